Background: an optimization exercise with open tools, aiming at small area, a short achievable clock period and few clock cycles per item. Do not read the settings as production practice.
At most, simulation tests tie the RTL to the original design; equivalence was not proved.
Runs are listed by start time; runs that overlapped did not see each other's results, and the first one shown may already differ from the original design.
Some runs may be left out. An edit can pass the tests and still lose a function that they never use.
The RTL of runs 15, 16 and 18 was laid out without a check of its function.
Power and IR drop assume default switching activity.

$ cat flow/run.sh
#!/bin/bash
# synth_recipe.tcl (not shown) runs the flow's synth.tcl, then flattens the netlist and writes it again
# the make line also repeats each setting of config.mk as NAME=value (left out here)
make -C /OpenROAD-flow-scripts/flow DESIGN_CONFIG=/design/flow/config.mk WORK_HOME=/design/flow/orfs CLKGATE_MAP_FILE= SYNTH_SCRIPT=/design/flow/synth_recipe.tcl finish
$ cat flow/config.mk
export PLATFORM = sky130hd
export DESIGN_NAME = conv_engine
export DESIGN_NICKNAME = conv_engine
export VERILOG_FILES = /design/flow/design.v
export SDC_FILE = /design/flow/constraint.sdc
export NUM_CORES = 4
export LEC_CHECK = 0
export CAP_MARGIN = 20
export CORE_MARGIN = 2
export CORE_UTILIZATION = 40
export SLEW_MARGIN = 20
$ cat flow/constraint.sdc
create_clock -name core_clock -period 10.0 [get_ports {clk}]
set_input_delay 2.0000 -clock core_clock [delete_from_list [all_inputs] [get_ports {clk}]]
set_output_delay 2.0000 -clock core_clock [all_outputs]
set_load 0.01 [all_outputs]
$ cat flow/design.v
`default_nettype none
package fu_ctrl_pkg;
	typedef enum logic [1:0] {
		OP_LINEAR,
		OP_LEAKY,
		OP_LEAKY_POOL
	} fu_op_e;
	typedef enum logic [2:0] {
		S_IDLE,
		S_LOAD,
		S_DRAIN,
		S_EMIT
	} fu_state_e;
endpackage
`default_nettype wire
`default_nettype none
package fu_data_pkg;
	typedef logic signed [16-1:0] lane_t;
	typedef lane_t [4-1:0] lane_vec_t;
	typedef logic signed [2*16-1:0] prod_t;
endpackage
`default_nettype wire
`default_nettype none
`timescale 1ns/10ps
module fu_controller (
	input  wire                           clk,
	input  wire                           rst_n,
	input  wire                           start,
	input  wire fu_ctrl_pkg::fu_op_e                   op,
	input  wire                           in_valid,
	input  wire                           in_last,
	output logic                          in_ready,
	output logic                          shift_en,
	output logic                          clear_acc,
	output logic [$clog2(4)-1:0]   row_sel,
	output logic                          row_valid,
	output logic                          row_last,
	input  wire                           row_ready,
	input  wire                           out_fire,
	output fu_ctrl_pkg::fu_op_e                        cur_op,
	output logic                          done
);
	localparam int DRAIN_W = $clog2((2 * 4));
	localparam int ROW_W = $clog2(4);
	localparam logic [DRAIN_W-1:0] DRAIN_LAST = DRAIN_W'((2 * 4) - 1);
	localparam logic [ROW_W:0] ROWS = (ROW_W + 1)'(4);
	fu_ctrl_pkg::fu_state_e          state_q;
	logic [DRAIN_W-1:0] drain_q;
	logic [ROW_W:0]     row_q;
	logic               beat_fire;
	logic               row_fire;
	assign in_ready = (state_q == fu_ctrl_pkg::S_LOAD);
	assign beat_fire = in_valid && in_ready;
	assign shift_en = beat_fire || (state_q == fu_ctrl_pkg::S_DRAIN);
	assign clear_acc = (state_q == fu_ctrl_pkg::S_IDLE) && start;
	assign row_sel = row_q[ROW_W-1:0];
	assign row_valid = (state_q == fu_ctrl_pkg::S_EMIT) && (row_q != ROWS);
	assign row_last = (row_q == ROWS - 1'b1);
	assign row_fire = row_valid && row_ready;
	always_ff @(posedge clk or negedge rst_n) begin
		if (!rst_n) begin
			state_q <= fu_ctrl_pkg::S_IDLE;
			drain_q <= '0;
			row_q <= '0;
			cur_op <= fu_ctrl_pkg::OP_LINEAR;
			done <= 1'b0;
		end else begin
			done <= 1'b0;
			case (state_q)
				fu_ctrl_pkg::S_IDLE: begin
					if (start) begin
						cur_op <= op;
						state_q <= fu_ctrl_pkg::S_LOAD;
					end
				end
				fu_ctrl_pkg::S_LOAD: begin
					if (beat_fire && in_last) begin
						drain_q <= '0;
						state_q <= fu_ctrl_pkg::S_DRAIN;
					end
				end
				fu_ctrl_pkg::S_DRAIN: begin
					if (drain_q == DRAIN_LAST) begin
						row_q <= '0;
						state_q <= fu_ctrl_pkg::S_EMIT;
					end else begin
						drain_q <= drain_q + 1'b1;
					end
				end
				fu_ctrl_pkg::S_EMIT: begin
					if (row_fire) begin
						row_q <= row_q + 1'b1;
					end
					if (out_fire) begin
						done <= 1'b1;
						state_q <= fu_ctrl_pkg::S_IDLE;
					end
				end
				default: state_q <= fu_ctrl_pkg::S_IDLE;
			endcase
		end
	end
endmodule
`default_nettype wire
`default_nettype none
`timescale 1ns/10ps
module operand_skew (
	input  wire            clk,
	input  wire            rst_n,
	input  wire            shift_en,
	input  wire [4-1:0][16-1:0] vec_in,
	output logic [4-1:0][16-1:0]      vec_out
);
	for (genvar i = 0; i < 4; i++) begin : g_lane
		if (i == 0) begin : g_direct
			assign vec_out[0] = vec_in[0];
		end else begin : g_delay
			fu_data_pkg::lane_t tap_q [i];
			always_ff @(posedge clk or negedge rst_n) begin
				if (!rst_n) begin
					for (int s = 0; s < i; s++) begin
						tap_q[s] <= '0;
					end
				end else if (shift_en) begin
					tap_q[0] <= vec_in[i];
					for (int s = 1; s < i; s++) begin
						tap_q[s] <= tap_q[s-1];
					end
				end
			end
			assign vec_out[i] = tap_q[i-1];
		end
	end
endmodule
`default_nettype wire
`default_nettype none
`timescale 1ns/10ps
module pe_array (
	input  wire                          clk,
	input  wire                          rst_n,
	input  wire                          shift_en,
	input  wire                          clear_acc,
	input  wire [4-1:0][16-1:0]               ifm_edge,
	input  wire [4-1:0][16-1:0]               wgt_edge,
	input  wire [$clog2(4)-1:0]   row_sel,
	output logic [4-1:0][16-1:0]                    row_data
);
	fu_data_pkg::lane_t a_q [4][4-1];
	fu_data_pkg::lane_t b_q [4-1][4];
	fu_data_pkg::lane_t acc_q [4][4];
	for (genvar r = 0; r < 4; r++) begin : g_row
		for (genvar c = 0; c < 4; c++) begin : g_col
			fu_data_pkg::lane_t a_in;
			fu_data_pkg::lane_t b_in;
			fu_data_pkg::prod_t prod;
			if (c == 0) begin : g_a_edge
				assign a_in = ifm_edge[r];
			end else begin : g_a_fwd
				assign a_in = a_q[r][c-1];
			end
			if (r == 0) begin : g_b_edge
				assign b_in = wgt_edge[c];
			end else begin : g_b_fwd
				assign b_in = b_q[r-1][c];
			end
			assign prod = a_in * b_in;
			always_ff @(posedge clk) begin
				if (clear_acc) begin
					acc_q[r][c] <= '0;
				end else if (shift_en) begin
					acc_q[r][c] <= acc_q[r][c] + fu_data_pkg::lane_t'(prod >>> 9);
				end
			end
			if (c < 4 - 1) begin : g_a_reg
				always_ff @(posedge clk or negedge rst_n) begin
					if (!rst_n) begin
						a_q[r][c] <= '0;
					end else if (clear_acc) begin
						a_q[r][c] <= '0;
					end else if (shift_en) begin
						a_q[r][c] <= a_in;
					end
				end
			end
			if (r < 4 - 1) begin : g_b_reg
				always_ff @(posedge clk or negedge rst_n) begin
					if (!rst_n) begin
						b_q[r][c] <= '0;
					end else if (clear_acc) begin
						b_q[r][c] <= '0;
					end else if (shift_en) begin
						b_q[r][c] <= b_in;
					end
				end
			end
		end
	end
	always_comb begin
		for (int c = 0; c < 4; c++) begin
			row_data[c] = acc_q[row_sel][c];
		end
	end
endmodule
`default_nettype wire
`default_nettype none
`timescale 1ns/10ps
module leaky_relu_stage (
	input  wire         clk,
	input  wire         rst_n,
	input  wire fu_ctrl_pkg::fu_op_e cur_op,
	input  wire         up_valid,
	output logic        up_ready,
	input  wire [4-1:0][16-1:0] up_data,
	input  wire         up_last,
	output logic        dn_valid,
	input  wire         dn_ready,
	output logic [4-1:0][16-1:0]   dn_data,
	output logic        dn_last
);
	logic      full_q;
	logic      in_fire;
	logic      leaky_on;
	fu_data_pkg::prod_t     scaled [4];
	logic [4-1:0][16-1:0] act_vec;
	assign leaky_on = (cur_op == fu_ctrl_pkg::OP_LEAKY) || (cur_op == fu_ctrl_pkg::OP_LEAKY_POOL);
	assign up_ready = !full_q || dn_ready;
	assign in_fire = up_valid && up_ready;
	assign dn_valid = full_q;
	always_comb begin
		for (int i = 0; i < 4; i++) begin
			scaled[i] = $signed(up_data[i]) * 5;
			if (leaky_on && up_data[i][16-1]) begin
				act_vec[i] = fu_data_pkg::lane_t'(scaled[i] >>> 9);
			end else begin
				act_vec[i] = up_data[i];
			end
		end
	end
	always_ff @(posedge clk or negedge rst_n) begin
		if (!rst_n) begin
			full_q <= 1'b0;
		end else begin
			full_q <= in_fire || (full_q && !dn_ready);
		end
	end
	always_ff @(posedge clk) begin
		if (in_fire) begin
			dn_data <= act_vec;
			dn_last <= up_last;
		end
	end
endmodule
`default_nettype wire
`default_nettype none
`timescale 1ns/10ps
module maxpool_stage (
	input  wire         clk,
	input  wire         rst_n,
	input  wire fu_ctrl_pkg::fu_op_e cur_op,
	input  wire         up_valid,
	output logic        up_ready,
	input  wire [4-1:0][16-1:0] up_data,
	input  wire         up_last,
	output logic        out_valid,
	input  wire         out_ready,
	output logic [4-1:0][16-1:0]   out_data,
	output logic        out_last
);
	logic      pool_on;
	logic      odd_q;
	logic      hold_even;
	logic      full_q;
	logic      in_fire;
	logic [4-1:0][16-1:0] even_q;
	logic [4-1:0][16-1:0] pool_word;
	function automatic fu_data_pkg::lane_t lane_max(input fu_data_pkg::lane_t a, input fu_data_pkg::lane_t b);
		lane_max = (a > b) ? a : b;
	endfunction
	assign pool_on = (cur_op == fu_ctrl_pkg::OP_LEAKY_POOL);
	assign hold_even = pool_on && !odd_q;
	assign up_ready = hold_even || !full_q || out_ready;
	assign in_fire = up_valid && up_ready;
	assign out_valid = full_q;
	always_comb begin
		pool_word = '0;
		for (int j = 0; j < 4 / 2; j++) begin
			pool_word[j] = lane_max(lane_max(even_q[2*j], even_q[2*j+1]),
				lane_max(up_data[2*j], up_data[2*j+1]));
		end
	end
	always_ff @(posedge clk or negedge rst_n) begin
		if (!rst_n) begin
			full_q <= 1'b0;
			odd_q <= 1'b0;
		end else begin
			full_q <= (in_fire && !hold_even) || (full_q && !out_ready);
			if (in_fire && pool_on) begin
				odd_q <= !odd_q;
			end
		end
	end
	always_ff @(posedge clk) begin
		if (in_fire && hold_even) begin
			even_q <= up_data;
		end
		if (in_fire && !hold_even) begin
			out_data <= pool_on ? pool_word : up_data;
			out_last <= up_last;
		end
	end
endmodule
`default_nettype wire
`default_nettype none
`timescale 1ns/10ps
module conv_engine (
	input  wire                                 clk,
	input  wire                                 rst_n,
	input  wire                                 start,
	input  wire [1:0]                           op,
	input  wire                                 in_valid,
	output logic                                in_ready,
	input  wire [4*16-1:0]       in_ifm,
	input  wire [4*16-1:0]       in_wgt,
	input  wire                                 in_last,
	output logic                                out_valid,
	input  wire                                 out_ready,
	output logic [4*16-1:0]      out_data,
	output logic                                out_last,
	output logic                                done
);
	logic                        shift_en;
	logic                        clear_acc;
	logic [$clog2(4)-1:0] row_sel;
	fu_ctrl_pkg::fu_op_e                      cur_op;
	logic [4-1:0][16-1:0]                   ifm_edge;
	logic [4-1:0][16-1:0]                   wgt_edge;
	logic [4-1:0][16-1:0]                   in_ifm_v;
	logic [4-1:0][16-1:0]                   in_wgt_v;
	logic [4-1:0][16-1:0]                   out_data_v;
	logic                        row_valid;
	logic                        row_ready;
	logic [4-1:0][16-1:0]                   row_data;
	logic                        row_last;
	logic                        act_valid;
	logic                        act_ready;
	logic [4-1:0][16-1:0]                   act_data;
	logic                        act_last;
	assign in_ifm_v = in_ifm;
	assign in_wgt_v = in_wgt;
	assign out_data = out_data_v;
	fu_controller u_controller (
		.clk       (clk),
		.rst_n     (rst_n),
		.start     (start),
		.op        (fu_ctrl_pkg::fu_op_e'(op)),
		.in_valid  (in_valid),
		.in_last   (in_last),
		.in_ready  (in_ready),
		.shift_en  (shift_en),
		.clear_acc (clear_acc),
		.row_sel   (row_sel),
		.row_valid (row_valid),
		.row_last  (row_last),
		.row_ready (row_ready),
		.out_fire  (out_valid && out_ready && out_last),
		.cur_op    (cur_op),
		.done      (done)
	);
	operand_skew u_ifm_skew (
		.clk      (clk),
		.rst_n    (rst_n),
		.shift_en (shift_en),
		.vec_in   (in_ready ? in_ifm_v : '0),
		.vec_out  (ifm_edge)
	);
	operand_skew u_wgt_skew (
		.clk      (clk),
		.rst_n    (rst_n),
		.shift_en (shift_en),
		.vec_in   (in_ready ? in_wgt_v : '0),
		.vec_out  (wgt_edge)
	);
	pe_array u_pe_array (
		.clk       (clk),
		.rst_n     (rst_n),
		.shift_en  (shift_en),
		.clear_acc (clear_acc),
		.ifm_edge  (ifm_edge),
		.wgt_edge  (wgt_edge),
		.row_sel   (row_sel),
		.row_data  (row_data)
	);
	leaky_relu_stage u_leaky_relu (
		.clk    (clk),
		.rst_n  (rst_n),
		.cur_op (cur_op),
		.up_valid (row_valid),
		.up_ready (row_ready),
		.up_data  (row_data),
		.up_last  (row_last),
		.dn_valid (act_valid),
		.dn_ready (act_ready),
		.dn_data  (act_data),
		.dn_last  (act_last)
	);
	maxpool_stage u_maxpool (
		.clk       (clk),
		.rst_n     (rst_n),
		.cur_op    (cur_op),
		.up_valid  (act_valid),
		.up_ready  (act_ready),
		.up_data   (act_data),
		.up_last   (act_last),
		.out_valid (out_valid),
		.out_ready (out_ready),
		.out_data  (out_data_v),
		.out_last  (out_last)
	);
endmodule
`default_nettype wire
==> load_flow_metrics.sql, run 1 <==
INSERT INTO impl_metrics (metric_group, metric, value, unit) VALUES
('outcome', 'status', 'finished clean', ''),
('timing', 'fmax', '110.7', 'MHz'),
('power', 'pwr-share-comb', '62.1', '%'),
('final_layout', 'postLayoutCellArea', '0.1907', 'mm2'),
('route', 'wl_per_cell', '20.10', 'um'),
('global_route', 'pin_count_of_the_biggest_net_entering_global_routing', '189', ''),
('yosys', 'synth_sequential_area_ratio', '14.46', '%'),
('yosys', 'synthXorXnorAreaFrac', '3.914', '%'),
('hold_path', 'worstHoldPathType', 'reg -> reg', ''),
('floorplan', 'rows', '244', ''),
('floorplan', 'placeableCoreArea', '0.4424', 'mm2'),
('route', 'post_drt_via_cell_ratio', '5.147', ''),
('yosys', 'netlist_top_cells_area', 'sky130_fd_sc_hd__fa_1 (36%), sky130_fd_sc_hd__ha_1 (11%), sky130_fd_sc_hd__inv_1 (8.6%)', ''),
('floorplan', 'floorplan_die_height', '670.9', 'um'),
('final_layout', 'area_delta_synth_final', '7.207', '%'),
('place', 'placedInstanceArea', '0.1861', 'mm2'),
('yosys', 'synth_top_flop_cell', 'sky130_fd_sc_hd__dfrtp_1', ''),
('route', 'detail_route.iter0.violations', '9211', ''),
('yosys', 'synth.largest_area_cell', 'sky130_fd_sc_hd__fa_1', ''),
('yosys', 'ys_ff_latch', '1040', ''),
('route', 'postRouteAntennaNets', '0', ''),
('timing', 'final.hold.worst_slack', '0.4167', 'ns'),
('worst_setup_path', 'critical_path_peak_fanout', '18', ''),
('place', 'io_buffer_count', '203', ''),
('yosys', 'synth-async-reset-ratio', '56.73', '%'),
('timing', 'final.min_clock_period', '9.037', 'ns'),
('route', 'remaining_drc_errors', '0', ''),
('yosys', 'number_of_enable_flip_flop_cells_after_synthesis', '194', ''),
('clocking', 'path_clk_slew', '0.06', 'ns'),
('worst_setup_path', 'critical_path.slowest_cell', 'sky130_fd_sc_hd__dfrtp_1', ''),
('floorplan', 'io_pins', '204', ''),
('worst_setup_path', 'required_time_at_the_endpoint_of_the_critical_path', '10.70', 'ns'),
('power', 'net-switching-power', '21.43', 'mW'),
('floorplan', 'initial_core_util', '40.21', '%'),
('timing', 'hold_viol', '0', ''),
('route', 'vias', '132900', ''),
('clocking', 'cts_setup_buffers', '0', ''),
('power', 'cell_internal_pwr', '18.40', 'mW'),
('timing', 'rsz0062_at_grt', 'false', ''),
('clocking', 'cts_root_buf', 'sky130_fd_sc_hd__clkbuf_16', ''),
('yosys', 'yosys_warnings', '12', ''),
('place', 'detailed_place_hpwl', '410100', 'um'),
('yosys', 'post_synthesis_instance_area', '0.1779', 'mm2'),
('global_route', 'grt_pass1_vias', '139000', ''),
('worst_setup_path', 'crit-reg2reg-launch', 'u_pe_array.a_q[10][9]', ''),
('floorplan', 'floorplan.die_area', '0.4501', 'mm2'),
('power', 'max-vdd-ir-drop', '355.3', 'uV'),
('worst_setup_path', 'cp_num_buf_inv', '1', ''),
('yosys', 'synthMuxAreaShare', '0.5775', '%'),
('yosys', 'nets_in_the_synthesized_netlist', '25020', ''),
('floorplan', 'die_w', '670.9', 'um'),
('timing', 'report.final.setup_viol', '0', ''),
('power', 'seq_power_share', '25.1', '%'),
('yosys', 'synth_simple_gate_area_share', '17.11', '%'),
('worst_setup_path', 'end_kind', 'flop', ''),
('clocking', 'cts_repair_resize_count', '0', ''),
('worst_setup_path', 'critPathLaunchType', 'flop', ''),
('flow_run', 'timing.max_cap.violations', '0', ''),
('timing', 'final.period_utilization', '90.37', '%'),
('clocking', 'cts_buffers', '139', ''),
('yosys', 'post-synth-top-area-fraction', '35.65', '%'),
('yosys', 'fraction_of_the_mapped_netlist_area_in_compound_gates', '6.446', '%'),
('final_layout', 'finalNetCount', '24710', ''),
('yosys', 'synth.avg_cell_area', '8.839', 'um2'),
('worst_setup_path', 'critical-path-max-stage-delay', '0.95', 'ns'),
('global_route', 'initial_antenna_violation_count', '21', ''),
('timing', 'worst-slew-pin-transition', '1.187', 'ns'),
('route', 'drt-total-wl', '519000', 'um'),
('timing', 'finalMaxSlewViolations', '0', ''),
('yosys', 'netlist_top_cells_count', 'sky130_fd_sc_hd__inv_1 (4073), sky130_fd_sc_hd__nand2_1 (3625), sky130_fd_sc_hd__fa_1 (3168), sky130_fd_sc_hd__and2_1 (1622), sky130_fd_sc_hd__ha_1 (1596)', ''),
('timing', 'clock-skew-final', '0.06015', 'ns');
[cell families after synthesis]
logic type                 count (synthesis)
muxes                                     97
and+or+nand+nor                         6555
DFF                                     1040
adders and majority gates               4764
buffers and inverters                   5025
AOI/OAI and AO/OA                       1848
xor gates and xnor gates                 795
[layer usage]
layer	global-route usage [%]	up-vias	part of all wire, %
met3	2.817	754	6.3
met1	31.85	68090	43
met5	0	-	0.0073
met4	7.626	6	3.8
met2	38.61	3892	47
li1	-	60190	-
[power by group through the flow]
stage          clock network (mW)  registers (mW)  logic (mW)
6_report                     5.13            9.98        24.7
5_1_grt                      5.38            10.1        27.7
4_1_cts                      5.23            9.87        24.7
3_5_place_dp                    0            9.96        24.6
3_3_place_gp                    0            9.92        24.3
2_1_floorplan                   0            6.79        18.4
[sequential cells by signal (all words and copies together), names as in the netlist]
register and cells:
u_leaky_relu.dn_last 1, u_maxpool.odd_q 1, u_controller.done 1, u_controller.row_q 3, u_controller.cur_op 2, u_leaky_relu.dn_data 64
u_pe_array.b_q 192, u_maxpool.out_last 1, u_pe_array.acc_q 256, u_controller.drain_q 3, u_maxpool.even_q 64, u_maxpool.full_q 1
u_wgt_skew.g_lane.g_delay.tap_q 96, u_pe_array.a_q 192, u_controller.state_q 2, u_maxpool.out_data 64, u_ifm_skew.g_lane.g_delay.tap_q 96, u_leaky_relu.full_q 1
[area by class of cell]
type                            count  area, um2
Sequential cell                  1040      25710
Antenna cell                       12      30.03
Clock buffer                      185       4000
Fill cell                       43740     251700
Inverter                         4074      15290
Multi-Input combinational cell  14060     133400
Clock inverter                     54      530.5
Tap cell                         5904       7387
Timing Repair Buffer              496       4374
[cell usage in the layout (no fill, tap or decap), types with 256 or more instances in the layout]
master	count
sky130_fd_sc_hd__inv_1	4073
sky130_fd_sc_hd__nand2_1	3624
sky130_fd_sc_hd__fa_1	3168
sky130_fd_sc_hd__and2_1	1621
sky130_fd_sc_hd__ha_1	1591
sky130_fd_sc_hd__a21oi_1	871
sky130_fd_sc_hd__xnor2_1	634
sky130_fd_sc_hd__dfrtp_1	590
sky130_fd_sc_hd__nor2_1	446
sky130_fd_sc_hd__buf_4	282
sky130_fd_sc_hd__dfxtp_1	256
[stage by stage]
step                util, %  std cells  setup WS (ns)  total power [mW]
CTS                   43.10      25810          1.015             39.82
detailed placement    42.08      25570         0.2948             34.52
finish                43.11      25820         0.9634             39.84
global route          43.10      25820         0.5582             43.19
floorplan                 -      20120         0.7553             25.21
global placement      42.08      25570         0.2119             34.21
[worst paths after layout]
kind,end,slack (ns),cells after the start
worst max-delay path,u_pe_array.acc_q[14][15],0.96,30
worst min-delay path,u_wgt_skew.g_lane[3].g_delay.tap_q[1][12],0.42,2
worst max register to register,u_pe_array.acc_q[14][15],0.96,30
worst min register to register,u_wgt_skew.g_lane[3].g_delay.tap_q[1][12],0.42,2
max in group asynchronous,u_ifm_skew.g_lane[1].g_delay.tap_q[0][12],6.98,3
min in group asynchronous,u_pe_array.b_q[3][2],1.06,1
[worst register-to-register path, delay by kind of cell, from the launching register on]
| kind | cells | cell delay (ns) |
|---|---|---|
| adder cells (fa/ha/maj) | 8 | 3.73 |
| AND/OR/NAND/NOR | 6 | 0.97 |
| XOR/XNOR | 3 | 0.38 |
| AO/OA/AOI/OAI | 12 | 2.83 |
| flip-flops | 1 | 0.95 |
| buffers and inverters | 1 | 0.05 |
Testbench counts, summed over its fixed seeds: cycles 8,923, tiles 384.
--- run 2: outline of the changes from run 1 ---
flow/design.v: 420 -> 2813 lines; modules unchanged: 0
  fu_controller: edited, 79 -> 61 lines
  operand_skew: edited, 28 -> 27 lines
  pe_array: edited, 66 -> 2469 lines, shown in part
  leaky_relu_stage: edited, 46 -> 9 lines
  maxpool_stage: edited, 56 -> 94 lines
  conv_engine: edited, 105 -> 120 lines
  code outside the modules changed too, not shown
==> module fu_controller as of run 2 <==
module fu_controller (
	input  wire        clk,
	input  wire        rst_n,
	input  wire        start,
	input  wire [1:0]  op,
	input  wire        in_valid,
	input  wire        in_last,
	output logic       in_ready,
	input  wire        done,
	output logic [1:0] row,
	output logic       take,
	output logic       take_last,
	output logic [1:0] cur_op,
	output logic       busy,
	output logic       clear
);
	logic       load_q;
	logic [1:0] ph_q;
	logic [3:0] clr_q;
	logic       load_d;
	logic [1:0] ph_d;
	assign take = in_valid && load_q;
	assign take_last = take && in_last;
	assign clear = clr_q[0];
	always_comb begin
		load_d = load_q;
		ph_d = ph_q;
		if (start) begin
			load_d = 1'b1;
			ph_d = '0;
		end else if (take) begin
			ph_d = ph_q + 1'b1;
			if (ph_q == 2'd3 && in_last) begin
				load_d = 1'b0;
			end
		end
	end
	always_ff @(posedge clk or negedge rst_n) begin
		if (!rst_n) begin
			load_q <= 1'b0;
			ph_q <= '0;
			in_ready <= 1'b0;
			row <= '0;
			cur_op <= '0;
			busy <= 1'b0;
			clr_q <= '0;
		end else begin
			load_q <= load_d;
			ph_q <= ph_d;
			in_ready <= load_d && (ph_d == 2'd3);
			row <= start ? 2'd0 : row + 1'b1;
			clr_q <= start ? 4'b1111 : {1'b0, clr_q[3:1]};
			if (start) begin
				cur_op <= op;
				busy <= 1'b1;
			end else if (done) begin
				busy <= 1'b0;
			end
		end
	end
endmodule
==> module operand_skew as of run 2 <==
module operand_skew (
	input  wire                                  clk,
	input  wire                                  rst_n,
	input  wire [1:0]                            row,
	input  wire                                  take,
	input  wire                                  take_last,
	input  wire [4-1:0][16-1:0]   ifm,
	input  wire [4-1:0][16-1:0]   wgt,
	output logic [16-1:0]                x_q,
	output logic [4-1:0][16-1:0]  y_q,
	output logic                                 v_q,
	output logic                                 last_q
);
	always_ff @(posedge clk) begin
		x_q <= ifm[row];
		y_q <= wgt;
	end
	always_ff @(posedge clk or negedge rst_n) begin
		if (!rst_n) begin
			v_q <= 1'b0;
			last_q <= 1'b0;
		end else begin
			v_q <= take;
			last_q <= take_last;
		end
	end
endmodule
==> module pe_array, changes in run 2, first 55 of 2532 lines <==
@@ -1,66 +1,2469 @@
 module pe_array (
-	input  wire                          clk,
-	input  wire                          rst_n,
-	input  wire                          shift_en,
-	input  wire                          clear_acc,
-	input  wire [4-1:0][16-1:0]               ifm_edge,
-	input  wire [4-1:0][16-1:0]               wgt_edge,
-	input  wire [$clog2(4)-1:0]   row_sel,
-	output logic [4-1:0][16-1:0]                    row_data
+	input  wire        [15:0] x,
+	input  wire               x_valid,
+	input  wire [3:0]  [15:0] y,
+	output logic [3:0] [15:0] s_hi,
+	output logic [3:0] [15:0] c_hi,
+	output logic [3:0]        c9
 );
-	fu_data_pkg::lane_t a_q [4][4-1];
-	fu_data_pkg::lane_t b_q [4-1][4];
-	fu_data_pkg::lane_t acc_q [4][4];
-	for (genvar r = 0; r < 4; r++) begin : g_row
-		for (genvar c = 0; c < 4; c++) begin : g_col
-			fu_data_pkg::lane_t a_in;
-			fu_data_pkg::lane_t b_in;
-			fu_data_pkg::prod_t prod;
-			if (c == 0) begin : g_a_edge
-				assign a_in = ifm_edge[r];
-			end else begin : g_a_fwd
-				assign a_in = a_q[r][c-1];
-			end
-			if (r == 0) begin : g_b_edge
-				assign b_in = wgt_edge[c];
-			end else begin : g_b_fwd
-				assign b_in = b_q[r-1][c];
-			end
-			assign prod = a_in * b_in;
-			always_ff @(posedge clk) begin
-				if (clear_acc) begin
-					acc_q[r][c] <= '0;
-				end else if (shift_en) begin
-					acc_q[r][c] <= acc_q[r][c] + fu_data_pkg::lane_t'(prod >>> 9);
-				end
-			end
-			if (c < 4 - 1) begin : g_a_reg
-				always_ff @(posedge clk or negedge rst_n) begin
-					if (!rst_n) begin
-						a_q[r][c] <= '0;
-					end else if (clear_acc) begin
-						a_q[r][c] <= '0;
-					end else if (shift_en) begin
-						a_q[r][c] <= a_in;
-					end
-				end
-			end
-			if (r < 4 - 1) begin : g_b_reg
==> module leaky_relu_stage as of run 2 <==
module leaky_relu_stage (
	input  wire                   on,
	input  wire [16-1:0]  x,
	output logic [16-1:0] y
);
	logic signed [18:0] scaled;
	assign scaled = $signed({{3{x[15]}}, x}) * 19'sd5;
	assign y = (on && x[15]) ? {{6{scaled[18]}}, scaled[18:9]} : x;
endmodule
==> module maxpool_stage as of run 2 <==
module maxpool_stage (
	input  wire                                  clk,
	input  wire                                  rst_n,
	input  wire                                  start,
	input  wire                                  busy,
	input  wire [1:0]                            op,
	input  wire [1:0]                            row_id,
	input  wire                                  row_final,
	input  wire [4-1:0][16-1:0]   row_data,
	output logic                                 out_valid,
	input  wire                                  out_ready,
	output logic [4-1:0][16-1:0]  out_data,
	output logic                                 out_last,
	output logic                                 done
);
	logic                                 pool_on;
	logic                                 leaky_on;
	logic [1:0]                           word_q;
	logic                                 sent_q;
	logic                                 ev_fin_q;
	logic [1:0][16-1:0]           ev_q;
	logic [1:0][16-1:0]           ev_act;
	logic [4-1:0][16-1:0]  row_act;
	logic [4-1:0][16-1:0]  word;
	logic                                 word_ok;
	logic                                 load;
	function automatic logic gt(input logic [16-1:0] a, input logic [16-1:0] b);
		gt = $signed(a) > $signed(b);
	endfunction
	assign pool_on = (op == 2'd2);
	assign leaky_on = (op == 2'd1) || (op == 2'd2);
	for (genvar c = 0; c < 4; c++) begin : g_act
		leaky_relu_stage u_act (.on(leaky_on), .x(row_data[c]), .y(row_act[c]));
	end
	for (genvar j = 0; j < 2; j++) begin : g_ev_act
		leaky_relu_stage u_act (.on(1'b1), .x(ev_q[j]), .y(ev_act[j]));
	end
	always_comb begin
		word = row_act;
		if (pool_on) begin
			word = '0;
			for (int j = 0; j < 2; j++) begin
				if (gt(ev_q[j], row_data[2*j]) && gt(ev_q[j], row_data[2*j+1])) begin
					word[j] = ev_act[j];
				end else if (gt(row_data[2*j+1], row_data[2*j])) begin
					word[j] = row_act[2*j+1];
				end else begin
					word[j] = row_act[2*j];
				end
			end
		end
	end
	assign word_ok = busy && !sent_q && row_final &&
		(pool_on ? (row_id == {word_q[0], 1'b1}) && ev_fin_q : (row_id == word_q));
	assign load = word_ok && (!out_valid || out_ready);
	always_ff @(posedge clk) begin
		if (!row_id[0]) begin
			for (int j = 0; j < 2; j++) begin
				ev_q[j] <= gt(row_data[2*j+1], row_data[2*j]) ? row_data[2*j+1] : row_data[2*j];
			end
		end
		if (load) begin
			out_data <= word;
		end
	end
	always_ff @(posedge clk or negedge rst_n) begin
		if (!rst_n) begin
			ev_fin_q <= 1'b0;
			word_q <= '0;
			sent_q <= 1'b0;
			out_valid <= 1'b0;
			out_last <= 1'b0;
			done <= 1'b0;
		end else begin
			if (!row_id[0]) begin
				ev_fin_q <= row_final;
			end
			done <= out_valid && out_ready && out_last;
			if (start) begin
				word_q <= '0;
				sent_q <= 1'b0;
			end else if (load) begin
				word_q <= word_q + 1'b1;
				sent_q <= pool_on ? word_q[0] : (word_q == 2'd3);
			end
			if (load) begin
				out_valid <= 1'b1;
				out_last <= pool_on ? word_q[0] : (word_q == 2'd3);
			end else if (out_ready) begin
				out_valid <= 1'b0;
			end
		end
	end
endmodule
==> module conv_engine as of run 2 <==
module conv_engine (
	input  wire                                 clk,
	input  wire                                 rst_n,
	input  wire                                 start,
	input  wire [1:0]                           op,
	input  wire                                 in_valid,
	output logic                                in_ready,
	input  wire [4*16-1:0]       in_ifm,
	input  wire [4*16-1:0]       in_wgt,
	input  wire                                 in_last,
	output logic                                out_valid,
	input  wire                                 out_ready,
	output logic [4*16-1:0]      out_data,
	output logic                                out_last,
	output logic                                done
);
	localparam int N = 4;
	localparam int W = 16;
	logic [1:0]               row;
	logic                     take;
	logic                     take_last;
	logic [1:0]               cur_op;
	logic                     busy;
	logic                     clear;
	logic [W-1:0]             x_q;
	logic [N-1:0][W-1:0]      y_q;
	logic                     v_q;
	logic                     last_q;
	logic [N-1:0][W-1:0]      s_hi;
	logic [N-1:0][W-1:0]      c_hi;
	logic [N-1:0]             c9;
	logic [N-1:0][W-1:0]      s_q;
	logic [N-1:0][W-1:0]      c_q;
	logic [N-1:0]             c9_q;
	logic                     plast_q;
	logic [N-1:0][W-1:0]      ring [N];
	logic [N-1:0]             fin_q;
	logic [1:0]               head_row;
	logic [1:0]               tail_row;
	fu_controller u_controller (
		.clk       (clk),
		.rst_n     (rst_n),
		.start     (start),
		.op        (op),
		.in_valid  (in_valid),
		.in_last   (in_last),
		.in_ready  (in_ready),
		.done      (done),
		.row       (row),
		.take      (take),
		.take_last (take_last),
		.cur_op    (cur_op),
		.busy      (busy),
		.clear     (clear)
	);
	operand_skew u_operands (
		.clk       (clk),
		.rst_n     (rst_n),
		.row       (row),
		.take      (take),
		.take_last (take_last),
		.ifm       (in_ifm),
		.wgt       (in_wgt),
		.x_q       (x_q),
		.y_q       (y_q),
		.v_q       (v_q),
		.last_q    (last_q)
	);
	pe_array u_mul (
		.x       (x_q),
		.x_valid (v_q),
		.y       (y_q),
		.s_hi    (s_hi),
		.c_hi    (c_hi),
		.c9      (c9)
	);
	always_ff @(posedge clk) begin
		s_q <= s_hi;
		c_q <= c_hi;
		c9_q <= c9;
	end
	assign head_row = row - 2'd2;
	assign tail_row = row - 2'd3;
	always_ff @(posedge clk) begin
		for (int c = 0; c < N; c++) begin
			ring[N-1][c] <= (clear ? '0 : ring[0][c]) + s_q[c] + c_q[c] + W'(c9_q[c]);
		end
		for (int r = 0; r < N - 1; r++) begin
			ring[r] <= ring[r+1];
		end
	end
	always_ff @(posedge clk or negedge rst_n) begin
		if (!rst_n) begin
			plast_q <= 1'b0;
			fin_q <= '0;
		end else begin
			plast_q <= last_q;
			if (start) begin
				fin_q <= '0;
			end else if (plast_q) begin
				fin_q[head_row] <= 1'b1;
			end
		end
	end
	maxpool_stage u_out (
		.clk       (clk),
		.rst_n     (rst_n),
		.start     (start),
		.busy      (busy),
		.op        (cur_op),
		.row_id    (tail_row),
		.row_final (fin_q[tail_row]),
		.row_data  (ring[N-1]),
		.out_valid (out_valid),
		.out_ready (out_ready),
		.out_data  (out_data),
		.out_last  (out_last),
		.done      (done)
	);
endmodule
==> run 2 against run 1 <==
Compared with the run above:
- register-to-register slack better by 3.9 ns
- still clean on timing, DRC and antenna
- global-route usage fell by 1.0 points
- clock skew fell by 0.024 ns
- first-iteration DRC count decreased by 65%
- synthesized cell count down 77%
- die area down 74%
- critical path depth shrank 15
- final area fell by 73%
- area after synthesis fell by 74%
- fmax grew 76%
==> load_flow_metrics.sql, run 2 <==
INSERT INTO impl_metrics (metric_group, metric, value, unit) VALUES
('outcome', 'status', 'finished clean', ''),
('yosys', 'fraction_of_the_mapped_netlist_area_in_compound_gates', '14.67', '%'),
('route', 'detailroute.wirelength.met2', '55000', 'um'),
('flow_run', 'timing.max_cap.violations', '0', ''),
('route', 'wl_per_cell', '21.41', 'um'),
('clocking', 'cts_buffer_depth', '3', ''),
('worst_setup_path', 'worst-r2r-cell-count', '15', ''),
('place', 'placedInstanceArea', '0.04850', 'mm2'),
('worst_setup_path', 'worst-endpoint-arrival', '5.66', 'ns'),
('route', 'remaining_drc_errors', '0', ''),
('hold_path', 'hold_path_depth', '0', ''),
('floorplan', 'floorplan_die_height', '340.8', 'um'),
('final_layout', 'area_delta_synth_final', '12.02', '%'),
('yosys', 'synth.largest_area_cell', 'sky130_fd_sc_hd__dfxtp_1', ''),
('worst_setup_path', 'ff2ff_setup_slack', '4.85', 'ns'),
('worst_setup_path', 'criticalPathCategory', 'reg -> reg', ''),
('timing', 'final.min_clock_period', '5.145', 'ns'),
('route', 'postRouteAntennaNets', '0', ''),
('worst_setup_path', 'critical-path-top-delay-family', 'adder cells', ''),
('yosys', 'synth.avg_cell_area', '9.962', 'um2'),
('clocking', 'clkLatencyLatePin', '0.64', 'ns'),
('worst_setup_path', 'critPathLaunchType', 'flop', ''),
('final_layout', 'largest_reg_flops', '256', ''),
('worst_setup_path', 'required_time_at_the_endpoint_of_the_critical_path', '10.52', 'ns'),
('global_route', 'overflow', '0', ''),
('clocking', 'cts_repair_resize_count', '0', ''),
('worst_setup_path', 'end_kind', 'flop', ''),
('clocking', 'clock_sinks', '591', ''),
('route', 'route.layer.met1.wl', '60830', 'um'),
('place', 'detailedPlace.worstSlack', '4.925', 'ns'),
('floorplan', 'initial_core_util', '40.34', '%'),
('worst_setup_path', 'crit_chain', 'buf_4, nand2_1, o21ai_0, and2_2, buf_4, a22oi_1, xnor2_1, fa_1, inv_1, fa_1, inv_1, fa_1, inv_1, ha_1, a21o_1', ''),
('worst_setup_path', 'crit-reg2reg-launch', 'u_operands.x_q[1]', ''),
('yosys', 'number_of_enable_flip_flop_cells_after_synthesis', '96', ''),
('place', 'globalplace.congestion', '0.9093', ''),
('final_layout', 'postLayoutCellArea', '0.05083', 'mm2'),
('final_layout', 'finalNetCount', '5504', ''),
('global_route', 'initial_antenna_violation_count', '3', ''),
('yosys', 'synth_comb_area_leader', 'adder cells', ''),
('timing', 'report.final.setup_viol', '0', ''),
('floorplan', 'floorplan.die_area', '0.1162', 'mm2'),
('route', 'post_drt_via_cell_ratio', '5.533', ''),
('global_route', 'pin_count_of_the_biggest_net_entering_global_routing', '71', ''),
('place', 'detailed_place_hpwl', '92020', 'um'),
('timing', 'worst-slew-pin-transition', '1.038', 'ns'),
('timing', 'final.period_utilization', '51.45', '%'),
('clocking', 'cts_setup_buffers', '0', ''),
('yosys', 'synthMostInstantiatedCell', 'sky130_fd_sc_hd__xnor2_1', ''),
('worst_setup_path', 'critical_path.slowest_cell', 'sky130_fd_sc_hd__dfxtp_2', ''),
('global_route', 'grt_pass1_wl', '202400', 'um'),
('yosys', 'netlist_top_cells_count', 'sky130_fd_sc_hd__xnor2_1 (476), sky130_fd_sc_hd__inv_1 (469), sky130_fd_sc_hd__dfxtp_1 (468), sky130_fd_sc_hd__ha_1 (437), sky130_fd_sc_hd__a22oi_1 (413)', ''),
('floorplan', 'rows', '123', ''),
('timing', 'setup_total_negative_slack', '0', 'ns'),
('worst_setup_path', 'critical-path-max-stage-delay', '0.65', 'ns'),
('yosys', 'ys_ff_latch', '591', ''),
('timing', 'rsz0062_at_grt', 'false', ''),
('route', 'detail_route.iter0.violations', '3234', ''),
('yosys', 'synth_simple_gate_area_share', '8.211', '%'),
('yosys', 'synthMuxAreaShare', '2.217', '%'),
('hold_path', 'hold_start', 'ring[2][2]', ''),
('yosys', 'synthXorXnorAreaFrac', '11.12', '%'),
('floorplan', 'placeableCoreArea', '0.1125', 'mm2'),
('route', 'vias', '33800', ''),
('yosys', 'synth_sequential_area_ratio', '28.49', '%'),
('yosys', 'synth_cell_types', '80', ''),
('worst_setup_path', 'cp_num_buf_inv', '5', ''),
('yosys', 'synth-async-reset-ratio', '4.569', '%'),
('timing', 'clock-skew-final', '0.03659', 'ns'),
('clocking', 'cts-htree-levels', '3', ''),
('yosys', 'syn-instance-count', '4555', ''),
('route', 'dr_wl_met3', '11430', 'um'),
('worst_setup_path', 'critical_path.reg2reg.endpoint', 'c9_q[1]', ''),
('floorplan', 'die_w', '340.8', 'um'),
('global_route', 'globalRouteTotalUtil', '22.35', '%'),
('yosys', 'post-synth-top-area-fraction', '20.65', '%'),
('hold_path', 'min_to', 'ring[1][2]', ''),
('place', 'io_buffer_count', '203', ''),
('route', 'firstDrtPassIters', '8', ''),
('final_layout', 'num-fill-cells', '10680', ''),
('final_layout', 'layout.cells.most_common', 'sky130_fd_sc_hd__xnor2_1', ''),
('final_layout', 'most_frequent_cells_in_the_layout', 'sky130_fd_sc_hd__xnor2_1 (476), sky130_fd_sc_hd__inv_1 (467), sky130_fd_sc_hd__dfxtp_1 (466)', ''),
('yosys', 'nets_in_the_synthesized_netlist', '5504', ''),
('clocking', 'cts_buffers', '69', ''),
('yosys', 'synth-adder-area-share', '28.64', '%'),
('worst_setup_path', 'critical_path_peak_fanout', '60', ''),
('final_layout', 'largest-register', 'ring', ''),
('yosys', 'yosys_warnings', '6', ''),
('timing', 'finalMaxSlewViolations', '0', ''),
('final_layout', 'final_layout_size_suffix_gt1_share', '5.339', '%'),
('route', 'drt-total-wl', '130800', 'um'),
('yosys', 'netlist_top_cells_area', 'sky130_fd_sc_hd__dfxtp_1 (21%), sky130_fd_sc_hd__fa_1 (17%), sky130_fd_sc_hd__ha_1 (12%)', ''),
('route', 'route.top_layer_used', 'met5', ''),
('global_route', 'grt_pass1_vias', '33590', ''),
('hold_path', 'worstHoldPathType', 'reg -> reg', ''),
('yosys', 'post_synthesis_instance_area', '0.04538', 'mm2'),
('timing', 'slew_headroom', '30.71', '%'),
('floorplan', 'io_pins', '204', ''),
('clocking', 'hold_buffers', '0', ''),
('clocking', 'path_clk_slew', '0.07', 'ns'),
('timing', 'hold_viol', '0', ''),
('timing', 'fmax', '194.4', 'MHz'),
('clocking', 'cts_root_buf', 'sky130_fd_sc_hd__clkbuf_16', ''),
('timing', 'final_critical_path_setup_slack', '4.855', 'ns'),
('yosys', 'synth_top_flop_cell', 'sky130_fd_sc_hd__dfxtp_1', ''),
('clocking', 'cts_tree', 'done', '');
==> run 2: cell type report <==
cell class	instances	area [um2]	area share [%]
multi-input combinational	3167	29520	58.07
sequential	591	12930	25.44
timing repair buffer	250	2385	4.691
clock buffer	89	1966	3.867
tap	1500	1877	3.692
inverter	476	1788	3.517
clock inverter	35	361.6	0.7114
antenna	1	2.502	0.004923
==> run 2: metal layers <==
layer  GRT usage (%)  vias to the layer above
li1                -                    15520
met1           33.02                    16500
met2           33.04                     1531
met3           4.289                      249
met4           6.415                        2
met5               0                        -
==> run 2: stage by stage <==
| stage | hold WS (ns) | utilization [%] | instances |
|---|---|---|---|
| 2_1_floorplan | 0.3096 | - | 4555 |
| 3_5_place_dp | 0.3121 | 43.11 | 5984 |
| 5_1_grt | 0.3271 | 45.18 | 6108 |
| 3_3_place_gp | 0.3098 | 43.11 | 5984 |
| 6_report | 0.3171 | 45.18 | 6109 |
| 4_1_cts | 0.3176 | 45.18 | 6108 |
==> run 2: kinds of logic after synthesis <==
group,after synthesis
AND/OR/NAND/NOR,740
multiplexers,79
XOR/XNOR,576
buffers and inverters,797
flip-flops,591
AO/OA/AOI/OAI,959
adder cells (fa/ha/maj),813
==> run 2: how the worst max path moves through the flow <==
stage	startpoint	to	slack, ns	depth (start not counted)
6_report	u_operands.x_q[1]	c9_q[1]	4.85	15
2_1_floorplan	u_controller.row[0]	u_out.out_data[0]	5.84	7
5_1_grt	u_operands.x_q[1]	c9_q[1]	4.63	15
4_1_cts	u_operands.x_q[1]	c9_q[0]	4.90	15
3_5_place_dp	u_operands.x_q[1]	c9_q[1]	4.93	15
3_3_place_gp	u_operands.x_q[1]	c9_q[1]	4.99	15
==> run 2: worst reg2reg max path: stages, from the launching register on <==
cell and delay, ns:
sky130_fd_sc_hd__dfxtp_2 0.65, sky130_fd_sc_hd__buf_4 0.63, sky130_fd_sc_hd__nand2_1 0.10, sky130_fd_sc_hd__o21ai_0 0.15, sky130_fd_sc_hd__and2_2 0.20, sky130_fd_sc_hd__buf_4 0.60
sky130_fd_sc_hd__a22oi_1 0.31, sky130_fd_sc_hd__xnor2_1 0.20, sky130_fd_sc_hd__fa_1 0.56, sky130_fd_sc_hd__inv_1 0.06, sky130_fd_sc_hd__fa_1 0.53, sky130_fd_sc_hd__inv_1 0.06
sky130_fd_sc_hd__fa_1 0.53, sky130_fd_sc_hd__inv_1 0.04, sky130_fd_sc_hd__ha_1 0.26, sky130_fd_sc_hd__a21o_1 0.15
Testbench counts for the RTL of run 2, summed over its fixed seeds: cycles 14,572, tiles 384.
Power of run 2 is not shown: the default activity estimate is doubtful for this run.
==> run 3, diff against run 2 <==
--- a/flow/config.mk
+++ b/flow/config.mk
@@ -5,7 +5,9 @@
 export SDC_FILE = /design/flow/constraint.sdc
 export NUM_CORES = 4
 export LEC_CHECK = 0
+export ABC_CLOCK_PERIOD_IN_PS = 3000
 export CAP_MARGIN = 20
 export CORE_MARGIN = 2
 export CORE_UTILIZATION = 40
+export SETUP_SLACK_MARGIN = 5
 export SLEW_MARGIN = 20
==> run 3 against run 2 <==
Compared with the run above:
- still clean
- die area stayed put
- hold slack barely moved
- final cell count about the same
- via count fell by 0.27%
- synthesized cell count unchanged
- fmax grew 7.5%
- clock-buffer cell count did not move
- critical path type unchanged
- critical endpoint unchanged
==> load_flow_metrics.sql, run 3 <==
INSERT INTO impl_metrics (metric_group, metric, value, unit) VALUES
('outcome', 'status', 'finished clean', ''),
('worst_setup_path', 'ff2ff_setup_slack', '5.21', 'ns'),
('final_layout', 'largest_reg_flops', '256', ''),
('timing', 'report.final.setup_viol', '0', ''),
('yosys', 'netlist_top_cells_area', 'sky130_fd_sc_hd__dfxtp_1 (21%), sky130_fd_sc_hd__fa_1 (17%), sky130_fd_sc_hd__ha_1 (12%)', ''),
('global_route', 'overflow', '0', ''),
('final_layout', 'area_delta_synth_final', '12.09', '%'),
('floorplan', 'initial_core_util', '40.34', '%'),
('yosys', 'nets_in_the_synthesized_netlist', '5504', ''),
('route', 'detailroute.wirelength.met2', '54960', 'um'),
('timing', 'slew_headroom', '29.43', '%'),
('timing', 'finalMaxSlewViolations', '0', ''),
('route', 'route.layer.met1.wl', '60780', 'um'),
('global_route', 'grt_pass1_wl', '202400', 'um'),
('yosys', 'synth_sequential_area_ratio', '28.49', '%'),
('route', 'dr_wl_met3', '11400', 'um'),
('hold_path', 'worstHoldPathType', 'reg -> reg', ''),
('worst_setup_path', 'crit-reg2reg-launch', 'u_operands.x_q[1]', ''),
('global_route', 'pin_count_of_the_biggest_net_entering_global_routing', '71', ''),
('clocking', 'path_clk_slew', '0.07', 'ns'),
('worst_setup_path', 'worst-r2r-cell-count', '15', ''),
('hold_path', 'min_to', 'ring[1][2]', ''),
('worst_setup_path', 'worst-endpoint-arrival', '5.31', 'ns'),
('route', 'wl_per_cell', '21.38', 'um'),
('timing', 'setup_total_negative_slack', '0', 'ns'),
('route', 'postRouteAntennaNets', '0', ''),
('global_route', 'initial_antenna_violation_count', '3', ''),
('floorplan', 'placeableCoreArea', '0.1125', 'mm2'),
('worst_setup_path', 'critical_path.reg2reg.endpoint', 'c9_q[1]', ''),
('yosys', 'netlist_top_cells_count', 'sky130_fd_sc_hd__xnor2_1 (476), sky130_fd_sc_hd__inv_1 (469), sky130_fd_sc_hd__dfxtp_1 (468), sky130_fd_sc_hd__ha_1 (437), sky130_fd_sc_hd__a22oi_1 (413)', ''),
('worst_setup_path', 'critPathLaunchType', 'flop', ''),
('place', 'detailed_place_hpwl', '92020', 'um'),
('clocking', 'cts_root_buf', 'sky130_fd_sc_hd__clkbuf_16', ''),
('floorplan', 'rows', '123', ''),
('timing', 'final.period_utilization', '47.86', '%'),
('route', 'drt-total-wl', '130600', 'um'),
('worst_setup_path', 'criticalPathCategory', 'reg -> reg', ''),
('floorplan', 'floorplan.die_area', '0.1162', 'mm2'),
('clocking', 'cts_tree', 'done', ''),
('yosys', 'ys_ff_latch', '591', ''),
('clocking', 'cts_buffers', '69', ''),
('yosys', 'synth-async-reset-ratio', '4.569', '%'),
('route', 'firstDrtPassIters', '7', ''),
('yosys', 'syn-instance-count', '4555', ''),
('timing', 'final.min_clock_period', '4.786', 'ns'),
('final_layout', 'most_frequent_cells_in_the_layout', 'sky130_fd_sc_hd__xnor2_1 (476), sky130_fd_sc_hd__inv_1 (467), sky130_fd_sc_hd__dfxtp_1 (466)', ''),
('worst_setup_path', 'required_time_at_the_endpoint_of_the_critical_path', '10.52', 'ns'),
('yosys', 'synth.avg_cell_area', '9.962', 'um2'),
('floorplan', 'die_w', '340.8', 'um'),
('final_layout', 'largest-register', 'ring', ''),
('clocking', 'clock_sinks', '591', ''),
('worst_setup_path', 'end_kind', 'flop', ''),
('clocking', 'clkLatencyLatePin', '0.64', 'ns'),
('floorplan', 'io_pins', '204', ''),
('final_layout', 'final_layout_size_suffix_gt1_share', '5.339', '%'),
('route', 'detail_route.iter0.violations', '3301', ''),
('timing', 'clock-skew-final', '0.03417', 'ns'),
('timing', 'worst-slew-pin-transition', '1.057', 'ns'),
('route', 'post_drt_via_cell_ratio', '5.517', ''),
('worst_setup_path', 'critical_path_peak_fanout', '60', ''),
('yosys', 'post-synth-top-area-fraction', '20.65', '%'),
('yosys', 'synth_cell_types', '80', ''),
('route', 'vias', '33710', ''),
('route', 'remaining_drc_errors', '0', ''),
('clocking', 'hold_buffers', '0', ''),
('place', 'globalplace.congestion', '0.9093', ''),
('global_route', 'grt_pass1_vias', '33600', ''),
('yosys', 'synthMostInstantiatedCell', 'sky130_fd_sc_hd__xnor2_1', ''),
('hold_path', 'hold_start', 'ring[2][2]', ''),
('timing', 'hold_viol', '0', ''),
('final_layout', 'finalNetCount', '5504', ''),
('clocking', 'cts_buffer_depth', '3', ''),
('yosys', 'yosys_warnings', '6', ''),
('timing', 'fmax', '208.9', 'MHz'),
('flow_run', 'timing.max_cap.violations', '0', ''),
('global_route', 'globalRouteTotalUtil', '22.36', '%'),
('hold_path', 'hold_path_depth', '0', ''),
('route', 'route.top_layer_used', 'met5', ''),
('yosys', 'synth.largest_area_cell', 'sky130_fd_sc_hd__dfxtp_1', ''),
('yosys', 'number_of_enable_flip_flop_cells_after_synthesis', '96', ''),
('floorplan', 'floorplan_die_height', '340.8', 'um'),
('yosys', 'post_synthesis_instance_area', '0.04538', 'mm2'),
('clocking', 'cts-htree-levels', '3', ''),
('timing', 'rsz0062_at_grt', 'true', ''),
('yosys', 'synth_top_flop_cell', 'sky130_fd_sc_hd__dfxtp_1', ''),
('final_layout', 'layout.cells.most_common', 'sky130_fd_sc_hd__xnor2_1', ''),
('place', 'io_buffer_count', '203', '');
## run 3: area by class of cell
type                       count  area [um2]
antenna                        2       5.005
clock buffer                  89        1966
clock inverter                35       361.6
fill                       10680       61640
inverter                     476        1790
multi-input combinational   3167       29520
sequential                   591       12930
tap                         1500        1877
timing repair buffer         250        2404
## run 3: worst max path at each step
| stage | startpoint | endpoint | slack, ns | depth (start not counted) |
|---|---|---|---|---|
| after detailed placement | u_operands.x_q[1] | c9_q[1] | 4.93 | 15 |
| after global placement | u_operands.x_q[1] | c9_q[1] | 4.99 | 15 |
| after CTS | u_operands.x_q[1] | c9_q[0] | 5.07 | 15 |
| after global routing | u_operands.x_q[1] | c9_q[1] | 4.99 | 14 |
| final | u_operands.x_q[1] | c9_q[1] | 5.21 | 15 |
| after floorplan | u_controller.row[0] | u_out.out_data[0] | 5.84 | 7 |
## run 3: metrics by stage
stage / hold slack (ns) / instances / setup WS (ns) / area [um2] / utilization (%)
floorplan: 0.3096 / 4555 / 5.838 / 45380 / -
global placement: 0.3098 / 5984 / 4.990 / 48500 / 43.11
detailed placement: 0.3121 / 5984 / 4.925 / 48500 / 43.11
CTS: 0.3176 / 6108 / 5.071 / 50830 / 45.18
global route: 0.3271 / 6108 / 4.988 / 50860 / 45.21
finish: 0.3171 / 6110 / 5.214 / 50860 / 45.21
## run 3: per-layer routing
| metal | vias to the layer above | GRT usage (%) |
|---|---|---|
| met5 | - | 0 |
| met4 | 2 | 6.415 |
| met3 | 228 | 4.289 |
| met2 | 1477 | 33.05 |
| met1 | 16480 | 33.02 |
| li1 | 15530 | - |
## run 3: worst max-delay path, stage by stage, from the launching register on
cell and delay (ns):
sky130_fd_sc_hd__dfxtp_2 0.66, sky130_fd_sc_hd__buf_6 0.46, sky130_fd_sc_hd__nand2_1 0.08, sky130_fd_sc_hd__o21ai_0 0.14, sky130_fd_sc_hd__and2_2 0.21, sky130_fd_sc_hd__buf_6 0.47, sky130_fd_sc_hd__a22oi_1 0.20, sky130_fd_sc_hd__xnor2_1 0.20
sky130_fd_sc_hd__fa_1 0.56, sky130_fd_sc_hd__inv_1 0.06, sky130_fd_sc_hd__fa_1 0.53, sky130_fd_sc_hd__inv_1 0.06, sky130_fd_sc_hd__fa_1 0.53, sky130_fd_sc_hd__inv_1 0.04, sky130_fd_sc_hd__ha_1 0.26, sky130_fd_sc_hd__a21o_1 0.15
## run 3: logic make-up after synthesis
| group | count (synthesis) | synth area share [%] |
|---|---|---|
| xor+xnor | 576 | 11.12 |
| flops | 591 | 28.49 |
| simple gates | 740 | 8.211 |
| compound gates | 959 | 14.67 |
| buf+inv | 797 | 6.656 |
| mux | 79 | 2.217 |
| fa+ha+maj | 813 | 28.64 |
## run 3: what timing repair did
action / in CTS / in global routing
pin swaps: 0 / 0
setup buffers: 0 / 0
endpoints found under the setup margin: 6 / 35
resized for setup: 2 / 5
Power of run 3 is not shown: the default activity estimate is doubtful for this run.
==> run 4, diff against run 3 <==
--- a/flow/design.v
+++ b/flow/design.v
@@ -88,21 +88,35 @@
 	input  wire                                  take_last,
 	input  wire [4-1:0][16-1:0]   ifm,
 	input  wire [4-1:0][16-1:0]   wgt,
-	output logic [16-1:0]                x_q,
+	output logic [7:0]                           one_q,
+	output logic [7:0]                           two_q,
+	output logic [7:0]                           neg_q,
 	output logic [4-1:0][16-1:0]  y_q,
-	output logic                                 v_q,
 	output logic                                 last_q
 );
+	logic [16:0] xe;
+	logic [7:0]          one_d;
+	logic [7:0]          two_d;
+	logic [7:0]          neg_d;
+	assign xe = {ifm[row], 1'b0};
+	for (genvar i = 0; i < 8; i++) begin : g_enc
+		assign one_d[i] = take & (xe[2*i+1] ^ xe[2*i]);
+		assign two_d[i] = take & ((xe[2*i+2] & ~xe[2*i+1] & ~xe[2*i]) | (~xe[2*i+2] & xe[2*i+1] & xe[2*i]));
+		assign neg_d[i] = take & xe[2*i+2];
+	end
 	always_ff @(posedge clk) begin
-		x_q <= ifm[row];
 		y_q <= wgt;
 	end
 	always_ff @(posedge clk or negedge rst_n) begin
 		if (!rst_n) begin
-			v_q <= 1'b0;
+			one_q <= '0;
+			two_q <= '0;
+			neg_q <= '0;
 			last_q <= 1'b0;
 		end else begin
-			v_q <= take;
+			one_q <= one_d;
+			two_q <= two_d;
+			neg_q <= neg_d;
 			last_q <= take_last;
 		end
 	end
@@ -110,21 +124,14 @@
 `default_nettype wire
 `default_nettype none
 module pe_array (
-	input  wire        [15:0] x,
-	input  wire               x_valid,
+	input  wire [7:0]         b_one,
+	input  wire [7:0]         b_two,
+	input  wire [7:0]         b_neg,
 	input  wire [3:0]  [15:0] y,
 	output logic [3:0] [15:0] s_hi,
 	output logic [3:0] [15:0] c_hi,
 	output logic [3:0]        c9
 );
-	logic [16:0] xe;
-	assign xe = {x, 1'b0};
-	logic [7:0] b_one, b_two, b_neg;
-	for (genvar i = 0; i < 8; i++) begin : g_enc
-		assign b_one[i] = x_valid & (xe[2*i+1] ^ xe[2*i]);
-		assign b_two[i] = x_valid & ((xe[2*i+2] & ~xe[2*i+1] & ~xe[2*i]) | (~xe[2*i+2] & xe[2*i+1] & xe[2*i]));
-		assign b_neg[i] = x_valid & xe[2*i+2];
-	end
 	logic m0_p0_0;
 	assign m0_p0_0 = (((b_one[0] & y[0][0]) | (b_two[0] & 1'b0)) ^ b_neg[0]);
 	logic m0_p0_1;
@@ -2614,7 +2621,6 @@
 	logic                                 sent_q;
 	logic                                 ev_fin_q;
 	logic [1:0][16-1:0]           ev_q;
-	logic [1:0][16-1:0]           ev_act;
 	logic [4-1:0][16-1:0]  row_act;
 	logic [4-1:0][16-1:0]  word;
 	logic                                 word_ok;
@@ -2627,17 +2633,14 @@
 	for (genvar c = 0; c < 4; c++) begin : g_act
 		leaky_relu_stage u_act (.on(leaky_on), .x(row_data[c]), .y(row_act[c]));
 	end
-	for (genvar j = 0; j < 2; j++) begin : g_ev_act
-		leaky_relu_stage u_act (.on(1'b1), .x(ev_q[j]), .y(ev_act[j]));
-	end
 	always_comb begin
 		word = row_act;
 		if (pool_on) begin
 			word = '0;
 			for (int j = 0; j < 2; j++) begin
-				if (gt(ev_q[j], row_data[2*j]) && gt(ev_q[j], row_data[2*j+1])) begin
-					word[j] = ev_act[j];
-				end else if (gt(row_data[2*j+1], row_data[2*j])) begin
+				if (gt(ev_q[j], row_act[2*j]) && gt(ev_q[j], row_act[2*j+1])) begin
+					word[j] = ev_q[j];
+				end else if (gt(row_act[2*j+1], row_act[2*j])) begin
 					word[j] = row_act[2*j+1];
 				end else begin
 					word[j] = row_act[2*j];
@@ -2651,7 +2654,7 @@
 	always_ff @(posedge clk) begin
 		if (!row_id[0]) begin
 			for (int j = 0; j < 2; j++) begin
-				ev_q[j] <= gt(row_data[2*j+1], row_data[2*j]) ? row_data[2*j+1] : row_data[2*j];
+				ev_q[j] <= gt(row_act[2*j+1], row_act[2*j]) ? row_act[2*j+1] : row_act[2*j];
 			end
 		end
 		if (load) begin
@@ -2714,9 +2717,10 @@
 	logic [1:0]               cur_op;
 	logic                     busy;
 	logic                     clear;
-	logic [W-1:0]             x_q;
+	logic [7:0]               one_q;
+	logic [7:0]               two_q;
+	logic [7:0]               neg_q;
 	logic [N-1:0][W-1:0]      y_q;
-	logic                     v_q;
 	logic                     last_q;
 	logic [N-1:0][W-1:0]      s_hi;
 	logic [N-1:0][W-1:0]      c_hi;
@@ -2753,14 +2757,16 @@
 		.take_last (take_last),
 		.ifm       (in_ifm),
 		.wgt       (in_wgt),
-		.x_q       (x_q),
+		.one_q     (one_q),
+		.two_q     (two_q),
+		.neg_q     (neg_q),
 		.y_q       (y_q),
-		.v_q       (v_q),
 		.last_q    (last_q)
 	);
 	pe_array u_mul (
-		.x       (x_q),
-		.x_valid (v_q),
+		.b_one   (one_q),
+		.b_two   (two_q),
+		.b_neg   (neg_q),
 		.y       (y_q),
 		.s_hi    (s_hi),
 		.c_hi    (c_hi),
--- a/flow/config.mk
+++ b/flow/config.mk
@@ -5,7 +5,6 @@
 export SDC_FILE = /design/flow/constraint.sdc
 export NUM_CORES = 4
 export LEC_CHECK = 0
-export ABC_CLOCK_PERIOD_IN_PS = 3000
 export CAP_MARGIN = 20
 export CORE_MARGIN = 2
 export CORE_UTILIZATION = 40
==> run 4 against run 3 <==
Compared with the run above:
- largest cell class unchanged
- global-route usage decreased by 0.30 points
- final area increased by 4.8%
- clock-buffer cell count down 1
- highest routed layer is now met4
- register-to-register slack got worse by 0.41 ns
==> load_flow_metrics.sql, run 4 <==
INSERT INTO impl_metrics (metric_group, metric, value, unit) VALUES
('outcome', 'status', 'finished clean', ''),
('floorplan', 'initial_core_util', '40.20', '%'),
('floorplan', 'die_w', '339.8', 'um'),
('timing', 'fmax', '192.5', 'MHz'),
('route', 'firstDrtPassIters', '6', ''),
('clocking', 'cts_root_buf', 'sky130_fd_sc_hd__clkbuf_16', ''),
('yosys', 'synth.avg_cell_area', '9.968', 'um2'),
('worst_setup_path', 'critical_path.reg2reg.endpoint', 'u_out.out_data[25]', ''),
('floorplan', 'floorplan.die_area', '0.1155', 'mm2'),
('route', 'wl_per_cell', '21.05', 'um'),
('final_layout', 'finalNetCount', '5471', ''),
('place', 'globalplace.congestion', '0.8914', ''),
('hold_path', 'hold_path_depth', '0', ''),
('global_route', 'gr-usage-met1', '31.65', '%'),
('hold_path', 'min_to', 'ring[1][23]', ''),
('yosys', 'ys_ff_latch', '598', ''),
('route', 'detail_route.iter0.violations', '3135', ''),
('clocking', 'hold_buffers', '0', ''),
('place', 'detailedPlace.worstSlack', '3.320', 'ns'),
('final_layout', 'most_frequent_cells_in_the_layout', 'sky130_fd_sc_hd__a22oi_1 (447), sky130_fd_sc_hd__inv_1 (413), sky130_fd_sc_hd__dfxtp_1 (408)', ''),
('worst_setup_path', 'end_kind', 'flop', ''),
('place', 'io_buffer_count', '203', ''),
('timing', 'final.min_clock_period', '5.195', 'ns'),
('flow_run', 'timing.max_cap.violations', '0', ''),
('yosys', 'nets_in_the_synthesized_netlist', '5370', ''),
('yosys', 'post-synth-top-area-fraction', '20.06', '%'),
('worst_setup_path', 'crit-reg2reg-launch', 'ring[3][54]', ''),
('timing', 'rsz0062_at_grt', 'true', ''),
('yosys', 'synth-async-reset-ratio', '8.361', '%'),
('hold_path', 'hold_start', 'ring[2][23]', ''),
('yosys', 'synth_cell_types', '99', ''),
('yosys', 'yosys_warnings', '6', ''),
('worst_setup_path', 'ff2ff_setup_slack', '4.80', 'ns'),
('final_layout', 'largest-register', 'ring', ''),
('clocking', 'cts-htree-levels', '3', ''),
('global_route', 'initial_antenna_violation_count', '0', ''),
('route', 'remaining_drc_errors', '0', ''),
('global_route', 'grt.met3_usage', '4.968', '%'),
('clocking', 'cts_tree', 'done', ''),
('route', 'vias', '34130', ''),
('yosys', 'number_of_enable_flip_flop_cells_after_synthesis', '96', ''),
('timing', 'setup_total_negative_slack', '0', 'ns'),
('global_route', 'grt_pass1_wl', '202800', 'um'),
('route', 'postRouteAntennaNets', '0', ''),
('timing', 'finalMaxSlewViolations', '0', ''),
('floorplan', 'placeableCoreArea', '0.1122', 'mm2'),
('worst_setup_path', 'criticalPathCategory', 'reg -> reg', ''),
('hold_path', 'worstHoldPathType', 'reg -> reg', ''),
('worst_setup_path', 'required_time_at_the_endpoint_of_the_critical_path', '10.39', 'ns'),
('yosys', 'netlist_top_cells_count', 'sky130_fd_sc_hd__dfxtp_1 (452), sky130_fd_sc_hd__a22oi_1 (448), sky130_fd_sc_hd__inv_1 (427), sky130_fd_sc_hd__xnor2_1 (386), sky130_fd_sc_hd__fa_1 (376)', ''),
('global_route', 'grtUsageMet2', '32.99', '%'),
('yosys', 'syn-instance-count', '4525', ''),
('timing', 'final_critical_path_setup_slack', '4.805', 'ns'),
('worst_setup_path', 'critical_path_peak_fanout', '7', ''),
('global_route', 'grt_busiest_layer', 'met2', ''),
('timing', 'clock-skew-final', '0.02500', 'ns'),
('floorplan', 'io_pins', '204', ''),
('final_layout', 'postLayoutCoreUtil', '47.51', '%'),
('place', 'detailed_place_hpwl', '86810', 'um'),
('timing', 'report.final.setup_viol', '0', ''),
('yosys', 'synthMostInstantiatedCell', 'sky130_fd_sc_hd__dfxtp_1', ''),
('worst_setup_path', 'worst-endpoint-arrival', '5.59', 'ns'),
('route', 'post_drt_via_cell_ratio', '5.524', ''),
('global_route', 'globalRouteTotalUtil', '22.06', '%'),
('final_layout', 'layout.cells.most_common', 'sky130_fd_sc_hd__a22oi_1', ''),
('timing', 'slew_headroom', '31.10', '%'),
('clocking', 'cts_buffers', '68', ''),
('clocking', 'cts_buffer_depth', '3', ''),
('final_layout', 'antenna_cells_inserted', '0', ''),
('global_route', 'overflow', '0', ''),
('global_route', 'pin_count_of_the_biggest_net_entering_global_routing', '79', ''),
('floorplan', 'rows', '123', ''),
('yosys', 'synth.largest_area_cell', 'sky130_fd_sc_hd__dfxtp_1', ''),
('route', 'drt-total-wl', '130100', 'um'),
('clocking', 'clock_sinks', '598', ''),
('worst_setup_path', 'critPathLaunchType', 'flop', ''),
('timing', 'hold_viol', '0', ''),
('timing', 'worst-slew-pin-transition', '1.034', 'ns'),
('timing', 'final.period_utilization', '51.95', '%'),
('yosys', 'synth_top_flop_cell', 'sky130_fd_sc_hd__dfxtp_1', ''),
('final_layout', 'final_layout_size_suffix_gt1_share', '13.32', '%'),
('global_route', 'grt_pass1_vias', '34680', ''),
('floorplan', 'floorplan_die_height', '339.8', 'um'),
('clocking', 'path_clk_slew', '0.07', 'ns'),
('clocking', 'clkLatencyLatePin', '0.64', 'ns'),
('yosys', 'synth_sequential_area_ratio', '29.23', '%'),
('yosys', 'netlist_top_cells_area', 'sky130_fd_sc_hd__dfxtp_1 (20%), sky130_fd_sc_hd__fa_1 (17%), sky130_fd_sc_hd__ha_1 (9.2%)', ''),
('final_layout', 'largest_reg_flops', '256', ''),
('worst_setup_path', 'worst-r2r-cell-count', '25', ''),
('final_layout', 'area_delta_synth_final', '18.18', '%'),
('yosys', 'post_synthesis_instance_area', '0.04511', 'mm2');
==> run 4: cell count changes after synthesis, sizes merged, moves of 20 or more <==
cell and change:
xor2 +120, ha -104, xnor2 -90, inv -45, and2 -39, a22oi +35
nand3 +24, dfrtp +23, nand2b +23, mux2i -21, buf +20
==> run 4: layout make-up <==
type,instances,area [um2]
multi-input combinational,3158,30660
fill,10270,58890
clock inverter,34,364.1
sequential,598,13350
clock buffer,88,1956
tap,1500,1877
inverter,429,1618
timing repair buffer,371,3487
==> run 4: timing repair <==
action                     4_1_cts  5_1_grt
gates resized for setup        246      132
setup buffers                   79       38
setup endpoints to repair       64       65
pin swaps                       43       84
gates cloned                     7        3
hold endpoints to repair         0        0
==> run 4: cell families after synthesis <==
family | Yosys count | share of synthesized area (%)
compound gates | 1049 | 16.55
buf+inv | 772 | 6.516
simple gates | 728 | 8.155
fa+ha+maj | 721 | 26.19
xor+xnor | 606 | 11.77
flops | 598 | 29.23
mux | 51 | 1.589
==> run 4: stage by stage <==
step | area (um2) | hold WS, ns | std cells
2_1_floorplan | 45190 | 0.3096 | 4525
3_3_place_gp | 48120 | 0.3097 | 5929
3_5_place_dp | 48120 | 0.3121 | 5929
4_1_cts | 52250 | 0.3126 | 6137
5_1_grt | 53300 | 0.3232 | 6178
6_report | 53300 | 0.3129 | 6178
==> run 4: worst max path at each step <==
stage	from	end	cells past startpoint
CTS	ring[3][36]	u_out.out_data[16]	27
global route	ring[3][36]	u_out.out_data[25]	27
detailed placement	ring[3][41]	u_out.out_data[16]	18
finish	ring[3][54]	u_out.out_data[25]	25
floorplan	ring[3][50]	u_out.out_data[30]	26
global placement	ring[3][41]	u_out.out_data[19]	18
==> run 4: worst max-delay path, cell delays in order (launching register included) <==
cell and delay, ns:
sky130_fd_sc_hd__dfxtp_4 0.36, sky130_fd_sc_hd__ha_4 0.25, sky130_fd_sc_hd__ha_4 0.26, sky130_fd_sc_hd__a21oi_4 0.18, sky130_fd_sc_hd__o221ai_4 0.16, sky130_fd_sc_hd__a2111oi_4 0.42
sky130_fd_sc_hd__nor3_4 0.07, sky130_fd_sc_hd__o21ai_2 0.21, sky130_fd_sc_hd__or2_4 0.21, sky130_fd_sc_hd__o21a_4 0.20, sky130_fd_sc_hd__inv_4 0.05, sky130_fd_sc_hd__ha_4 0.21
sky130_fd_sc_hd__a21o_1 0.15, sky130_fd_sc_hd__a21o_1 0.16, sky130_fd_sc_hd__a21oi_2 0.11, sky130_fd_sc_hd__nor2b_1 0.06, sky130_fd_sc_hd__o21ai_2 0.19, sky130_fd_sc_hd__nand2_1 0.08
sky130_fd_sc_hd__a31oi_1 0.16, sky130_fd_sc_hd__o211ai_1 0.12, sky130_fd_sc_hd__xnor2_1 0.15, sky130_fd_sc_hd__or4b_4 0.56, sky130_fd_sc_hd__buf_6 0.16, sky130_fd_sc_hd__buf_6 0.12
sky130_fd_sc_hd__o31a_1 0.23, sky130_fd_sc_hd__o21a_1 0.10
==> run 4: per-layer routing <==
layer,vias to the layer above,routed length [um]
met5,-,0
met4,0,3279
met3,215,11690
met2,1485,55590
met1,16710,59490
li1,15710,-
Testbench counts for the RTL of run 4, summed over its fixed seeds: cycles 14,572, tiles 384.
Power of run 4 is not shown: the default activity estimate is doubtful for this run.
==> run 5, diff against run 4 <==
--- a/flow/design.v
+++ b/flow/design.v
@@ -2621,6 +2621,7 @@
 	logic                                 sent_q;
 	logic                                 ev_fin_q;
 	logic [1:0][16-1:0]           ev_q;
+	logic [1:0][16-1:0]           evl_q;
 	logic [4-1:0][16-1:0]  row_act;
 	logic [4-1:0][16-1:0]  word;
 	logic                                 word_ok;
@@ -2638,9 +2639,9 @@
 		if (pool_on) begin
 			word = '0;
 			for (int j = 0; j < 2; j++) begin
-				if (gt(ev_q[j], row_act[2*j]) && gt(ev_q[j], row_act[2*j+1])) begin
-					word[j] = ev_q[j];
-				end else if (gt(row_act[2*j+1], row_act[2*j])) begin
+				if (gt(ev_q[j], row_data[2*j]) && gt(ev_q[j], row_data[2*j+1])) begin
+					word[j] = evl_q[j];
+				end else if (gt(row_data[2*j+1], row_data[2*j])) begin
 					word[j] = row_act[2*j+1];
 				end else begin
 					word[j] = row_act[2*j];
@@ -2654,7 +2655,13 @@
 	always_ff @(posedge clk) begin
 		if (!row_id[0]) begin
 			for (int j = 0; j < 2; j++) begin
-				ev_q[j] <= gt(row_act[2*j+1], row_act[2*j]) ? row_act[2*j+1] : row_act[2*j];
+				if (gt(row_data[2*j+1], row_data[2*j])) begin
+					ev_q[j] <= row_data[2*j+1];
+					evl_q[j] <= row_act[2*j+1];
+				end else begin
+					ev_q[j] <= row_data[2*j];
+					evl_q[j] <= row_act[2*j];
+				end
 			end
 		end
 		if (load) begin
@@ -2781,11 +2788,12 @@
 	assign tail_row = row - 2'd3;
 	always_ff @(posedge clk) begin
 		for (int c = 0; c < N; c++) begin
-			ring[N-1][c] <= (clear ? '0 : ring[0][c]) + s_q[c] + c_q[c] + W'(c9_q[c]);
+			ring[N-1][c] <= ring[0][c] + s_q[c] + c_q[c] + W'(c9_q[c]);
 		end
-		for (int r = 0; r < N - 1; r++) begin
-			ring[r] <= ring[r+1];
+		for (int r = 0; r < N - 2; r++) begin
+			ring[r+1] <= ring[r+2];
 		end
+		ring[0] <= clear ? '0 : ring[1];
 	end
 	always_ff @(posedge clk or negedge rst_n) begin
 		if (!rst_n) begin
==> run 5 against run 4 <==
Compared with the run above:
- still clean on timing, DRC and antenna
- routed wire length decreased by 3.8%
- area after synthesis decreased by 1.5%
- register-to-register slack improved by 1.1 ns
- fmax increased by 26%
- final area decreased by 6.0%
- final cell count decreased by 6.2%
- utilization decreased by 2.1 points
- sequential cell count increased by 32
- critical path depth decreased by 15
- via count decreased by 7.5%
- clock-buffer cell count increased by 5
- sequential share of layout area increased by 3.3 points
- critical path type unchanged
- largest cell class unchanged
==> load_flow_metrics.sql, run 5 <==
INSERT INTO impl_metrics (metric_group, metric, value, unit) VALUES
('outcome', 'status', 'finished clean', ''),
('timing', 'report.final.setup_viol', '0', ''),
('final_layout', 'finalNetCount', '5141', ''),
('worst_setup_path', 'worst-endpoint-arrival', '4.50', 'ns'),
('worst_setup_path', 'critical-path-max-stage-delay', '0.72', 'ns'),
('yosys', 'synth_top_flop_cell', 'sky130_fd_sc_hd__dfxtp_1', ''),
('final_layout', 'multiInputGateArea', '0.02765', 'mm2'),
('floorplan', 'io_pins', '204', ''),
('final_layout', 'ff_latch_area', '0.01419', 'mm2'),
('final_layout', 'area_delta_synth_final', '12.72', '%'),
('clocking', 'cts-htree-levels', '3', ''),
('global_route', 'pin_count_of_the_biggest_net_entering_global_routing', '69', ''),
('yosys', 'netlist_top_cells_area', 'sky130_fd_sc_hd__dfxtp_1 (20%), sky130_fd_sc_hd__fa_1 (17%), sky130_fd_sc_hd__ha_1 (11%)', ''),
('place', 'globalplace.congestion', '0.8659', ''),
('floorplan', 'floorplan.die_area', '0.1138', 'mm2'),
('worst_setup_path', 'critical_path_peak_fanout', '11', ''),
('timing', 'slew_headroom', '30.42', '%'),
('clocking', 'cts_tree', 'done', ''),
('yosys', 'synth_cell_types', '89', ''),
('final_layout', 'largest_reg_flops', '256', ''),
('yosys', 'netlist_top_cells_count', 'sky130_fd_sc_hd__dfxtp_1 (452), sky130_fd_sc_hd__a22oi_1 (450), sky130_fd_sc_hd__xnor2_1 (436), sky130_fd_sc_hd__inv_1 (391), sky130_fd_sc_hd__ha_1 (383)', ''),
('yosys', 'post_synthesis_instance_area', '0.04444', 'mm2'),
('clocking', 'cts_buffer_depth', '3', ''),
('route', 'vias', '31560', ''),
('flow_run', 'timing.max_cap.violations', '0', ''),
('worst_setup_path', 'criticalPathCategory', 'reg -> reg', ''),
('floorplan', 'placeableCoreArea', '0.1104', 'mm2'),
('worst_setup_path', 'setup.worst_path.end', 'u_out.out_data[24]', ''),
('worst_setup_path', 'end_kind', 'flop', ''),
('yosys', 'synth.largest_area_cell', 'sky130_fd_sc_hd__dfxtp_1', ''),
('yosys', 'yosys_warnings', '6', ''),
('route', 'firstDrtPassIters', '9', ''),
('floorplan', 'initial_core_util', '40.26', '%'),
('global_route', 'overflow', '0', ''),
('global_route', 'grt_pass1_vias', '32280', ''),
('final_layout', 'most_frequent_cells_in_the_layout', 'sky130_fd_sc_hd__dfxtp_1 (452), sky130_fd_sc_hd__a22oi_1 (450), sky130_fd_sc_hd__xnor2_1 (436)', ''),
('final_layout', 'largest-register', 'ring', ''),
('global_route', 'grt_pass1_wl', '193200', 'um'),
('floorplan', 'die_w', '337.3', 'um'),
('worst_setup_path', 'crit-reg2reg-launch', 'ring[3][39]', ''),
('floorplan', 'floorplan_die_height', '337.3', 'um'),
('global_route', 'globalRouteTotalUtil', '21.99', '%'),
('yosys', 'ys_ff_latch', '630', ''),
('timing', 'worst-slew-pin-transition', '1.044', 'ns'),
('worst_setup_path', 'required_time_at_the_endpoint_of_the_critical_path', '10.39', 'ns'),
('worst_setup_path', 'crit_chain', 'ha_1, ha_1, a21oi_1, nand2_1, o22ai_1, o31a_1, o21ai_1, a2111oi_0, o41ai_1, a221o_1', ''),
('yosys', 'synth-async-reset-ratio', '7.937', '%'),
('route', 'remaining_drc_errors', '0', ''),
('yosys', 'synth_sequential_area_ratio', '31.83', '%'),
('timing', 'fmax', '243.5', 'MHz'),
('worst_setup_path', 'cp_num_buf_inv', '0', ''),
('yosys', 'synthMostInstantiatedCell', 'sky130_fd_sc_hd__dfxtp_1', ''),
('worst_setup_path', 'critical_path.reg2reg.endpoint', 'u_out.out_data[24]', ''),
('clocking', 'cts_buffers', '73', ''),
('floorplan', 'rows', '122', ''),
('worst_setup_path', 'crit_path_frequent_cell', 'sky130_fd_sc_hd__ha_1', ''),
('route', 'post_drt_via_cell_ratio', '5.447', ''),
('yosys', 'post-synth-top-area-fraction', '20.36', '%'),
('clocking', 'hold_buffers', '0', ''),
('yosys', 'synth.avg_cell_area', '10.51', 'um2'),
('final_layout', 'final_layout_size_suffix_gt1_share', '6.063', '%'),
('timing', 'final_critical_path_setup_slack', '5.893', 'ns'),
('hold_path', 'worstHoldPathType', 'reg -> reg', ''),
('route', 'detail_route.iter0.violations', '2682', ''),
('timing', 'finalMaxSlewViolations', '0', ''),
('worst_setup_path', 'ff2ff_setup_slack', '5.89', 'ns'),
('timing', 'final.min_clock_period', '4.107', 'ns'),
('worst_setup_path', 'critical_path.slowest_cell', 'sky130_fd_sc_hd__a2111oi_0', ''),
('place', 'detailedPlace.worstSlack', '5.767', 'ns'),
('worst_setup_path', 'critical-path-top-delay-family', 'compound AO/OA/AOI/OAI gates', ''),
('place', 'detailed_place_hpwl', '85150', 'um'),
('clocking', 'cts_repair_resize_count', '0', ''),
('route', 'drt-total-wl', '125100', 'um'),
('yosys', 'nets_in_the_synthesized_netlist', '5125', ''),
('place', 'io_buffer_count', '203', ''),
('timing', 'clock-skew-final', '0.02709', 'ns'),
('clocking', 'cts_root_buf', 'sky130_fd_sc_hd__clkbuf_16', ''),
('clocking', 'clkLatencyLatePin', '0.66', 'ns'),
('final_layout', 'layout.cells.most_common', 'sky130_fd_sc_hd__dfxtp_1', ''),
('worst_setup_path', 'crit_start', 'ring[3][39]', ''),
('timing', 'setup_total_negative_slack', '0', 'ns'),
('timing', 'hold_viol', '0', ''),
('timing', 'final.period_utilization', '41.07', '%'),
('timing', 'rsz0062_at_grt', 'false', ''),
('yosys', 'number_of_enable_flip_flop_cells_after_synthesis', '128', ''),
('yosys', 'syn-instance-count', '4230', ''),
('route', 'postRouteAntennaNets', '0', ''),
('route', 'wl_per_cell', '21.59', 'um'),
('final_layout', 'num-fill-cells', '10370', ''),
('worst_setup_path', 'critPathLaunchType', 'flop', ''),
('worst_setup_path', 'worst-r2r-cell-count', '10', ''),
('worst_setup_path', 'worst-path-stages', '10', ''),
('clocking', 'clock_sinks', '630', ''),
('clocking', 'cts_setup_buffers', '0', ''),
('global_route', 'initial_antenna_violation_count', '8', ''),
('clocking', 'path_clk_slew', '0.06', 'ns');
-- run 5: cell types whose count changed after synthesis, sizes merged, moves of 22 or more --
| cell | previous run | this run |
|---|---|---|
| xor2 | 220 | 165 |
| ha | 333 | 383 |
| xnor2 | 386 | 436 |
| nand2 | 202 | 158 |
| inv | 429 | 392 |
| nor2 | 154 | 120 |
| edfxtp | 96 | 128 |
| clkbuf | 273 | 247 |
| o21a | 38 | 13 |
| o21ai | 128 | 104 |
| nand2b | 42 | 19 |
| nand3 | 51 | 29 |
-- run 5: cell families (layout without fill, tap and decap cells) --
logic type,after synthesis,in the layout,synth area share [%]
multiplexers,49,49,1.571
XOR/XNOR,601,601,11.85
AO/OA/AOI/OAI,939,939,14.85
buffers and inverters,703,778,6.009
flip-flops,630,630,31.83
adder cells (fa/ha/maj),759,759,27.72
AND/OR/NAND/NOR,549,549,6.175
other,0,2,0
-- run 5: how the worst min path moves through the flow --
stage	from	endpoint	depth (start not counted)
after floorplan	ring[2][0]	ring[1][0]	0
after global placement	ring[2][42]	ring[1][42]	0
after detailed placement	ring[2][11]	ring[1][11]	0
after CTS	ring[2][63]	ring[1][63]	0
after global routing	ring[2][63]	ring[1][63]	0
final	ring[2][63]	ring[1][63]	0
-- run 5: final cells by class --
cell class | instances | share of cell area (%)
sequential | 630 | 28.33
inverter | 393 | 2.945
multi-input combinational | 2897 | 55.19
clock inverter | 41 | 1.082
timing repair buffer | 251 | 4.766
clock buffer | 93 | 3.962
tap | 1488 | 3.717
antenna | 2 | 0.009991
-- run 5: worst reg2reg max path, stage by stage (launching register included) --
cell                        delay, ns
sky130_fd_sc_hd__dfxtp_1         0.48
sky130_fd_sc_hd__ha_1            0.30
sky130_fd_sc_hd__ha_1            0.32
sky130_fd_sc_hd__a21oi_1         0.19
sky130_fd_sc_hd__nand2_1         0.08
sky130_fd_sc_hd__o22ai_1         0.44
sky130_fd_sc_hd__o31a_1          0.52
sky130_fd_sc_hd__o21ai_1         0.18
sky130_fd_sc_hd__a2111oi_0       0.72
sky130_fd_sc_hd__o41ai_1         0.26
sky130_fd_sc_hd__a221o_1         0.37
-- run 5: routing by layer --
metal,vias up,GRT usage [%],routed length [um]
met5,-,0,13
met4,2,7.067,3759
met3,254,4.950,10770
met2,1339,32.86,52850
met1,15430,31.40,57710
li1,14540,-,-
-- run 5: stage by stage --
stage | cells | hold slack [ns] | utilization, % | instance area (um2)
final | 5795 | 0.3129 | 45.39 | 50090
after detailed placement | 5659 | 0.3121 | 43.08 | 47550
after global placement | 5659 | 0.3101 | 43.08 | 47550
after floorplan | 4230 | 0.3096 | - | 44440
after global routing | 5793 | 0.3179 | 45.38 | 50090
after CTS | 5793 | 0.3109 | 45.37 | 50080
Testbench counts for the RTL of run 5, summed over its fixed seeds: cycles 14,572, tiles 384.
Power of run 5 is not shown: the default activity estimate is doubtful for this run.
==> run 6, diff against run 5 <==
==> flow/flow/run.sh (new file) <==
#!/bin/bash
set -euo pipefail
M=${MARGIN:-6.2}
sed "s/SETUP_SLACK_MARGIN=[0-9.]*/SETUP_SLACK_MARGIN=$M/" standard.sh > standard_margin.sh
grep -q "SETUP_SLACK_MARGIN=$M" standard_margin.sh
bash standard_margin.sh > standard.log 2>&1
==> flow/standard.sh (new file) <==
#!/bin/bash
# synth_recipe.tcl (not shown) runs the flow's synth.tcl, then flattens the netlist and writes it again
# the make line also repeats each setting of config.mk as NAME=value (left out here)
make -C /OpenROAD-flow-scripts/flow DESIGN_CONFIG=/design/flow/config.mk WORK_HOME=/design/flow/orfs CLKGATE_MAP_FILE= SYNTH_SCRIPT=/design/flow/synth_recipe.tcl "${@:-finish}"
removed: flow/run.sh
==> run 6 against run 5 <==
Compared with the run above:
- still clean
- fmax grew 12%
- utilization rose by 0.26 points
- die area unchanged
- largest cell class unchanged
==> load_flow_metrics.sql, run 6 <==
INSERT INTO impl_metrics (metric_group, metric, value, unit) VALUES
('outcome', 'status', 'finished clean', ''),
('floorplan', 'rows', '122', ''),
('yosys', 'synthMostInstantiatedCell', 'sky130_fd_sc_hd__dfxtp_1', ''),
('global_route', 'initial_antenna_violation_count', '2', ''),
('timing', 'final.hold.worst_slack', '0.3209', 'ns'),
('yosys', 'post-synth-top-area-fraction', '20.36', '%'),
('hold_path', 'hold_start', 'ring[2][29]', ''),
('global_route', 'grt_pass1_wl', '192100', 'um'),
('worst_setup_path', 'ff2ff_setup_slack', '6.33', 'ns'),
('floorplan', 'die_w', '337.3', 'um'),
('place', 'globalplace.congestion', '0.8537', ''),
('final_layout', 'area_delta_synth_final', '13.37', '%'),
('final_layout', 'most_frequent_cells_in_the_layout', 'sky130_fd_sc_hd__a22oi_1 (450), sky130_fd_sc_hd__dfxtp_1 (447), sky130_fd_sc_hd__xnor2_1 (436)', ''),
('clocking', 'clkLatencyLatePin', '0.67', 'ns'),
('route', 'remaining_drc_errors', '0', ''),
('worst_setup_path', 'critical_path.slowest_cell', 'sky130_fd_sc_hd__dfrtp_2', ''),
('yosys', 'yosys_warnings', '6', ''),
('route', 'vias', '31580', ''),
('yosys', 'netlist_top_cells_area', 'sky130_fd_sc_hd__dfxtp_1 (20%), sky130_fd_sc_hd__fa_1 (17%), sky130_fd_sc_hd__ha_1 (11%)', ''),
('global_route', 'pin_count_of_the_biggest_net_entering_global_routing', '69', ''),
('yosys', 'synth_cell_types', '89', ''),
('timing', 'final.min_clock_period', '3.675', 'ns'),
('route', 'firstDrtPassIters', '6', ''),
('worst_setup_path', 'crit_start', 'u_operands.one_q[2]', ''),
('place', 'detailed_place_hpwl', '84710', 'um'),
('final_layout', 'largest-register', 'ring', ''),
('timing', 'fmax', '272.1', 'MHz'),
('floorplan', 'floorplan.die_area', '0.1138', 'mm2'),
('worst_setup_path', 'crit_chain', 'buf_6, a22oi_1, xnor2_1, fa_1, fa_1, inv_1, fa_1, inv_1, fa_1', ''),
('worst_setup_path', 'required_time_at_the_endpoint_of_the_critical_path', '10.52', 'ns'),
('yosys', 'nets_in_the_synthesized_netlist', '5125', ''),
('yosys', 'synthMuxAreaShare', '1.571', '%'),
('global_route', 'grt_pass1_vias', '32070', ''),
('place', 'placedInstanceArea', '0.04756', 'mm2'),
('timing', 'final.period_utilization', '36.75', '%'),
('yosys', 'synth_comb_area_leader', 'adder cells', ''),
('global_route', 'overflow', '0', ''),
('final_layout', 'layout.cells.most_common', 'sky130_fd_sc_hd__a22oi_1', ''),
('floorplan', 'floorplan_die_height', '337.3', 'um'),
('worst_setup_path', 'critical-path-max-stage-delay', '0.72', 'ns'),
('final_layout', 'finalNetCount', '5155', ''),
('yosys', 'ys_ff_latch', '630', ''),
('worst_setup_path', 'critPathLaunchType', 'flop', ''),
('final_layout', 'layoutNonFillerInstCount', '5809', ''),
('worst_setup_path', 'critical_path_peak_fanout', '43', ''),
('floorplan', 'placeableCoreArea', '0.1104', 'mm2'),
('yosys', 'synth-adder-area-share', '27.72', '%'),
('timing', 'worst-slew-pin-transition', '1.084', 'ns'),
('route', 'post_drt_via_cell_ratio', '5.436', ''),
('route', 'drt-total-wl', '123900', 'um'),
('worst_setup_path', 'criticalPathCategory', 'reg -> reg', ''),
('timing', 'slew_headroom', '27.75', '%'),
('timing', 'rsz0062_at_grt', 'false', ''),
('flow_run', 'timing.max_cap.violations', '0', ''),
('clocking', 'path_clk_slew', '0.06', 'ns'),
('timing', 'hold_viol', '0', ''),
('clocking', 'cts_buffers', '73', ''),
('yosys', 'synthXorXnorAreaFrac', '11.85', '%'),
('yosys', 'synth.largest_area_cell', 'sky130_fd_sc_hd__dfxtp_1', ''),
('yosys', 'synth_simple_gate_area_share', '6.175', '%'),
('floorplan', 'io_pins', '204', ''),
('hold_path', 'hold_path_depth', '0', ''),
('yosys', 'synth-async-reset-ratio', '7.937', '%'),
('worst_setup_path', 'crit_path_frequent_cell', 'sky130_fd_sc_hd__fa_1', ''),
('yosys', 'synth_sequential_area_ratio', '31.83', '%'),
('timing', 'report.final.setup_viol', '0', ''),
('global_route', 'globalRouteTotalUtil', '21.85', '%'),
('worst_setup_path', 'worst-endpoint-arrival', '4.19', 'ns'),
('yosys', 'synth.avg_cell_area', '10.51', 'um2'),
('clocking', 'cts_tree', 'done', ''),
('worst_setup_path', 'crit-reg2reg-launch', 'u_operands.one_q[2]', ''),
('route', 'postRouteAntennaNets', '0', ''),
('worst_setup_path', 'worst-r2r-cell-count', '9', ''),
('route', 'detail_route.iter0.violations', '2702', ''),
('yosys', 'post_synthesis_instance_area', '0.04444', 'mm2'),
('timing', 'finalMaxSlewViolations', '0', ''),
('final_layout', 'postLayoutCellArea', '0.05038', 'mm2'),
('worst_setup_path', 'critical_path.reg2reg.endpoint', 'c_q[54]', ''),
('yosys', 'netlist_top_cells_count', 'sky130_fd_sc_hd__dfxtp_1 (452), sky130_fd_sc_hd__a22oi_1 (450), sky130_fd_sc_hd__xnor2_1 (436), sky130_fd_sc_hd__inv_1 (391), sky130_fd_sc_hd__ha_1 (383)', ''),
('place', 'io_buffer_count', '203', ''),
('final_layout', 'final_layout_size_suffix_gt1_share', '6.551', '%'),
('timing', 'clock-skew-final', '0.03903', 'ns'),
('clocking', 'cts_buffer_depth', '3', ''),
('clocking', 'cts_root_buf', 'sky130_fd_sc_hd__clkbuf_16', ''),
('clocking', 'clock_sinks', '630', ''),
('place', 'placed_cells_incl_taps', '5660', ''),
('yosys', 'syn-instance-count', '4230', ''),
('final_layout', 'largest_reg_flops', '256', ''),
('yosys', 'number_of_enable_flip_flop_cells_after_synthesis', '128', ''),
('yosys', 'fraction_of_the_mapped_netlist_area_in_compound_gates', '14.85', '%'),
('yosys', 'synth_top_flop_cell', 'sky130_fd_sc_hd__dfxtp_1', ''),
('hold_path', 'min_to', 'ring[1][29]', ''),
('floorplan', 'initial_core_util', '40.26', '%'),
('worst_setup_path', 'end_kind', 'flop', ''),
('clocking', 'hold_buffers', '0', ''),
('timing', 'setup_total_negative_slack', '0', 'ns'),
('clocking', 'cts-htree-levels', '3', ''),
('hold_path', 'worstHoldPathType', 'reg -> reg', ''),
('route', 'wl_per_cell', '21.33', 'um');
## run 6: cell types whose count changed in the layout (fill, tap and decap cells not counted), moves of 4 or more
| cell | delta |
|---|---|
| sky130_fd_sc_hd__buf_6 | +13 |
| sky130_fd_sc_hd__buf_4 | -6 |
| sky130_fd_sc_hd__clkbuf_8 | +6 |
| sky130_fd_sc_hd__clkinv_4 | -5 |
| sky130_fd_sc_hd__dfxtp_1 | -5 |
| sky130_fd_sc_hd__dfxtp_2 | +5 |
| sky130_fd_sc_hd__bufinv_16 | -4 |
| sky130_fd_sc_hd__dfrtp_2 | -4 |
| sky130_fd_sc_hd__dfrtp_4 | +4 |
## run 6: routing by layer
metal / wire length [um] / GRT usage [%]
met5: 0 / 0
met4: 3466 / 6.535
met3: 10910 / 4.732
met2: 52820 / 32.85
met1: 56710 / 31.35
## run 6: timing repair
action	CTS	global route
hold endpoints to repair	0	0
setup buffers	1	11
gates cloned	0	1
resized for setup	14	25
pin swaps	0	2
endpoints found under the setup margin	25	108
## run 6: cells by family after synthesis
group | Yosys count
compound gates | 939
xor+xnor | 601
fa+ha+maj | 759
buf+inv | 703
flops | 630
mux | 49
simple gates | 549
## run 6: layout make-up
class                      count  area, um2
fill                       10280      59990
multi-input combinational   2898      27680
sequential                   630      14200
timing repair buffer         264       2594
clock buffer                 106       2163
tap                         1488       1862
inverter                     393       1480
clock inverter                29      392.9
antenna                        1      2.502
## run 6: stage by stage
stage / util, % / setup WS [ns]
after global routing: 45.65 / 6.201
after CTS: 45.48 / 6.209
final: 45.65 / 6.325
after global placement: 43.09 / 5.831
after detailed placement: 43.09 / 5.796
after floorplan: - / 6.278
## run 6: worst max-delay path by stage
stage / to / slack, ns
final: c_q[54] / 6.33
after global placement: u_out.out_data[57] / 5.83
after CTS: u_out.out_data[24] / 6.21
after floorplan: u_out.out_data[0] / 6.28
after global routing: u_out.out_data[20] / 6.20
after detailed placement: u_out.out_data[36] / 5.80
## run 6: critical path, delay by kind of cell, from the launching register on
| kind | cells | cell delay, ns |
|---|---|---|
| compound gates | 1 | 0.15 |
| fa+ha+maj | 4 | 1.91 |
| buf+inv | 3 | 0.56 |
| xor+xnor | 1 | 0.20 |
| flops | 1 | 0.72 |
Power of run 6 is not shown: the default activity estimate is doubtful for this run.
==> run 7, diff against run 6 <==
--- a/flow/design.v
+++ b/flow/design.v
@@ -106,17 +106,14 @@
 	end
 	always_ff @(posedge clk) begin
 		y_q <= wgt;
+		one_q <= one_d;
+		two_q <= two_d;
+		neg_q <= neg_d;
 	end
 	always_ff @(posedge clk or negedge rst_n) begin
 		if (!rst_n) begin
-			one_q <= '0;
-			two_q <= '0;
-			neg_q <= '0;
 			last_q <= 1'b0;
 		end else begin
-			one_q <= one_d;
-			two_q <= two_d;
-			neg_q <= neg_d;
 			last_q <= take_last;
 		end
 	end
==> flow/flow/run.sh (replaced) <==
#!/bin/bash
set -euo pipefail
M=${MARGIN:-6.6}
sed "s/SETUP_SLACK_MARGIN=[0-9.]*/SETUP_SLACK_MARGIN=$M/" standard.sh > standard_margin.sh
grep -q "SETUP_SLACK_MARGIN=$M" standard_margin.sh
bash standard_margin.sh > standard.log 2>&1
==> run 7 against run 6 <==
Compared with the run above:
- hold slack got worse by 0.024 ns
- global-route usage increased by 0.050 points
- final area grew 0.49%
- non-clock buffer count up 22
- final cell count shrank 1.3%
- critical path type unchanged
- clock-buffer cell count fell by 18
- sequential cell count stayed put
- largest cell class unchanged
==> load_flow_metrics.sql, run 7 <==
INSERT INTO impl_metrics (metric_group, metric, value, unit) VALUES
('yosys', 'synth_top_flop_cell', 'sky130_fd_sc_hd__dfxtp_1', ''),
('worst_setup_path', 'critical_path.slowest_cell', 'sky130_fd_sc_hd__fa_1', ''),
('global_route', 'grt_pass1_wl', '190900', 'um'),
('yosys', 'yosys_warnings', '6', ''),
('yosys', 'synthMostInstantiatedCell', 'sky130_fd_sc_hd__dfxtp_1', ''),
('yosys', 'post_synthesis_instance_area', '0.04401', 'mm2'),
('yosys', 'netlist_top_cells_area', 'sky130_fd_sc_hd__dfxtp_1 (22%), sky130_fd_sc_hd__fa_1 (17%), sky130_fd_sc_hd__ha_1 (11%)', ''),
('timing', 'rsz0062_at_grt', 'true', ''),
('floorplan', 'floorplan_die_height', '335.7', 'um'),
('final_layout', 'layout.cells.most_common', 'sky130_fd_sc_hd__a22oi_1', ''),
('place', 'detailed_place_hpwl', '82880', 'um'),
('worst_setup_path', 'critPathLaunchType', 'flop', ''),
('worst_setup_path', 'worst-path-stages', '9', ''),
('hold_path', 'hold_path_depth', '0', ''),
('timing', 'final.min_clock_period', '3.339', 'ns'),
('worst_setup_path', 'critical_path_peak_fanout', '60', ''),
('global_route', 'pin_count_of_the_biggest_net_entering_global_routing', '69', ''),
('final_layout', 'largest-register', 'ring', ''),
('global_route', 'globalRouteTotalUtil', '21.90', '%'),
('worst_setup_path', 'crit_path_frequent_cell', 'sky130_fd_sc_hd__fa_1', ''),
('worst_setup_path', 'critical-path-max-stage-delay', '0.55', 'ns'),
('clocking', 'hold_buffers', '0', ''),
('yosys', 'ys_ff_latch', '630', ''),
('yosys', 'synth-async-reset-ratio', '4.127', '%'),
('floorplan', 'die_w', '335.7', 'um'),
('yosys', 'synth_cell_types', '74', ''),
('outcome', 'status', 'finished clean', ''),
('worst_setup_path', 'end_kind', 'flop', ''),
('place', 'globalplace.congestion', '0.8666', ''),
('place', 'placedInstanceArea', '0.04702', 'mm2'),
('worst_setup_path', 'worst-endpoint-arrival', '3.85', 'ns'),
('flow_run', 'timing.max_cap.violations', '0', ''),
('clocking', 'clkLatencyLatePin', '0.66', 'ns'),
('worst_setup_path', 'crit_chain', 'buf_8, a22oi_1, xnor2_1, fa_1, fa_1, inv_1, fa_1, inv_1, fa_1', ''),
('route', 'vias', '31200', ''),
('timing', 'clock-skew-final', '0.03117', 'ns'),
('route', 'wl_per_cell', '21.86', 'um'),
('global_route', 'initial_antenna_violation_count', '4', ''),
('global_route', 'grt_pass1_vias', '31500', ''),
('place', 'placed_cells_incl_taps', '5552', ''),
('clocking', 'path_clk_slew', '0.07', 'ns'),
('clocking', 'cts_buffer_depth', '3', ''),
('route', 'post_drt_via_cell_ratio', '5.440', ''),
('floorplan', 'placeableCoreArea', '0.1090', 'mm2'),
('route', 'remaining_drc_errors', '0', ''),
('clocking', 'cts-htree-levels', '3', ''),
('timing', 'fmax', '299.5', 'MHz'),
('floorplan', 'io_pins', '204', ''),
('timing', 'slew_headroom', '22.96', '%'),
('worst_setup_path', 'criticalPathCategory', 'reg -> reg', ''),
('final_layout', 'area_delta_synth_final', '15.03', '%'),
('clocking', 'cts_root_buf', 'sky130_fd_sc_hd__clkbuf_16', ''),
('clocking', 'cts_tree', 'done', ''),
('floorplan', 'rows', '121', ''),
('yosys', 'post-synth-top-area-fraction', '21.65', '%'),
('floorplan', 'initial_core_util', '40.38', '%'),
('timing', 'finalMaxSlewViolations', '0', ''),
('route', 'firstDrtPassIters', '6', ''),
('timing', 'final_critical_path_setup_slack', '6.662', 'ns'),
('hold_path', 'worstHoldPathType', 'reg -> reg', ''),
('clocking', 'cts_buffers', '73', ''),
('final_layout', 'largest_reg_flops', '256', ''),
('yosys', 'syn-instance-count', '4197', ''),
('yosys', 'number_of_enable_flip_flop_cells_after_synthesis', '128', ''),
('final_layout', 'num-fill-cells', '10110', ''),
('final_layout', 'final_layout_size_suffix_gt1_share', '9.192', '%'),
('yosys', 'synth_sequential_area_ratio', '31.86', '%'),
('route', 'detail_route.iter0.violations', '2920', ''),
('global_route', 'overflow', '0', ''),
('final_layout', 'finalNetCount', '5153', ''),
('worst_setup_path', 'worst-r2r-cell-count', '9', ''),
('timing', 'setup_total_negative_slack', '0', 'ns'),
('yosys', 'synth.largest_area_cell', 'sky130_fd_sc_hd__dfxtp_1', ''),
('worst_setup_path', 'required_time_at_the_endpoint_of_the_critical_path', '10.51', 'ns'),
('worst_setup_path', 'critical-path-top-delay-family', 'adder cells', ''),
('final_layout', 'postLayoutCellArea', '0.05063', 'mm2'),
('timing', 'final.period_utilization', '33.39', '%'),
('timing', 'worst-slew-pin-transition', '1.147', 'ns'),
('timing', 'hold_viol', '0', ''),
('place', 'io_buffer_count', '203', ''),
('yosys', 'netlist_top_cells_count', 'sky130_fd_sc_hd__dfxtp_1 (476), sky130_fd_sc_hd__a22oi_1 (450), sky130_fd_sc_hd__xnor2_1 (443), sky130_fd_sc_hd__inv_1 (388), sky130_fd_sc_hd__ha_1 (383)', ''),
('route', 'drt-total-wl', '125300', 'um'),
('timing', 'report.final.setup_viol', '0', ''),
('yosys', 'synth.avg_cell_area', '10.49', 'um2'),
('final_layout', 'most_frequent_cells_in_the_layout', 'sky130_fd_sc_hd__a22oi_1 (447), sky130_fd_sc_hd__xnor2_1 (443), sky130_fd_sc_hd__dfxtp_1 (387)', ''),
('place', 'detailedPlace.worstSlack', '5.826', 'ns'),
('yosys', 'nets_in_the_synthesized_netlist', '5092', ''),
('final_layout', 'layoutNonFillerInstCount', '5735', ''),
('route', 'postRouteAntennaNets', '0', ''),
('worst_setup_path', 'cp_num_buf_inv', '3', ''),
('clocking', 'clock_sinks', '630', ''),
('floorplan', 'floorplan.die_area', '0.1127', 'mm2');
run 7: cell types whose count changed after synthesis, sizes merged, moves of 19 or more:
| cell | before | now |
|---|---|---|
| mux2i | 27 | 49 |
| nor2 | 120 | 144 |
| dfxtp | 452 | 476 |
| a211oi | 38 | 13 |
| dfrtp | 50 | 26 |
| nand2 | 158 | 139 |
run 7: layer usage:
layer  up-vias  share of wire (%)  global-route usage, %
met3       214                8.8                  4.481
met4         2                2.7                  5.915
met2      1353                 42                  32.56
met5         -              0.010                      0
li1      14430                  -                      -
met1     15200                 46                  32.16
run 7: layout make-up:
type	instances	area, um2	share of cell area, %
antenna	2	5.005	0.009886
clock buffer	88	1933	3.818
clock inverter	48	605.6	1.196
inverter	391	1478	2.919
multi-input combinational	2876	27590	54.50
sequential	630	14170	27.99
tap	1414	1769	3.495
timing repair buffer	286	3074	6.072
run 7: logic make-up after synthesis:
family,count (synthesis),synth area share (%)
multiplexers,73,2.138
flip-flops,630,31.86
AND/OR/NAND/NOR,548,6.089
AO/OA/AOI/OAI,885,13.83
buffers and inverters,692,5.947
XOR/XNOR,610,12.14
adder cells (fa/ha/maj),759,27.99
run 7: metrics by stage:
step           hold WS, ns  utilization (%)
4_1_cts             0.2946            45.87
6_report            0.2971            46.45
3_3_place_gp        0.3096            43.14
5_1_grt             0.3050            46.44
2_1_floorplan       0.3096                -
3_5_place_dp        0.3121            43.14
run 7: final timing paths:
check | from | to | slack, ns
setup / recovery | u_operands.one_q[5] | c_q[23] | 6.66
hold / removal | ring[2][9] | ring[1][9] | 0.30
setup reg to reg | u_operands.one_q[5] | c_q[23] | 6.66
hold reg to reg | ring[2][9] | ring[1][9] | 0.30
max in group asynchronous | rst_n | u_controller.row[0] | 8.00
min in group asynchronous | rst_n | u_out.sent_q | 1.72
run 7: timing repair:
item,CTS,global route
gates cloned,1,3
setup buffers,16,25
hold endpoints to repair,0,0
pin swaps,3,10
setup endpoints to repair,284,153
gates resized for setup,173,104
Testbench counts for the RTL of run 7, summed over its fixed seeds: cycles 14,572, tiles 384.
Power of run 7 is not shown: the default activity estimate is doubtful for this run.
==> run 8, diff against run 7 <==
--- a/flow/config.mk
+++ b/flow/config.mk
@@ -7,6 +7,6 @@
 export LEC_CHECK = 0
 export CAP_MARGIN = 20
 export CORE_MARGIN = 2
-export CORE_UTILIZATION = 40
+export CORE_UTILIZATION = 55
 export SETUP_SLACK_MARGIN = 5
 export SLEW_MARGIN = 20
==> run 8 against run 7 <==
Compared with the run above:
- final cell count decreased by 6.7%
- synthesized cell count unchanged
- worst setup slack got worse by 0.0033 ns
- clock-buffer cell count rose by 6
- fmax barely moved
- first-iteration DRC count down 1.5%
- critical path depth down 8
- sequential share of layout area grew 0.44 points
- via count down 0.91%
- final area is 1.6% lower
- non-clock buffer count down 8
- global-route usage grew 7.1 points
- critical endpoint is now out_data[50]
==> load_flow_metrics.sql, run 8 <==
INSERT INTO impl_metrics (metric_group, metric, value, unit) VALUES
('yosys', 'yosys_warnings', '6', ''),
('global_route', 'grt_pass1_vias', '31270', ''),
('clocking', 'cts_tree', 'done', ''),
('global_route', 'initial_antenna_violation_count', '4', ''),
('clocking', 'clkLatencyLatePin', '0.61', 'ns'),
('final_layout', 'most_frequent_cells_in_the_layout', 'sky130_fd_sc_hd__a22oi_1 (448), sky130_fd_sc_hd__xnor2_1 (443), sky130_fd_sc_hd__dfxtp_1 (390)', ''),
('final_layout', 'area_delta_synth_final', '13.22', '%'),
('timing', 'fmax', '299.2', 'MHz'),
('yosys', 'synth_sequential_area_ratio', '31.86', '%'),
('floorplan', 'initial_core_util', '55.62', '%'),
('yosys', 'synth-adder-area-share', '27.99', '%'),
('yosys', 'nets_in_the_synthesized_netlist', '5092', ''),
('timing', 'slew_headroom', '30.25', '%'),
('yosys', 'synth_comb_area_leader', 'adder cells', ''),
('floorplan', 'rows', '103', ''),
('worst_setup_path', 'worst-endpoint-arrival', '1.34', 'ns'),
('yosys', 'post_synthesis_instance_area', '0.04401', 'mm2'),
('yosys', 'netlist_top_cells_count', 'sky130_fd_sc_hd__dfxtp_1 (476), sky130_fd_sc_hd__a22oi_1 (450), sky130_fd_sc_hd__xnor2_1 (443), sky130_fd_sc_hd__inv_1 (388), sky130_fd_sc_hd__ha_1 (383)', ''),
('clocking', 'cts_root_buf', 'sky130_fd_sc_hd__clkbuf_16', ''),
('route', 'route.top_layer_used', 'met4', ''),
('global_route', 'globalRouteTotalUtil', '29.00', '%'),
('route', 'route.layer.met1.wl', '55080', 'um'),
('yosys', 'syn-instance-count', '4197', ''),
('final_layout', 'largest_reg_flops', '256', ''),
('clocking', 'clock_sinks', '630', ''),
('yosys', 'synth_top_flop_cell', 'sky130_fd_sc_hd__dfxtp_1', ''),
('yosys', 'synth-async-reset-ratio', '4.127', '%'),
('timing', 'setup_total_negative_slack', '0', 'ns'),
('route', 'dr_wl_met3', '10860', 'um'),
('worst_setup_path', 'critical_path.slowest_cell', 'sky130_fd_sc_hd__edfxtp_1', ''),
('worst_setup_path', 'crit_start', 'u_out.out_data[50]', ''),
('timing', 'rsz0062_at_grt', 'true', ''),
('hold_path', 'hold_start', 'ring[2][19]', ''),
('yosys', 'synth.avg_cell_area', '10.49', 'um2'),
('global_route', 'pin_count_of_the_biggest_net_entering_global_routing', '69', ''),
('global_route', 'overflow', '0', ''),
('floorplan', 'floorplan.die_area', '0.08230', 'mm2'),
('timing', 'hold_viol', '0', ''),
('yosys', 'fraction_of_the_mapped_netlist_area_in_compound_gates', '13.83', '%'),
('route', 'vias', '30920', ''),
('timing', 'report.final.setup_viol', '0', ''),
('worst_setup_path', 'cp_num_buf_inv', '1', ''),
('worst_setup_path', 'end_kind', 'output port', ''),
('floorplan', 'floorplan_die_height', '286.9', 'um'),
('worst_setup_path', 'critical-path-max-stage-delay', '0.43', 'ns'),
('clocking', 'path_clk_slew', '0.06', 'ns'),
('final_layout', 'largest-register', 'ring', ''),
('yosys', 'synth_simple_gate_area_share', '6.089', '%'),
('worst_setup_path', 'worst-path-stages', '1', ''),
('yosys', 'synth_cell_types', '74', ''),
('yosys', 'synthMostInstantiatedCell', 'sky130_fd_sc_hd__dfxtp_1', ''),
('global_route', 'grt_pass1_wl', '184400', 'um'),
('final_layout', 'finalNetCount', '5142', ''),
('place', 'detailed_place_hpwl', '80280', 'um'),
('worst_setup_path', 'critical-path-top-delay-family', 'flip-flops', ''),
('hold_path', 'worstHoldPathType', 'reg -> reg', ''),
('timing', 'worst-slew-pin-transition', '1.039', 'ns'),
('timing', 'final.period_utilization', '33.42', '%'),
('worst_setup_path', 'setup.worst_path.end', 'out_data[50]', ''),
('worst_setup_path', 'critical_path_peak_fanout', '1', ''),
('timing', 'clock-skew-final', '0.01887', 'ns'),
('floorplan', 'placeableCoreArea', '0.07913', 'mm2'),
('yosys', 'synthXorXnorAreaFrac', '12.14', '%'),
('floorplan', 'die_w', '286.9', 'um'),
('yosys', 'synth.largest_area_cell', 'sky130_fd_sc_hd__dfxtp_1', ''),
('clocking', 'hold_buffers', '0', ''),
('timing', 'finalMaxSlewViolations', '0', ''),
('final_layout', 'layout.cells.most_common', 'sky130_fd_sc_hd__a22oi_1', ''),
('worst_setup_path', 'ff2ff_setup_slack', '6.69', 'ns'),
('route', 'drt-total-wl', '120200', 'um'),
('worst_setup_path', 'required_time_at_the_endpoint_of_the_critical_path', '8.00', 'ns'),
('worst_setup_path', 'critical_path.reg2reg.endpoint', 'c_q[24]', ''),
('route', 'post_drt_via_cell_ratio', '5.775', ''),
('place', 'globalplace.congestion', '0.8771', ''),
('route', 'postRouteAntennaNets', '0', ''),
('worst_setup_path', 'worst-r2r-cell-count', '11', ''),
('floorplan', 'io_pins', '204', ''),
('route', 'wl_per_cell', '22.45', 'um'),
('route', 'detailroute.wirelength.met2', '51370', 'um'),
('worst_setup_path', 'critPathLaunchType', 'flop', ''),
('timing', 'final.min_clock_period', '3.342', 'ns'),
('clocking', 'cts-htree-levels', '3', ''),
('clocking', 'cts_buffers', '70', ''),
('route', 'remaining_drc_errors', '0', ''),
('yosys', 'number_of_enable_flip_flop_cells_after_synthesis', '128', ''),
('place', 'io_buffer_count', '203', ''),
('yosys', 'post-synth-top-area-fraction', '21.65', '%'),
('worst_setup_path', 'crit_chain', 'dlygate4sd2_1', ''),
('yosys', 'ys_ff_latch', '630', ''),
('flow_run', 'timing.max_cap.violations', '0', ''),
('route', 'firstDrtPassIters', '6', ''),
('route', 'detail_route.iter0.violations', '2876', ''),
('worst_setup_path', 'criticalPathCategory', 'reg -> out', ''),
('final_layout', 'final_layout_size_suffix_gt1_share', '8.624', '%'),
('yosys', 'netlist_top_cells_area', 'sky130_fd_sc_hd__dfxtp_1 (22%), sky130_fd_sc_hd__fa_1 (17%), sky130_fd_sc_hd__ha_1 (11%)', ''),
('yosys', 'synthMuxAreaShare', '2.138', '%'),
('worst_setup_path', 'crit-reg2reg-launch', 'u_operands.neg_q[6]', ''),
('clocking', 'cts_buffer_depth', '3', ''),
('outcome', 'status', 'finished clean', '');
[run 8: cell counts after synthesis]
No cell type changed its count.
[run 8: kinds of logic after synthesis]
kind of cell / after synthesis
AOI/OAI and AO/OA: 885
xor gates and xnor gates: 610
adders and majority gates: 759
buffers and inverters: 692
DFF: 630
muxes: 73
and+or+nand+nor: 548
[run 8: cell type report]
cell class              count  area (um2)
fillers                  6548       29300
multi-input cells        2876       27580
flip-flops and latches    630       14160
repair buffers            278        3002
clock buffers              94        2006
inverters                 391        1471
well taps                1050        1314
clock inverters            33       286.5
diodes                      1       2.502
[run 8: what timing repair did]
| action | 4_1_cts | 5_1_grt |
|---|---|---|
| setup buffers | 12 | 17 |
| gates resized for setup | 141 | 130 |
| setup endpoints to repair | 271 | 168 |
| cloned | 0 | 5 |
| pin swaps | 1 | 10 |
[run 8: through the flow]
step                cell area, um2  setup WS [ns]  hold slack [ns]  util [%]  std cells
floorplan                    44050          6.295           0.3096         -       4197
global placement             46580          5.876           0.3102     58.87       5191
detailed placement           46580          5.869           0.3121     58.87       5191
CTS                          49230          6.590           0.3207     62.22       5330
global route                 49830          6.581           0.3269     62.97       5352
finish                       49830          6.658           0.3223     62.97       5353
[run 8: per-layer routing]
layer  vias up  track usage, %
met3       194           6.262
met1     14980           42.64
met2      1354           42.87
li1      14390               -
met5         -               0
met4         0           8.516
[run 8: worst min path at each step]
stage | end | slack [ns] | cells past startpoint
floorplan | ring[1][0] | 0.31 | 0
global placement | ring[1][10] | 0.31 | 0
detailed placement | ring[1][14] | 0.31 | 0
CTS | ring[1][36] | 0.32 | 0
global route | ring[1][19] | 0.33 | 0
finish | ring[1][19] | 0.32 | 0
Power of run 8 is not shown: the default activity estimate is doubtful for this run.
==> run 9, diff against run 8 <==
==> flow/flow/run.sh (replaced) <==
#!/bin/bash
set -euo pipefail
M=${MARGIN:-7.0}
sed "s/SETUP_SLACK_MARGIN=[0-9.]*/SETUP_SLACK_MARGIN=$M/" standard.sh > standard_margin.sh
grep -q "SETUP_SLACK_MARGIN=$M" standard_margin.sh
bash standard_margin.sh > standard.log 2>&1
==> run 9 against run 8 <==
Compared with the run above:
- still clean
- clock skew increased by 0.013 ns
- final cell count grew 4.4%
- sequential share of layout area fell by 2.6 points
- global-route usage grew 4.9 points
- routed wire length grew 26%
- via count increased by 11%
- die area is the same
- fmax is 0.84% higher
- first-iteration DRC count rose by 29%
- sequential cell count unchanged
- critical endpoint is now c_q[57]
==> load_flow_metrics.sql, run 9 <==
INSERT INTO impl_metrics (metric_group, metric, value, unit) VALUES
('worst_setup_path', 'worst-r2r-cell-count', '10', ''),
('floorplan', 'die_w', '286.9', 'um'),
('route', 'drt-total-wl', '151700', 'um'),
('worst_setup_path', 'critPathLaunchType', 'flop', ''),
('timing', 'clock-skew-final', '0.03147', 'ns'),
('worst_setup_path', 'criticalPathCategory', 'reg -> reg', ''),
('route', 'detail_route.iter0.violations', '3704', ''),
('route', 'postRouteAntennaNets', '0', ''),
('floorplan', 'placeableCoreArea', '0.07913', 'mm2'),
('clocking', 'hold_buffers', '0', ''),
('worst_setup_path', 'critical-path-top-delay-family', 'adder cells', ''),
('floorplan', 'floorplan.die_area', '0.08230', 'mm2'),
('global_route', 'pin_count_of_the_biggest_net_entering_global_routing', '63', ''),
('final_layout', 'multiInputGateArea', '0.02996', 'mm2'),
('route', 'post_drt_via_cell_ratio', '6.143', ''),
('final_layout', 'layoutNonFillerInstCount', '5588', ''),
('final_layout', 'num-fill-cells', '5731', ''),
('worst_setup_path', 'ff2ff_setup_slack', '6.69', 'ns'),
('final_layout', 'largest-register', 'ring', ''),
('clocking', 'cts_buffers', '70', ''),
('route', 'remaining_drc_errors', '0', ''),
('timing', 'worst-slew-pin-transition', '0.9678', 'ns'),
('yosys', 'synth-async-reset-ratio', '4.127', '%'),
('route', 'vias', '34330', ''),
('outcome', 'status', 'finished clean', ''),
('clocking', 'cts_tree', 'done', ''),
('clocking', 'path_clk_slew', '0.07', 'ns'),
('timing', 'slew_headroom', '35.24', '%'),
('floorplan', 'io_pins', '204', ''),
('yosys', 'synth_sequential_area_ratio', '31.86', '%'),
('yosys', 'post_synthesis_instance_area', '0.04401', 'mm2'),
('worst_setup_path', 'critical_path.reg2reg.endpoint', 'c_q[57]', ''),
('global_route', 'grt_pass1_vias', '33250', ''),
('timing', 'setup_total_negative_slack', '0', 'ns'),
('worst_setup_path', 'crit_start', 'u_operands.two_q[2]', ''),
('final_layout', 'most_frequent_cells_in_the_layout', 'sky130_fd_sc_hd__xnor2_1 (399), sky130_fd_sc_hd__ha_1 (349), sky130_fd_sc_hd__dfxtp_1 (334)', ''),
('place', 'globalplace.congestion', '0.8720', ''),
('clocking', 'cts_root_buf', 'sky130_fd_sc_hd__clkbuf_16', ''),
('worst_setup_path', 'setup.worst_path.end', 'c_q[57]', ''),
('global_route', 'grt_pass1_wl', '209300', 'um'),
('yosys', 'synth.avg_cell_area', '10.49', 'um2'),
('worst_setup_path', 'crit_chain', 'buf_12, buf_12, buf_16, a22oi_1, xor2_1, ha_1, fa_1, fa_1, inv_2, fa_1', ''),
('worst_setup_path', 'end_kind', 'flop', ''),
('worst_setup_path', 'worst-path-stages', '10', ''),
('clocking', 'cts-htree-levels', '3', ''),
('worst_setup_path', 'crit-reg2reg-launch', 'u_operands.two_q[2]', ''),
('yosys', 'synth_top_flop_cell', 'sky130_fd_sc_hd__dfxtp_1', ''),
('hold_path', 'worstHoldPathType', 'reg -> reg', ''),
('floorplan', 'initial_core_util', '55.62', '%'),
('worst_setup_path', 'critical_path_peak_fanout', '6', ''),
('place', 'placed_cells_incl_taps', '5190', ''),
('global_route', 'overflow', '0', ''),
('timing', 'rsz0062_at_grt', 'true', ''),
('yosys', 'synth.largest_area_cell', 'sky130_fd_sc_hd__dfxtp_1', ''),
('timing', 'final.period_utilization', '33.14', '%'),
('yosys', 'synthMostInstantiatedCell', 'sky130_fd_sc_hd__dfxtp_1', ''),
('yosys', 'nets_in_the_synthesized_netlist', '5092', ''),
('worst_setup_path', 'worst-endpoint-arrival', '3.81', 'ns'),
('clocking', 'cts_buffer_depth', '3', ''),
('yosys', 'yosys_warnings', '6', ''),
('route', 'firstDrtPassIters', '8', ''),
('timing', 'final.min_clock_period', '3.314', 'ns'),
('final_layout', 'layout.cells.most_common', 'sky130_fd_sc_hd__xnor2_1', ''),
('yosys', 'netlist_top_cells_count', 'sky130_fd_sc_hd__dfxtp_1 (476), sky130_fd_sc_hd__a22oi_1 (450), sky130_fd_sc_hd__xnor2_1 (443), sky130_fd_sc_hd__inv_1 (388), sky130_fd_sc_hd__ha_1 (383)', ''),
('final_layout', 'area_delta_synth_final', '27.10', '%'),
('worst_setup_path', 'critical-path-max-stage-delay', '0.53', 'ns'),
('flow_run', 'timing.max_cap.violations', '0', ''),
('final_layout', 'postLayoutCoreUtil', '70.69', '%'),
('worst_setup_path', 'critical_path.slowest_cell', 'sky130_fd_sc_hd__fa_1', ''),
('timing', 'report.final.setup_viol', '0', ''),
('yosys', 'number_of_enable_flip_flop_cells_after_synthesis', '128', ''),
('clocking', 'clock_sinks', '630', ''),
('global_route', 'globalRouteTotalUtil', '33.90', '%'),
('worst_setup_path', 'crit_path_frequent_cell', 'sky130_fd_sc_hd__fa_1', ''),
('hold_path', 'hold_start', 'ring[2][12]', ''),
('route', 'wl_per_cell', '27.15', 'um'),
('worst_setup_path', 'required_time_at_the_endpoint_of_the_critical_path', '10.49', 'ns'),
('worst_setup_path', 'cp_num_buf_inv', '4', ''),
('yosys', 'ys_ff_latch', '630', ''),
('global_route', 'initial_antenna_violation_count', '3', ''),
('final_layout', 'ff_latch_area', '0.01443', 'mm2'),
('clocking', 'clkLatencyLatePin', '0.64', 'ns'),
('final_layout', 'largest_reg_flops', '256', ''),
('timing', 'fmax', '301.7', 'MHz'),
('yosys', 'post-synth-top-area-fraction', '21.65', '%'),
('timing', 'hold_viol', '0', ''),
('yosys', 'syn-instance-count', '4197', ''),
('timing', 'final_critical_path_setup_slack', '6.686', 'ns'),
('final_layout', 'final_layout_size_suffix_gt1_share', '27.48', '%'),
('place', 'detailedPlace.worstSlack', '5.763', 'ns'),
('yosys', 'synth_cell_types', '74', ''),
('floorplan', 'floorplan_die_height', '286.9', 'um'),
('place', 'detailed_place_hpwl', '80260', 'um'),
('final_layout', 'finalNetCount', '5374', ''),
('floorplan', 'rows', '103', ''),
('place', 'io_buffer_count', '203', ''),
('yosys', 'netlist_top_cells_area', 'sky130_fd_sc_hd__dfxtp_1 (22%), sky130_fd_sc_hd__fa_1 (17%), sky130_fd_sc_hd__ha_1 (11%)', ''),
('timing', 'finalMaxSlewViolations', '0', '');
run 9: cell counts after synthesis:
Identical to the previous run, type by type.
run 9: metal layers:
metal	vias to the layer above	GRT usage, %	routed length [um]
met1	16430	45.65	59440
met5	-	0	83
met4	6	18.65	11260
met2	2303	50.08	62460
met3	722	8.532	18440
li1	14870	-	-
run 9: cells by family (layout without fill, tap and decap cells):
kind of cell	count (synthesis)	after routing	synth area share (%)
buf+inv	692	1028	5.947
other cells	0	3	0
xor+xnor	610	610	12.14
simple gates	548	550	6.089
mux	73	73	2.138
fa+ha+maj	759	759	27.99
compound gates	885	885	13.83
flops	630	630	31.86
run 9: per-stage QoR:
step	hold WS (ns)	cell area [um2]
after detailed placement	0.3121	46690
after global routing	0.3201	55930
after CTS	0.3201	52570
final	0.3204	55940
after floorplan	0.3096	44530
after global placement	0.3098	46690
run 9: final cells by class:
type | instances | area share [%]
multi-input combinational | 2877 | 53.56
tap | 1050 | 2.349
sequential | 630 | 25.79
clock buffer | 93 | 3.693
antenna | 3 | 0.01342
clock inverter | 35 | 0.7180
inverter | 391 | 2.653
timing repair buffer | 509 | 11.22
run 9: how the worst min path moves through the flow:
stage	depth (start not counted)	endpoint	slack, ns
2_1_floorplan	0	ring[1][0]	0.31
3_3_place_gp	0	ring[1][15]	0.31
3_5_place_dp	0	ring[1][34]	0.31
4_1_cts	0	ring[1][12]	0.32
5_1_grt	0	ring[1][48]	0.32
6_report	0	ring[1][12]	0.32
run 9: what timing repair did:
action / 4_1_cts / 5_1_grt
setup buffers: 121 / 87
resized for setup: 717 / 511
cloned: 37 / 22
setup endpoints to repair: 380 / 311
pin swaps: 112 / 287
Power of run 9 is not shown: the default activity estimate is doubtful for this run.
==> run 10, diff against run 9 <==
==> flow/flow/run.sh (replaced) <==
#!/bin/bash
set -euo pipefail
M=6.65
sed -e "s/SETUP_SLACK_MARGIN=[0-9.]*/SETUP_SLACK_MARGIN=$M/" \
    -e "s/\"\${@:-finish}\"/BUFFER_PORTS_ARGS='-buffer_cell sky130_fd_sc_hd__buf_1' \"\${@:-finish}\"/" \
    standard.sh > standard_tuned.sh
grep -q "SETUP_SLACK_MARGIN=$M" standard_tuned.sh
grep -q "BUFFER_PORTS_ARGS" standard_tuned.sh
bash standard_tuned.sh > standard.log 2>&1
--- a/flow/config.mk
+++ b/flow/config.mk
@@ -7,6 +7,6 @@
 export LEC_CHECK = 0
 export CAP_MARGIN = 20
 export CORE_MARGIN = 2
-export CORE_UTILIZATION = 55
+export CORE_UTILIZATION = 60
 export SETUP_SLACK_MARGIN = 5
 export SLEW_MARGIN = 20
==> run 10 against run 9 <==
Compared with the run above:
- via count fell by 8.9%
- routed wire length shrank 22%
- final area decreased by 13%
- sequential cell count unchanged
- critical path depth shrank 2
- still clean on timing, DRC and antenna
- clock-buffer cell count increased by 4
- fmax is 0.42% higher
- critical path type unchanged
- die area shrank 8.2%
- utilization shrank 3.6 points
- sequential share of layout area up 3.2 points
- global-route usage decreased by 3.3 points
==> load_flow_metrics.sql, run 10 <==
INSERT INTO impl_metrics (metric_group, metric, value, unit) VALUES
('outcome', 'status', 'finished clean', ''),
('yosys', 'number_of_enable_flip_flop_cells_after_synthesis', '128', ''),
('route', 'vias', '31290', ''),
('yosys', 'post_synthesis_instance_area', '0.04401', 'mm2'),
('timing', 'hold_viol', '0', ''),
('floorplan', 'floorplan.die_area', '0.07554', 'mm2'),
('floorplan', 'placeableCoreArea', '0.07283', 'mm2'),
('clocking', 'clock_sinks', '630', ''),
('final_layout', 'layoutNonFillerInstCount', '5274', ''),
('timing', 'clock-skew-final', '0.03059', 'ns'),
('timing', 'final.period_utilization', '33.00', '%'),
('route', 'postRouteAntennaNets', '0', ''),
('clocking', 'clkLatencyLatePin', '0.63', 'ns'),
('worst_setup_path', 'required_time_at_the_endpoint_of_the_critical_path', '10.48', 'ns'),
('yosys', 'yosys_warnings', '6', ''),
('timing', 'rsz0062_at_grt', 'true', ''),
('global_route', 'grt_pass1_wl', '178300', 'um'),
('place', 'globalplace.congestion', '0.8852', ''),
('global_route', 'pin_count_of_the_biggest_net_entering_global_routing', '69', ''),
('route', 'post_drt_via_cell_ratio', '5.932', ''),
('timing', 'slew_headroom', '26.42', '%'),
('global_route', 'globalRouteTotalUtil', '30.61', '%'),
('clocking', 'cts_buffers', '70', ''),
('final_layout', 'largest_reg_flops', '256', ''),
('yosys', 'nets_in_the_synthesized_netlist', '5092', ''),
('global_route', 'initial_antenna_violation_count', '2', ''),
('clocking', 'cts_buffer_depth', '3', ''),
('global_route', 'grtUsageMet2', '45.64', '%'),
('global_route', 'grt.met3_usage', '6.258', '%'),
('clocking', 'cts_root_buf', 'sky130_fd_sc_hd__clkbuf_16', ''),
('place', 'placed_cells_incl_taps', '5094', ''),
('global_route', 'grt_pass1_vias', '30830', ''),
('worst_setup_path', 'critPathLaunchType', 'flop', ''),
('yosys', 'ys_ff_latch', '630', ''),
('floorplan', 'floorplan_die_height', '274.8', 'um'),
('final_layout', 'largest-register', 'ring', ''),
('clocking', 'path_clk_slew', '0.06', 'ns'),
('timing', 'setup_total_negative_slack', '0', 'ns'),
('yosys', 'synth-async-reset-ratio', '4.127', '%'),
('worst_setup_path', 'critical_path_peak_fanout', '12', ''),
('timing', 'report.final.setup_viol', '0', ''),
('floorplan', 'rows', '99', ''),
('yosys', 'syn-instance-count', '4197', ''),
('worst_setup_path', 'end_kind', 'flop', ''),
('timing', 'final.min_clock_period', '3.300', 'ns'),
('yosys', 'synthMostInstantiatedCell', 'sky130_fd_sc_hd__dfxtp_1', ''),
('floorplan', 'die_w', '274.8', 'um'),
('global_route', 'grt_busiest_layer', 'met2', ''),
('route', 'firstDrtPassIters', '7', ''),
('route', 'detail_route.iter0.violations', '3036', ''),
('floorplan', 'io_pins', '204', ''),
('yosys', 'synth.largest_area_cell', 'sky130_fd_sc_hd__dfxtp_1', ''),
('yosys', 'synth_top_flop_cell', 'sky130_fd_sc_hd__dfxtp_1', ''),
('floorplan', 'initial_core_util', '60.43', '%'),
('place', 'io_buffer_count', '203', ''),
('final_layout', 'postLayoutCoreUtil', '67.05', '%'),
('place', 'detailed_place_hpwl', '78310', 'um'),
('flow_run', 'timing.max_cap.violations', '0', ''),
('worst_setup_path', 'worst-r2r-cell-count', '8', ''),
('global_route', 'gr-usage-met1', '45.16', '%'),
('route', 'remaining_drc_errors', '0', ''),
('clocking', 'cts-htree-levels', '3', ''),
('final_layout', 'most_frequent_cells_in_the_layout', 'sky130_fd_sc_hd__a22oi_1 (447), sky130_fd_sc_hd__xnor2_1 (443), sky130_fd_sc_hd__inv_1 (386)', ''),
('final_layout', 'final_layout_size_suffix_gt1_share', '9.272', '%'),
('yosys', 'synth_cell_types', '74', ''),
('worst_setup_path', 'criticalPathCategory', 'reg -> reg', ''),
('final_layout', 'area_delta_synth_final', '10.97', '%'),
('yosys', 'synth.avg_cell_area', '10.49', 'um2'),
('yosys', 'synth_sequential_area_ratio', '31.86', '%'),
('final_layout', 'finalNetCount', '5156', ''),
('hold_path', 'worstHoldPathType', 'reg -> reg', ''),
('worst_setup_path', 'worst-endpoint-arrival', '3.78', 'ns'),
('timing', 'final.hold.worst_slack', '0.3101', 'ns'),
('final_layout', 'layout.cells.most_common', 'sky130_fd_sc_hd__a22oi_1', ''),
('yosys', 'netlist_top_cells_area', 'sky130_fd_sc_hd__dfxtp_1 (22%), sky130_fd_sc_hd__fa_1 (17%), sky130_fd_sc_hd__ha_1 (11%)', ''),
('timing', 'worst-slew-pin-transition', '1.100', 'ns'),
('global_route', 'overflow', '0', ''),
('yosys', 'post-synth-top-area-fraction', '21.65', '%'),
('clocking', 'cts_tree', 'done', ''),
('route', 'drt-total-wl', '118500', 'um'),
('route', 'wl_per_cell', '22.46', 'um'),
('timing', 'fmax', '303.0', 'MHz'),
('hold_path', 'hold_path_depth', '0', ''),
('timing', 'finalMaxSlewViolations', '0', ''),
('yosys', 'netlist_top_cells_count', 'sky130_fd_sc_hd__dfxtp_1 (476), sky130_fd_sc_hd__a22oi_1 (450), sky130_fd_sc_hd__xnor2_1 (443), sky130_fd_sc_hd__inv_1 (388), sky130_fd_sc_hd__ha_1 (383)', '');
[run 10: cell types whose count changed in the layout (fill, tap and decap cells not counted), sizes merged]
cell	before	now
and2	9	8
buf	345	283
bufbuf	8	0
bufinv	4	2
clkbuf	114	106
clkdlybuf4s50	134	0
clkinv	16	20
diode	3	1
dlymetal6s2s	1	0
inv	402	393
[run 10: final timing paths]
| check | startpoint | end | slack, ns |
|---|---|---|---|
| setup / recovery | u_operands.y_q[13] | c_q[5] | 6.70 |
| hold / removal | ring[2][13] | ring[1][13] | 0.31 |
| setup reg to reg | u_operands.y_q[13] | c_q[5] | 6.70 |
| hold reg to reg | ring[2][13] | ring[1][13] | 0.31 |
| max in group asynchronous | rst_n | u_controller.row[0] | 8.38 |
| min in group asynchronous | rst_n | u_controller.in_ready | 1.35 |
[run 10: stage by stage]
step / worst slack [ns] / cell area (um2)
after global placement: 6.010 / 45150
after floorplan: 6.295 / 44050
after detailed placement: 5.995 / 45150
after global routing: 6.567 / 48840
final: 6.700 / 48840
after CTS: 6.573 / 47950
[run 10: repair_timing]
action,4_1_cts,5_1_grt
hold buffers,0,0
resized for setup,81,141
pin swaps,4,20
setup endpoints to repair,224,179
setup buffers,11,35
cloned,0,8
[run 10: critical path: stages (launching register included)]
cell,delay (ns)
sky130_fd_sc_hd__dfxtp_1,0.73
sky130_fd_sc_hd__a22oi_1,0.17
sky130_fd_sc_hd__xnor2_1,0.19
sky130_fd_sc_hd__fa_1,0.45
sky130_fd_sc_hd__fa_1,0.51
sky130_fd_sc_hd__inv_1,0.05
sky130_fd_sc_hd__fa_1,0.54
sky130_fd_sc_hd__inv_1,0.08
sky130_fd_sc_hd__fa_1,0.42
[run 10: cells by family (layout without fill, tap and decap cells)]
group | count (synthesis) | count (layout) | synth area share [%]
xor gates and xnor gates | 610 | 610 | 12.14
and+or+nand+nor | 548 | 549 | 6.089
DFF | 630 | 630 | 31.86
adders and majority gates | 759 | 759 | 27.99
other | 0 | 1 | 0
AOI/OAI and AO/OA | 885 | 885 | 13.83
buffers and inverters | 692 | 808 | 5.947
muxes | 73 | 73 | 2.138
[run 10: per-layer routing]
layer	up-vias	share of wire (%)
met5	-	0.0068
met4	2	2.8
met3	237	9.8
met2	1478	42
met1	15160	45
li1	14410	-
[run 10: layout make-up]
| class | instances | area [um2] |
|---|---|---|
| clock inverters | 28 | 299.0 |
| clock buffers | 97 | 2062 |
| repair buffers | 292 | 2001 |
| diodes | 1 | 2.502 |
| well taps | 959 | 1200 |
| fillers | 5729 | 24000 |
| flip-flops and latches | 630 | 14170 |
| multi-input cells | 2876 | 27620 |
| inverters | 391 | 1476 |
Power of run 10 is not shown: the default activity estimate is doubtful for this run.
==> run 11, diff against run 10 <==
--- a/flow/config.mk
+++ b/flow/config.mk
@@ -8,5 +8,7 @@
 export CAP_MARGIN = 20
 export CORE_MARGIN = 2
 export CORE_UTILIZATION = 60
+export CTS_CLUSTER_DIAMETER = 120
+export CTS_CLUSTER_SIZE = 24
 export SETUP_SLACK_MARGIN = 5
 export SLEW_MARGIN = 20
==> run 11 against run 10 <==
Compared with the run above:
- register-to-register slack barely moved
- final area down 3.1%
- clock skew rose by 0.0026 ns
- critical path type unchanged
- largest cell class unchanged
- utilization is 2.1 points lower
- sequential share of layout area is 0.96 points higher
- hold slack improved by 0.0050 ns
- final cell count is 1.4% lower
==> load_flow_metrics.sql, run 11 <==
INSERT INTO impl_metrics (metric_group, metric, value, unit) VALUES
('final_layout', 'final_layout_size_suffix_gt1_share', '7.848', '%'),
('yosys', 'synth_cell_types', '74', ''),
('global_route', 'overflow', '0', ''),
('final_layout', 'antenna_cells_inserted', '0', ''),
('final_layout', 'finalNetCount', '5124', ''),
('global_route', 'globalRouteTotalUtil', '30.05', '%'),
('worst_setup_path', 'required_time_at_the_endpoint_of_the_critical_path', '10.53', 'ns'),
('timing', 'hold_viol', '0', ''),
('final_layout', 'largest_reg_flops', '256', ''),
('place', 'globalplace.congestion', '0.8852', ''),
('outcome', 'status', 'finished clean', ''),
('yosys', 'ys_ff_latch', '630', ''),
('route', 'drt-total-wl', '116200', 'um'),
('final_layout', 'multiInputGateArea', '0.02760', 'mm2'),
('worst_setup_path', 'worst-r2r-cell-count', '12', ''),
('final_layout', 'most_frequent_cells_in_the_layout', 'sky130_fd_sc_hd__a22oi_1 (449), sky130_fd_sc_hd__xnor2_1 (443), sky130_fd_sc_hd__inv_1 (386)', ''),
('clocking', 'cts-htree-levels', '1', ''),
('yosys', 'netlist_top_cells_area', 'sky130_fd_sc_hd__dfxtp_1 (22%), sky130_fd_sc_hd__fa_1 (17%), sky130_fd_sc_hd__ha_1 (11%)', ''),
('clocking', 'cts_buffers', '30', ''),
('worst_setup_path', 'critPathLaunchType', 'flop', ''),
('yosys', 'number_of_enable_flip_flop_cells_after_synthesis', '128', ''),
('final_layout', 'layout.cells.most_common', 'sky130_fd_sc_hd__a22oi_1', ''),
('floorplan', 'placeableCoreArea', '0.07283', 'mm2'),
('worst_setup_path', 'end_kind', 'flop', ''),
('hold_path', 'hold_path_depth', '0', ''),
('global_route', 'grt_pass1_wl', '176100', 'um'),
('clocking', 'clkLatencyLatePin', '0.64', 'ns'),
('clocking', 'hold_buffers', '0', ''),
('yosys', 'post_synthesis_instance_area', '0.04401', 'mm2'),
('flow_run', 'timing.max_cap.violations', '0', ''),
('floorplan', 'rows', '99', ''),
('worst_setup_path', 'criticalPathCategory', 'reg -> reg', ''),
('route', 'wl_per_cell', '22.34', 'um'),
('route', 'firstDrtPassIters', '6', ''),
('hold_path', 'worstHoldPathType', 'reg -> reg', ''),
('floorplan', 'initial_core_util', '60.43', '%'),
('timing', 'clock-skew-final', '0.03319', 'ns'),
('yosys', 'synth_top_flop_cell', 'sky130_fd_sc_hd__dfxtp_1', ''),
('yosys', 'synth-async-reset-ratio', '4.127', '%'),
('floorplan', 'floorplan_die_height', '274.8', 'um'),
('final_layout', 'area_delta_synth_final', '7.494', '%'),
('hold_path', 'min_to', 'ring[1][21]', ''),
('final_layout', 'largest-register', 'ring', ''),
('worst_setup_path', 'worst-endpoint-arrival', '3.82', 'ns'),
('worst_setup_path', 'crit-reg2reg-launch', 'c_q[0]', ''),
('timing', 'rsz0062_at_grt', 'true', ''),
('place', 'detailed_place_hpwl', '78310', 'um'),
('timing', 'slew_headroom', '25.74', '%'),
('clocking', 'cts_root_buf', 'sky130_fd_sc_hd__clkbuf_16', ''),
('route', 'post_drt_via_cell_ratio', '5.962', ''),
('yosys', 'post-synth-top-area-fraction', '21.65', '%'),
('final_layout', 'ff_latch_area', '0.01418', 'mm2'),
('clocking', 'cts_buffer_depth', '3', ''),
('worst_setup_path', 'critical_path.reg2reg.endpoint', 'ring[3][14]', ''),
('final_layout', 'num-fill-cells', '5908', ''),
('clocking', 'cts_tree', 'done', ''),
('clocking', 'path_clk_slew', '0.11', 'ns'),
('route', 'remaining_drc_errors', '0', ''),
('timing', 'fmax', '303.6', 'MHz'),
('route', 'postRouteAntennaNets', '0', ''),
('worst_setup_path', 'critical_path_peak_fanout', '2', ''),
('global_route', 'grt_pass1_vias', '30280', ''),
('yosys', 'nets_in_the_synthesized_netlist', '5092', ''),
('worst_setup_path', 'ff2ff_setup_slack', '6.71', 'ns'),
('route', 'vias', '31010', ''),
('place', 'io_buffer_count', '203', ''),
('route', 'detail_route.iter0.violations', '3090', ''),
('yosys', 'synth.avg_cell_area', '10.49', 'um2'),
('timing', 'report.final.setup_viol', '0', ''),
('hold_path', 'hold_start', 'ring[2][21]', ''),
('timing', 'final.period_utilization', '32.93', '%'),
('yosys', 'synthMostInstantiatedCell', 'sky130_fd_sc_hd__dfxtp_1', ''),
('timing', 'worst-slew-pin-transition', '1.110', 'ns'),
('yosys', 'synth.largest_area_cell', 'sky130_fd_sc_hd__dfxtp_1', ''),
('floorplan', 'die_w', '274.8', 'um'),
('timing', 'setup_total_negative_slack', '0', 'ns'),
('clocking', 'clock_sinks', '630', ''),
('timing', 'final.min_clock_period', '3.293', 'ns'),
('yosys', 'netlist_top_cells_count', 'sky130_fd_sc_hd__dfxtp_1 (476), sky130_fd_sc_hd__a22oi_1 (450), sky130_fd_sc_hd__xnor2_1 (443), sky130_fd_sc_hd__inv_1 (388), sky130_fd_sc_hd__ha_1 (383)', ''),
('floorplan', 'io_pins', '204', ''),
('global_route', 'pin_count_of_the_biggest_net_entering_global_routing', '69', ''),
('floorplan', 'floorplan.die_area', '0.07554', 'mm2'),
('yosys', 'yosys_warnings', '6', ''),
('timing', 'finalMaxSlewViolations', '0', ''),
('yosys', 'syn-instance-count', '4197', ''),
('global_route', 'initial_antenna_violation_count', '3', ''),
('yosys', 'synth_sequential_area_ratio', '31.86', '%');
-- run 11: cell counts after synthesis --
Identical to the previous run, type by type.
-- run 11: layout make-up --
type / instances / area share [%]
flip-flops and latches: 630 / 29.98
multi-input cells: 2876 / 58.34
repair buffers: 300 / 4.194
clock inverters: 3 / 0.1005
inverters: 391 / 3.115
clock buffers: 43 / 1.735
well taps: 959 / 2.536
-- run 11: worst max path at each step --
| stage | to | cells past startpoint | slack, ns | from |
|---|---|---|---|---|
| 3_5_place_dp | c9_q[2] | 10 | 5.99 | u_operands.neg_q[4] |
| 3_3_place_gp | c9_q[2] | 10 | 6.01 | u_operands.neg_q[4] |
| 6_report | ring[3][14] | 12 | 6.71 | c_q[0] |
| 5_1_grt | c9_q[2] | 10 | 6.58 | u_operands.neg_q[4] |
| 4_1_cts | c9_q[2] | 9 | 6.55 | u_operands.y_q[37] |
| 2_1_floorplan | u_out.out_data[0] | 3 | 6.30 | out_ready |
-- run 11: stage by stage --
stage / worst slack, ns / instance area (um2) / cells / util (%) / hold WS [ns]
2_1_floorplan: 6.295 / 44050 / 4197 / - / 0.3096
3_3_place_gp: 6.010 / 45150 / 5094 / 61.99 / 0.3099
3_5_place_dp: 5.995 / 45150 / 5094 / 61.99 / 0.3121
4_1_cts: 6.550 / 46500 / 5153 / 63.84 / 0.3157
5_1_grt: 6.585 / 47310 / 5202 / 64.96 / 0.3224
6_report: 6.707 / 47310 / 5202 / 64.96 / 0.3150
-- run 11: timing repair --
item	in CTS	in global routing
pin swaps	4	21
hold endpoints to repair	0	0
gates cloned	0	6
setup buffers	13	43
resized for setup	90	128
endpoints found under the setup margin	229	171
-- run 11: kinds of logic (layout without fill, tap and decap cells) --
logic type / count (synthesis) / after routing / share of synthesized area [%]
buf+inv: 692 / 737 / 5.947
xor+xnor: 610 / 610 / 12.14
fa+ha+maj: 759 / 759 / 27.99
simple gates: 548 / 549 / 6.089
flops: 630 / 630 / 31.86
compound gates: 885 / 885 / 13.83
mux: 73 / 73 / 2.138
-- run 11: critical path, cell delays in order (launching register included) --
cell,delay (ns)
sky130_fd_sc_hd__dfxtp_2,0.33
sky130_fd_sc_hd__fa_1,0.47
sky130_fd_sc_hd__ha_2,0.22
sky130_fd_sc_hd__fa_2,0.36
sky130_fd_sc_hd__a21o_1,0.17
sky130_fd_sc_hd__a21oi_2,0.16
sky130_fd_sc_hd__o21bai_2,0.11
sky130_fd_sc_hd__a211oi_2,0.29
sky130_fd_sc_hd__o31ai_2,0.10
sky130_fd_sc_hd__or4_4,0.50
sky130_fd_sc_hd__a31o_4,0.25
sky130_fd_sc_hd__a21oi_2,0.13
sky130_fd_sc_hd__xnor2_1,0.14
-- run 11: metal layers --
layer  routed length (um)  track usage (%)
met5                    0                0
met4                 2657            7.297
met3                10380            4.390
met2                49740            45.51
met1                53460            45.42
Power of run 11 is not shown: the default activity estimate is doubtful for this run.
==> run 12, diff against run 11 <==
--- a/flow/config.mk
+++ b/flow/config.mk
@@ -7,8 +7,8 @@
 export LEC_CHECK = 0
 export CAP_MARGIN = 20
 export CORE_MARGIN = 2
-export CORE_UTILIZATION = 60
-export CTS_CLUSTER_DIAMETER = 120
+export CORE_UTILIZATION = 70
+export CTS_CLUSTER_DIAMETER = 100
 export CTS_CLUSTER_SIZE = 24
 export SETUP_SLACK_MARGIN = 5
 export SLEW_MARGIN = 20
==> run 12 against run 11 <==
Compared with the run above:
- die area decreased by 14%
- hold slack improved by 0.0068 ns
- non-clock buffer count decreased by 20
- worst setup slack got worse by 0.042 ns
- critical endpoint is now ring[3][46]
- largest cell class unchanged
==> load_flow_metrics.sql, run 12 <==
INSERT INTO impl_metrics (metric_group, metric, value, unit) VALUES
('timing', 'slew_headroom', '29.58', '%'),
('route', 'dr_wl_met3', '13430', 'um'),
('clocking', 'cts_tree', 'done', ''),
('worst_setup_path', 'crit_chain', 'fa_1, ha_1, inv_1, fa_1, nor2b_1, o21ai_0, a21boi_1, o21ai_1, a21oi_2, a211oi_1, o41ai_2, a21oi_1, xnor2_1', ''),
('yosys', 'synth_sequential_area_ratio', '31.86', '%'),
('final_layout', 'largest-register', 'ring', ''),
('final_layout', 'multiInputGateArea', '0.02759', 'mm2'),
('flow_run', 'timing.max_cap.violations', '0', ''),
('floorplan', 'placeableCoreArea', '0.06194', 'mm2'),
('global_route', 'grt_pass1_vias', '31010', ''),
('floorplan', 'die_w', '254.8', 'um'),
('floorplan', 'initial_core_util', '71.06', '%'),
('worst_setup_path', 'end_kind', 'flop', ''),
('global_route', 'globalRouteTotalUtil', '34.88', '%'),
('timing', 'final_critical_path_setup_slack', '6.665', 'ns'),
('hold_path', 'worstHoldPathType', 'reg -> reg', ''),
('clocking', 'cts_root_buf', 'sky130_fd_sc_hd__clkbuf_16', ''),
('timing', 'clock-skew-final', '0.02268', 'ns'),
('final_layout', 'most_frequent_cells_in_the_layout', 'sky130_fd_sc_hd__a22oi_1 (450), sky130_fd_sc_hd__xnor2_1 (443), sky130_fd_sc_hd__inv_1 (386)', ''),
('clocking', 'cts_buffers', '34', ''),
('final_layout', 'postLayoutCellArea', '0.04717', 'mm2'),
('yosys', 'synthXorXnorAreaFrac', '12.14', '%'),
('yosys', 'synth.avg_cell_area', '10.49', 'um2'),
('worst_setup_path', 'critical-path-max-stage-delay', '0.53', 'ns'),
('yosys', 'netlist_top_cells_count', 'sky130_fd_sc_hd__dfxtp_1 (476), sky130_fd_sc_hd__a22oi_1 (450), sky130_fd_sc_hd__xnor2_1 (443), sky130_fd_sc_hd__inv_1 (388), sky130_fd_sc_hd__ha_1 (383)', ''),
('route', 'vias', '31550', ''),
('final_layout', 'num-fill-cells', '4276', ''),
('route', 'postRouteAntennaNets', '0', ''),
('worst_setup_path', 'required_time_at_the_endpoint_of_the_critical_path', '10.47', 'ns'),
('place', 'detailed_place_hpwl', '76400', 'um'),
('place', 'placed_cells_incl_taps', '4970', ''),
('place', 'detailedPlace.worstSlack', '6.023', 'ns'),
('timing', 'final.period_utilization', '33.35', '%'),
('final_layout', 'largest_reg_flops', '256', ''),
('route', 'wl_per_cell', '22.64', 'um'),
('route', 'detail_route.iter0.violations', '3455', ''),
('timing', 'rsz0062_at_grt', 'true', ''),
('route', 'firstDrtPassIters', '7', ''),
('yosys', 'synth_cell_types', '74', ''),
('worst_setup_path', 'criticalPathCategory', 'reg -> reg', ''),
('yosys', 'number_of_enable_flip_flop_cells_after_synthesis', '128', ''),
('clocking', 'clock_sinks', '630', ''),
('route', 'route.layer.met1.wl', '48000', 'um'),
('worst_setup_path', 'critPathLaunchType', 'flop', ''),
('yosys', 'netlist_top_cells_area', 'sky130_fd_sc_hd__dfxtp_1 (22%), sky130_fd_sc_hd__fa_1 (17%), sky130_fd_sc_hd__ha_1 (11%)', ''),
('floorplan', 'floorplan_die_height', '254.8', 'um'),
('timing', 'report.final.setup_viol', '0', ''),
('timing', 'worst-slew-pin-transition', '1.052', 'ns'),
('final_layout', 'layout.cells.most_common', 'sky130_fd_sc_hd__a22oi_1', ''),
('yosys', 'synth_top_flop_cell', 'sky130_fd_sc_hd__dfxtp_1', ''),
('global_route', 'grt_pass1_wl', '174800', 'um'),
('clocking', 'cts-htree-levels', '2', ''),
('clocking', 'cts_buffer_depth', '3', ''),
('worst_setup_path', 'critical_path_peak_fanout', '3', ''),
('floorplan', 'rows', '91', ''),
('yosys', 'synth-adder-area-share', '27.99', '%'),
('final_layout', 'finalNetCount', '5107', ''),
('worst_setup_path', 'crit_path_frequent_cell', 'sky130_fd_sc_hd__fa_1', ''),
('worst_setup_path', 'worst-endpoint-arrival', '3.81', 'ns'),
('global_route', 'initial_antenna_violation_count', '2', ''),
('timing', 'final.min_clock_period', '3.335', 'ns'),
('yosys', 'synth_comb_area_leader', 'adder cells', ''),
('place', 'io_buffer_count', '203', ''),
('outcome', 'status', 'finished clean', ''),
('route', 'post_drt_via_cell_ratio', '6.222', ''),
('timing', 'finalMaxSlewViolations', '0', ''),
('global_route', 'pin_count_of_the_biggest_net_entering_global_routing', '69', ''),
('yosys', 'synth.largest_area_cell', 'sky130_fd_sc_hd__dfxtp_1', ''),
('route', 'remaining_drc_errors', '0', ''),
('yosys', 'yosys_warnings', '6', ''),
('yosys', 'syn-instance-count', '4197', ''),
('floorplan', 'floorplan.die_area', '0.06490', 'mm2'),
('yosys', 'synth_simple_gate_area_share', '6.089', '%'),
('final_layout', 'ff_latch_area', '0.01419', 'mm2'),
('yosys', 'post-synth-top-area-fraction', '21.65', '%'),
('route', 'detailroute.wirelength.met2', '48920', 'um'),
('clocking', 'clkLatencyLatePin', '0.59', 'ns'),
('clocking', 'path_clk_slew', '0.10', 'ns'),
('timing', 'setup_total_negative_slack', '0', 'ns'),
('yosys', 'synthMostInstantiatedCell', 'sky130_fd_sc_hd__dfxtp_1', ''),
('timing', 'hold_viol', '0', ''),
('route', 'drt-total-wl', '114800', 'um'),
('worst_setup_path', 'critical_path.slowest_cell', 'sky130_fd_sc_hd__fa_1', ''),
('final_layout', 'area_delta_synth_final', '7.170', '%'),
('yosys', 'nets_in_the_synthesized_netlist', '5092', ''),
('place', 'globalplace.congestion', '0.9287', ''),
('global_route', 'overflow', '0', ''),
('yosys', 'fraction_of_the_mapped_netlist_area_in_compound_gates', '13.83', '%'),
('floorplan', 'io_pins', '204', ''),
('yosys', 'ys_ff_latch', '630', ''),
('route', 'route.top_layer_used', 'met5', ''),
('timing', 'fmax', '299.8', 'MHz'),
('worst_setup_path', 'critical-path-top-delay-family', 'compound AO/OA/AOI/OAI gates', ''),
('place', 'placedInstanceArea', '0.04499', 'mm2'),
('yosys', 'synth-async-reset-ratio', '4.127', '%'),
('final_layout', 'layoutNonFillerInstCount', '5070', ''),
('yosys', 'synthMuxAreaShare', '2.138', '%'),
('final_layout', 'final_layout_size_suffix_gt1_share', '7.398', '%'),
('worst_setup_path', 'cp_num_buf_inv', '1', ''),
('yosys', 'post_synthesis_instance_area', '0.04401', 'mm2');
## run 12: cell counts after synthesis
Identical to the previous run, type by type.
## run 12: path summary, 6_finish.rpt
path | from | endpoint | slack, ns | cells past startpoint
hold reg to reg | ring[2][42] | ring[1][42] | 0.32 | 0
min in group asynchronous | rst_n | u_controller.in_ready | 1.36 | 2
max in group asynchronous | rst_n | u_controller.row[0] | 8.37 | 2
setup reg to reg | s_q[32] | ring[3][46] | 6.66 | 13
hold / removal | ring[2][42] | ring[1][42] | 0.32 | 0
setup / recovery | s_q[32] | ring[3][46] | 6.66 | 13
## run 12: cell families after synthesis
kind of cell,Yosys count
flops,630
fa+ha+maj,759
mux,73
simple gates,548
compound gates,885
xor+xnor,610
buf+inv,692
## run 12: layer usage
layer  up-vias  global-route usage, %
li1      14290                      -
met3       346                  9.257
met1     15050                  49.74
met4         2                  10.69
met5         -                      0
met2      1862                  52.24
## run 12: final cells by class
class	instances	share of cell area, %
tap	837	2.220
sequential	630	30.09
multi-input combinational	2875	58.48
inverter	391	3.130
antenna	2	0.01061
clock inverter	9	0.2573
timing repair buffer	280	3.868
clock buffer	46	1.944
## run 12: per-stage QoR
step,hold slack (ns),util [%]
floorplan,0.3096,-
global placement,0.3096,72.63
detailed placement,0.3121,72.63
CTS,0.3232,75.07
global route,0.3305,76.14
finish,0.3219,76.15
## run 12: timing repair
action                                  4_1_cts  5_1_grt
gates resized for setup                     100      114
endpoints found under the setup margin      219      171
pin swaps                                     2       17
setup buffers                                12       24
hold buffers                                  0        0
cloned                                        0        7
Power of run 12 is not shown: the default activity estimate is doubtful for this run.
==> run 13, diff against run 12 <==
--- a/flow/flow/run.sh
+++ b/flow/flow/run.sh
@@ -1,6 +1,6 @@
 #!/bin/bash
 set -euo pipefail
-M=6.65
+M=6.75
 sed -e "s/SETUP_SLACK_MARGIN=[0-9.]*/SETUP_SLACK_MARGIN=$M/" \
     -e "s/\"\${@:-finish}\"/BUFFER_PORTS_ARGS='-buffer_cell sky130_fd_sc_hd__buf_1' \"\${@:-finish}\"/" \
     standard.sh > standard_tuned.sh
--- a/flow/config.mk
+++ b/flow/config.mk
@@ -7,8 +7,8 @@
 export LEC_CHECK = 0
 export CAP_MARGIN = 20
 export CORE_MARGIN = 2
-export CORE_UTILIZATION = 70
-export CTS_CLUSTER_DIAMETER = 100
+export CORE_UTILIZATION = 60
+export CTS_CLUSTER_DIAMETER = 120
 export CTS_CLUSTER_SIZE = 24
 export SETUP_SLACK_MARGIN = 5
 export SLEW_MARGIN = 20
==> run 13 against run 12 <==
Compared with the run above:
- worst setup slack gained 0.063 ns
- critical path depth shrank 1
- clock-buffer cell count is the same
- routed wire length grew 5.9%
- register-to-register slack gained 0.06 ns
- utilization shrank 10 points
- final cell count grew 3.1%
- hold slack lost 0.00094 ns
- via count shrank 0.87%
- first-iteration DRC count shrank 9.8%
- clock skew shrank 0.0029 ns
- non-clock buffer count grew 42
==> load_flow_metrics.sql, run 13 <==
INSERT INTO impl_metrics (metric_group, metric, value, unit) VALUES
('timing', 'final_critical_path_setup_slack', '6.728', 'ns'),
('floorplan', 'rows', '99', ''),
('yosys', 'synthMostInstantiatedCell', 'sky130_fd_sc_hd__dfxtp_1', ''),
('yosys', 'netlist_top_cells_count', 'sky130_fd_sc_hd__dfxtp_1 (476), sky130_fd_sc_hd__a22oi_1 (450), sky130_fd_sc_hd__xnor2_1 (443), sky130_fd_sc_hd__inv_1 (388), sky130_fd_sc_hd__ha_1 (383)', ''),
('yosys', 'synth.largest_area_cell', 'sky130_fd_sc_hd__dfxtp_1', ''),
('final_layout', 'final_layout_size_suffix_gt1_share', '9.091', '%'),
('timing', 'finalMaxSlewViolations', '0', ''),
('worst_setup_path', 'critical-path-top-delay-family', 'compound AO/OA/AOI/OAI gates', ''),
('final_layout', 'layout.cells.most_common', 'sky130_fd_sc_hd__a22oi_1', ''),
('final_layout', 'ff_latch_area', '0.01424', 'mm2'),
('final_layout', 'finalNetCount', '5147', ''),
('worst_setup_path', 'crit_chain', 'fa_1, ha_2, fa_2, a21o_1, a21oi_2, o21bai_2, a211oi_2, o31ai_2, or4_4, a31o_4, a21oi_2, xnor2_1', ''),
('yosys', 'netlist_top_cells_area', 'sky130_fd_sc_hd__dfxtp_1 (22%), sky130_fd_sc_hd__fa_1 (17%), sky130_fd_sc_hd__ha_1 (11%)', ''),
('yosys', 'syn-instance-count', '4197', ''),
('hold_path', 'hold_start', 'ring[2][11]', ''),
('place', 'globalplace.congestion', '0.8659', ''),
('timing', 'fmax', '305.6', 'MHz'),
('floorplan', 'io_pins', '204', ''),
('yosys', 'synth-async-reset-ratio', '4.127', '%'),
('worst_setup_path', 'critPathLaunchType', 'flop', ''),
('worst_setup_path', 'crit_path_frequent_cell', 'sky130_fd_sc_hd__a21oi_2', ''),
('timing', 'slew_headroom', '22.19', '%'),
('route', 'post_drt_via_cell_ratio', '5.983', ''),
('route', 'drt-total-wl', '121500', 'um'),
('route', 'vias', '31270', ''),
('final_layout', 'largest-register', 'ring', ''),
('yosys', 'synth_top_flop_cell', 'sky130_fd_sc_hd__dfxtp_1', ''),
('clocking', 'path_clk_slew', '0.10', 'ns'),
('worst_setup_path', 'critical_path.slowest_cell', 'sky130_fd_sc_hd__fa_1', ''),
('yosys', 'synth_sequential_area_ratio', '31.86', '%'),
('final_layout', 'num-fill-cells', '5813', ''),
('floorplan', 'floorplan_die_height', '274.8', 'um'),
('worst_setup_path', 'worst-endpoint-arrival', '3.83', 'ns'),
('timing', 'rsz0062_at_grt', 'true', ''),
('worst_setup_path', 'critical_path.reg2reg.endpoint', 'ring[3][14]', ''),
('final_layout', 'area_delta_synth_final', '9.083', '%'),
('worst_setup_path', 'worst-r2r-cell-count', '12', ''),
('clocking', 'cts_buffers', '30', ''),
('worst_setup_path', 'critical_path_peak_fanout', '2', ''),
('floorplan', 'initial_core_util', '60.43', '%'),
('timing', 'final.period_utilization', '32.72', '%'),
('route', 'detail_route.iter0.violations', '3115', ''),
('global_route', 'overflow', '0', ''),
('outcome', 'status', 'finished clean', ''),
('worst_setup_path', 'required_time_at_the_endpoint_of_the_critical_path', '10.56', 'ns'),
('timing', 'worst-slew-pin-transition', '1.163', 'ns'),
('clocking', 'cts_root_buf', 'sky130_fd_sc_hd__clkbuf_16', ''),
('place', 'io_buffer_count', '203', ''),
('worst_setup_path', 'ff2ff_setup_slack', '6.73', 'ns'),
('timing', 'report.final.setup_viol', '0', ''),
('yosys', 'post-synth-top-area-fraction', '21.65', '%'),
('route', 'postRouteAntennaNets', '0', ''),
('worst_setup_path', 'critical-path-max-stage-delay', '0.48', 'ns'),
('place', 'placed_cells_incl_taps', '5097', ''),
('worst_setup_path', 'cp_num_buf_inv', '0', ''),
('place', 'detailedPlace.worstSlack', '6.076', 'ns'),
('final_layout', 'layoutNonFillerInstCount', '5227', ''),
('flow_run', 'timing.max_cap.violations', '0', ''),
('clocking', 'hold_buffers', '0', ''),
('hold_path', 'worstHoldPathType', 'reg -> reg', ''),
('yosys', 'nets_in_the_synthesized_netlist', '5092', ''),
('final_layout', 'largest_reg_flops', '256', ''),
('global_route', 'initial_antenna_violation_count', '3', ''),
('yosys', 'synth_cell_types', '74', ''),
('global_route', 'pin_count_of_the_biggest_net_entering_global_routing', '69', ''),
('global_route', 'grt_pass1_vias', '30590', ''),
('worst_setup_path', 'criticalPathCategory', 'reg -> reg', ''),
('hold_path', 'hold_path_depth', '0', ''),
('final_layout', 'antenna_cells_inserted', '0', ''),
('clocking', 'cts-htree-levels', '1', ''),
('timing', 'hold_viol', '0', ''),
('yosys', 'post_synthesis_instance_area', '0.04401', 'mm2'),
('global_route', 'globalRouteTotalUtil', '30.92', '%'),
('timing', 'clock-skew-final', '0.01979', 'ns'),
('floorplan', 'die_w', '274.8', 'um'),
('clocking', 'cts_buffer_depth', '3', ''),
('timing', 'final.min_clock_period', '3.272', 'ns'),
('final_layout', 'postLayoutCoreUtil', '65.92', '%'),
('route', 'firstDrtPassIters', '8', ''),
('worst_setup_path', 'end_kind', 'flop', ''),
('global_route', 'grt_pass1_wl', '179200', 'um'),
('final_layout', 'most_frequent_cells_in_the_layout', 'sky130_fd_sc_hd__a22oi_1 (444), sky130_fd_sc_hd__xnor2_1 (443), sky130_fd_sc_hd__inv_1 (386)', ''),
('clocking', 'clock_sinks', '630', ''),
('route', 'wl_per_cell', '23.25', 'um'),
('route', 'remaining_drc_errors', '0', ''),
('final_layout', 'multiInputGateArea', '0.02775', 'mm2'),
('hold_path', 'min_to', 'ring[1][11]', ''),
('timing', 'setup_total_negative_slack', '0', 'ns'),
('worst_setup_path', 'crit-reg2reg-launch', 's_q[0]', ''),
('floorplan', 'floorplan.die_area', '0.07554', 'mm2'),
('floorplan', 'placeableCoreArea', '0.07283', 'mm2'),
('clocking', 'clkLatencyLatePin', '0.64', 'ns'),
('place', 'detailed_place_hpwl', '78470', 'um'),
('yosys', 'yosys_warnings', '6', ''),
('yosys', 'ys_ff_latch', '630', ''),
('yosys', 'number_of_enable_flip_flop_cells_after_synthesis', '128', ''),
('yosys', 'synth.avg_cell_area', '10.49', 'um2'),
('clocking', 'cts_tree', 'done', '');
==> run 13: changes by cell type in the layout (fill, tap and decap cells not counted), moves of 4 or more <==
cell	delta
sky130_fd_sc_hd__buf_16	+8
sky130_fd_sc_hd__dfxtp_1	-14
sky130_fd_sc_hd__dfxtp_4	+12
sky130_fd_sc_hd__o21ai_2	+4
sky130_fd_sc_hd__clkbuf_1	+4
sky130_fd_sc_hd__a22oi_2	+6
sky130_fd_sc_hd__buf_4	+24
sky130_fd_sc_hd__a22oi_1	-6
==> run 13: logic make-up (layout without fill, tap and decap cells) <==
kind of cell,after synthesis,count (layout),synth area share [%]
flip-flops,630,630,31.86
buffers and inverters,692,761,5.947
multiplexers,73,73,2.138
adder cells (fa/ha/maj),759,759,27.99
AO/OA/AOI/OAI,885,885,13.83
AND/OR/NAND/NOR,548,550,6.089
XOR/XNOR,610,610,12.14
==> run 13: cell type report <==
type	count	area share, %
clock buffers	46	1.733
clock inverters	2	0.05212
inverters	391	3.080
multi-input cells	2877	57.81
flip-flops and latches	630	29.66
well taps	959	2.499
repair buffers	322	5.168
==> run 13: stage by stage <==
| stage | hold WS (ns) | area, um2 |
|---|---|---|
| detailed placement | 0.3121 | 45180 |
| finish | 0.3209 | 48010 |
| floorplan | 0.3096 | 44080 |
| global route | 0.3360 | 48010 |
| global placement | 0.3098 | 45180 |
| CTS | 0.3237 | 46930 |
==> run 13: how the worst max path moves through the flow <==
stage	startpoint	to	slack, ns	cells after the start
after global routing	s_q[0]	ring[3][14]	6.61	12
final	s_q[0]	ring[3][14]	6.73	12
after floorplan	out_ready	u_out.out_data[0]	6.30	3
after CTS	c_q[0]	ring[3][14]	6.73	12
after global placement	u_operands.neg_q[4]	c_q[44]	6.13	9
after detailed placement	u_operands.neg_q[4]	c_q[44]	6.08	9
==> run 13: timing repair <==
action                     in CTS  in global routing
setup buffers                  30                 35
pin swaps                       9                 34
gates resized for setup       172                130
setup endpoints to repair     261                178
gates cloned                    3                 14
==> run 13: layer usage <==
layer / GRT usage (%) / up-vias / share of wire [%]
li1: - / 14370 / -
met4: 8.492 / 4 / 3.1
met3: 6.494 / 264 / 10
met1: 44.79 / 15080 / 44
met2: 47.15 / 1564 / 43
met5: 0 / - / 0.017
Power of run 13 is not shown: the default activity estimate is doubtful for this run.
==> run 14, diff against run 13 <==
--- a/flow/flow/run.sh
+++ b/flow/flow/run.sh
@@ -1,6 +1,6 @@
 #!/bin/bash
 set -euo pipefail
-M=6.75
+M=6.65
 sed -e "s/SETUP_SLACK_MARGIN=[0-9.]*/SETUP_SLACK_MARGIN=$M/" \
     -e "s/\"\${@:-finish}\"/BUFFER_PORTS_ARGS='-buffer_cell sky130_fd_sc_hd__buf_1' \"\${@:-finish}\"/" \
     standard.sh > standard_tuned.sh
--- a/flow/config.mk
+++ b/flow/config.mk
@@ -10,5 +10,6 @@
 export CORE_UTILIZATION = 60
 export CTS_CLUSTER_DIAMETER = 120
 export CTS_CLUSTER_SIZE = 24
+export PLACE_DENSITY = 0.75
 export SETUP_SLACK_MARGIN = 5
 export SLEW_MARGIN = 20
==> run 14 against run 13 <==
Compared with the run above:
- die area stayed put
- sequential share of layout area is 0.40 points higher
- global-route usage is 0.96 points lower
- clock skew is 0.010 ns higher
- hold slack worse by 0.0040 ns
- synthesized cell count stayed put
- final area is 1.6% lower
- via count is 1.4% higher
- first-iteration DRC count is 19% higher
- critical path depth stayed put
- largest cell class unchanged
==> load_flow_metrics.sql, run 14 <==
INSERT INTO impl_metrics (metric_group, metric, value, unit) VALUES
('timing', 'setup_total_negative_slack', '0', 'ns'),
('yosys', 'netlist_top_cells_count', 'sky130_fd_sc_hd__dfxtp_1 (476), sky130_fd_sc_hd__a22oi_1 (450), sky130_fd_sc_hd__xnor2_1 (443), sky130_fd_sc_hd__inv_1 (388), sky130_fd_sc_hd__ha_1 (383)', ''),
('yosys', 'synth-async-reset-ratio', '4.127', '%'),
('route', 'firstDrtPassIters', '6', ''),
('final_layout', 'final_layout_size_suffix_gt1_share', '7.568', '%'),
('floorplan', 'placeableCoreArea', '0.07283', 'mm2'),
('final_layout', 'largest_reg_flops', '256', ''),
('worst_setup_path', 'end_kind', 'flop', ''),
('clocking', 'hold_buffers', '0', ''),
('floorplan', 'io_pins', '204', ''),
('worst_setup_path', 'critical_path_peak_fanout', '2', ''),
('floorplan', 'die_w', '274.8', 'um'),
('yosys', 'post-synth-top-area-fraction', '21.65', '%'),
('yosys', 'ys_ff_latch', '630', ''),
('floorplan', 'rows', '99', ''),
('global_route', 'grt_pass1_vias', '31240', ''),
('route', 'vias', '31720', ''),
('route', 'postRouteAntennaNets', '0', ''),
('timing', 'finalMaxSlewViolations', '0', ''),
('yosys', 'synth_top_flop_cell', 'sky130_fd_sc_hd__dfxtp_1', ''),
('floorplan', 'floorplan_die_height', '274.8', 'um'),
('clocking', 'cts-htree-levels', '1', ''),
('place', 'detailed_place_hpwl', '77490', 'um'),
('yosys', 'syn-instance-count', '4197', ''),
('timing', 'slew_headroom', '28.46', '%'),
('clocking', 'cts_buffers', '30', ''),
('clocking', 'path_clk_slew', '0.10', 'ns'),
('route', 'wl_per_cell', '22.53', 'um'),
('hold_path', 'min_to', 'ring[1][28]', ''),
('clocking', 'clock_sinks', '630', ''),
('place', 'globalplace.congestion', '0.9179', ''),
('global_route', 'initial_antenna_violation_count', '2', ''),
('final_layout', 'area_delta_synth_final', '7.292', '%'),
('worst_setup_path', 'required_time_at_the_endpoint_of_the_critical_path', '10.56', 'ns'),
('route', 'detail_route.iter0.violations', '3711', ''),
('clocking', 'cts_root_buf', 'sky130_fd_sc_hd__clkbuf_16', ''),
('worst_setup_path', 'crit-reg2reg-launch', 'c_q[0]', ''),
('clocking', 'cts_buffer_depth', '3', ''),
('final_layout', 'finalNetCount', '5096', ''),
('global_route', 'grt_pass1_wl', '177000', 'um'),
('timing', 'worst-slew-pin-transition', '1.073', 'ns'),
('floorplan', 'floorplan.die_area', '0.07554', 'mm2'),
('yosys', 'synth_cell_types', '74', ''),
('yosys', 'synth_sequential_area_ratio', '31.86', '%'),
('hold_path', 'worstHoldPathType', 'reg -> reg', ''),
('route', 'post_drt_via_cell_ratio', '6.130', ''),
('outcome', 'status', 'finished clean', ''),
('worst_setup_path', 'criticalPathCategory', 'reg -> reg', ''),
('timing', 'hold_viol', '0', ''),
('global_route', 'globalRouteTotalUtil', '29.96', '%'),
('worst_setup_path', 'worst-r2r-cell-count', '12', ''),
('clocking', 'clkLatencyLatePin', '0.65', 'ns'),
('yosys', 'synth.avg_cell_area', '10.49', 'um2'),
('hold_path', 'hold_path_depth', '0', ''),
('worst_setup_path', 'critPathLaunchType', 'flop', ''),
('yosys', 'synthMostInstantiatedCell', 'sky130_fd_sc_hd__dfxtp_1', ''),
('place', 'io_buffer_count', '203', ''),
('final_layout', 'largest-register', 'ring', ''),
('timing', 'fmax', '301.1', 'MHz'),
('timing', 'final.min_clock_period', '3.321', 'ns'),
('timing', 'clock-skew-final', '0.03024', 'ns'),
('floorplan', 'initial_core_util', '60.43', '%'),
('hold_path', 'hold_start', 'ring[2][28]', ''),
('global_route', 'pin_count_of_the_biggest_net_entering_global_routing', '69', ''),
('timing', 'rsz0062_at_grt', 'true', ''),
('clocking', 'cts_tree', 'done', ''),
('yosys', 'post_synthesis_instance_area', '0.04401', 'mm2'),
('yosys', 'number_of_enable_flip_flop_cells_after_synthesis', '128', ''),
('yosys', 'yosys_warnings', '6', ''),
('route', 'remaining_drc_errors', '0', ''),
('worst_setup_path', 'ff2ff_setup_slack', '6.68', 'ns'),
('final_layout', 'layout.cells.most_common', 'sky130_fd_sc_hd__a22oi_1', ''),
('timing', 'final.period_utilization', '33.21', '%'),
('yosys', 'nets_in_the_synthesized_netlist', '5092', ''),
('worst_setup_path', 'critical_path.reg2reg.endpoint', 'ring[3][14]', ''),
('final_layout', 'most_frequent_cells_in_the_layout', 'sky130_fd_sc_hd__a22oi_1 (446), sky130_fd_sc_hd__xnor2_1 (443), sky130_fd_sc_hd__inv_1 (386)', ''),
('flow_run', 'timing.max_cap.violations', '0', ''),
('worst_setup_path', 'worst-endpoint-arrival', '3.88', 'ns'),
('yosys', 'synth.largest_area_cell', 'sky130_fd_sc_hd__dfxtp_1', ''),
('timing', 'report.final.setup_viol', '0', ''),
('global_route', 'overflow', '0', ''),
('worst_setup_path', 'crit_start', 'c_q[0]', ''),
('yosys', 'netlist_top_cells_area', 'sky130_fd_sc_hd__dfxtp_1 (22%), sky130_fd_sc_hd__fa_1 (17%), sky130_fd_sc_hd__ha_1 (11%)', ''),
('route', 'drt-total-wl', '116600', 'um');
==> run 14: cell counts after synthesis <==
Identical to the previous run, type by type.
==> run 14: critical path: stages (launching register included) <==
cell and delay [ns]:
sky130_fd_sc_hd__dfxtp_2 0.33, sky130_fd_sc_hd__fa_1 0.51, sky130_fd_sc_hd__ha_2 0.23, sky130_fd_sc_hd__fa_2 0.37, sky130_fd_sc_hd__a21o_1 0.17, sky130_fd_sc_hd__a21oi_2 0.14
sky130_fd_sc_hd__o21bai_1 0.12, sky130_fd_sc_hd__a211oi_2 0.32, sky130_fd_sc_hd__o31ai_2 0.11, sky130_fd_sc_hd__or4_4 0.44, sky130_fd_sc_hd__a31o_4 0.25, sky130_fd_sc_hd__a21oi_2 0.14
sky130_fd_sc_hd__xnor2_1 0.11
==> run 14: layer usage <==
metal	global-route usage (%)	up-vias	wire (um)
li1	-	14250	-
met1	42.95	15260	48490
met2	45.78	1884	50560
met3	6.948	326	13490
met4	8.122	0	4047
met5	0	-	0
==> run 14: cell type report <==
class                   count  area, um2
diodes                      1      2.502
clock buffers              45      859.6
clock inverters             1      16.27
fillers                  5748      25610
inverters                 391       1479
multi-input cells        2876      27700
flip-flops and latches    630      14190
well taps                 959       1200
repair buffers            272       1774
==> run 14: what timing repair did <==
action,4_1_cts,5_1_grt
endpoints found under the hold margin,0,0
gates cloned,0,7
setup endpoints to repair,225,164
setup buffers,17,11
gates resized for setup,97,137
pin swaps,5,22
==> run 14: cell families (layout without fill, tap and decap cells) <==
family          after synthesis  count (layout)  synth area share, %
xor+xnor                    610             610                12.14
simple gates                548             549                6.089
fa+ha+maj                   759             759                27.99
compound gates              885             885                13.83
other cells                   0               1                    0
mux                          73              73                2.138
flops                       630             630                31.86
buf+inv                     692             709                5.947
==> run 14: how the worst max path moves through the flow <==
| stage | end | slack (ns) | depth (start not counted) |
|---|---|---|---|
| 4_1_cts | u_out.out_data[30] | 6.57 | 12 |
| 2_1_floorplan | u_out.out_data[0] | 6.30 | 3 |
| 5_1_grt | u_out.out_data[30] | 6.61 | 10 |
| 3_5_place_dp | c_q[24] | 6.04 | 9 |
| 6_report | ring[3][14] | 6.68 | 12 |
| 3_3_place_gp | c_q[24] | 6.07 | 9 |
==> run 14: per-stage QoR <==
step	instance area (um2)	std cells	hold WS, ns	setup WS [ns]	util, %
3_3_place_gp	45150	5093	0.3097	6.073	61.99
2_1_floorplan	44050	4197	0.3096	6.295	-
4_1_cts	46570	5156	0.3151	6.571	63.94
5_1_grt	47220	5174	0.3171	6.615	64.83
6_report	47220	5175	0.3169	6.679	64.83
3_5_place_dp	45150	5093	0.3121	6.044	61.99
Power of run 14 is not shown: the default activity estimate is doubtful for this run.
==> run 15, diff against run 14 <==
--- a/flow/design.v
+++ b/flow/design.v
@@ -2783,9 +2783,15 @@
 	end
 	assign head_row = row - 2'd2;
 	assign tail_row = row - 2'd3;
+	logic [N-1:0][W-1:0]      acc_s;
+	logic [N-1:0][W-1:0]      acc_c;
+	for (genvar c = 0; c < N; c++) begin : g_acc
+		assign acc_s[c] = ring[0][c] ^ s_q[c] ^ c_q[c];
+		assign acc_c[c] = (ring[0][c] & s_q[c]) | (ring[0][c] & c_q[c]) | (s_q[c] & c_q[c]);
+	end
 	always_ff @(posedge clk) begin
 		for (int c = 0; c < N; c++) begin
-			ring[N-1][c] <= ring[0][c] + s_q[c] + c_q[c] + W'(c9_q[c]);
+			ring[N-1][c] <= acc_s[c] + {acc_c[c][W-2:0], c9_q[c]};
 		end
 		for (int r = 0; r < N - 2; r++) begin
 			ring[r+1] <= ring[r+2];
--- a/flow/flow/run.sh
+++ b/flow/flow/run.sh
@@ -1,6 +1,6 @@
 #!/bin/bash
 set -euo pipefail
-M=6.65
+M=6.75
 sed -e "s/SETUP_SLACK_MARGIN=[0-9.]*/SETUP_SLACK_MARGIN=$M/" \
     -e "s/\"\${@:-finish}\"/BUFFER_PORTS_ARGS='-buffer_cell sky130_fd_sc_hd__buf_1' \"\${@:-finish}\"/" \
     standard.sh > standard_tuned.sh
--- a/flow/config.mk
+++ b/flow/config.mk
@@ -10,6 +10,5 @@
 export CORE_UTILIZATION = 60
 export CTS_CLUSTER_DIAMETER = 120
 export CTS_CLUSTER_SIZE = 24
-export PLACE_DENSITY = 0.75
 export SETUP_SLACK_MARGIN = 5
 export SLEW_MARGIN = 20
==> run 15 against run 14 <==
Compared with the run above:
- utilization grew 1.4 points
- worst setup slack gained 0.092 ns
- critical path depth shrank 2
- clock skew shrank 0.0018 ns
- area after synthesis grew 0.98%
- via count grew 1.4%
- critical path type unchanged
==> load_flow_metrics.sql, run 15 <==
INSERT INTO impl_metrics (metric_group, metric, value, unit) VALUES
('outcome', 'status', 'finished clean', ''),
('yosys', 'synth_cell_types', '86', ''),
('clocking', 'cts_root_buf', 'sky130_fd_sc_hd__clkbuf_16', ''),
('yosys', 'synth_sequential_area_ratio', '31.55', '%'),
('timing', 'setup_total_negative_slack', '0', 'ns'),
('floorplan', 'die_w', '276.2', 'um'),
('clocking', 'clock_sinks', '630', ''),
('yosys', 'ys_ff_latch', '630', ''),
('final_layout', 'final_layout_size_suffix_gt1_share', '8.849', '%'),
('yosys', 'synth.largest_area_cell', 'sky130_fd_sc_hd__dfxtp_1', ''),
('route', 'detail_route.iter0.violations', '3742', ''),
('yosys', 'synthMostInstantiatedCell', 'sky130_fd_sc_hd__dfxtp_1', ''),
('floorplan', 'rows', '99', ''),
('place', 'globalplace.congestion', '0.8921', ''),
('yosys', 'synth_top_flop_cell', 'sky130_fd_sc_hd__dfxtp_1', ''),
('place', 'detailed_place_hpwl', '80670', 'um'),
('timing', 'final.period_utilization', '32.29', '%'),
('floorplan', 'placeableCoreArea', '0.07308', 'mm2'),
('final_layout', 'area_delta_synth_final', '8.880', '%'),
('global_route', 'grt_pass1_vias', '32180', ''),
('clocking', 'clkLatencyLatePin', '0.65', 'ns'),
('route', 'wl_per_cell', '23.89', 'um'),
('final_layout', 'largest_reg_flops', '256', ''),
('global_route', 'grt_pass1_wl', '191800', 'um'),
('final_layout', 'antenna_cells_inserted', '0', ''),
('hold_path', 'hold_path_depth', '0', ''),
('final_layout', 'ff_latch_area', '0.01426', 'mm2'),
('timing', 'final_critical_path_setup_slack', '6.771', 'ns'),
('floorplan', 'initial_core_util', '60.81', '%'),
('hold_path', 'min_to', 'ring[1][30]', ''),
('route', 'vias', '32180', ''),
('timing', 'report.final.setup_viol', '0', ''),
('floorplan', 'floorplan.die_area', '0.07626', 'mm2'),
('route', 'drt-total-wl', '126000', 'um'),
('clocking', 'hold_buffers', '0', ''),
('clocking', 'cts_tree', 'done', ''),
('yosys', 'nets_in_the_synthesized_netlist', '5150', ''),
('final_layout', 'finalNetCount', '5196', ''),
('worst_setup_path', 'ff2ff_setup_slack', '6.77', 'ns'),
('yosys', 'synth-async-reset-ratio', '4.127', '%'),
('clocking', 'path_clk_slew', '0.10', 'ns'),
('worst_setup_path', 'crit-reg2reg-launch', 'u_operands.one_q[1]', ''),
('clocking', 'cts-htree-levels', '1', ''),
('clocking', 'cts_buffers', '30', ''),
('global_route', 'overflow', '0', ''),
('route', 'firstDrtPassIters', '7', ''),
('final_layout', 'largest-register', 'ring', ''),
('place', 'io_buffer_count', '203', ''),
('final_layout', 'num-fill-cells', '5908', ''),
('worst_setup_path', 'critPathLaunchType', 'flop', ''),
('flow_run', 'timing.max_cap.violations', '0', ''),
('yosys', 'post-synth-top-area-fraction', '21.44', '%'),
('timing', 'fmax', '309.7', 'MHz'),
('timing', 'worst-slew-pin-transition', '1.039', 'ns'),
('route', 'post_drt_via_cell_ratio', '6.099', ''),
('final_layout', 'layout.cells.most_common', 'sky130_fd_sc_hd__a22oi_1', ''),
('final_layout', 'multiInputGateArea', '0.02807', 'mm2'),
('timing', 'finalMaxSlewViolations', '0', ''),
('timing', 'final.min_clock_period', '3.229', 'ns'),
('worst_setup_path', 'worst-r2r-cell-count', '10', ''),
('timing', 'slew_headroom', '30.50', '%'),
('yosys', 'netlist_top_cells_count', 'sky130_fd_sc_hd__dfxtp_1 (476), sky130_fd_sc_hd__a22oi_1 (451), sky130_fd_sc_hd__xnor2_1 (439), sky130_fd_sc_hd__inv_1 (395), sky130_fd_sc_hd__ha_1 (383)', ''),
('yosys', 'netlist_top_cells_area', 'sky130_fd_sc_hd__dfxtp_1 (21%), sky130_fd_sc_hd__fa_1 (17%), sky130_fd_sc_hd__ha_1 (11%)', ''),
('yosys', 'yosys_warnings', '6', ''),
('hold_path', 'hold_start', 'ring[2][30]', ''),
('clocking', 'cts_buffer_depth', '3', ''),
('worst_setup_path', 'critical_path_peak_fanout', '39', ''),
('worst_setup_path', 'worst-endpoint-arrival', '3.75', 'ns'),
('worst_setup_path', 'critical_path.reg2reg.endpoint', 'c9_q[1]', ''),
('global_route', 'initial_antenna_violation_count', '3', ''),
('global_route', 'pin_count_of_the_biggest_net_entering_global_routing', '67', ''),
('place', 'detailedPlace.worstSlack', '5.862', 'ns'),
('worst_setup_path', 'required_time_at_the_endpoint_of_the_critical_path', '10.52', 'ns'),
('worst_setup_path', 'end_kind', 'flop', ''),
('floorplan', 'floorplan_die_height', '276.2', 'um'),
('timing', 'hold_viol', '0', ''),
('yosys', 'number_of_enable_flip_flop_cells_after_synthesis', '128', ''),
('floorplan', 'io_pins', '204', ''),
('route', 'postRouteAntennaNets', '0', ''),
('final_layout', 'most_frequent_cells_in_the_layout', 'sky130_fd_sc_hd__a22oi_1 (447), sky130_fd_sc_hd__xnor2_1 (438), sky130_fd_sc_hd__inv_1 (392)', ''),
('global_route', 'globalRouteTotalUtil', '32.29', '%'),
('yosys', 'post_synthesis_instance_area', '0.04444', 'mm2'),
('hold_path', 'worstHoldPathType', 'reg -> reg', ''),
('timing', 'clock-skew-final', '0.02842', 'ns'),
('worst_setup_path', 'criticalPathCategory', 'reg -> reg', ''),
('yosys', 'syn-instance-count', '4255', ''),
('route', 'remaining_drc_errors', '0', ''),
('timing', 'rsz0062_at_grt', 'true', ''),
('yosys', 'synth.avg_cell_area', '10.44', 'um2');
[run 15: routing by layer]
layer / routed length (um) / vias to the layer above / track usage (%)
li1: - / 14660 / -
met1: 55080 / 15360 / 47.19
met2: 52780 / 1831 / 48.25
met3: 13010 / 331 / 6.042
met4: 5156 / 2 / 11.07
met5: 13 / - / 0
[run 15: cells by family after synthesis]
logic type | count (synthesis) | share of synthesized area (%)
DFF | 630 | 31.55
muxes | 48 | 1.560
buffers and inverters | 707 | 6.011
adders and majority gates | 759 | 27.72
xor gates and xnor gates | 603 | 11.88
AOI/OAI and AO/OA | 928 | 14.73
and+or+nand+nor | 580 | 6.540
[run 15: cell type report]
| class | instances | share of cell area [%] |
|---|---|---|
| Multi-Input combinational cell | 2920 | 58.00 |
| Inverter | 397 | 3.100 |
| Clock buffer | 46 | 1.764 |
| Clock inverter | 2 | 0.03620 |
| Tap cell | 959 | 2.480 |
| Timing Repair Buffer | 322 | 5.151 |
| Sequential cell | 630 | 29.46 |
[run 15: repair_timing]
| action | CTS | global route |
|---|---|---|
| gates resized for setup | 173 | 106 |
| pin swaps | 3 | 16 |
| cloned | 6 | 7 |
| setup buffers | 49 | 22 |
| endpoints found under the setup margin | 254 | 170 |
| endpoints found under the hold margin | 0 | 0 |
[run 15: critical path: stages, from the launching register on]
cell and delay, ns:
sky130_fd_sc_hd__dfxtp_4 0.38, sky130_fd_sc_hd__buf_16 0.20, sky130_fd_sc_hd__a22oi_1 0.23, sky130_fd_sc_hd__xor2_1 0.21, sky130_fd_sc_hd__fa_1 0.47, sky130_fd_sc_hd__fa_1 0.54, sky130_fd_sc_hd__inv_1 0.05, sky130_fd_sc_hd__fa_1 0.48
sky130_fd_sc_hd__ha_1 0.32, sky130_fd_sc_hd__a21oi_1 0.12, sky130_fd_sc_hd__o21ai_0 0.09
[run 15: through the flow]
stage                     hold WS [ns]  std cells  area [um2]  util [%]
final                           0.3095       5276       48390     66.21
after global routing            0.3277       5276       48390     66.21
after CTS                       0.3162       5247       47730     65.31
after detailed placement        0.3121       5144       45580     62.36
after global placement          0.3097       5144       45580     62.36
after floorplan                 0.3096       4255       44510         -
[run 15: how the worst max path moves through the flow]
stage,start,to,slack (ns),cells past startpoint
floorplan,out_ready,u_out.out_data[0],6.31,3
global placement,u_operands.neg_q[4],c9_q[1],5.87,10
detailed placement,u_operands.neg_q[4],c9_q[1],5.86,10
CTS,u_operands.neg_q[4],c9_q[1],6.67,10
global route,u_operands.one_q[1],c9_q[1],6.67,10
finish,u_operands.one_q[1],c9_q[1],6.77,10
Power of run 15 is not shown: the default activity estimate is doubtful for this run.
==> run 16, diff against run 15 <==
--- a/flow/design.v
+++ b/flow/design.v
@@ -2590,9 +2590,12 @@
 	input  wire [16-1:0]  x,
 	output logic [16-1:0] y
 );
-	logic signed [18:0] scaled;
-	assign scaled = $signed({{3{x[15]}}, x}) * 19'sd5;
-	assign y = (on && x[15]) ? {{6{scaled[18]}}, scaled[18:9]} : x;
+	logic        neg;
+	logic [17:0] scaled;
+	assign neg = on && x[15];
+	assign scaled = {x, 2'b00} + {{2{x[15]}}, x};
+	assign y[15:9] = x[15:9] | {7{neg}};
+	assign y[8:0] = neg ? scaled[17:9] : x[8:0];
 endmodule
 `default_nettype wire
 `default_nettype none
@@ -2624,7 +2627,16 @@
 	logic                                 word_ok;
 	logic                                 load;
 	function automatic logic gt(input logic [16-1:0] a, input logic [16-1:0] b);
-		gt = $signed(a) > $signed(b);
+		logic [16-1:0] ua;
+		logic [16-1:0] nb;
+		logic                  cy;
+		ua = {~a[16-1], a[16-2:0]};
+		nb = ~{~b[16-1], b[16-2:0]};
+		cy = 1'b0;
+		for (int i = 0; i < 16; i++) begin
+			cy = (ua[i] & nb[i]) | ((ua[i] | nb[i]) & cy);
+		end
+		gt = cy;
 	endfunction
 	assign pool_on = (op == 2'd2);
 	assign leaky_on = (op == 2'd1) || (op == 2'd2);
@@ -2650,15 +2662,13 @@
 		(pool_on ? (row_id == {word_q[0], 1'b1}) && ev_fin_q : (row_id == word_q));
 	assign load = word_ok && (!out_valid || out_ready);
 	always_ff @(posedge clk) begin
-		if (!row_id[0]) begin
-			for (int j = 0; j < 2; j++) begin
-				if (gt(row_data[2*j+1], row_data[2*j])) begin
-					ev_q[j] <= row_data[2*j+1];
-					evl_q[j] <= row_act[2*j+1];
-				end else begin
-					ev_q[j] <= row_data[2*j];
-					evl_q[j] <= row_act[2*j];
-				end
+		for (int j = 0; j < 2; j++) begin
+			if (gt(row_data[2*j+1], row_data[2*j])) begin
+				ev_q[j] <= row_data[2*j+1];
+				evl_q[j] <= row_act[2*j+1];
+			end else begin
+				ev_q[j] <= row_data[2*j];
+				evl_q[j] <= row_act[2*j];
 			end
 		end
 		if (load) begin
@@ -2674,9 +2684,7 @@
 			out_last <= 1'b0;
 			done <= 1'b0;
 		end else begin
-			if (!row_id[0]) begin
-				ev_fin_q <= row_final;
-			end
+			ev_fin_q <= row_final;
 			done <= out_valid && out_ready && out_last;
 			if (start) begin
 				word_q <= '0;
@@ -2783,15 +2791,9 @@
 	end
 	assign head_row = row - 2'd2;
 	assign tail_row = row - 2'd3;
-	logic [N-1:0][W-1:0]      acc_s;
-	logic [N-1:0][W-1:0]      acc_c;
-	for (genvar c = 0; c < N; c++) begin : g_acc
-		assign acc_s[c] = ring[0][c] ^ s_q[c] ^ c_q[c];
-		assign acc_c[c] = (ring[0][c] & s_q[c]) | (ring[0][c] & c_q[c]) | (s_q[c] & c_q[c]);
-	end
 	always_ff @(posedge clk) begin
 		for (int c = 0; c < N; c++) begin
-			ring[N-1][c] <= acc_s[c] + {acc_c[c][W-2:0], c9_q[c]};
+			ring[N-1][c] <= ring[0][c] + s_q[c] + c_q[c] + W'(c9_q[c]);
 		end
 		for (int r = 0; r < N - 2; r++) begin
 			ring[r+1] <= ring[r+2];
--- a/flow/flow/run.sh
+++ b/flow/flow/run.sh
@@ -1,6 +1,6 @@
 #!/bin/bash
 set -euo pipefail
-M=6.75
+M=6.65
 sed -e "s/SETUP_SLACK_MARGIN=[0-9.]*/SETUP_SLACK_MARGIN=$M/" \
     -e "s/\"\${@:-finish}\"/BUFFER_PORTS_ARGS='-buffer_cell sky130_fd_sc_hd__buf_1' \"\${@:-finish}\"/" \
     standard.sh > standard_tuned.sh
==> run 16 against run 15 <==
Compared with the run above:
- worst setup slack got worse by 0.070 ns
- critical path type unchanged
- area after synthesis decreased by 5.9%
- utilization decreased by 0.37 points
==> load_flow_metrics.sql, run 16 <==
INSERT INTO impl_metrics (metric_group, metric, value, unit) VALUES
('timing', 'fmax', '303.0', 'MHz'),
('yosys', 'synth_top_flop_cell', 'sky130_fd_sc_hd__dfxtp_1', ''),
('floorplan', 'floorplan.die_area', '0.07186', 'mm2'),
('clocking', 'clkLatencyLatePin', '0.66', 'ns'),
('final_layout', 'final_layout_size_suffix_gt1_share', '8.889', '%'),
('worst_setup_path', 'critical_path_peak_fanout', '26', ''),
('yosys', 'synth.avg_cell_area', '10.20', 'um2'),
('floorplan', 'placeableCoreArea', '0.06883', 'mm2'),
('floorplan', 'rows', '96', ''),
('yosys', 'netlist_top_cells_count', 'sky130_fd_sc_hd__dfxtp_1 (538), sky130_fd_sc_hd__a22oi_1 (444), sky130_fd_sc_hd__inv_1 (432), sky130_fd_sc_hd__fa_1 (376), sky130_fd_sc_hd__xnor2_1 (374)', ''),
('final_layout', 'largest_reg_flops', '256', ''),
('timing', 'hold_viol', '0', ''),
('timing', 'setup_total_negative_slack', '0', 'ns'),
('timing', 'slew_headroom', '24.51', '%'),
('worst_setup_path', 'criticalPathCategory', 'reg -> reg', ''),
('worst_setup_path', 'worst-endpoint-arrival', '3.83', 'ns'),
('global_route', 'pin_count_of_the_biggest_net_entering_global_routing', '69', ''),
('route', 'remaining_drc_errors', '0', ''),
('timing', 'report.final.setup_viol', '0', ''),
('global_route', 'grt_pass1_wl', '179100', 'um'),
('yosys', 'post_synthesis_instance_area', '0.04184', 'mm2'),
('final_layout', 'largest-register', 'ring', ''),
('global_route', 'grt_pass1_vias', '31650', ''),
('worst_setup_path', 'crit_start', 'u_operands.neg_q[1]', ''),
('yosys', 'yosys_warnings', '6', ''),
('worst_setup_path', 'worst-r2r-cell-count', '7', ''),
('floorplan', 'initial_core_util', '60.79', '%'),
('global_route', 'globalRouteTotalUtil', '32.07', '%'),
('clocking', 'cts-htree-levels', '1', ''),
('route', 'drt-total-wl', '118400', 'um'),
('final_layout', 'area_delta_synth_final', '8.304', '%'),
('clocking', 'cts_tree', 'done', ''),
('yosys', 'nets_in_the_synthesized_netlist', '4848', ''),
('route', 'detail_route.iter0.violations', '2998', ''),
('place', 'globalplace.congestion', '0.9227', ''),
('place', 'io_buffer_count', '203', ''),
('timing', 'clock-skew-final', '0.03863', 'ns'),
('global_route', 'overflow', '0', ''),
('route', 'postRouteAntennaNets', '0', ''),
('timing', 'finalMaxSlewViolations', '0', ''),
('final_layout', 'most_frequent_cells_in_the_layout', 'sky130_fd_sc_hd__a22oi_1 (444), sky130_fd_sc_hd__dfxtp_1 (443), sky130_fd_sc_hd__inv_1 (431)', ''),
('clocking', 'cts_buffer_depth', '3', ''),
('flow_run', 'timing.max_cap.violations', '0', ''),
('worst_setup_path', 'critical_path.reg2reg.endpoint', 'c_q[5]', ''),
('yosys', 'syn-instance-count', '4101', ''),
('yosys', 'synthMostInstantiatedCell', 'sky130_fd_sc_hd__dfxtp_1', ''),
('clocking', 'path_clk_slew', '0.09', 'ns'),
('floorplan', 'die_w', '268.1', 'um'),
('clocking', 'cts_buffers', '31', ''),
('worst_setup_path', 'crit-reg2reg-launch', 'u_operands.neg_q[1]', ''),
('clocking', 'clock_sinks', '628', ''),
('yosys', 'synth.largest_area_cell', 'sky130_fd_sc_hd__dfxtp_1', ''),
('yosys', 'synth-async-reset-ratio', '4.140', '%'),
('floorplan', 'io_pins', '204', ''),
('yosys', 'synth_cell_types', '81', ''),
('hold_path', 'worstHoldPathType', 'reg -> reg', ''),
('worst_setup_path', 'setup.worst_path.end', 'c_q[5]', ''),
('clocking', 'cts_root_buf', 'sky130_fd_sc_hd__clkbuf_16', ''),
('worst_setup_path', 'end_kind', 'flop', ''),
('yosys', 'number_of_enable_flip_flop_cells_after_synthesis', '64', ''),
('yosys', 'ys_ff_latch', '628', ''),
('floorplan', 'floorplan_die_height', '268.1', 'um'),
('final_layout', 'layout.cells.most_common', 'sky130_fd_sc_hd__a22oi_1', ''),
('global_route', 'initial_antenna_violation_count', '1', ''),
('route', 'wl_per_cell', '23.35', 'um'),
('yosys', 'synth_sequential_area_ratio', '31.89', '%'),
('worst_setup_path', 'critPathLaunchType', 'flop', ''),
('timing', 'worst-slew-pin-transition', '1.124', 'ns'),
('worst_setup_path', 'required_time_at_the_endpoint_of_the_critical_path', '10.53', 'ns'),
('yosys', 'post-synth-top-area-fraction', '25.74', '%'),
('route', 'vias', '30710', ''),
('worst_setup_path', 'ff2ff_setup_slack', '6.70', 'ns'),
('route', 'post_drt_via_cell_ratio', '6.056', ''),
('route', 'firstDrtPassIters', '9', ''),
('yosys', 'netlist_top_cells_area', 'sky130_fd_sc_hd__dfxtp_1 (26%), sky130_fd_sc_hd__fa_1 (18%), sky130_fd_sc_hd__a22oi_1 (8.0%)', ''),
('timing', 'rsz0062_at_grt', 'true', ''),
('outcome', 'status', 'finished clean', ''),
('timing', 'final.min_clock_period', '3.300', 'ns'),
('final_layout', 'antenna_cells_inserted', '0', ''),
('final_layout', 'finalNetCount', '4874', ''),
('timing', 'final.period_utilization', '33.00', '%'),
('place', 'detailed_place_hpwl', '78390', 'um'),
('clocking', 'hold_buffers', '0', '');
==> run 16: how the worst min path moves through the flow <==
stage,from,endpoint,slack (ns),depth (start not counted)
floorplan,ring[2][0],ring[1][0],0.31,0
global placement,ring[2][51],ring[1][51],0.31,0
detailed placement,ring[2][49],ring[1][49],0.31,0
CTS,ring[2][7],ring[1][7],0.33,0
global route,ring[2][53],ring[1][53],0.34,0
finish,ring[2][53],ring[1][53],0.33,0
==> run 16: cells by family (layout without fill, tap and decap cells) <==
| logic type | Yosys count | after routing | share of synthesized area, % |
|---|---|---|---|
| and+or+nand+nor | 566 | 568 | 6.528 |
| adders and majority gates | 644 | 644 | 25.82 |
| buffers and inverters | 742 | 779 | 6.722 |
| AOI/OAI and AO/OA | 851 | 851 | 14.20 |
| muxes | 81 | 81 | 2.509 |
| xor gates and xnor gates | 589 | 589 | 12.33 |
| DFF | 628 | 628 | 31.89 |
==> run 16: layer usage <==
layer  part of all wire [%]  wire length (um)  GRT usage, %
met1                     43             50500         44.93
met2                     44             51930         49.61
met3                     10             11950         6.781
met4                    3.4              4022         10.71
met5                  0.011                13             0
==> run 16: cell type report <==
class                      instances  area [um2]
multi-input combinational       2733       26050
fill                            5529       23510
sequential                       628       13520
timing repair buffer             298        2031
inverter                         435        1653
tap                              931        1165
clock buffer                      41       834.6
clock inverter                     5       56.30
==> run 16: per-stage QoR <==
stage	hold WS, ns	setup WS (ns)	instance area, um2	cells	util [%]
floorplan	0.3096	6.253	41890	4101	-
global placement	0.3099	5.938	42910	4962	62.35
detailed placement	0.3121	5.924	42910	4962	62.35
CTS	0.3284	6.652	44480	5035	64.63
global route	0.3392	6.564	45320	5071	65.84
finish	0.3310	6.700	45320	5071	65.84
==> run 16: what timing repair did <==
action                                  4_1_cts  5_1_grt
cloned                                        0        7
setup buffers                                27       29
gates resized for setup                     122      164
pin swaps                                    15       33
endpoints found under the setup margin      240      176
==> run 16: critical path, stage by stage, from the launching register on <==
cell,delay (ns)
sky130_fd_sc_hd__dfxtp_4,0.62
sky130_fd_sc_hd__buf_16,0.28
sky130_fd_sc_hd__xor2_1,0.24
sky130_fd_sc_hd__fa_1,0.49
sky130_fd_sc_hd__fa_1,0.44
sky130_fd_sc_hd__fa_1,0.59
sky130_fd_sc_hd__inv_1,0.07
sky130_fd_sc_hd__fa_1,0.43
Power of run 16 is not shown: the default activity estimate is doubtful for this run.
==> run 17, diff against run 16 <==
--- a/flow/design.v
+++ b/flow/design.v
@@ -737,11 +737,20 @@
 	assign m0_c[23] = m0_fs101;
 	assign m0_s[24] = m0_fc101;
 	assign m0_c[24] = m0_fs102;
-	logic [9:0] m0_lo;
-	assign m0_lo = {1'b0, m0_s[8:0]} + {1'b0, m0_c[8:0]};
+	logic [9:0] m0_cy;
+	assign m0_cy[0] = 1'b0;
+	assign m0_cy[1] = (m0_s[0] & m0_c[0]) | ((m0_s[0] | m0_c[0]) & m0_cy[0]);
+	assign m0_cy[2] = (m0_s[1] & m0_c[1]) | ((m0_s[1] | m0_c[1]) & m0_cy[1]);
+	assign m0_cy[3] = (m0_s[2] & m0_c[2]) | ((m0_s[2] | m0_c[2]) & m0_cy[2]);
+	assign m0_cy[4] = (m0_s[3] & m0_c[3]) | ((m0_s[3] | m0_c[3]) & m0_cy[3]);
+	assign m0_cy[5] = (m0_s[4] & m0_c[4]) | ((m0_s[4] | m0_c[4]) & m0_cy[4]);
+	assign m0_cy[6] = (m0_s[5] & m0_c[5]) | ((m0_s[5] | m0_c[5]) & m0_cy[5]);
+	assign m0_cy[7] = (m0_s[6] & m0_c[6]) | ((m0_s[6] | m0_c[6]) & m0_cy[6]);
+	assign m0_cy[8] = (m0_s[7] & m0_c[7]) | ((m0_s[7] | m0_c[7]) & m0_cy[7]);
+	assign m0_cy[9] = (m0_s[8] & m0_c[8]) | ((m0_s[8] | m0_c[8]) & m0_cy[8]);
 	assign s_hi[0] = m0_s[24:9];
 	assign c_hi[0] = m0_c[24:9];
-	assign c9[0] = m0_lo[9];
+	assign c9[0] = m0_cy[9];
 	logic m1_p0_0;
 	assign m1_p0_0 = (((b_one[0] & y[1][0]) | (b_two[0] & 1'b0)) ^ b_neg[0]);
 	logic m1_p0_1;
@@ -1350,11 +1359,20 @@
 	assign m1_c[23] = m1_fs101;
 	assign m1_s[24] = m1_fc101;
 	assign m1_c[24] = m1_fs102;
-	logic [9:0] m1_lo;
-	assign m1_lo = {1'b0, m1_s[8:0]} + {1'b0, m1_c[8:0]};
+	logic [9:0] m1_cy;
+	assign m1_cy[0] = 1'b0;
+	assign m1_cy[1] = (m1_s[0] & m1_c[0]) | ((m1_s[0] | m1_c[0]) & m1_cy[0]);
+	assign m1_cy[2] = (m1_s[1] & m1_c[1]) | ((m1_s[1] | m1_c[1]) & m1_cy[1]);
+	assign m1_cy[3] = (m1_s[2] & m1_c[2]) | ((m1_s[2] | m1_c[2]) & m1_cy[2]);
+	assign m1_cy[4] = (m1_s[3] & m1_c[3]) | ((m1_s[3] | m1_c[3]) & m1_cy[3]);
+	assign m1_cy[5] = (m1_s[4] & m1_c[4]) | ((m1_s[4] | m1_c[4]) & m1_cy[4]);
+	assign m1_cy[6] = (m1_s[5] & m1_c[5]) | ((m1_s[5] | m1_c[5]) & m1_cy[5]);
+	assign m1_cy[7] = (m1_s[6] & m1_c[6]) | ((m1_s[6] | m1_c[6]) & m1_cy[6]);
+	assign m1_cy[8] = (m1_s[7] & m1_c[7]) | ((m1_s[7] | m1_c[7]) & m1_cy[7]);
+	assign m1_cy[9] = (m1_s[8] & m1_c[8]) | ((m1_s[8] | m1_c[8]) & m1_cy[8]);
 	assign s_hi[1] = m1_s[24:9];
 	assign c_hi[1] = m1_c[24:9];
-	assign c9[1] = m1_lo[9];
+	assign c9[1] = m1_cy[9];
 	logic m2_p0_0;
 	assign m2_p0_0 = (((b_one[0] & y[2][0]) | (b_two[0] & 1'b0)) ^ b_neg[0]);
 	logic m2_p0_1;
@@ -1963,11 +1981,20 @@
 	assign m2_c[23] = m2_fs101;
 	assign m2_s[24] = m2_fc101;
 	assign m2_c[24] = m2_fs102;
-	logic [9:0] m2_lo;
-	assign m2_lo = {1'b0, m2_s[8:0]} + {1'b0, m2_c[8:0]};
+	logic [9:0] m2_cy;
+	assign m2_cy[0] = 1'b0;
+	assign m2_cy[1] = (m2_s[0] & m2_c[0]) | ((m2_s[0] | m2_c[0]) & m2_cy[0]);
+	assign m2_cy[2] = (m2_s[1] & m2_c[1]) | ((m2_s[1] | m2_c[1]) & m2_cy[1]);
+	assign m2_cy[3] = (m2_s[2] & m2_c[2]) | ((m2_s[2] | m2_c[2]) & m2_cy[2]);
+	assign m2_cy[4] = (m2_s[3] & m2_c[3]) | ((m2_s[3] | m2_c[3]) & m2_cy[3]);
+	assign m2_cy[5] = (m2_s[4] & m2_c[4]) | ((m2_s[4] | m2_c[4]) & m2_cy[4]);
+	assign m2_cy[6] = (m2_s[5] & m2_c[5]) | ((m2_s[5] | m2_c[5]) & m2_cy[5]);
+	assign m2_cy[7] = (m2_s[6] & m2_c[6]) | ((m2_s[6] | m2_c[6]) & m2_cy[6]);
+	assign m2_cy[8] = (m2_s[7] & m2_c[7]) | ((m2_s[7] | m2_c[7]) & m2_cy[7]);
+	assign m2_cy[9] = (m2_s[8] & m2_c[8]) | ((m2_s[8] | m2_c[8]) & m2_cy[8]);
 	assign s_hi[2] = m2_s[24:9];
 	assign c_hi[2] = m2_c[24:9];
-	assign c9[2] = m2_lo[9];
+	assign c9[2] = m2_cy[9];
 	logic m3_p0_0;
 	assign m3_p0_0 = (((b_one[0] & y[3][0]) | (b_two[0] & 1'b0)) ^ b_neg[0]);
 	logic m3_p0_1;
@@ -2576,11 +2603,20 @@
 	assign m3_c[23] = m3_fs101;
 	assign m3_s[24] = m3_fc101;
 	assign m3_c[24] = m3_fs102;
-	logic [9:0] m3_lo;
-	assign m3_lo = {1'b0, m3_s[8:0]} + {1'b0, m3_c[8:0]};
+	logic [9:0] m3_cy;
+	assign m3_cy[0] = 1'b0;
+	assign m3_cy[1] = (m3_s[0] & m3_c[0]) | ((m3_s[0] | m3_c[0]) & m3_cy[0]);
+	assign m3_cy[2] = (m3_s[1] & m3_c[1]) | ((m3_s[1] | m3_c[1]) & m3_cy[1]);
+	assign m3_cy[3] = (m3_s[2] & m3_c[2]) | ((m3_s[2] | m3_c[2]) & m3_cy[2]);
+	assign m3_cy[4] = (m3_s[3] & m3_c[3]) | ((m3_s[3] | m3_c[3]) & m3_cy[3]);
+	assign m3_cy[5] = (m3_s[4] & m3_c[4]) | ((m3_s[4] | m3_c[4]) & m3_cy[4]);
+	assign m3_cy[6] = (m3_s[5] & m3_c[5]) | ((m3_s[5] | m3_c[5]) & m3_cy[5]);
+	assign m3_cy[7] = (m3_s[6] & m3_c[6]) | ((m3_s[6] | m3_c[6]) & m3_cy[6]);
+	assign m3_cy[8] = (m3_s[7] & m3_c[7]) | ((m3_s[7] | m3_c[7]) & m3_cy[7]);
+	assign m3_cy[9] = (m3_s[8] & m3_c[8]) | ((m3_s[8] | m3_c[8]) & m3_cy[8]);
 	assign s_hi[3] = m3_s[24:9];
 	assign c_hi[3] = m3_c[24:9];
-	assign c9[3] = m3_lo[9];
+	assign c9[3] = m3_cy[9];
 endmodule
 `default_nettype wire
 `default_nettype none
==> run 17 against run 16 <==
Compared with the run above:
- routed wire length down 4.6%
- die area up 0.62%
- final cell count up 0.71%
- sequential share of layout area up 0.12 points
- sequential cell count unchanged
- clock-buffer cell count unchanged
- utilization down 1.4 points
- global-route usage down 1.2 points
- critical path depth up 1
- largest cell class unchanged
==> load_flow_metrics.sql, run 17 <==
INSERT INTO impl_metrics (metric_group, metric, value, unit) VALUES
('clocking', 'cts_buffers', '30', ''),
('yosys', 'ys_ff_latch', '628', ''),
('worst_setup_path', 'crit_chain', 'buf_8, a22oi_1, xor2_1, fa_1, fa_1, fa_1, inv_1, fa_1', ''),
('final_layout', 'largest-register', 'ring', ''),
('place', 'io_buffer_count', '203', ''),
('worst_setup_path', 'ff2ff_setup_slack', '6.68', 'ns'),
('timing', 'final.period_utilization', '33.18', '%'),
('timing', 'clock-skew-final', '0.02744', 'ns'),
('place', 'placed_cells_incl_taps', '5030', ''),
('clocking', 'cts-htree-levels', '1', ''),
('floorplan', 'placeableCoreArea', '0.06979', 'mm2'),
('yosys', 'post_synthesis_instance_area', '0.04211', 'mm2'),
('clocking', 'clkLatencyLatePin', '0.65', 'ns'),
('timing', 'fmax', '301.4', 'MHz'),
('floorplan', 'floorplan.die_area', '0.07231', 'mm2'),
('hold_path', 'worstHoldPathType', 'reg -> reg', ''),
('route', 'remaining_drc_errors', '0', ''),
('worst_setup_path', 'worst-r2r-cell-count', '8', ''),
('route', 'wl_per_cell', '22.11', 'um'),
('floorplan', 'floorplan_die_height', '268.9', 'um'),
('final_layout', 'most_frequent_cells_in_the_layout', 'sky130_fd_sc_hd__dfxtp_1 (456), sky130_fd_sc_hd__a22oi_1 (443), sky130_fd_sc_hd__inv_1 (438)', ''),
('timing', 'slew_headroom', '31.28', '%'),
('yosys', 'synth_top_flop_cell', 'sky130_fd_sc_hd__dfxtp_1', ''),
('clocking', 'clock_sinks', '628', ''),
('floorplan', 'initial_core_util', '60.34', '%'),
('global_route', 'globalRouteTotalUtil', '30.83', '%'),
('final_layout', 'finalNetCount', '4873', ''),
('place', 'globalplace.congestion', '0.9057', ''),
('yosys', 'number_of_enable_flip_flop_cells_after_synthesis', '64', ''),
('route', 'detail_route.iter0.violations', '2868', ''),
('timing', 'hold_viol', '0', ''),
('yosys', 'synth.avg_cell_area', '10.12', 'um2'),
('route', 'post_drt_via_cell_ratio', '5.880', ''),
('timing', 'worst-slew-pin-transition', '1.023', 'ns'),
('worst_setup_path', 'end_kind', 'flop', ''),
('hold_path', 'hold_start', 'ring[2][37]', ''),
('worst_setup_path', 'required_time_at_the_endpoint_of_the_critical_path', '10.51', 'ns'),
('final_layout', 'area_delta_synth_final', '6.778', '%'),
('yosys', 'synth_sequential_area_ratio', '31.69', '%'),
('clocking', 'cts_buffer_depth', '3', ''),
('global_route', 'pin_count_of_the_biggest_net_entering_global_routing', '72', ''),
('yosys', 'synthMostInstantiatedCell', 'sky130_fd_sc_hd__dfxtp_1', ''),
('worst_setup_path', 'critical_path_peak_fanout', '60', ''),
('floorplan', 'die_w', '268.9', 'um'),
('timing', 'final.min_clock_period', '3.318', 'ns'),
('floorplan', 'rows', '97', ''),
('global_route', 'overflow', '0', ''),
('clocking', 'cts_root_buf', 'sky130_fd_sc_hd__clkbuf_16', ''),
('yosys', 'synth.largest_area_cell', 'sky130_fd_sc_hd__dfxtp_1', ''),
('global_route', 'grt_pass1_wl', '171700', 'um'),
('floorplan', 'io_pins', '204', ''),
('route', 'drt-total-wl', '112900', 'um'),
('yosys', 'netlist_top_cells_count', 'sky130_fd_sc_hd__dfxtp_1 (538), sky130_fd_sc_hd__a22oi_1 (443), sky130_fd_sc_hd__inv_1 (442), sky130_fd_sc_hd__fa_1 (376), sky130_fd_sc_hd__xnor2_1 (369)', ''),
('worst_setup_path', 'critPathLaunchType', 'flop', ''),
('yosys', 'post-synth-top-area-fraction', '25.58', '%'),
('clocking', 'hold_buffers', '0', ''),
('worst_setup_path', 'critical_path.reg2reg.endpoint', 'c_q[9]', ''),
('final_layout', 'largest_reg_flops', '256', ''),
('timing', 'finalMaxSlewViolations', '0', ''),
('timing', 'report.final.setup_viol', '0', ''),
('worst_setup_path', 'crit_path_frequent_cell', 'sky130_fd_sc_hd__fa_1', ''),
('place', 'detailed_place_hpwl', '76360', 'um'),
('clocking', 'cts_tree', 'done', ''),
('timing', 'rsz0062_at_grt', 'true', ''),
('worst_setup_path', 'crit-reg2reg-launch', 'u_operands.one_q[5]', ''),
('worst_setup_path', 'worst-endpoint-arrival', '3.83', 'ns'),
('worst_setup_path', 'critical-path-max-stage-delay', '0.60', 'ns'),
('yosys', 'synth_cell_types', '88', ''),
('yosys', 'yosys_warnings', '6', ''),
('worst_setup_path', 'criticalPathCategory', 'reg -> reg', ''),
('final_layout', 'layoutNonFillerInstCount', '5107', ''),
('outcome', 'status', 'finished clean', ''),
('flow_run', 'timing.max_cap.violations', '0', ''),
('final_layout', 'layout.cells.most_common', 'sky130_fd_sc_hd__dfxtp_1', ''),
('yosys', 'synth-async-reset-ratio', '4.140', '%'),
('global_route', 'grt_pass1_vias', '29330', ''),
('timing', 'setup_total_negative_slack', '0', 'ns'),
('yosys', 'syn-instance-count', '4160', ''),
('route', 'postRouteAntennaNets', '0', ''),
('clocking', 'path_clk_slew', '0.11', 'ns'),
('final_layout', 'final_layout_size_suffix_gt1_share', '7.201', '%'),
('yosys', 'netlist_top_cells_area', 'sky130_fd_sc_hd__dfxtp_1 (26%), sky130_fd_sc_hd__fa_1 (18%), sky130_fd_sc_hd__a22oi_1 (7.9%)', ''),
('route', 'firstDrtPassIters', '6', ''),
('worst_setup_path', 'critical_path.slowest_cell', 'sky130_fd_sc_hd__fa_1', ''),
('yosys', 'nets_in_the_synthesized_netlist', '4879', ''),
('hold_path', 'hold_path_depth', '0', ''),
('final_layout', 'num-fill-cells', '5797', ''),
('route', 'vias', '30030', ''),
('global_route', 'initial_antenna_violation_count', '1', ''),
('hold_path', 'min_to', 'ring[1][37]', '');
-- run 17: cell types whose count changed after synthesis, moves of 14 or more --
cell and delta:
sky130_fd_sc_hd__o22ai_1 +26, sky130_fd_sc_hd__buf_1 +14, sky130_fd_sc_hd__a31oi_1 +17, sky130_fd_sc_hd__ha_1 -28
sky130_fd_sc_hd__mux2i_1 -18
-- run 17: area by class of cell --
cell class                 count  area, um2  area share [%]
tap                          940       1176           2.616
antenna                        1      2.502        0.005566
inverter                     446       1678           3.732
clock inverter                 3      46.29          0.1030
sequential                   628      13470           29.96
timing repair buffer         278       1755           3.904
clock buffer                  41      823.3           1.831
multi-input combinational   2770      26010           57.85
-- run 17: metrics by stage --
stage               setup slack [ns]  area [um2]  hold slack, ns  util (%)
detailed placement             6.128       43220          0.3121     61.93
CTS                            6.650       44400          0.3265     63.63
floorplan                      6.451       42150          0.3096         -
global route                   6.496       44960          0.3340     64.42
global placement               6.174       43220          0.3097     61.93
finish                         6.682       44960          0.3255     64.42
-- run 17: worst max-delay path by stage --
stage / start / end / slack, ns / cells after the start
after detailed placement: u_operands.neg_q[2] / c_q[26] / 6.13 / 8
after CTS: ring[0][17] / ring[3][31] / 6.65 / 12
after floorplan: out_ready / u_out.out_data[0] / 6.45 / 3
after global routing: s_q[16] / ring[3][30] / 6.50 / 14
final: u_operands.one_q[5] / c_q[9] / 6.68 / 8
after global placement: u_operands.neg_q[2] / c_q[10] / 6.17 / 8
-- run 17: timing repair --
item | 4_1_cts | 5_1_grt
gates resized for setup | 72 | 117
endpoints found under the setup margin | 126 | 178
pin swaps | 0 | 24
cloned | 0 | 3
hold endpoints to repair | 0 | 0
setup buffers | 4 | 25
-- run 17: kinds of logic (layout without fill, tap and decap cells) --
kind of cell / count (synthesis) / in the layout / synth area share, %
AOI/OAI and AO/OA: 903 / 903 / 15.17
xor gates and xnor gates: 595 / 595 / 12.38
adders and majority gates: 619 / 619 / 24.90
buffers and inverters: 762 / 768 / 6.876
DFF: 628 / 628 / 31.69
muxes: 57 / 57 / 1.905
other: 0 / 1 / 0
and+or+nand+nor: 596 / 596 / 7.087
-- run 17: worst max-delay path: cells and delay by family, from the launching register on --
kind	cells	cell delay [ns]
flops	1	0.35
buf+inv	2	0.50
xor+xnor	1	0.19
fa+ha+maj	4	1.93
compound gates	1	0.19
-- run 17: routing by layer --
metal / GRT usage, % / vias to the layer above / part of all wire, %
met5: 0.8108 / - / 0.082
met4: 8.799 / 4 / 2.7
met3: 6.137 / 187 / 8.6
met2: 46.08 / 1349 / 43
met1: 45.34 / 14560 / 45
li1: - / 13930 / -
Testbench counts for the RTL of run 17, summed over its fixed seeds: cycles 14,572, tiles 384.
Power of run 17 is not shown: the default activity estimate is doubtful for this run.
==> run 18, diff against run 17 <==
--- a/flow/design.v
+++ b/flow/design.v
@@ -2644,6 +2644,7 @@
 	input  wire [1:0]                            op,
 	input  wire [1:0]                            row_id,
 	input  wire                                  row_final,
+	input  wire [4-1:0][16-1:0]   prev_data,
 	input  wire [4-1:0][16-1:0]   row_data,
 	output logic                                 out_valid,
 	input  wire                                  out_ready,
@@ -2657,6 +2658,7 @@
 	logic                                 sent_q;
 	logic                                 ev_fin_q;
 	logic [1:0][16-1:0]           ev_q;
+	logic [1:0]                           evsel_q;
 	logic [1:0][16-1:0]           evl_q;
 	logic [4-1:0][16-1:0]  row_act;
 	logic [4-1:0][16-1:0]  word;
@@ -2679,6 +2681,9 @@
 	for (genvar c = 0; c < 4; c++) begin : g_act
 		leaky_relu_stage u_act (.on(leaky_on), .x(row_data[c]), .y(row_act[c]));
 	end
+	for (genvar j = 0; j < 2; j++) begin : g_ev
+		assign ev_q[j] = evsel_q[j] ? prev_data[2*j+1] : prev_data[2*j];
+	end
 	always_comb begin
 		word = row_act;
 		if (pool_on) begin
@@ -2699,13 +2704,8 @@
 	assign load = word_ok && (!out_valid || out_ready);
 	always_ff @(posedge clk) begin
 		for (int j = 0; j < 2; j++) begin
-			if (gt(row_data[2*j+1], row_data[2*j])) begin
-				ev_q[j] <= row_data[2*j+1];
-				evl_q[j] <= row_act[2*j+1];
-			end else begin
-				ev_q[j] <= row_data[2*j];
-				evl_q[j] <= row_act[2*j];
-			end
+			evsel_q[j] <= gt(row_data[2*j+1], row_data[2*j]);
+			evl_q[j] <= gt(row_data[2*j+1], row_data[2*j]) ? row_act[2*j+1] : row_act[2*j];
 		end
 		if (load) begin
 			out_data <= word;
@@ -2857,6 +2857,7 @@
 		.op        (cur_op),
 		.row_id    (tail_row),
 		.row_final (fin_q[tail_row]),
+		.prev_data (ring[N-2]),
 		.row_data  (ring[N-1]),
 		.out_valid (out_valid),
 		.out_ready (out_ready),
==> run 18 against run 17 <==
Compared with the run above:
- synthesized cell count shrank 3.2%
- routed wire length grew 11%
- die area shrank 2.6%
- worst setup slack lost 0.34 ns
- critical path type unchanged
==> load_flow_metrics.sql, run 18 <==
INSERT INTO impl_metrics (metric_group, metric, value, unit) VALUES
('outcome', 'status', 'finished clean', ''),
('route', 'firstDrtPassIters', '8', ''),
('clocking', 'hold_buffers', '0', ''),
('yosys', 'number_of_enable_flip_flop_cells_after_synthesis', '64', ''),
('yosys', 'yosys_warnings', '6', ''),
('timing', 'rsz0062_at_grt', 'true', ''),
('worst_setup_path', 'critical_path_peak_fanout', '2', ''),
('place', 'placedInstanceArea', '0.04206', 'mm2'),
('final_layout', 'largest-register', 'ring', ''),
('yosys', 'synth.largest_area_cell', 'sky130_fd_sc_hd__dfxtp_1', ''),
('clocking', 'cts_buffers', '30', ''),
('route', 'detail_route.iter0.violations', '3467', ''),
('hold_path', 'hold_start', 'ring[2][30]', ''),
('worst_setup_path', 'end_kind', 'flop', ''),
('clocking', 'cts-htree-levels', '1', ''),
('global_route', 'overflow', '0', ''),
('route', 'postRouteAntennaNets', '0', ''),
('floorplan', 'placeableCoreArea', '0.06740', 'mm2'),
('timing', 'setup_total_negative_slack', '0', 'ns'),
('timing', 'final.period_utilization', '36.60', '%'),
('worst_setup_path', 'setup.worst_path.end', 'ring[3][58]', ''),
('yosys', 'synth_sequential_area_ratio', '31.17', '%'),
('worst_setup_path', 'ff2ff_setup_slack', '6.34', 'ns'),
('final_layout', 'postLayoutCellArea', '0.04690', 'mm2'),
('global_route', 'pin_count_of_the_biggest_net_entering_global_routing', '69', ''),
('final_layout', 'largest_reg_flops', '256', ''),
('final_layout', 'layout.cells.most_common', 'sky130_fd_sc_hd__a22oi_1', ''),
('hold_path', 'worstHoldPathType', 'reg -> reg', ''),
('floorplan', 'floorplan_die_height', '265.4', 'um'),
('timing', 'finalMaxSlewViolations', '0', ''),
('timing', 'report.final.setup_viol', '0', ''),
('global_route', 'globalRouteTotalUtil', '34.33', '%'),
('clocking', 'clock_sinks', '600', ''),
('yosys', 'nets_in_the_synthesized_netlist', '4747', ''),
('yosys', 'synth_top_flop_cell', 'sky130_fd_sc_hd__dfxtp_1', ''),
('yosys', 'netlist_top_cells_count', 'sky130_fd_sc_hd__dfxtp_1 (510), sky130_fd_sc_hd__a22oi_1 (447), sky130_fd_sc_hd__inv_1 (439), sky130_fd_sc_hd__fa_1 (376), sky130_fd_sc_hd__xnor2_1 (361)', ''),
('route', 'wl_per_cell', '24.49', 'um'),
('timing', 'worst-slew-pin-transition', '1.107', 'ns'),
('timing', 'fmax', '273.3', 'MHz'),
('final_layout', 'final_layout_size_suffix_gt1_share', '15.41', '%'),
('worst_setup_path', 'critical_path.reg2reg.endpoint', 'ring[3][58]', ''),
('floorplan', 'io_pins', '204', ''),
('clocking', 'cts_root_buf', 'sky130_fd_sc_hd__clkbuf_16', ''),
('floorplan', 'floorplan.die_area', '0.07045', 'mm2'),
('final_layout', 'num-fill-cells', '5016', ''),
('worst_setup_path', 'critPathLaunchType', 'flop', ''),
('worst_setup_path', 'worst-r2r-cell-count', '21', ''),
('route', 'drt-total-wl', '125000', 'um'),
('yosys', 'synth_cell_types', '84', ''),
('final_layout', 'area_delta_synth_final', '14.37', '%'),
('floorplan', 'die_w', '265.4', 'um'),
('yosys', 'synthMostInstantiatedCell', 'sky130_fd_sc_hd__dfxtp_1', ''),
('worst_setup_path', 'crit_start', 's_q[48]', ''),
('yosys', 'netlist_top_cells_area', 'sky130_fd_sc_hd__dfxtp_1 (25%), sky130_fd_sc_hd__fa_1 (18%), sky130_fd_sc_hd__a22oi_1 (8.2%)', ''),
('route', 'post_drt_via_cell_ratio', '6.136', ''),
('route', 'vias', '31320', ''),
('yosys', 'post-synth-top-area-fraction', '24.90', '%'),
('place', 'io_buffer_count', '203', ''),
('yosys', 'syn-instance-count', '4028', ''),
('yosys', 'synth.avg_cell_area', '10.18', 'um2'),
('yosys', 'ys_ff_latch', '600', ''),
('global_route', 'grt_pass1_wl', '187600', 'um'),
('worst_setup_path', 'worst-endpoint-arrival', '4.25', 'ns'),
('global_route', 'grt_pass1_vias', '32330', ''),
('place', 'detailed_place_hpwl', '76640', 'um'),
('timing', 'hold_viol', '0', ''),
('timing', 'clock-skew-final', '0.03055', 'ns'),
('yosys', 'synth-async-reset-ratio', '4.333', '%'),
('timing', 'final.min_clock_period', '3.660', 'ns'),
('clocking', 'clkLatencyLatePin', '0.65', 'ns'),
('timing', 'slew_headroom', '25.65', '%'),
('final_layout', 'antenna_cells_inserted', '0', ''),
('clocking', 'cts_buffer_depth', '3', ''),
('worst_setup_path', 'required_time_at_the_endpoint_of_the_critical_path', '10.59', 'ns'),
('clocking', 'cts_tree', 'done', ''),
('place', 'globalplace.congestion', '0.9084', ''),
('final_layout', 'most_frequent_cells_in_the_layout', 'sky130_fd_sc_hd__a22oi_1 (434), sky130_fd_sc_hd__inv_1 (430), sky130_fd_sc_hd__dfxtp_1 (406)', ''),
('global_route', 'initial_antenna_violation_count', '9', ''),
('clocking', 'path_clk_slew', '0.10', 'ns'),
('flow_run', 'timing.max_cap.violations', '0', ''),
('floorplan', 'rows', '95', ''),
('floorplan', 'initial_core_util', '60.84', '%'),
('final_layout', 'finalNetCount', '4939', ''),
('yosys', 'post_synthesis_instance_area', '0.04101', 'mm2'),
('worst_setup_path', 'criticalPathCategory', 'reg -> reg', ''),
('worst_setup_path', 'crit-reg2reg-launch', 's_q[48]', ''),
('route', 'remaining_drc_errors', '0', '');
-- run 18: cell count changes in the layout (fill, tap and decap cells not counted), sizes merged, moves of 9 or more --
cell,before,now
a21oi,108,148
and3,14,3
buf,274,454
dfxtp,538,510
mux2i,25,83
nand2b,35,22
nand3,35,13
nor2,168,155
nor2b,121,91
nor3,30,19
o21ai,106,119
o21bai,13,4
o22ai,35,16
o31ai,21,5
-- run 18: worst min path at each step --
| stage | depth (start not counted) | endpoint | slack, ns |
|---|---|---|---|
| global placement | 0 | ring[1][30] | 0.34 |
| global route | 0 | ring[1][45] | 0.36 |
| floorplan | 0 | ring[1][59] | 0.33 |
| detailed placement | 0 | ring[1][45] | 0.34 |
| finish | 0 | ring[1][30] | 0.34 |
| CTS | 0 | ring[1][30] | 0.35 |
-- run 18: logic make-up after synthesis --
group | synth area share, %
compound gates | 14.87
xor+xnor | 12.62
fa+ha+maj | 25.60
buf+inv | 6.914
flops | 31.17
mux | 3.329
simple gates | 5.492
-- run 18: layout make-up --
class / instances / area [um2] / area share (%)
multi-input combinational: 2683 / 26470 / 56.43
sequential: 600 / 12990 / 27.69
inverter: 442 / 1693 / 3.610
tap: 873 / 1092 / 2.329
clock inverter: 3 / 43.79 / 0.09338
timing repair buffer: 463 / 3771 / 8.041
clock buffer: 41 / 844.6 / 1.801
-- run 18: metrics by stage --
step / hold slack [ns] / std cells / setup slack, ns / util [%]
after floorplan: 0.3257 / 4028 / 6.253 / -
after global placement: 0.3388 / 4829 / 5.788 / 62.40
after detailed placement: 0.3407 / 4829 / 5.586 / 62.40
after CTS: 0.3480 / 5056 / 6.422 / 67.55
after global routing: 0.3644 / 5105 / 6.221 / 69.59
final: 0.3404 / 5105 / 6.340 / 69.59
-- run 18: worst max-delay path: stages, from the launching register on --
cell,delay [ns]
sky130_fd_sc_hd__dfxtp_2,0.35
sky130_fd_sc_hd__fa_1,0.56
sky130_fd_sc_hd__ha_2,0.20
sky130_fd_sc_hd__inv_2,0.04
sky130_fd_sc_hd__fa_2,0.38
sky130_fd_sc_hd__nor2b_4,0.15
sky130_fd_sc_hd__o21ai_4,0.09
sky130_fd_sc_hd__a21boi_4,0.20
sky130_fd_sc_hd__o21ai_2,0.09
sky130_fd_sc_hd__a21boi_2,0.20
sky130_fd_sc_hd__o21ai_2,0.09
sky130_fd_sc_hd__a21boi_2,0.19
sky130_fd_sc_hd__o21ai_2,0.10
sky130_fd_sc_hd__buf_4,0.14
sky130_fd_sc_hd__buf_4,0.12
sky130_fd_sc_hd__buf_4,0.12
sky130_fd_sc_hd__buf_4,0.12
sky130_fd_sc_hd__buf_4,0.12
sky130_fd_sc_hd__buf_4,0.12
sky130_fd_sc_hd__nand2_1,0.07
sky130_fd_sc_hd__nor2_1,0.06
sky130_fd_sc_hd__nor2_1,0.10
-- run 18: layer usage --
| metal | vias to the layer above | wire length, um | track usage, % | share of wire, % |
|---|---|---|---|---|
| met4 | 8 | 3924 | 11.25 | 3.1 |
| met5 | - | 55 | 0 | 0.044 |
| li1 | 13850 | - | - | - |
| met3 | 292 | 13030 | 8.424 | 10 |
| met1 | 15400 | 52510 | 48.03 | 42 |
| met2 | 1774 | 55480 | 52.46 | 44 |
-- run 18: timing repair --
item	4_1_cts	5_1_grt
setup endpoints to repair	258	158
setup buffers	173	48
gates cloned	10	1
pin swaps	91	154
gates resized for setup	234	269
Power of run 18 is not shown: the default activity estimate is doubtful for this run.
==> run 19, diff against run 18 <==
--- a/flow/design.v
+++ b/flow/design.v
@@ -2644,7 +2644,6 @@
 	input  wire [1:0]                            op,
 	input  wire [1:0]                            row_id,
 	input  wire                                  row_final,
-	input  wire [4-1:0][16-1:0]   prev_data,
 	input  wire [4-1:0][16-1:0]   row_data,
 	output logic                                 out_valid,
 	input  wire                                  out_ready,
@@ -2658,7 +2657,6 @@
 	logic                                 sent_q;
 	logic                                 ev_fin_q;
 	logic [1:0][16-1:0]           ev_q;
-	logic [1:0]                           evsel_q;
 	logic [1:0][16-1:0]           evl_q;
 	logic [4-1:0][16-1:0]  row_act;
 	logic [4-1:0][16-1:0]  word;
@@ -2681,9 +2679,6 @@
 	for (genvar c = 0; c < 4; c++) begin : g_act
 		leaky_relu_stage u_act (.on(leaky_on), .x(row_data[c]), .y(row_act[c]));
 	end
-	for (genvar j = 0; j < 2; j++) begin : g_ev
-		assign ev_q[j] = evsel_q[j] ? prev_data[2*j+1] : prev_data[2*j];
-	end
 	always_comb begin
 		word = row_act;
 		if (pool_on) begin
@@ -2704,8 +2699,13 @@
 	assign load = word_ok && (!out_valid || out_ready);
 	always_ff @(posedge clk) begin
 		for (int j = 0; j < 2; j++) begin
-			evsel_q[j] <= gt(row_data[2*j+1], row_data[2*j]);
-			evl_q[j] <= gt(row_data[2*j+1], row_data[2*j]) ? row_act[2*j+1] : row_act[2*j];
+			if (gt(row_data[2*j+1], row_data[2*j])) begin
+				ev_q[j] <= row_data[2*j+1];
+				evl_q[j] <= row_act[2*j+1];
+			end else begin
+				ev_q[j] <= row_data[2*j];
+				evl_q[j] <= row_act[2*j];
+			end
 		end
 		if (load) begin
 			out_data <= word;
@@ -2857,7 +2857,6 @@
 		.op        (cur_op),
 		.row_id    (tail_row),
 		.row_final (fin_q[tail_row]),
-		.prev_data (ring[N-2]),
 		.row_data  (ring[N-1]),
 		.out_valid (out_valid),
 		.out_ready (out_ready),
--- a/flow/flow/run.sh
+++ b/flow/flow/run.sh
@@ -1,6 +1,6 @@
 #!/bin/bash
 set -euo pipefail
-M=6.65
+M=6.55
 sed -e "s/SETUP_SLACK_MARGIN=[0-9.]*/SETUP_SLACK_MARGIN=$M/" \
     -e "s/\"\${@:-finish}\"/BUFFER_PORTS_ARGS='-buffer_cell sky130_fd_sc_hd__buf_1' \"\${@:-finish}\"/" \
     standard.sh > standard_tuned.sh
==> run 19 against run 18 <==
Compared with the run above:
- critical path depth down 14
- first-iteration DRC count down 7.8%
- clock-buffer cell count unchanged
- fmax up 8.0%
- final cell count down 0.39%
- area after synthesis up 2.7%
- worst setup slack better by 0.27 ns
- via count down 3.8%
- sequential cell count up 28
- utilization down 5.6 points
- non-clock buffer count down 208
- hold slack worse by 0.019 ns
==> load_flow_metrics.sql, run 19 <==
INSERT INTO impl_metrics (metric_group, metric, value, unit) VALUES
('outcome', 'status', 'finished clean', ''),
('worst_setup_path', 'crit-reg2reg-launch', 'u_operands.neg_q[6]', ''),
('timing', 'worst-slew-pin-transition', '1.178', 'ns'),
('route', 'firstDrtPassIters', '6', ''),
('yosys', 'synth.largest_area_cell', 'sky130_fd_sc_hd__dfxtp_1', ''),
('final_layout', 'layout.cells.most_common', 'sky130_fd_sc_hd__dfxtp_1', ''),
('clocking', 'cts_root_buf', 'sky130_fd_sc_hd__clkbuf_16', ''),
('route', 'post_drt_via_cell_ratio', '5.924', ''),
('global_route', 'grt_pass1_wl', '173500', 'um'),
('worst_setup_path', 'worst-endpoint-arrival', '3.91', 'ns'),
('yosys', 'synth_sequential_area_ratio', '31.69', '%'),
('global_route', 'initial_antenna_violation_count', '3', ''),
('timing', 'rsz0062_at_grt', 'true', ''),
('clocking', 'clkLatencyLatePin', '0.65', 'ns'),
('yosys', 'post_synthesis_instance_area', '0.04211', 'mm2'),
('floorplan', 'die_w', '268.9', 'um'),
('final_layout', 'num-fill-cells', '5834', ''),
('floorplan', 'floorplan.die_area', '0.07231', 'mm2'),
('timing', 'final.min_clock_period', '3.390', 'ns'),
('flow_run', 'timing.max_cap.violations', '0', ''),
('final_layout', 'largest-register', 'ring', ''),
('timing', 'slew_headroom', '20.92', '%'),
('hold_path', 'hold_path_depth', '0', ''),
('clocking', 'path_clk_slew', '0.11', 'ns'),
('yosys', 'netlist_top_cells_count', 'sky130_fd_sc_hd__dfxtp_1 (538), sky130_fd_sc_hd__a22oi_1 (443), sky130_fd_sc_hd__inv_1 (442), sky130_fd_sc_hd__fa_1 (376), sky130_fd_sc_hd__xnor2_1 (369)', ''),
('clocking', 'clock_sinks', '628', ''),
('route', 'detail_route.iter0.violations', '3197', ''),
('global_route', 'grt_pass1_vias', '29350', ''),
('floorplan', 'io_pins', '204', ''),
('hold_path', 'hold_start', 'ring[2][28]', ''),
('worst_setup_path', 'critical_path.reg2reg.endpoint', 'c_q[9]', ''),
('route', 'wl_per_cell', '22.24', 'um'),
('timing', 'clock-skew-final', '0.03496', 'ns'),
('worst_setup_path', 'required_time_at_the_endpoint_of_the_critical_path', '10.52', 'ns'),
('hold_path', 'min_to', 'ring[1][28]', ''),
('yosys', 'syn-instance-count', '4160', ''),
('timing', 'finalMaxSlewViolations', '0', ''),
('worst_setup_path', 'worst-r2r-cell-count', '7', ''),
('clocking', 'cts_buffer_depth', '3', ''),
('route', 'postRouteAntennaNets', '0', ''),
('worst_setup_path', 'criticalPathCategory', 'reg -> reg', ''),
('final_layout', 'multiInputGateArea', '0.02597', 'mm2'),
('yosys', 'nets_in_the_synthesized_netlist', '4879', ''),
('yosys', 'post-synth-top-area-fraction', '25.58', '%'),
('floorplan', 'placeableCoreArea', '0.06979', 'mm2'),
('floorplan', 'floorplan_die_height', '268.9', 'um'),
('global_route', 'pin_count_of_the_biggest_net_entering_global_routing', '89', ''),
('yosys', 'synth.avg_cell_area', '10.12', 'um2'),
('yosys', 'synth_cell_types', '88', ''),
('worst_setup_path', 'end_kind', 'flop', ''),
('place', 'globalplace.congestion', '0.8909', ''),
('yosys', 'synthMostInstantiatedCell', 'sky130_fd_sc_hd__dfxtp_1', ''),
('route', 'drt-total-wl', '113100', 'um'),
('place', 'io_buffer_count', '203', ''),
('clocking', 'cts_buffers', '31', ''),
('global_route', 'globalRouteTotalUtil', '31.13', '%'),
('timing', 'setup_total_negative_slack', '0', 'ns'),
('clocking', 'cts-htree-levels', '1', ''),
('worst_setup_path', 'critical_path_peak_fanout', '31', ''),
('yosys', 'yosys_warnings', '6', ''),
('timing', 'hold_viol', '0', ''),
('worst_setup_path', 'critPathLaunchType', 'flop', ''),
('hold_path', 'worstHoldPathType', 'reg -> reg', ''),
('clocking', 'hold_buffers', '0', ''),
('place', 'detailed_place_hpwl', '76340', 'um'),
('clocking', 'cts_tree', 'done', ''),
('timing', 'fmax', '295.0', 'MHz'),
('floorplan', 'initial_core_util', '60.34', '%'),
('yosys', 'netlist_top_cells_area', 'sky130_fd_sc_hd__dfxtp_1 (26%), sky130_fd_sc_hd__fa_1 (18%), sky130_fd_sc_hd__a22oi_1 (7.9%)', ''),
('final_layout', 'ff_latch_area', '0.01344', 'mm2'),
('final_layout', 'area_delta_synth_final', '6.092', '%'),
('floorplan', 'rows', '97', ''),
('yosys', 'synth_top_flop_cell', 'sky130_fd_sc_hd__dfxtp_1', ''),
('final_layout', 'most_frequent_cells_in_the_layout', 'sky130_fd_sc_hd__dfxtp_1 (485), sky130_fd_sc_hd__a22oi_1 (443), sky130_fd_sc_hd__inv_1 (440)', ''),
('route', 'vias', '30130', ''),
('final_layout', 'largest_reg_flops', '256', ''),
('route', 'remaining_drc_errors', '0', ''),
('worst_setup_path', 'ff2ff_setup_slack', '6.61', 'ns'),
('global_route', 'overflow', '0', ''),
('yosys', 'ys_ff_latch', '628', ''),
('timing', 'final.period_utilization', '33.90', '%'),
('yosys', 'number_of_enable_flip_flop_cells_after_synthesis', '64', ''),
('final_layout', 'final_layout_size_suffix_gt1_share', '5.743', '%'),
('yosys', 'synth-async-reset-ratio', '4.140', '%'),
('timing', 'report.final.setup_viol', '0', ''),
('final_layout', 'finalNetCount', '4851', '');
## run 19: how the worst max path moves through the flow
stage                        start                 to  cells after the start
4_1_cts        u_operands.two_q[1]            c_q[53]                      8
6_report       u_operands.neg_q[6]             c_q[9]                      7
3_5_place_dp   u_operands.neg_q[4]            c_q[23]                     10
5_1_grt                    s_q[32]        ring[3][46]                     14
2_1_floorplan            out_ready  u_out.out_data[0]                      3
3_3_place_gp   u_operands.neg_q[4]            c_q[23]                     10
## run 19: critical path, stage by stage, from the launching register on
cell and delay (ns):
sky130_fd_sc_hd__dfxtp_4 0.67, sky130_fd_sc_hd__buf_6 0.45, sky130_fd_sc_hd__xor2_1 0.15, sky130_fd_sc_hd__fa_1 0.50, sky130_fd_sc_hd__fa_1 0.44, sky130_fd_sc_hd__fa_1 0.54
sky130_fd_sc_hd__inv_1 0.05, sky130_fd_sc_hd__fa_1 0.43
## run 19: per-stage QoR
step	std cells	instance area [um2]	worst slack (ns)	util, %	hold WS (ns)
final	5085	44670	6.610	64.01	0.3209
after global placement	5025	43180	5.626	61.88	0.3096
after detailed placement	5025	43180	5.553	61.88	0.3121
after CTS	5076	44370	6.559	63.58	0.3184
after global routing	5084	44670	6.372	64.01	0.3303
after floorplan	4160	42150	6.451	-	0.3096
## run 19: kinds of logic after synthesis
family	after synthesis	share of synthesized area (%)
AOI/OAI and AO/OA	903	15.17
buffers and inverters	762	6.876
DFF	628	31.69
adders and majority gates	619	24.90
and+or+nand+nor	596	7.087
xor gates and xnor gates	595	12.38
muxes	57	1.905
## run 19: area by class of cell
type | count | share of cell area [%]
Clock inverter | 4 | 0.09523
Tap cell | 940 | 2.633
Timing Repair Buffer | 255 | 3.375
Inverter | 446 | 3.767
Sequential cell | 628 | 30.08
Antenna cell | 1 | 0.005602
Multi-Input combinational cell | 2770 | 58.13
Clock buffer | 41 | 1.916
## run 19: routing by layer
layer / vias up / routed length, um / track usage [%] / share of wire, %
li1: 13890 / - / - / -
met3: 204 / 11070 / 6.146 / 9.8
met4: 4 / 3491 / 9.354 / 3.1
met1: 14580 / 50840 / 46.25 / 45
met5: - / 30 / 0 / 0.027
met2: 1450 / 47630 / 45.86 / 42
## run 19: repair_timing
action | 4_1_cts | 5_1_grt
endpoints found under the hold margin | 0 | 0
pin swaps | 0 | 6
setup buffers | 6 | 7
setup endpoints to repair | 129 | 132
gates cloned | 0 | 1
resized for setup | 46 | 77
Testbench counts for the RTL of run 19, summed over its fixed seeds: cycles 14,572, tiles 384.
Power of run 19 is not shown: the default activity estimate is doubtful for this run.
==> run 20, diff against run 19 <==
--- a/flow/flow/run.sh
+++ b/flow/flow/run.sh
@@ -1,6 +1,6 @@
 #!/bin/bash
 set -euo pipefail
-M=6.55
+M=6.75
 sed -e "s/SETUP_SLACK_MARGIN=[0-9.]*/SETUP_SLACK_MARGIN=$M/" \
     -e "s/\"\${@:-finish}\"/BUFFER_PORTS_ARGS='-buffer_cell sky130_fd_sc_hd__buf_1' \"\${@:-finish}\"/" \
     standard.sh > standard_tuned.sh
==> run 20 against run 19 <==
Compared with the run above:
- non-clock buffer count rose by 37
- global-route usage rose by 0.15 points
- final area rose by 2.1%
- still clean
- largest cell class unchanged
==> load_flow_metrics.sql, run 20 <==
INSERT INTO impl_metrics (metric_group, metric, value, unit) VALUES
('yosys', 'post_synthesis_instance_area', '0.04211', 'mm2'),
('final_layout', 'layout.cells.most_common', 'sky130_fd_sc_hd__a22oi_1', ''),
('yosys', 'yosys_warnings', '6', ''),
('yosys', 'netlist_top_cells_area', 'sky130_fd_sc_hd__dfxtp_1 (26%), sky130_fd_sc_hd__fa_1 (18%), sky130_fd_sc_hd__a22oi_1 (7.9%)', ''),
('place', 'globalplace.congestion', '0.9063', ''),
('outcome', 'status', 'finished clean', ''),
('yosys', 'synth_top_flop_cell', 'sky130_fd_sc_hd__dfxtp_1', ''),
('worst_setup_path', 'critical_path.reg2reg.endpoint', 'ring[3][30]', ''),
('flow_run', 'timing.max_cap.violations', '0', ''),
('worst_setup_path', 'critical_path.slowest_cell', 'sky130_fd_sc_hd__dfrtp_1', ''),
('worst_setup_path', 'crit-reg2reg-launch', 'ring[0][16]', ''),
('final_layout', 'largest-register', 'ring', ''),
('route', 'postRouteAntennaNets', '0', ''),
('floorplan', 'rows', '97', ''),
('route', 'remaining_drc_errors', '0', ''),
('worst_setup_path', 'worst-endpoint-arrival', '1.21', 'ns'),
('yosys', 'synth.largest_area_cell', 'sky130_fd_sc_hd__dfxtp_1', ''),
('worst_setup_path', 'critical_path_peak_fanout', '3', ''),
('route', 'vias', '30850', ''),
('worst_setup_path', 'critPathLaunchType', 'flop', ''),
('clocking', 'clock_sinks', '628', ''),
('floorplan', 'die_w', '268.9', 'um'),
('final_layout', 'largest_reg_flops', '256', ''),
('yosys', 'synthMostInstantiatedCell', 'sky130_fd_sc_hd__dfxtp_1', ''),
('final_layout', 'final_layout_size_suffix_gt1_share', '8.638', '%'),
('hold_path', 'hold_path_depth', '0', ''),
('timing', 'clock-skew-final', '0.03042', 'ns'),
('route', 'post_drt_via_cell_ratio', '6.026', ''),
('floorplan', 'floorplan.die_area', '0.07231', 'mm2'),
('final_layout', 'finalNetCount', '4887', ''),
('clocking', 'cts_tree', 'done', ''),
('worst_setup_path', 'ff2ff_setup_slack', '6.80', 'ns'),
('place', 'placed_cells_incl_taps', '5027', ''),
('hold_path', 'hold_start', 'ring[2][45]', ''),
('final_layout', 'area_delta_synth_final', '8.267', '%'),
('worst_setup_path', 'critical-path-max-stage-delay', '0.42', 'ns'),
('floorplan', 'floorplan_die_height', '268.9', 'um'),
('worst_setup_path', 'critical-path-top-delay-family', 'flip-flops', ''),
('yosys', 'synth-async-reset-ratio', '4.140', '%'),
('clocking', 'clkLatencyLatePin', '0.65', 'ns'),
('yosys', 'netlist_top_cells_count', 'sky130_fd_sc_hd__dfxtp_1 (538), sky130_fd_sc_hd__a22oi_1 (443), sky130_fd_sc_hd__inv_1 (442), sky130_fd_sc_hd__fa_1 (376), sky130_fd_sc_hd__xnor2_1 (369)', ''),
('yosys', 'post-synth-top-area-fraction', '25.58', '%'),
('floorplan', 'io_pins', '204', ''),
('final_layout', 'most_frequent_cells_in_the_layout', 'sky130_fd_sc_hd__a22oi_1 (443), sky130_fd_sc_hd__inv_1 (439), sky130_fd_sc_hd__dfxtp_1 (434)', ''),
('clocking', 'path_clk_slew', '0.11', 'ns'),
('yosys', 'synth_sequential_area_ratio', '31.69', '%'),
('timing', 'slew_headroom', '24.33', '%'),
('route', 'detail_route.iter0.violations', '3292', ''),
('worst_setup_path', 'cp_num_buf_inv', '1', ''),
('place', 'detailed_place_hpwl', '76180', 'um'),
('hold_path', 'min_to', 'ring[1][45]', ''),
('floorplan', 'placeableCoreArea', '0.06979', 'mm2'),
('timing', 'final.period_utilization', '32.06', '%'),
('worst_setup_path', 'required_time_at_the_endpoint_of_the_critical_path', '8.00', 'ns'),
('route', 'wl_per_cell', '23.44', 'um'),
('worst_setup_path', 'worst-r2r-cell-count', '14', ''),
('floorplan', 'initial_core_util', '60.34', '%'),
('yosys', 'ys_ff_latch', '628', ''),
('clocking', 'cts_buffers', '30', ''),
('final_layout', 'layoutNonFillerInstCount', '5120', ''),
('global_route', 'grt_pass1_wl', '174300', 'um'),
('place', 'io_buffer_count', '203', ''),
('clocking', 'cts_root_buf', 'sky130_fd_sc_hd__clkbuf_16', ''),
('global_route', 'pin_count_of_the_biggest_net_entering_global_routing', '69', ''),
('route', 'firstDrtPassIters', '8', ''),
('yosys', 'nets_in_the_synthesized_netlist', '4879', ''),
('timing', 'report.final.setup_viol', '0', ''),
('timing', 'finalMaxSlewViolations', '0', ''),
('worst_setup_path', 'crit_chain', 'buf_2', ''),
('timing', 'setup_total_negative_slack', '0', 'ns'),
('clocking', 'cts_buffer_depth', '3', ''),
('worst_setup_path', 'worst-path-stages', '1', ''),
('worst_setup_path', 'end_kind', 'output port', ''),
('clocking', 'cts-htree-levels', '1', ''),
('yosys', 'syn-instance-count', '4160', ''),
('final_layout', 'num-fill-cells', '5708', ''),
('hold_path', 'worstHoldPathType', 'reg -> reg', ''),
('global_route', 'overflow', '0', ''),
('yosys', 'synth.avg_cell_area', '10.12', 'um2'),
('route', 'drt-total-wl', '120000', 'um'),
('timing', 'hold_viol', '0', ''),
('timing', 'worst-slew-pin-transition', '1.127', 'ns'),
('timing', 'fmax', '311.9', 'MHz'),
('worst_setup_path', 'criticalPathCategory', 'reg -> out', ''),
('timing', 'rsz0062_at_grt', 'true', ''),
('global_route', 'initial_antenna_violation_count', '2', ''),
('yosys', 'synth_cell_types', '88', ''),
('global_route', 'globalRouteTotalUtil', '31.28', '%'),
('global_route', 'grt_pass1_vias', '29620', ''),
('timing', 'final.min_clock_period', '3.206', 'ns'),
('yosys', 'number_of_enable_flip_flop_cells_after_synthesis', '64', '');
[run 20: changes by cell type in the layout (fill, tap and decap cells not counted), sizes merged]
cell	delta
inv	-1
clkinv	-1
clkbuf	+19
clkinvlp	+1
buf	+17
[run 20: area by class of cell]
type / count / area [um2] / area share, %
well taps: 940 / 1176 / 2.580
repair buffers: 292 / 2267 / 4.973
multi-input cells: 2770 / 26130 / 57.31
clock inverters: 3 / 22.52 / 0.04940
clock buffers: 40 / 809.5 / 1.776
flip-flops and latches: 628 / 13500 / 29.62
diodes: 1 / 2.502 / 0.005489
inverters: 446 / 1682 / 3.689
[run 20: cell families (layout without fill, tap and decap cells)]
group | Yosys count | count (layout) | synth area share [%]
xor gates and xnor gates | 595 | 595 | 12.38
muxes | 57 | 57 | 1.905
buffers and inverters | 762 | 781 | 6.876
AOI/OAI and AO/OA | 903 | 903 | 15.17
other | 0 | 1 | 0
adders and majority gates | 619 | 619 | 24.90
DFF | 628 | 628 | 31.69
and+or+nand+nor | 596 | 596 | 7.087
[run 20: worst reg2reg max path, delay by kind of cell (launching register included)]
family / cells / cell delay [ns]
flops: 1 / 0.32
compound gates: 7 / 1.22
simple gates: 3 / 0.65
buf+inv: 1 / 0.07
fa+ha+maj: 3 / 0.88
[run 20: metrics by stage]
stage                     util, %  instance area [um2]  setup WS [ns]  hold slack, ns
after floorplan                 -                42170          6.451          0.3096
after global placement      61.90                43190          6.213          0.3099
after detailed placement    61.90                43190          6.167          0.3121
after CTS                   63.90                44590          6.731          0.3199
after global routing        65.32                45580          6.632          0.3313
final                       65.32                45590          6.794          0.3116
[run 20: timing repair]
action	4_1_cts	5_1_grt
resized for setup	122	141
pin swaps	8	43
hold buffers	0	0
cloned	0	18
setup endpoints to repair	232	178
setup buffers	14	17
[run 20: worst max-delay path by stage]
stage                         from                end  slack [ns]
3_5_place_dp   u_operands.neg_q[1]            c_q[26]        6.17
4_1_cts        u_operands.neg_q[1]            c_q[26]        6.73
6_report           u_out.out_valid          out_valid        6.79
3_3_place_gp   u_operands.neg_q[3]            c_q[57]        6.21
2_1_floorplan            out_ready  u_out.out_data[0]        6.45
5_1_grt                ring[0][16]        ring[3][30]        6.63
[run 20: per-layer routing]
metal  wire length [um]  up-vias  global-route usage (%)  part of all wire (%)
li1                   -    13950                       -                     -
met1              52380    14830                   46.03                    44
met2              50520     1737                   46.06                    42
met3              12560      334                   6.420                    10
met4               4547        2                   10.15                   3.8
met5                 11        -                       0                0.0092
Power of run 20 is not shown: the default activity estimate is doubtful for this run.
==> run 21, diff against run 20 <==
--- a/flow/config.mk
+++ b/flow/config.mk
@@ -5,6 +5,7 @@
 export SDC_FILE = /design/flow/constraint.sdc
 export NUM_CORES = 4
 export LEC_CHECK = 0
+export ABC_AREA = 1
 export CAP_MARGIN = 20
 export CORE_MARGIN = 2
 export CORE_UTILIZATION = 60
==> run 21 against run 20 <==
Compared with the run above:
- die area increased by 0.17%
- routed wire length is 8.8% higher
- sequential cell count is the same
- register-to-register slack lost 0.07 ns
- sequential share of layout area fell by 1.7 points
- final area grew 5.5%
- hold slack improved by 0.0088 ns
- global-route usage is 2.0 points higher
- clock-buffer cell count is 2 lower
- critical endpoint is now c_q[36]
==> load_flow_metrics.sql, run 21 <==
INSERT INTO impl_metrics (metric_group, metric, value, unit) VALUES
('worst_setup_path', 'criticalPathCategory', 'reg -> reg', ''),
('power', 'power_density', '340.9', 'mW/mm2'),
('global_route', 'globalRouteTotalUtil', '33.23', '%'),
('yosys', 'ys_ff_latch', '628', ''),
('timing', 'report.final.setup_viol', '0', ''),
('yosys', 'synth.largest_area_cell', 'sky130_fd_sc_hd__dfxtp_1', ''),
('yosys', 'synth.avg_cell_area', '8.839', 'um2'),
('route', 'wl_per_cell', '21.84', 'um'),
('floorplan', 'placeableCoreArea', '0.06979', 'mm2'),
('place', 'io_buffer_count', '203', ''),
('floorplan', 'die_w', '269.1', 'um'),
('clocking', 'cts_buffers', '31', ''),
('timing', 'rsz0062_at_grt', 'true', ''),
('clocking', 'clock_sinks', '628', ''),
('yosys', 'synth-async-reset-ratio', '4.140', '%'),
('floorplan', 'rows', '97', ''),
('global_route', 'pin_count_of_the_biggest_net_entering_global_routing', '70', ''),
('route', 'remaining_drc_errors', '0', ''),
('power', 'power.static_leakage', '22.85', 'nW'),
('worst_setup_path', 'required_time_at_the_endpoint_of_the_critical_path', '10.55', 'ns'),
('timing', 'fmax', '306.1', 'MHz'),
('clocking', 'clkLatencyLatePin', '0.68', 'ns'),
('route', 'drt-total-wl', '130600', 'um'),
('timing', 'final.min_clock_period', '3.267', 'ns'),
('global_route', 'initial_antenna_violation_count', '1', ''),
('final_layout', 'area_delta_synth_final', '13.97', '%'),
('route', 'detail_route.iter0.violations', '4023', ''),
('yosys', 'synth_sequential_area_ratio', '31.63', '%'),
('final_layout', 'layout.cells.most_common', 'sky130_fd_sc_hd__inv_1', ''),
('yosys', 'syn-instance-count', '4772', ''),
('yosys', 'post-synth-top-area-fraction', '25.53', '%'),
('yosys', 'yosys_warnings', '6', ''),
('clocking', 'hold_buffers', '0', ''),
('route', 'firstDrtPassIters', '7', ''),
('yosys', 'post_synthesis_instance_area', '0.04218', 'mm2'),
('yosys', 'netlist_top_cells_area', 'sky130_fd_sc_hd__dfxtp_1 (26%), sky130_fd_sc_hd__fa_1 (18%), sky130_fd_sc_hd__xor2_1 (11%)', ''),
('power', 'pwr-share-comb', '64.0', '%'),
('global_route', 'grt_pass1_vias', '32270', ''),
('worst_setup_path', 'crit_chain', 'clkinvlp_2, o22ai_1, xor2_1, fa_1, inv_1, fa_1, fa_1, inv_1, fa_1', ''),
('worst_setup_path', 'critical_path.slowest_cell', 'sky130_fd_sc_hd__fa_1', ''),
('final_layout', 'largest_reg_flops', '256', ''),
('timing', 'final.period_utilization', '32.67', '%'),
('final_layout', 'finalNetCount', '5748', ''),
('flow_run', 'timing.max_cap.violations', '0', ''),
('power', 'max-vdd-ir-drop', '219.1', 'uV'),
('route', 'vias', '34820', ''),
('timing', 'worst-slew-pin-transition', '0.8119', 'ns'),
('clocking', 'cts_buffer_depth', '3', ''),
('clocking', 'cts_root_buf', 'sky130_fd_sc_hd__clkbuf_16', ''),
('timing', 'slew_headroom', '45.48', '%'),
('worst_setup_path', 'end_kind', 'flop', ''),
('yosys', 'synth_cell_types', '56', ''),
('route', 'postRouteAntennaNets', '0', ''),
('yosys', 'netlist_top_cells_count', 'sky130_fd_sc_hd__inv_1 (790), sky130_fd_sc_hd__nand2_1 (611), sky130_fd_sc_hd__xor2_1 (552), sky130_fd_sc_hd__dfxtp_1 (538), sky130_fd_sc_hd__o22ai_1 (492)', ''),
('floorplan', 'io_pins', '204', ''),
('worst_setup_path', 'critPathLaunchType', 'flop', ''),
('clocking', 'cts-htree-levels', '1', ''),
('worst_setup_path', 'worst-endpoint-arrival', '3.82', 'ns'),
('worst_setup_path', 'critical-path-max-stage-delay', '0.54', 'ns'),
('timing', 'final_critical_path_setup_slack', '6.733', 'ns'),
('global_route', 'overflow', '0', ''),
('final_layout', 'postLayoutCoreUtil', '68.89', '%'),
('worst_setup_path', 'critical_path_peak_fanout', '6', ''),
('floorplan', 'floorplan.die_area', '0.07244', 'mm2'),
('place', 'detailedPlace.worstSlack', '5.159', 'ns'),
('yosys', 'nets_in_the_synthesized_netlist', '5491', ''),
('timing', 'setup_total_negative_slack', '0', 'ns'),
('global_route', 'grt_pass1_wl', '187900', 'um'),
('clocking', 'cts_tree', 'done', ''),
('place', 'globalplace.congestion', '0.8764', ''),
('timing', 'hold_viol', '0', ''),
('timing', 'clock-skew-final', '0.05219', 'ns'),
('power', 'share_clk_of_total_power', '8.5', '%'),
('power', 'switching_share', '48.53', '%'),
('timing', 'finalMaxSlewViolations', '0', ''),
('final_layout', 'most_frequent_cells_in_the_layout', 'sky130_fd_sc_hd__inv_1 (732), sky130_fd_sc_hd__nand2_1 (606), sky130_fd_sc_hd__xor2_1 (547)', ''),
('floorplan', 'floorplan_die_height', '269.1', 'um'),
('yosys', 'synthMostInstantiatedCell', 'sky130_fd_sc_hd__inv_1', ''),
('hold_path', 'worstHoldPathType', 'reg -> reg', ''),
('final_layout', 'largest-register', 'ring', ''),
('clocking', 'path_clk_slew', '0.11', 'ns'),
('place', 'detailed_place_hpwl', '81240', 'um'),
('route', 'post_drt_via_cell_ratio', '5.823', ''),
('yosys', 'synth_top_flop_cell', 'sky130_fd_sc_hd__dfxtp_1', ''),
('floorplan', 'initial_core_util', '60.44', '%'),
('outcome', 'status', 'finished clean', ''),
('worst_setup_path', 'crit_path_frequent_cell', 'sky130_fd_sc_hd__fa_1', ''),
('power', 'seq_power_share', '27.5', '%'),
('power', 'net-switching-power', '7.954', 'mW'),
('yosys', 'number_of_enable_flip_flop_cells_after_synthesis', '64', ''),
('final_layout', 'final_layout_size_suffix_gt1_share', '11.45', '%'),
('power', 'cell_internal_pwr', '8.435', 'mW');
run 21: changes by cell type in the layout (fill, tap and decap cells not counted), sizes merged, moves of 121 or more:
| cell | change |
|---|---|
| xor2 | +326 |
| nor2b | -121 |
| buf | +170 |
| inv | +314 |
| nand2 | +505 |
| o22ai | +458 |
| a22oi | -438 |
| xnor2 | -333 |
run 21: final cells by class:
type,count,area [um2]
repair inverters,8,47.55
repair buffers,474,4010
flip-flops and latches,628,13440
multi-input cells,3071,25160
fillers,5680,21710
inverters,815,3373
diodes,1,2.502
clock inverters,5,61.31
well taps,940,1176
clock buffers,38,802.0
run 21: metal layers:
layer | share of wire [%] | GRT usage, % | vias up
met4 | 6.1 | 12.75 | 2
met2 | 41 | 49.63 | 2142
li1 | - | - | 15740
met3 | 12 | 6.902 | 587
met5 | 0.030 | 0 | -
met1 | 41 | 47.50 | 16350
run 21: path summary, 6_finish.rpt:
check / startpoint / to / slack, ns / depth (start not counted)
setup / recovery: u_operands.y_q[43] / c_q[36] / 6.73 / 9
hold / removal: ring[2][30] / ring[1][30] / 0.32 / 0
setup reg to reg: u_operands.y_q[43] / c_q[36] / 6.73 / 9
hold reg to reg: ring[2][30] / ring[1][30] / 0.32 / 0
max in group asynchronous: rst_n / u_controller.row[0] / 8.41 / 2
min in group asynchronous: rst_n / u_controller.ph_q[1] / 1.30 / 2
run 21: cells by family (layout without fill, tap and decap cells):
family / after synthesis / after routing / share of synthesized area (%)
simple gates: 1081 / 1081 / 10.65
buf+inv: 1073 / 1340 / 9.742
compound gates: 814 / 814 / 11.66
flops: 628 / 628 / 31.63
xor+xnor: 588 / 588 / 12.21
fa+ha+maj: 587 / 587 / 24.08
mux: 1 / 1 / 0.02373
other cells: 0 / 1 / 0
run 21: metrics by stage:
stage | total power, mW | hold slack, ns | cells | instance area (um2)
final | 16.39 | 0.3205 | 5980 | 48070
after global routing | 18.03 | 0.3292 | 5979 | 48070
after CTS | 15.97 | 0.3258 | 5829 | 45910
after detailed placement | 14.37 | 0.3121 | 5697 | 43410
after global placement | 14.10 | 0.3099 | 5697 | 43410
after floorplan | 11.71 | 0.3096 | 4772 | 42240
run 21: repair_timing:
| item | in CTS | in global routing |
|---|---|---|
| setup buffers | 74 | 129 |
| pin swaps | 2 | 27 |
| gates resized for setup | 159 | 181 |
| gates cloned | 15 | 21 |
| endpoints found under the setup margin | 211 | 165 |
run 21: power by group through the flow:
| stage | sequential [mW] | clock (mW) | combinational [mW] |
|---|---|---|---|
| final | 4.50 | 1.40 | 10.5 |
| after global routing | 4.60 | 1.52 | 11.9 |
| after CTS | 4.49 | 1.43 | 10.0 |
| after detailed placement | 4.54 | 0 | 9.83 |
| after global placement | 4.52 | 0 | 9.58 |
| after floorplan | 4.17 | 0 | 7.54 |
run 21: critical path: cells and delay by family, from the launching register on:
kind | cells | cell delay, ns
flip-flops | 1 | 0.40
adder cells (fa/ha/maj) | 4 | 1.89
AO/OA/AOI/OAI | 1 | 0.29
buffers and inverters | 3 | 0.43
XOR/XNOR | 1 | 0.13
==> run 22, diff against run 21 <==
--- a/flow/config.mk
+++ b/flow/config.mk
@@ -5,10 +5,9 @@
 export SDC_FILE = /design/flow/constraint.sdc
 export NUM_CORES = 4
 export LEC_CHECK = 0
-export ABC_AREA = 1
 export CAP_MARGIN = 20
 export CORE_MARGIN = 2
-export CORE_UTILIZATION = 60
+export CORE_UTILIZATION = 66
 export CTS_CLUSTER_DIAMETER = 120
 export CTS_CLUSTER_SIZE = 24
 export SETUP_SLACK_MARGIN = 5
==> run 22 against run 21 <==
Compared with the run above:
- fmax shrank 0.15%
- global-route usage grew 0.68 points
- hold slack gained 0.0081 ns
- die area shrank 9.1%
- critical path depth grew 5
- routed wire length shrank 11%
- final cell count shrank 15%
- largest cell class unchanged
==> load_flow_metrics.sql, run 22 <==
INSERT INTO impl_metrics (metric_group, metric, value, unit) VALUES
('route', 'remaining_drc_errors', '0', ''),
('clocking', 'cts_buffer_depth', '3', ''),
('yosys', 'synth_comb_area_leader', 'adder cells', ''),
('place', 'placedInstanceArea', '0.04306', 'mm2'),
('route', 'detail_route.iter0.violations', '3605', ''),
('clocking', 'cts-htree-levels', '1', ''),
('timing', 'worst-slew-pin-transition', '1.043', 'ns'),
('yosys', 'nets_in_the_synthesized_netlist', '4879', ''),
('floorplan', 'floorplan_die_height', '256.6', 'um'),
('yosys', 'ys_ff_latch', '628', ''),
('worst_setup_path', 'required_time_at_the_endpoint_of_the_critical_path', '10.58', 'ns'),
('global_route', 'pin_count_of_the_biggest_net_entering_global_routing', '93', ''),
('yosys', 'synth_cell_types', '88', ''),
('place', 'detailed_place_hpwl', '75300', 'um'),
('worst_setup_path', 'end_kind', 'flop', ''),
('yosys', 'synth.largest_area_cell', 'sky130_fd_sc_hd__dfxtp_1', ''),
('yosys', 'synthXorXnorAreaFrac', '12.38', '%'),
('yosys', 'synth_top_flop_cell', 'sky130_fd_sc_hd__dfxtp_1', ''),
('timing', 'hold_viol', '0', ''),
('clocking', 'path_clk_slew', '0.10', 'ns'),
('route', 'post_drt_via_cell_ratio', '6.151', ''),
('worst_setup_path', 'critical_path.slowest_cell', 'sky130_fd_sc_hd__or4b_1', ''),
('final_layout', 'postLayoutCellArea', '0.04563', 'mm2'),
('final_layout', 'postLayoutCoreUtil', '72.34', '%'),
('global_route', 'overflow', '0', ''),
('worst_setup_path', 'critical-path-top-delay-family', 'compound AO/OA/AOI/OAI gates', ''),
('timing', 'report.final.setup_viol', '0', ''),
('worst_setup_path', 'critical-path-max-stage-delay', '0.53', 'ns'),
('yosys', 'netlist_top_cells_area', 'sky130_fd_sc_hd__dfxtp_1 (26%), sky130_fd_sc_hd__fa_1 (18%), sky130_fd_sc_hd__a22oi_1 (7.9%)', ''),
('global_route', 'grt_pass1_vias', '29820', ''),
('flow_run', 'timing.max_cap.violations', '0', ''),
('worst_setup_path', 'critPathLaunchType', 'flop', ''),
('route', 'firstDrtPassIters', '7', ''),
('yosys', 'netlist_top_cells_count', 'sky130_fd_sc_hd__dfxtp_1 (538), sky130_fd_sc_hd__a22oi_1 (443), sky130_fd_sc_hd__inv_1 (442), sky130_fd_sc_hd__fa_1 (376), sky130_fd_sc_hd__xnor2_1 (369)', ''),
('final_layout', 'largest_reg_flops', '256', ''),
('worst_setup_path', 'criticalPathCategory', 'reg -> reg', ''),
('place', 'globalplace.congestion', '0.8953', ''),
('yosys', 'synth_simple_gate_area_share', '7.087', '%'),
('timing', 'slew_headroom', '29.95', '%'),
('clocking', 'clock_sinks', '628', ''),
('timing', 'finalMaxSlewViolations', '0', ''),
('yosys', 'synthMuxAreaShare', '1.905', '%'),
('clocking', 'cts_tree', 'done', ''),
('yosys', 'number_of_enable_flip_flop_cells_after_synthesis', '64', ''),
('timing', 'final.min_clock_period', '3.272', 'ns'),
('floorplan', 'floorplan.die_area', '0.06583', 'mm2'),
('timing', 'fmax', '305.6', 'MHz'),
('hold_path', 'worstHoldPathType', 'reg -> reg', ''),
('clocking', 'hold_buffers', '0', ''),
('yosys', 'synth-async-reset-ratio', '4.140', '%'),
('timing', 'rsz0062_at_grt', 'true', ''),
('yosys', 'syn-instance-count', '4160', ''),
('yosys', 'synth.avg_cell_area', '10.12', 'um2'),
('floorplan', 'die_w', '256.6', 'um'),
('global_route', 'grt_pass1_wl', '174100', 'um'),
('clocking', 'clkLatencyLatePin', '0.64', 'ns'),
('route', 'vias', '31120', ''),
('final_layout', 'num-fill-cells', '4715', ''),
('route', 'postRouteAntennaNets', '0', ''),
('floorplan', 'initial_core_util', '66.75', '%'),
('timing', 'clock-skew-final', '0.02677', 'ns'),
('final_layout', 'antenna_cells_inserted', '0', ''),
('outcome', 'status', 'finished clean', ''),
('final_layout', 'multiInputGateArea', '0.02613', 'mm2'),
('route', 'drt-total-wl', '116400', 'um'),
('worst_setup_path', 'cp_num_buf_inv', '1', ''),
('final_layout', 'ff_latch_area', '0.01351', 'mm2'),
('floorplan', 'rows', '92', ''),
('yosys', 'synth_sequential_area_ratio', '31.69', '%'),
('yosys', 'synth-adder-area-share', '24.90', '%'),
('worst_setup_path', 'critical_path_peak_fanout', '3', ''),
('floorplan', 'io_pins', '204', ''),
('final_layout', 'final_layout_size_suffix_gt1_share', '9.305', '%'),
('timing', 'final.period_utilization', '32.72', '%'),
('timing', 'setup_total_negative_slack', '0', 'ns'),
('route', 'wl_per_cell', '23.00', 'um'),
('yosys', 'post_synthesis_instance_area', '0.04211', 'mm2'),
('global_route', 'globalRouteTotalUtil', '33.91', '%'),
('clocking', 'cts_root_buf', 'sky130_fd_sc_hd__clkbuf_16', ''),
('worst_setup_path', 'worst-endpoint-arrival', '3.85', 'ns'),
('yosys', 'fraction_of_the_mapped_netlist_area_in_compound_gates', '15.17', '%'),
('final_layout', 'area_delta_synth_final', '8.377', '%'),
('place', 'io_buffer_count', '203', ''),
('final_layout', 'most_frequent_cells_in_the_layout', 'sky130_fd_sc_hd__a22oi_1 (441), sky130_fd_sc_hd__inv_1 (438), sky130_fd_sc_hd__dfxtp_1 (438)', ''),
('yosys', 'yosys_warnings', '6', ''),
('yosys', 'synthMostInstantiatedCell', 'sky130_fd_sc_hd__dfxtp_1', ''),
('yosys', 'post-synth-top-area-fraction', '25.58', '%'),
('final_layout', 'layout.cells.most_common', 'sky130_fd_sc_hd__a22oi_1', ''),
('final_layout', 'largest-register', 'ring', ''),
('floorplan', 'placeableCoreArea', '0.06308', 'mm2'),
('final_layout', 'finalNetCount', '4922', ''),
('worst_setup_path', 'crit_chain', 'fa_1, ha_2, inv_2, fa_2, nor2b_1, o21ai_1, a21boi_2, o21ai_2, a21oi_2, o21ai_2, a21oi_2, o41a_1, or4b_1, nand3_1', ''),
('global_route', 'initial_antenna_violation_count', '1', ''),
('clocking', 'cts_buffers', '30', '');
run 22: cell count changes after synthesis, sizes merged, moves of 72 or more:
cell and delta:
a22oi +438, clkbuf +72, inv -357, nand2 -505, nand3 -97, nor2 -84
nor2b +121, o22ai -458, xnor2 +333, xor2 -326
run 22: cell families (layout without fill, tap and decap cells):
family,count (synthesis),after routing
muxes,57,57
AOI/OAI and AO/OA,903,903
and+or+nand+nor,596,596
DFF,628,628
adders and majority gates,619,619
buffers and inverters,762,815
xor gates and xnor gates,595,595
run 22: path summary, 6_finish.rpt:
| path | from | end | slack, ns | cells past startpoint |
|---|---|---|---|---|
| worst max register to register | s_q[16] | ring[3][30] | 6.73 | 14 |
| worst max-delay path | s_q[16] | ring[3][30] | 6.73 | 14 |
| worst min-delay path | ring[2][22] | ring[1][22] | 0.33 | 0 |
| min in group asynchronous | rst_n | u_controller.clr_q[1] | 1.33 | 2 |
| worst min register to register | ring[2][22] | ring[1][22] | 0.33 | 0 |
| max in group asynchronous | rst_n | u_controller.row[1] | 8.40 | 2 |
run 22: final cells by class:
type                       instances  share of cell area, %
multi-input combinational       2770                  57.25
sequential                       628                  29.61
timing repair buffer             327                  5.292
inverter                         446                  3.693
tap                              846                  2.320
clock buffer                      40                  1.774
clock inverter                     2                0.05484
run 22: through the flow:
step | worst slack [ns] | hold WS (ns) | cells
after global routing | 6.581 | 0.3348 | 5059
after CTS | 6.738 | 0.3128 | 5007
final | 6.728 | 0.3286 | 5059
after global placement | 5.764 | 0.3098 | 4930
after detailed placement | 5.660 | 0.3121 | 4930
after floorplan | 6.451 | 0.3096 | 4160
run 22: per-layer routing:
metal  vias up  share of wire [%]  track usage [%]
li1      14000                  -                -
met1     14940                 42            49.35
met2      1865                 42            49.68
met3       311                 11            7.809
met4         0                4.1            12.13
met5         -                  0                0
run 22: timing repair:
action	in CTS	in global routing
setup buffers	30	44
resized for setup	136	119
cloned	5	8
pin swaps	16	41
setup endpoints to repair	235	150
run 22: worst reg2reg max path: stages, from the launching register on:
cell and delay, ns:
sky130_fd_sc_hd__dfxtp_2 0.33, sky130_fd_sc_hd__fa_1 0.49, sky130_fd_sc_hd__ha_2 0.22, sky130_fd_sc_hd__inv_2 0.07, sky130_fd_sc_hd__fa_2 0.21, sky130_fd_sc_hd__nor2b_1 0.05, sky130_fd_sc_hd__o21ai_1 0.20, sky130_fd_sc_hd__a21boi_2 0.11
sky130_fd_sc_hd__o21ai_2 0.18, sky130_fd_sc_hd__a21oi_2 0.09, sky130_fd_sc_hd__o21ai_2 0.17, sky130_fd_sc_hd__a21oi_2 0.09, sky130_fd_sc_hd__o41a_1 0.42, sky130_fd_sc_hd__or4b_1 0.53, sky130_fd_sc_hd__nand3_1 0.08
Power of run 22 is not shown: the default activity estimate is doubtful for this run.

## re-timing with driven ports
The results above use ideal ports. As a check the final layouts listed here were re-extracted and re-timed, cells and wires unchanged. Step 1 assumes that a clkbuf_16 drives the clock port and a buf_2 every other input. Step 2 adds t to the input delays and takes it off the output delays; t is the mean of the earliest and latest rising clock arrival at the registers after step 1. Input paths then give back, and output paths get back, about the clock's delay inside the block. a / b / c = ideal / step 1 / step 2; a / b = the first two.
| run | t (ns) | setup WS [ns] | worst setup path at the end | latest minus earliest clock arrival (ns) |
|---|---|---|---|---|
| run 1 | 0.943 | 0.963 / 0.963 / 0.279 | input to register | 0.065 / 0.066 |
| run 2 | 0.694 | 4.855 / 4.855 / 4.855 | register to register | 0.037 / 0.038 |
| run 3 | 0.694 | 5.214 / 5.214 / 5.214 | register to register | 0.036 / 0.035 |
| run 4 | 0.700 | 4.805 / 4.805 / 4.805 | register to register | 0.027 / 0.027 |
| run 5 | 0.718 | 5.893 / 5.893 / 5.753 | input to register | 0.029 / 0.029 |
| run 6 | 0.718 | 6.325 / 6.313 / 5.981 | input to register | 0.043 / 0.043 |
| run 7 | 0.714 | 6.661 / 6.597 / 6.083 | input to register | 0.038 / 0.039 |
| run 8 | 0.669 | 6.658 / 6.588 / 6.086 | input to register | 0.020 / 0.021 |
| run 9 | 0.699 | 6.686 / 6.640 / 6.477 | input to register | 0.032 / 0.032 |
| run 10 | 0.682 | 6.700 / 6.700 / 6.448 | input to register | 0.031 / 0.031 |
| run 11 | 0.685 | 6.707 / 6.698 / 6.459 | input to register | 0.033 / 0.033 |
| run 12 | 0.653 | 6.665 / 6.665 / 6.426 | input to register | 0.025 / 0.025 |
| run 13 | 0.696 | 6.728 / 6.715 / 6.500 | input to register | 0.022 / 0.022 |
| run 14 | 0.697 | 6.679 / 6.679 / 6.523 | input to register | 0.031 / 0.030 |
| run 15 | 0.702 | 6.771 / 6.726 / 6.501 | input to register | 0.032 / 0.032 |
| run 16 | 0.710 | 6.700 / 6.667 / 6.511 | input to register | 0.041 / 0.041 |
| run 17 | 0.706 | 6.682 / 6.682 / 6.682 | register to register | 0.028 / 0.028 |
| run 18 | 0.704 | 6.340 / 6.340 / 6.340 | register to register | 0.033 / 0.033 |
| run 19 | 0.701 | 6.610 / 6.610 / 6.513 | input to register | 0.039 / 0.039 |
| run 20 | 0.708 | 6.794 / 6.723 / 6.582 | input to register | 0.033 / 0.033 |
| run 21 | 0.723 | 6.733 / 6.696 / 6.577 | input to register | 0.054 / 0.054 |
| run 22 | 0.694 | 6.728 / 6.728 / 6.690 | input to register | 0.027 / 0.027 |
After both steps setup and hold are still met in every run listed. The setup slack of run 1, which loses most, moves by 0.000 ns with the drivers and by -0.684 ns with both steps.
